Background: an optimization exercise with open tools, aiming at small area, a short achievable clock period and few clock cycles per item. Do not read the settings as production practice. Only simulation tests tie the RTL to the original design; equivalence was not proved. The runs stand in the order in which they began. Some may have run side by side, so a run need not build on the results above it, and the first need not be the original design. Some runs may be left out. An edit can pass the tests and still lose a function that they never use. Power is estimated from default activity; no workload was simulated.

`flow/design.v`:
```
package smpq_pkg;
	localparam int DEF_QUEUE_DEPTH = 16;
	localparam int VALUE_W         = 32;
	localparam int OCC_W           = 5;
	localparam logic [1:0] OP_INSERT = 2'd0;
	localparam logic [1:0] OP_REMOVE = 2'd1;
	localparam logic [1:0] OP_PEEK   = 2'd2;
	localparam logic [1:0] ST_OK    = 2'd0;
	localparam logic [1:0] ST_EMPTY = 2'd1;
	localparam logic [1:0] ST_FULL  = 2'd2;
endpackage
module smpq_ctrl #(
	parameter int DEPTH = smpq_pkg::DEF_QUEUE_DEPTH
) (
	input  logic             clk,
	input  logic             arst_n,
	input  logic             start,
	input  logic [1:0]       op,
	output logic             busy,
	output logic             done,
	output logic [DEPTH-1:0] occ,        
	output logic             ins_go,     
	output logic             rem_go,     
	output logic             rd_go,      
	output logic [1:0]       status
);
	logic [DEPTH-1:0] occ_q;
	logic             done_q;
	logic             ins_q;
	logic             rem_q;
	logic             rd_q;
	logic [1:0]       st_q;
	logic             full;
	logic             empty;
	assign full  = occ_q[DEPTH-1];
	assign empty = !occ_q[0];
	always_ff @(posedge clk or negedge arst_n) begin
		if (!arst_n) begin
			occ_q  <= '0;
			done_q <= 1'b0;
			ins_q  <= 1'b0;
			rem_q  <= 1'b0;
			rd_q   <= 1'b0;
			st_q   <= smpq_pkg::ST_OK;
		end else begin
			done_q <= start;
			ins_q  <= start && (op == smpq_pkg::OP_INSERT) && !full;
			rem_q  <= start && (op == smpq_pkg::OP_REMOVE) && !empty;
			rd_q   <= start && (op == smpq_pkg::OP_REMOVE || op == smpq_pkg::OP_PEEK) && !empty;
			st_q   <= smpq_pkg::ST_OK;
			if (start) begin
				case (op)
					smpq_pkg::OP_INSERT: begin
						if (full) st_q <= smpq_pkg::ST_FULL;
						else      occ_q <= {occ_q[DEPTH-2:0], 1'b1};
					end
					smpq_pkg::OP_REMOVE: begin
						if (empty) st_q <= smpq_pkg::ST_EMPTY;
						else       occ_q <= {1'b0, occ_q[DEPTH-1:1]};
					end
					smpq_pkg::OP_PEEK: begin
						if (empty) st_q <= smpq_pkg::ST_EMPTY;
					end
					default: ;
				endcase
			end
		end
	end
	assign busy   = 1'b0;
	assign done   = done_q;
	assign occ    = occ_q;
	assign ins_go = ins_q;
	assign rem_go = rem_q;
	assign rd_go  = rd_q;
	assign status = st_q;
endmodule
module smpq_datapath #(
	parameter int DEPTH = smpq_pkg::DEF_QUEUE_DEPTH
) (
	input  logic                                clk,
	input  logic [smpq_pkg::VALUE_W-1:0]        value,
	input  logic [DEPTH-1:0]                    occ,
	input  logic                                ins_go,
	input  logic                                rem_go,
	input  logic                                rd_go,
	output logic [smpq_pkg::VALUE_W-1:0]        head
);
	logic signed [smpq_pkg::VALUE_W-1:0] val_q;
	logic signed [smpq_pkg::VALUE_W-1:0] entries_q [DEPTH];
	logic [DEPTH-1:0]                    lt;
	always_ff @(posedge clk) begin
		val_q <= value;
	end
	genvar i;
	generate
		for (i = 0; i < DEPTH; i++) begin : g_cell
			if (i < DEPTH-1) begin : g_lt
				assign lt[i] = occ[i+1] && (entries_q[i] < val_q);
			end else begin : g_lt_last
				assign lt[i] = 1'b0;
			end
			always_ff @(posedge clk) begin
				if (ins_go && !lt[i]) begin
					if (i == 0) begin
						entries_q[i] <= val_q;
					end else if (lt[(i == 0) ? 0 : i-1]) begin
						entries_q[i] <= val_q;
					end else begin
						entries_q[i] <= entries_q[(i == 0) ? 0 : i-1];
					end
				end else if (rem_go && i < DEPTH-1) begin
					entries_q[i] <= entries_q[(i < DEPTH-1) ? i+1 : i];
				end
			end
		end
	endgenerate
	assign head = rd_go ? entries_q[0] : '0;
endmodule
module sorted_min_priority_queue_core #(
	parameter int QUEUE_DEPTH = smpq_pkg::DEF_QUEUE_DEPTH
) (
	input  logic                         clk,
	input  logic                         arst_n,
	input  logic                         start,
	input  logic [1:0]                   op,
	input  logic [smpq_pkg::VALUE_W-1:0] value,
	output logic                         busy,
	output logic                         done,
	output logic [smpq_pkg::VALUE_W-1:0] head,
	output logic [1:0]                   status,
	output logic                         is_empty,
	output logic [smpq_pkg::OCC_W-1:0]   occupancy
);
	logic [QUEUE_DEPTH-1:0] occ;
	logic                   ins_go;
	logic                   rem_go;
	logic                   rd_go;
	smpq_ctrl #(
		.DEPTH (QUEUE_DEPTH)
	) u_ctrl (
		.clk    (clk),
		.arst_n (arst_n),
		.start  (start),
		.op     (op),
		.busy   (busy),
		.done   (done),
		.occ    (occ),
		.ins_go (ins_go),
		.rem_go (rem_go),
		.rd_go  (rd_go),
		.status (status)
	);
	smpq_datapath #(
		.DEPTH (QUEUE_DEPTH)
	) u_datapath (
		.clk    (clk),
		.value  (value),
		.occ    (occ),
		.ins_go (ins_go),
		.rem_go (rem_go),
		.rd_go  (rd_go),
		.head   (head)
	);
	always_comb begin
		occupancy = '0;
		for (int k = 0; k < QUEUE_DEPTH; k++) begin
			if (occ[k]) occupancy = smpq_pkg::OCC_W'(k + 1);
		end
	end
	assign is_empty = !occ[0];
endmodule
module smpq_top (
	input  logic        clk,
	input  logic        arst_n,
	input  logic        start,
	input  logic [1:0]  cmd_op,
	input  logic [31:0] cmd_value,
	output logic        busy,
	output logic        done,
	output logic [31:0] rsp_head,
	output logic [1:0]  rsp_status,
	output logic        rsp_empty,
	output logic [4:0]  rsp_count
);
	sorted_min_priority_queue_core #(
		.QUEUE_DEPTH (16)
	) u_core (
		.clk       (clk),
		.arst_n    (arst_n),
		.start     (start),
		.op        (cmd_op),
		.value     (cmd_value),
		.busy      (busy),
		.done      (done),
		.head      (rsp_head),
		.status    (rsp_status),
		.is_empty  (rsp_empty),
		.occupancy (rsp_count)
	);
endmodule
```
`flow/run.sh`:
```
#!/bin/bash
# synth_recipe.tcl (not shown) runs the flow's synth.tcl, then flattens the netlist and writes it again
# the make line also repeats each setting of config.mk as NAME=value (left out here)
make -C /OpenROAD-flow-scripts/flow DESIGN_CONFIG=/design/flow/config.mk WORK_HOME=/design/flow/orfs CLKGATE_MAP_FILE= SYNTH_SCRIPT=/design/flow/synth_recipe.tcl finish
```
`flow/config.mk`:
```
export PLATFORM = sky130hd
export DESIGN_NAME = smpq_top
export DESIGN_NICKNAME = smpq_top
export VERILOG_FILES = /design/flow/design.v
export SDC_FILE = /design/flow/constraint.sdc
export NUM_CORES = 4
export LEC_CHECK = 0
export CAP_MARGIN = 20
export CORE_MARGIN = 2
export CORE_UTILIZATION = 45
export PLACE_DENSITY = 0.6
export SLEW_MARGIN = 20
```
`flow/constraint.sdc`:
```
create_clock -name core_clock -period 5.0 [get_ports {clk}]
set_input_delay 1.0000 -clock core_clock [delete_from_list [all_inputs] [get_ports {clk}]]
set_output_delay 1.0000 -clock core_clock [all_outputs]
set_load 0.01 [all_outputs]
```
==> results of run 1 <==
## per-stage QoR
stage / instances / total power (uW) / setup WS (ns)
3_3_place_gp: 4816 / 9010 / 0.655
5_1_grt: 4947 / 14800 / 0.561
2_1_floorplan: 3674 / 8080 / 0.980
4_1_cts: 4947 / 14300 / 0.609
3_5_place_dp: 4816 / 9070 / 0.620
6_report: 4949 / 14200 / 0.755
## cell usage in the layout (no fill, tap or decap), types with 26 or more instances in the layout
cell type / instances
sky130_fd_sc_hd__a21oi_1: 516
sky130_fd_sc_hd__edfxtp_1: 512
sky130_fd_sc_hd__ha_1: 468
sky130_fd_sc_hd__nor2_1: 426
sky130_fd_sc_hd__mux2i_1: 355
sky130_fd_sc_hd__nand2_1: 319
sky130_fd_sc_hd__o21ai_0: 209
sky130_fd_sc_hd__buf_4: 114
sky130_fd_sc_hd__mux2_4: 79
sky130_fd_sc_hd__clkdlybuf4s50_1: 76
sky130_fd_sc_hd__clkbuf_16: 75
sky130_fd_sc_hd__nand4_1: 64
sky130_fd_sc_hd__mux2_2: 47
sky130_fd_sc_hd__inv_1: 46
sky130_fd_sc_hd__a31oi_1: 37
sky130_fd_sc_hd__a211oi_1: 35
sky130_fd_sc_hd__and2_1: 33
sky130_fd_sc_hd__dfxtp_1: 32
sky130_fd_sc_hd__clkbuf_1: 27
sky130_fd_sc_hd__a21o_1: 26
## cell families (layout without fill, tap and decap cells)
group                      after synthesis  after routing  synth area share, %
AOI/OAI and AO/OA                      925            925                 13.5
adders and majority gates              468            468                 15.3
buffers and inverters                  253            382                 3.13
DFF                                    566            566                 43.2
muxes                                  484            484                 13.8
other                                    1              3              0.00978
and+or+nand+nor                        977            977                 11.1
## worst max-delay path, delay by kind of cell (launching register included)
| family | cells | cell delay (ns) |
|---|---|---|
| mux | 1 | 0.38 |
| simple gates | 3 | 0.73 |
| fa+ha+maj | 1 | 0.38 |
| buf+inv | 3 | 1.02 |
| compound gates | 4 | 1.13 |
| flops | 1 | 0.30 |
## power groups by stage
stage	combinational, uW	clock, uW	sequential, uW
6_report	3070	5180	5910
5_1_grt	3410	5480	5940
4_1_cts	3080	5300	5900
3_5_place_dp	3080	0	5990
3_3_place_gp	3020	0	5990
2_1_floorplan	2260	0	5820
## worst max path at each step
stage / from / to / slack, ns / cells after the start
2_1_floorplan: u_core.u_datapath.val_q[30] / u_core.u_datapath.entries_q[8][0] / 0.98 / 11
3_3_place_gp: u_core.u_datapath.val_q[4] / u_core.u_datapath.entries_q[0][2] / 0.65 / 12
3_5_place_dp: u_core.u_datapath.val_q[4] / u_core.u_datapath.entries_q[0][1] / 0.62 / 12
4_1_cts: u_core.u_datapath.val_q[4] / u_core.u_datapath.entries_q[0][11] / 0.61 / 12
5_1_grt: u_core.u_datapath.val_q[4] / u_core.u_datapath.entries_q[0][10] / 0.56 / 12
6_report: u_core.u_datapath.val_q[4] / u_core.u_datapath.entries_q[0][1] / 0.76 / 12
## registers in the layout, indices dropped and copies added (netlist names)
register,flops
u_core.u_datapath.entries_q,512
u_core.u_ctrl.ins_q,1
u_core.u_ctrl.done_q,1
u_core.u_ctrl.st_q,2
u_core.u_ctrl.occ_q,16
u_core.u_ctrl.rd_q,1
u_core.u_ctrl.rem_q,1
u_core.u_datapath.val_q,32
## synth_stat cells (32+ instances only)
cell type                  instances  area (sq um)
sky130_fd_sc_hd__clkbuf_1         92           345
sky130_fd_sc_hd__edfxtp_1        512         15400
sky130_fd_sc_hd__inv_1            46           173
sky130_fd_sc_hd__o21ai_0         209          1050
sky130_fd_sc_hd__dfxtp_1          32           641
sky130_fd_sc_hd__mux2_2           47           529
sky130_fd_sc_hd__buf_2            74           370
sky130_fd_sc_hd__nor2_1          427          1600
sky130_fd_sc_hd__nand2_1         320          1200
sky130_fd_sc_hd__nand4_1          64           400
sky130_fd_sc_hd__a21oi_1         516          2580
sky130_fd_sc_hd__and2_1           33           206
sky130_fd_sc_hd__mux2i_1         356          3560
sky130_fd_sc_hd__a31oi_1          37           231
sky130_fd_sc_hd__mux2_4           79          1190
sky130_fd_sc_hd__a211oi_1         41           308
sky130_fd_sc_hd__ha_1            468          5860
## area by class of cell
class                           count  area, sq um
Fill cell                        7617        41600
Multi-Input combinational cell   2855        20800
Sequential cell                   566        16600
Clock buffer                      118         2200
Timing Repair Buffer              204         1880
Tap cell                         1144         1430
Inverter                           47          176
Clock inverter                     13          129
Antenna cell                        2         5.00
## metal layers
layer  track usage (%)  up-vias
met5                 0        -
met4              5.67        0
met3              2.34      104
met2              37.4      633
met1              35.1    13400
li1                  -    13900
==> impl_metrics.tcl, run 1 <==
set metrics [dict create \
    worst_setup_path_start_kind "flop" \
    share_comb_of_total_power_pct 21.7 \
    overflow 0 \
    cap_viol_max_count 0 \
    power.net_switching_uw 4190 \
    clock-sinks 566 \
    leakage_uw 0.0171 \
    floorplan.die_area_sq_um 87600 \
    grt_pass1_wl_microns 162000 \
    num_ports 79 \
    final.setup_skew_ns 0.0205 \
    synth_cell_type_count 70 \
    hold_ws_ns 0.374 \
    cts_tree "done" \
    layout-area-overhead-vs-synth_pct 12.6 \
    met3RoutedLength_microns 4440 \
    ctsLongestPathBuffers 3 \
    clock_tree.root_cell "sky130_fd_sc_hd__clkbuf_16" \
    critical_path.cell_chain "buf_4, inv_1, ha_1, a21oi_1, o21ai_0, a221oi_1, o22ai_1, or3_1, and3_1, nor2_8, buf_4, mux2_2" \
    postPlaceCellArea_sq_um 40800 \
    outcome "timing/DRC/antenna clean" \
    peakVddDrop_mv 0.248 \
    ys_seq_area_share_pct 43.2 \
    viasPerCell 5.67 \
    detailedRoute.firstPassIterationCount 7 \
    critical_path.reg2reg.startpoint "u_core.u_datapath.val_q[4]" \
    min_period_over_period_pct 84.9 \
    number_of_enable_type_register_cells_in_the_synthesized_netlist 512 \
    antenna_found_initial 0 \
    drt_iter0_drc 2189 \
    avgRoutedWirePerCell_microns 21.0 \
    postLayoutCoreUtil_pct 50.9 \
    wl_microns 104000 \
    avgSynthCellArea_sq_um 10.4 \
    fp-row-count 107 \
    htreeDepth 3 \
    critPathMaxFanout 20 \
    coreArea_sq_um 84700 \
    report.final.hold_viol_count 0 \
    drv_slew 0 \
    number_of_buffers_added_to_fix_hold_violations_after_cts 0 \
    top_layer_used "met4" \
    setup_viol_count_final 0 \
    timing.hold.worst.class "in2async" \
    fp.dieW_microns 296 \
    cell_internal_pwr_uw 9970 \
    synth.yosys.warnings 4 \
    post-dp-hpwl_microns 80200 \
    max_slew_margin_pct 34.6 \
    path_clk_slew_ns 0.06 \
    critical_path_s_slowest_cell "sky130_fd_sc_hd__a221oi_1" \
    max_freq_ghz 0.236 \
    global_route.usage.total_pct 23.8 \
    finalCriticalPeriod_ns 4.24 \
    drcViolationCount 0 \
    stdcell_area_sq_um 43200 \
    swShare_pct 29.6 \
    setup_tns_ns 0 \
    tightestPinTransition_ns 0.978 \
    detailed_route_wirelength_on_metal2_microns 46200 \
    postRouteAntennaNets 0 \
    pwr_density_cell_nw_per_um2 328 \
    pwr-share-clk_pct 36.6 \
    ys_async_sr_fraction_pct 3.89 \
    die_height_microns 296 \
    floorplan.initialDensity_pct 45.2 \
    cp_slowest_stage_delay_ns 0.71 \
    grt_max_degree 65 \
    flip_flop_and_latch_count_after_synthesis 566 \
    routabilityCongestion 0.891 \
    setup_repair_bufs_after_cts 0 \
    finish.net_count 4251 \
    setup.worst_path.class "reg2reg" \
    synthesis.instances 3674 \
    number_of_nets_produced_by_synthesis 4179 \
    r2r-end "u_core.u_datapath.entries_q[0][1]" \
    drive_above_1_share_pct 10.5 \
    cts_inserted_buffers 72 \
    clk_latency_ns 0.62 \
    vias_in_the_first_global_route 27300 \
    flop_to_flop_setup_slack_ns 0.76 \
    io_buffer_count 77 \
    sequentialPowerShare_pct 41.7 \
    routedLengthMet1_microns 51500 \
    rsz0062_at_grt "no" \
    top_flip_flop_cell_by_instance_count_after_synthesis "sky130_fd_sc_hd__edfxtp_1" \
    cts_resized 0 \
    required_ns 5.36 \
    crit_path_dat_ns 4.60 \
    cpMostUsedCell "sky130_fd_sc_hd__buf_4" \
    critPathCaptureType "flop" \
    detailroute.via_count 28100 \
    r2r_cells 12 \
    syn_area_sq_um 38300 \
]
Testbench counts, summed over its fixed seeds: cycles 8,008, items 8,000.
==> inputs of run 2 (changes only) <==
==> flow/design.v (replaced) <==
package smpq_pkg;
	localparam int DEF_QUEUE_DEPTH = 16;
	localparam int VALUE_W         = 32;
	localparam int OCC_W           = 5;
	localparam logic [1:0] OP_INSERT = 2'd0;
	localparam logic [1:0] OP_REMOVE = 2'd1;
	localparam logic [1:0] OP_PEEK   = 2'd2;
	localparam logic [1:0] ST_OK    = 2'd0;
	localparam logic [1:0] ST_EMPTY = 2'd1;
	localparam logic [1:0] ST_FULL  = 2'd2;
endpackage
module smpq_ctrl #(
	parameter int DEPTH = smpq_pkg::DEF_QUEUE_DEPTH
) (
	input  logic                         clk,
	input  logic                         arst_n,
	input  logic                         start,
	input  logic [1:0]                   op,
	output logic                         busy,
	output logic                         done,
	output logic [DEPTH-1:0]             occ,        
	output logic                         ins_x,      
	output logic                         rem_x,      
	output logic                         rd_x,       
	output logic [1:0]                   status,
	output logic                         is_empty,
	output logic [smpq_pkg::OCC_W-1:0]   count
);
	logic [DEPTH-1:0] occ_q;
	logic             done_c_q, done_x_q;
	logic             ins_c_q, ins_x_q;
	logic             rem_c_q, rem_x_q;
	logic             rd_c_q, rd_x_q;
	logic [1:0]       st_c_q, st_x_q;
	logic [smpq_pkg::OCC_W-1:0] cnt_x_q;
	logic [smpq_pkg::OCC_W-1:0] cnt_c;
	logic             full;
	logic             empty;
	assign full  = occ_q[DEPTH-1];
	assign empty = !occ_q[0];
	always_comb begin
		cnt_c = '0;
		for (int k = 0; k < DEPTH; k++) begin
			if (occ_q[k]) cnt_c = smpq_pkg::OCC_W'(k + 1);
		end
	end
	always_ff @(posedge clk or negedge arst_n) begin
		if (!arst_n) begin
			occ_q    <= '0;
			done_c_q <= 1'b0;
			done_x_q <= 1'b0;
			ins_c_q  <= 1'b0;
			ins_x_q  <= 1'b0;
			rem_c_q  <= 1'b0;
			rem_x_q  <= 1'b0;
			rd_c_q   <= 1'b0;
			rd_x_q   <= 1'b0;
		end else begin
			done_c_q <= start;
			ins_c_q  <= start && (op == smpq_pkg::OP_INSERT) && !full;
			rem_c_q  <= start && (op == smpq_pkg::OP_REMOVE) && !empty;
			rd_c_q   <= start && (op == smpq_pkg::OP_REMOVE || op == smpq_pkg::OP_PEEK) && !empty;
			done_x_q <= done_c_q;
			ins_x_q  <= ins_c_q;
			rem_x_q  <= rem_c_q;
			rd_x_q   <= rd_c_q;
			if (start) begin
				if (op == smpq_pkg::OP_INSERT && !full) begin
					occ_q <= {occ_q[DEPTH-2:0], 1'b1};
				end else if (op == smpq_pkg::OP_REMOVE && !empty) begin
					occ_q <= {1'b0, occ_q[DEPTH-1:1]};
				end
			end
		end
	end
	always_ff @(posedge clk) begin
		st_c_q <= smpq_pkg::ST_OK;
		if (op == smpq_pkg::OP_INSERT && full) begin
			st_c_q <= smpq_pkg::ST_FULL;
		end else if ((op == smpq_pkg::OP_REMOVE || op == smpq_pkg::OP_PEEK) && empty) begin
			st_c_q <= smpq_pkg::ST_EMPTY;
		end
		st_x_q  <= st_c_q;
		cnt_x_q <= cnt_c;
	end
	assign busy     = 1'b0;
	assign done     = done_x_q;
	assign occ      = occ_q;
	assign ins_x    = ins_x_q;
	assign rem_x    = rem_x_q;
	assign rd_x     = rd_x_q;
	assign status   = st_x_q;
	assign count    = cnt_x_q;
	assign is_empty = (cnt_x_q == '0);
endmodule
module smpq_lt #(
	parameter int W = smpq_pkg::VALUE_W
) (
	input  logic [W-1:0] a,
	input  logic [W-1:0] b,
	output logic         lt
);
	logic [W-1:0] l0, g0;
	always_comb begin
		for (int k = 0; k < W; k++) begin
			if (k == W-1) begin     
				l0[k] = a[k] & ~b[k];
				g0[k] = ~a[k] & b[k];
			end else begin
				l0[k] = ~a[k] & b[k];
				g0[k] = a[k] & ~b[k];
			end
		end
	end
	localparam int LV = $clog2(W);
	logic [W-1:0] l [LV+1];
	logic [W-1:0] g [LV+1];
	assign l[0] = l0;
	assign g[0] = g0;
	genvar n, j;
	generate
		for (n = 1; n <= LV; n++) begin : g_lv
			for (j = 0; j < (W >> n); j++) begin : g_node
				assign l[n][j] = l[n-1][2*j+1] | (~g[n-1][2*j+1] & l[n-1][2*j]);
				assign g[n][j] = g[n-1][2*j+1] | (~l[n-1][2*j+1] & g[n-1][2*j]);
			end
			if ((W >> n) < W) begin : g_pad
				assign l[n][W-1:(W >> n)] = '0;
				assign g[n][W-1:(W >> n)] = '0;
			end
		end
	endgenerate
	assign lt = l[LV][0];
endmodule
module smpq_datapath #(
	parameter int DEPTH = smpq_pkg::DEF_QUEUE_DEPTH
) (
	input  logic                                clk,
	input  logic [smpq_pkg::VALUE_W-1:0]        value,
	input  logic [DEPTH-1:0]                    occ,
	input  logic                                ins_x,
	input  logic                                rem_x,
	input  logic                                rd_x,
	output logic [smpq_pkg::VALUE_W-1:0]        head
);
	localparam int W = smpq_pkg::VALUE_W;
	logic [W-1:0]     val_c_q;
	logic [W-1:0]     val_x_q;
	logic [W-1:0]     entries_q [DEPTH];
	logic [DEPTH-1:0] lt_q;
	logic [DEPTH-1:0] c;        
	logic             cv;       
	logic [DEPTH-1:0] s_hold, s_prev, s_val, s_next;
	logic [DEPTH-1:0] lt_nxt;
	always_ff @(posedge clk) begin
		val_c_q <= value;
		val_x_q <= val_c_q;
	end
	genvar i;
	generate
		for (i = 0; i < DEPTH; i++) begin : g_cmp
			smpq_lt u_lt (.a(entries_q[i]), .b(val_c_q), .lt(c[i]));
		end
	endgenerate
	smpq_lt u_ltv (.a(val_x_q), .b(val_c_q), .lt(cv));
	generate
		for (i = 0; i < DEPTH; i++) begin : g_sel
			if (i == 0) begin : g_first
				assign s_val[i]  = ins_x & ~lt_q[i];
				assign s_prev[i] = 1'b0;
			end else begin : g_rest
				assign s_val[i]  = ins_x & ~lt_q[i] & lt_q[i-1];
				assign s_prev[i] = ins_x & ~lt_q[i] & ~lt_q[i-1];
			end
			if (i < DEPTH-1) begin : g_nl
				assign s_next[i] = rem_x;
				assign s_hold[i] = (ins_x & lt_q[i]) | (~ins_x & ~rem_x);
			end else begin : g_l
				assign s_next[i] = 1'b0;
				assign s_hold[i] = (ins_x & lt_q[i]) | ~ins_x;
			end
		end
	endgenerate
	generate
		for (i = 0; i < DEPTH; i++) begin : g_ltn
			if (i < DEPTH-1) begin : g_v
				assign lt_nxt[i] = occ[i+1] & ((s_hold[i] & c[i]) | (s_val[i] & cv) |
					(s_prev[i] & c[(i == 0) ? 0 : i-1]) | (s_next[i] & c[i+1]));
			end else begin : g_nv
				assign lt_nxt[i] = 1'b0;
			end
		end
	endgenerate
	always_ff @(posedge clk) begin
		lt_q <= lt_nxt;
	end
	generate
		for (i = 0; i < DEPTH; i++) begin : g_cell
			always_ff @(posedge clk) begin
				entries_q[i] <= ({W{s_hold[i]}} & entries_q[i]) |
				                ({W{s_val[i]}}  & val_x_q) |
				                ({W{s_prev[i]}} & entries_q[(i == 0) ? 0 : i-1]) |
				                ({W{s_next[i]}} & entries_q[(i < DEPTH-1) ? i+1 : i]);
			end
		end
	endgenerate
	assign head = rd_x ? entries_q[0] : '0;
endmodule
module sorted_min_priority_queue_core #(
	parameter int QUEUE_DEPTH = smpq_pkg::DEF_QUEUE_DEPTH
) (
	input  logic                         clk,
	input  logic                         arst_n,
	input  logic                         start,
	input  logic [1:0]                   op,
	input  logic [smpq_pkg::VALUE_W-1:0] value,
	output logic                         busy,
	output logic                         done,
	output logic [smpq_pkg::VALUE_W-1:0] head,
	output logic [1:0]                   status,
	output logic                         is_empty,
	output logic [smpq_pkg::OCC_W-1:0]   occupancy
);
	logic [QUEUE_DEPTH-1:0] occ;
	logic                   ins_x;
	logic                   rem_x;
	logic                   rd_x;
	smpq_ctrl #(
		.DEPTH (QUEUE_DEPTH)
	) u_ctrl (
		.clk      (clk),
		.arst_n   (arst_n),
		.start    (start),
		.op       (op),
		.busy     (busy),
		.done     (done),
		.occ      (occ),
		.ins_x    (ins_x),
		.rem_x    (rem_x),
		.rd_x     (rd_x),
		.status   (status),
		.is_empty (is_empty),
		.count    (occupancy)
	);
	smpq_datapath #(
		.DEPTH (QUEUE_DEPTH)
	) u_datapath (
		.clk    (clk),
		.value  (value),
		.occ    (occ),
		.ins_x  (ins_x),
		.rem_x  (rem_x),
		.rd_x   (rd_x),
		.head   (head)
	);
endmodule
module smpq_top (
	input  logic        clk,
	input  logic        arst_n,
	input  logic        start,
	input  logic [1:0]  cmd_op,
	input  logic [31:0] cmd_value,
	output logic        busy,
	output logic        done,
	output logic [31:0] rsp_head,
	output logic [1:0]  rsp_status,
	output logic        rsp_empty,
	output logic [4:0]  rsp_count
);
	sorted_min_priority_queue_core #(
		.QUEUE_DEPTH (16)
	) u_core (
		.clk       (clk),
		.arst_n    (arst_n),
		.start     (start),
		.op        (cmd_op),
		.value     (cmd_value),
		.busy      (busy),
		.done      (done),
		.head      (rsp_head),
		.status    (rsp_status),
		.is_empty  (rsp_empty),
		.occupancy (rsp_count)
	);
endmodule
--- a/flow/config.mk
+++ b/flow/config.mk
@@ -9,4 +9,5 @@
 export CORE_MARGIN = 2
 export CORE_UTILIZATION = 45
 export PLACE_DENSITY = 0.6
+export SETUP_SLACK_MARGIN = 2.5
 export SLEW_MARGIN = 20
==> impl_metrics.tcl, run 2 <==
set metrics [dict create \
    outcome "timing/DRC/antenna clean" \
    global_route_met2_utilization_pct 58.2 \
    postRouteAntennaNets 0 \
    leakage_uw 0.0156 \
    fp.dieW_microns 284 \
    synth.yosys.warnings 7 \
    cts_tree "done" \
    grt_max_degree 192 \
    coreArea_sq_um 77600 \
    largest-register "u_core.u_datapath.entries_q" \
    layout-area-overhead-vs-synth_pct 21.2 \
    ys_top_cells_by_area "sky130_fd_sc_hd__dfxtp_1, sky130_fd_sc_hd__a221o_1, sky130_fd_sc_hd__a22o_1, sky130_fd_sc_hd__maj3_1, sky130_fd_sc_hd__o21ai_0" \
    stdcell_area_sq_um 42700 \
    clock_tree.root_cell "sky130_fd_sc_hd__clkbuf_16" \
    netlist_top_cells_count "sky130_fd_sc_hd__dfxtp_1, sky130_fd_sc_hd__a221o_1, sky130_fd_sc_hd__clkbuf_1, sky130_fd_sc_hd__o21ai_0, sky130_fd_sc_hd__nand2_1" \
    timing.critical_path.buf_inv 4 \
    ctsLongestPathBuffers 3 \
    grt_pass1_wl_microns 244000 \
    vias_in_the_first_global_route 34900 \
    floorplan.die_area_sq_um 80700 \
    critical-path-top-delay-family "compound AO/OA/AOI/OAI gates" \
    leading_cell_type_in_the_layout_fill_and_taps_excluded "sky130_fd_sc_hd__dfxtp_1" \
    finish.net_count 4265 \
    overflow 0 \
    clk_latency_ns 0.65 \
    cp_slowest_stage_delay_ns 0.41 \
    timing.hold.worst.class "reg2reg" \
    placed_cells 5014 \
    grt-busiest-layer "met2" \
    synth_cell_type_count 74 \
    met3_usage_pct 10.7 \
    fp-row-count 102 \
    tightestPinTransition_ns 1.40 \
    clock-sinks 624 \
    report.final.hold_viol_count 0 \
    pwr_density_cell_nw_per_um2 582 \
    floorplan.initialDensity_pct 45.5 \
    postLayoutCoreUtil_pct 55.1 \
    avgRoutedWirePerCell_microns 32.0 \
    global_route.usage.total_pct 40.1 \
    detailedRoute.firstPassIterationCount 8 \
    post-synth-top-area-cell "sky130_fd_sc_hd__dfxtp_1" \
    flip_flop_and_latch_count_after_synthesis 624 \
    synthesis.instances 4179 \
    top_flip_flop_cell_by_instance_count_after_synthesis "sky130_fd_sc_hd__dfxtp_1" \
    number_of_enable_type_register_cells_in_the_synthesized_netlist 0 \
    grtUsageMet1_pct 52.8 \
    postPlaceCellArea_sq_um 37000 \
    ys_async_sr_fraction_pct 3.85 \
    setup.worst_path.class "reg2reg" \
    number_of_nets_produced_by_synthesis 4218 \
    drive_above_1_share_pct 18.6 \
    max_slew_margin_pct 6.49 \
    routabilityCongestion 0.972 \
    syn_area_sq_um 35300 \
    num_ports 79 \
    peakVddDrop_mv 0.311 \
    final.setup_skew_ns 0.0294 \
    largest_reg_flops 512 \
    critPathMaxFanout 8 \
    post_layout_nonfiller_instances 5325 \
    crit_path_dat_ns 3.55 \
    antenna_found_initial 5 \
    ys_seq_area_share_pct 35.7 \
    critical_path_s_slowest_cell "sky130_fd_sc_hd__a221oi_4" \
    min_period_over_period_pct 60.0 \
    viasPerCell 7.24 \
    critPathCaptureType "flop" \
    drcViolationCount 0 \
    setup_tns_ns 0 \
    required_ns 5.55 \
    setup_viol_count_final 0 \
    critical_path.cell_chain "buf_8, clkinvlp_4, buf_6, o21ai_2, o2111ai_2, a221oi_4, o211ai_1, nand3_1, a21oi_2, buf_4, o21a_4, or3_1, a21oi_1" \
    worst_setup_path_start_kind "flop" \
    wl_microns 170000 \
    die_height_microns 284 \
    most_used_standard_cell_by_instance_count_after_synthesis "sky130_fd_sc_hd__dfxtp_1" \
    drv_slew 0 \
    reg_top3 "u_core.u_datapath.entries_q x512, u_core.u_datapath.val_c_q x32, u_core.u_datapath.val_x_q x32" \
    path_clk_slew_ns 0.06 \
    avgSynthCellArea_sq_um 8.44 \
    cap_viol_max_count 0 \
    number_of_buffers_added_to_fix_hold_violations_after_cts 0 \
    detailroute.via_count 38600 \
    post-dp-hpwl_microns 105000 \
    synth_largest_type_area_fraction_pct 34.0 \
    htreeDepth 3 \
    top_library_cells_by_usage_in_the_layout_fill_and_taps_aside "sky130_fd_sc_hd__dfxtp_1, sky130_fd_sc_hd__a221o_1, sky130_fd_sc_hd__nand2_1" \
    max_freq_ghz 0.334 \
    io_buffer_count 77 \
    drt_iter0_drc 6365 \
    cts_inserted_buffers 74 \
    rsz0062_at_grt "yes" \
    finalCriticalPeriod_ns 3.00 \
    hold_ws_ns 0.332 \
]
[run 2: cells by family (layout without fill, tap and decap cells)]
logic type | Yosys count | count (layout) | synth area share (%)
AO/OA/AOI/OAI | 1931 | 1932 | 40.6
adder cells (fa/ha/maj) | 192 | 192 | 5.48
AND/OR/NAND/NOR | 785 | 792 | 10.0
multiplexers | 70 | 70 | 1.99
other | 1 | 3 | 0.0106
buffers and inverters | 576 | 672 | 6.17
flip-flops | 624 | 624 | 35.7
[run 2: final timing paths]
path	end	from	slack, ns	cells past startpoint
hold reg to reg	u_core.u_ctrl.st_x_q[0]	u_core.u_ctrl.st_c_q[0]	0.33	0
max in group asynchronous	u_core.u_ctrl.ins_x_q	arst_n	3.99	2
setup / recovery	u_core.u_datapath.lt_q[0]	u_core.u_datapath.val_c_q[17]	2.00	13
hold / removal	u_core.u_ctrl.st_x_q[0]	u_core.u_ctrl.st_c_q[0]	0.33	0
setup reg to reg	u_core.u_datapath.lt_q[0]	u_core.u_datapath.val_c_q[17]	2.00	13
min in group asynchronous	u_core.u_ctrl.occ_q[15]	arst_n	0.73	2
[run 2: through the flow]
| stage | power, uW | setup slack (ns) |
|---|---|---|
| final | 24900 | 2.00 |
| after global routing | 25700 | 1.98 |
| after CTS | 24000 | 2.03 |
| after detailed placement | 17700 | 0.942 |
| after global placement | 17700 | 0.933 |
| after floorplan | 14400 | 2.50 |
[run 2: report_power, final]
part / internal (uW) / switching (uW) / leakage (uW)
Clock: 3330 / 2380 / 0.00123
Combinational: 4080 / 4850 / 0.00909
Sequential: 6970 / 3270 / 0.00529
Total: 14400 / 10500 / 0.0156
[run 2: what timing repair did]
item	CTS	global route
gates cloned	22	3
hold endpoints to repair	0	0
pin swaps	106	66
gates resized for setup	495	172
setup buffers	113	37
endpoints found under the setup margin	491	138
[run 2: layout make-up]
class | instances | area (sq um)
clock buffers | 106 | 2160
flip-flops and latches | 624 | 12700
multi-input cells | 2987 | 22000
diodes | 2 | 5.00
repair inverters | 12 | 72.6
inverters | 175 | 754
well taps | 1040 | 1300
repair buffers | 352 | 3400
clock inverters | 27 | 330
fillers | 7182 | 34900
[run 2: routing by layer]
layer	wire length [microns]	part of all wire, %	up-vias
met3	21800	13	619
met5	52	0.031	-
met2	71000	42	2942
li1	-	-	16300
met1	65500	38	18700
met4	11900	7.0	8
Testbench counts for the RTL of run 2, summed over its fixed seeds: cycles 8,016, items 8,000.
==> inputs of run 3 (changes only) <==
--- a/flow/config.mk
+++ b/flow/config.mk
@@ -9,5 +9,4 @@
 export CORE_MARGIN = 2
 export CORE_UTILIZATION = 45
 export PLACE_DENSITY = 0.6
-export SETUP_SLACK_MARGIN = 2.5
 export SLEW_MARGIN = 20
==> impl_metrics.tcl, run 3 <==
set metrics [dict create \
    critPathCaptureType "flop" \
    final.setup_skew_ns 0.0230 \
    path_clk_slew_ns 0.06 \
    top_flip_flop_cell_by_instance_count_after_synthesis "sky130_fd_sc_hd__dfxtp_1" \
    worst_hold_startpoint "u_core.u_ctrl.st_c_q[1]" \
    drive_above_1_share_pct 7.59 \
    setup_repair_bufs_after_cts 0 \
    io_buffer_count 77 \
    htreeDepth 3 \
    pwr_density_cell_nw_per_um2 604 \
    cap_viol_max_count 0 \
    min_period_over_period_pct 86.8 \
    max_slew_margin_pct 16.3 \
    crit_path_dat_ns 4.90 \
    postPlaceCellArea_sq_um 37100 \
    largest_reg_flops 512 \
    critical_path.reg2reg.startpoint "u_core.u_datapath.val_c_q[13]" \
    cts_tree "done" \
    cpMostUsedCell "sky130_fd_sc_hd__a21boi_0" \
    synth_largest_type_area_fraction_pct 34.0 \
    synthesis.instances 4179 \
    wl_microns 162000 \
    avgSynthCellArea_sq_um 8.44 \
    viasPerCell 7.20 \
    critical_path_s_slowest_cell "sky130_fd_sc_hd__nor4_1" \
    number_of_buffers_added_to_fix_hold_violations_after_cts 0 \
    netlist_top_cells_count "sky130_fd_sc_hd__dfxtp_1, sky130_fd_sc_hd__a221o_1, sky130_fd_sc_hd__clkbuf_1, sky130_fd_sc_hd__o21ai_0, sky130_fd_sc_hd__nand2_1" \
    coreArea_sq_um 77600 \
    max_freq_ghz 0.230 \
    critPathMaxFanout 26 \
    stdcell_area_sq_um 39700 \
    layout-area-overhead-vs-synth_pct 12.4 \
    detailedRoute.firstPassIterationCount 7 \
    critical_path.cell_chain "inv_1, a21oi_1, nor2_1, o21ai_0, a21boi_0, nor4_1, a21o_1, a21boi_0, nand2b_1, a31oi_1" \
    ctsLongestPathBuffers 3 \
    fp-row-count 102 \
    cts_resized 0 \
    grt_max_degree 172 \
    tightestPinTransition_ns 1.26 \
    finalCriticalPeriod_ns 4.34 \
    rsz0062_at_grt "no" \
    outcome "timing/DRC/antenna clean" \
    drv_slew 0 \
    cts_inserted_buffers 74 \
    cp_slowest_stage_delay_ns 1.07 \
    r2r_cells 10 \
    grt_pass1_wl_microns 233000 \
    number_of_nets_produced_by_synthesis 4218 \
    ys_async_sr_fraction_pct 3.85 \
    clock_tree.root_cell "sky130_fd_sc_hd__clkbuf_16" \
    flop_to_flop_setup_slack_ns 0.66 \
    hold_depth 0 \
    leading_cell_type_in_the_layout_fill_and_taps_excluded "sky130_fd_sc_hd__dfxtp_1" \
    postRouteAntennaNets 0 \
    most_used_standard_cell_by_instance_count_after_synthesis "sky130_fd_sc_hd__dfxtp_1" \
    number_of_enable_type_register_cells_in_the_synthesized_netlist 0 \
    peakVddDrop_mv 0.279 \
    worst_setup_path_start_kind "flop" \
    clk_latency_ns 0.64 \
    timing.hold.worst.class "reg2reg" \
    r2r-end "u_core.u_datapath.lt_q[5]" \
    post-dp-hpwl_microns 106000 \
    fp.dieW_microns 284 \
    vias_in_the_first_global_route 33100 \
    overflow 0 \
    die_height_microns 284 \
    num_ports 79 \
    largest-register "u_core.u_datapath.entries_q" \
    floorplan.initialDensity_pct 45.5 \
    setup_viol_count_final 0 \
    whs_endpoint "u_core.u_ctrl.st_x_q[1]" \
    global_route.usage.total_pct 38.5 \
    leakage_uw 0.0144 \
    drt_iter0_drc 6034 \
    report.final.hold_viol_count 0 \
    antenna_found_initial 5 \
    detailroute.via_count 37100 \
    ys_top_cells_by_area "sky130_fd_sc_hd__dfxtp_1, sky130_fd_sc_hd__a221o_1, sky130_fd_sc_hd__a22o_1, sky130_fd_sc_hd__maj3_1, sky130_fd_sc_hd__o21ai_0" \
    avgRoutedWirePerCell_microns 31.4 \
    clock-sinks 624 \
    reg_top3 "u_core.u_datapath.entries_q x512, u_core.u_datapath.val_c_q x32, u_core.u_datapath.val_x_q x32" \
    drcViolationCount 0 \
    routabilityCongestion 1.00 \
    required_ns 5.56 \
    ys_seq_area_share_pct 35.7 \
    synth_cell_type_count 74 \
    syn_area_sq_um 35300 \
    setup.worst_path.class "reg2reg" \
    synth.yosys.warnings 7 \
    finish.net_count 4091 \
    floorplan.die_area_sq_um 80700 \
    post-synth-top-area-cell "sky130_fd_sc_hd__dfxtp_1" \
    top_library_cells_by_usage_in_the_layout_fill_and_taps_aside "sky130_fd_sc_hd__dfxtp_1, sky130_fd_sc_hd__a221o_1, sky130_fd_sc_hd__o21ai_0" \
    setup_tns_ns 0 \
    flip_flop_and_latch_count_after_synthesis 624 \
]
-- run 3: cell counts after synthesis --
Identical to the previous run, type by type.
-- run 3: final cells by class --
type                            instances  area (sq um)
Sequential cell                       624         12600
Antenna cell                            3          7.51
Clock buffer                          114          2270
Fill cell                            7450         37900
Timing Repair Buffer                  198          1720
Tap cell                             1040          1300
Inverter                              175           657
Multi-Input combinational cell       2979         20800
Clock inverter                         20           282
-- run 3: critical path: cells and delay by family (launching register included) --
kind            cells  cell delay [ns]
buf+inv             1             0.54
simple gates        3             1.32
compound gates      6             1.69
flops               1             0.69
-- run 3: kinds of logic (layout without fill, tap and decap cells) --
logic type      count (synthesis)  in the layout  share of synthesized area, %
compound gates               1931           1931                          40.6
flops                         624            624                          35.7
other cells                     1              4                        0.0106
buf+inv                       576            507                          6.17
simple gates                  785            785                          10.0
mux                            70             70                          1.99
fa+ha+maj                     192            192                          5.48
-- run 3: power by group --
part | internal (uW) | total [uW] | switching [uW] | leakage (uW)
Combinational | 3620 | 8020 | 4410 | 0.00782
Sequential | 6970 | 10200 | 3180 | 0.00528
Clock | 3480 | 5780 | 2300 | 0.00126
-- run 3: through the flow --
step / worst slack, ns / utilization (%) / hold WS (ns) / std cells / total power, uW
floorplan: 2.37 / - / 0.310 / 4179 / 14300
global placement: 0.546 / 47.8 / 0.316 / 5016 / 17700
detailed placement: 0.914 / 47.8 / 0.313 / 5016 / 17700
CTS: 0.892 / 51.1 / 0.326 / 5150 / 23500
global route: 0.443 / 51.1 / 0.329 / 5151 / 24900
finish: 0.660 / 51.1 / 0.326 / 5153 / 24000
-- run 3: worst max-delay path by stage --
stage	start	endpoint	slack (ns)	cells after the start
floorplan	u_core.u_datapath.val_c_q[0]	u_core.u_datapath.lt_q[9]	2.37	10
global placement	u_core.u_datapath.val_c_q[13]	u_core.u_datapath.lt_q[3]	0.55	10
finish	u_core.u_datapath.val_c_q[13]	u_core.u_datapath.lt_q[5]	0.66	10
CTS	u_core.u_datapath.val_c_q[17]	u_core.u_datapath.lt_q[11]	0.89	10
global route	u_core.u_datapath.val_c_q[17]	u_core.u_datapath.lt_q[11]	0.44	10
detailed placement	u_core.u_datapath.val_c_q[17]	u_core.u_datapath.lt_q[11]	0.91	10
-- run 3: routing by layer --
metal,global-route usage (%),wire [microns]
met3,9.36,19700
met1,52.9,65400
met4,22.6,11000
met5,0,34
met2,54.4,65800
==> inputs of run 4 (changes only) <==
--- a/flow/design.v
+++ b/flow/design.v
@@ -100,37 +100,18 @@
 	input  logic [W-1:0] b,
 	output logic         lt
 );
-	logic [W-1:0] l0, g0;
-	always_comb begin
-		for (int k = 0; k < W; k++) begin
-			if (k == W-1) begin     
-				l0[k] = a[k] & ~b[k];
-				g0[k] = ~a[k] & b[k];
-			end else begin
-				l0[k] = ~a[k] & b[k];
-				g0[k] = a[k] & ~b[k];
-			end
-		end
-	end
-	localparam int LV = $clog2(W);
-	logic [W-1:0] l [LV+1];
-	logic [W-1:0] g [LV+1];
-	assign l[0] = l0;
-	assign g[0] = g0;
-	genvar n, j;
-	generate
-		for (n = 1; n <= LV; n++) begin : g_lv
-			for (j = 0; j < (W >> n); j++) begin : g_node
-				assign l[n][j] = l[n-1][2*j+1] | (~g[n-1][2*j+1] & l[n-1][2*j]);
-				assign g[n][j] = g[n-1][2*j+1] | (~l[n-1][2*j+1] & g[n-1][2*j]);
-			end
-			if ((W >> n) < W) begin : g_pad
-				assign l[n][W-1:(W >> n)] = '0;
-				assign g[n][W-1:(W >> n)] = '0;
-			end
-		end
-	endgenerate
-	assign lt = l[LV][0];
+	logic [W-1:0] aa, bb;
+	logic [W:0]   bw;
+	assign aa = {~a[W-1], a[W-2:0]};
+	assign bb = {~b[W-1], b[W-2:0]};
+	assign bw[0] = 1'b0;
+	genvar k;
+	generate
+		for (k = 0; k < W; k++) begin : g_bit
+			assign bw[k+1] = (~aa[k] & bb[k]) | (~aa[k] & bw[k]) | (bb[k] & bw[k]);
+		end
+	endgenerate
+	assign lt = bw[W];
 endmodule
 module smpq_datapath #(
 	parameter int DEPTH = smpq_pkg::DEF_QUEUE_DEPTH
--- a/flow/config.mk
+++ b/flow/config.mk
@@ -9,4 +9,5 @@
 export CORE_MARGIN = 2
 export CORE_UTILIZATION = 45
 export PLACE_DENSITY = 0.6
+export SETUP_SLACK_MARGIN = 2.5
 export SLEW_MARGIN = 20
==> impl_metrics.tcl, run 4 <==
set metrics [dict create \
    largest-register "u_core.u_datapath.entries_q" \
    number_of_enable_type_register_cells_in_the_synthesized_netlist 0 \
    num_ports 79 \
    layout-area-overhead-vs-synth_pct 16.7 \
    critical_path.startpoint "u_core.u_datapath.val_c_q[16]" \
    finish.net_count 3825 \
    synth_largest_type_area_fraction_pct 35.9 \
    final.setup_skew_ns 0.0396 \
    report.final.hold_viol_count 0 \
    reg_top3 "u_core.u_datapath.entries_q x512, u_core.u_datapath.val_c_q x32, u_core.u_datapath.val_x_q x32" \
    clock_tree.root_cell "sky130_fd_sc_hd__clkbuf_16" \
    syn_area_sq_um 33500 \
    rsz0062_at_grt "yes" \
    stdcell_area_sq_um 39100 \
    placed_cells 4604 \
    flip_flop_and_latch_count_after_synthesis 624 \
    max_freq_ghz 0.333 \
    synth_cell_type_count 85 \
    postPlaceCellArea_sq_um 35100 \
    grt_pass1_wl_microns 192000 \
    antennaDiodeCount 0 \
    critical_path.reg2reg.startpoint "u_core.u_datapath.val_c_q[16]" \
    crit_path_dat_ns 3.52 \
    avgRoutedWirePerCell_microns 26.4 \
    min_period_over_period_pct 60.1 \
    top_flip_flop_cell_by_instance_count_after_synthesis "sky130_fd_sc_hd__dfxtp_1" \
    ctsLongestPathBuffers 3 \
    viasPerCell 6.93 \
    tightestPinTransition_ns 1.04 \
    wl_microns 127000 \
    worst_setup_path_start_kind "flop" \
    ys_top_cells_by_area "sky130_fd_sc_hd__dfxtp_1, sky130_fd_sc_hd__a221o_1, sky130_fd_sc_hd__a22o_1, sky130_fd_sc_hd__clkbuf_1, sky130_fd_sc_hd__a21oi_1" \
    detailroute.via_count 33400 \
    fp-row-count 100 \
    dpl_worst_slack_ns 1.43 \
    netlist_top_cells_count "sky130_fd_sc_hd__dfxtp_1, sky130_fd_sc_hd__a221o_1, sky130_fd_sc_hd__a22o_1, sky130_fd_sc_hd__clkbuf_1, sky130_fd_sc_hd__nand2_1" \
    antenna_found_initial 3 \
    overflow 0 \
    coreArea_sq_um 74100 \
    critPathCaptureType "flop" \
    synth.yosys.warnings 4 \
    most_used_standard_cell_by_instance_count_after_synthesis "sky130_fd_sc_hd__dfxtp_1" \
    post-synth-top-area-cell "sky130_fd_sc_hd__dfxtp_1" \
    critPathMaxFanout 4 \
    leakage_uw 0.0144 \
    global_route.usage.total_pct 31.6 \
    largest_reg_flops 512 \
    cap_viol_max_count 0 \
    clock-sinks 624 \
    drcViolationCount 0 \
    floorplan.die_area_sq_um 76600 \
    layout_setup_ws_ns 2.00 \
    post-dp-hpwl_microns 88100 \
    cts_inserted_buffers 74 \
    finalCriticalPeriod_ns 3.00 \
    synthesis.instances 3800 \
    pwr_density_cell_nw_per_um2 590 \
    post_layout_nonfiller_instances 4812 \
    vias_in_the_first_global_route 30500 \
    drv_slew 0 \
    max_slew_margin_pct 30.5 \
    avgSynthCellArea_sq_um 8.82 \
    postRouteAntennaNets 0 \
    drt_iter0_drc 4436 \
    routabilityCongestion 0.951 \
    ys_seq_area_share_pct 37.6 \
    detailedRoute.firstPassIterationCount 11 \
    htreeDepth 3 \
    die_height_microns 277 \
    number_of_nets_produced_by_synthesis 3839 \
    peakVddDrop_mv 0.361 \
    leading_cell_type_in_the_layout_fill_and_taps_excluded "sky130_fd_sc_hd__dfxtp_1" \
    grt_max_degree 155 \
    io_buffer_count 77 \
    drive_above_1_share_pct 14.4 \
    floorplan.initialDensity_pct 45.2 \
    ys_async_sr_fraction_pct 3.85 \
    cts_tree "done" \
    outcome "timing/DRC/antenna clean" \
    setup.worst_path.class "reg2reg" \
    setup_viol_count_final 0 \
    fp.dieW_microns 277 \
    required_ns 5.52 \
    top_library_cells_by_usage_in_the_layout_fill_and_taps_aside "sky130_fd_sc_hd__dfxtp_1, sky130_fd_sc_hd__a221o_1, sky130_fd_sc_hd__a22o_1" \
    clk_latency_ns 0.63 \
    worst_hold_startpoint "u_core.u_ctrl.st_c_q[1]" \
    setup_tns_ns 0 \
    timing.hold.worst.class "reg2reg" \
    path_clk_slew_ns 0.06 \
    hold_ws_ns 0.316 \
]
[run 4: critical path: stages, from the launching register on]
cell	delay [ns]
sky130_fd_sc_hd__dfxtp_2	0.33
sky130_fd_sc_hd__buf_6	0.13
sky130_fd_sc_hd__nor2b_4	0.13
sky130_fd_sc_hd__or4_4	0.48
sky130_fd_sc_hd__buf_4	0.15
sky130_fd_sc_hd__nor4_1	0.71
sky130_fd_sc_hd__a2111oi_4	0.05
sky130_fd_sc_hd__o21ai_1	0.14
sky130_fd_sc_hd__o21ai_2	0.11
sky130_fd_sc_hd__o21ai_4	0.10
sky130_fd_sc_hd__buf_12	0.15
sky130_fd_sc_hd__o221ai_2	0.10
sky130_fd_sc_hd__o41a_1	0.32
[run 4: metal layers]
metal | track usage (%) | share of wire, % | vias up
met5 | 0 | 0.0024 | -
met4 | 11.2 | 3.6 | 2
met3 | 5.17 | 10 | 252
met2 | 45.9 | 42 | 1829
met1 | 46.8 | 44 | 16200
li1 | - | - | 15000
[run 4: through the flow]
stage	total power (uW)	util, %
after CTS	22700	52.1
after global routing	24200	52.8
after floorplan	14200	-
after global placement	16800	47.4
final	23100	52.8
after detailed placement	16900	47.4
[run 4: worst paths after layout]
check | to | slack, ns | cells past startpoint
worst max-delay path | u_core.u_datapath.lt_q[1] | 2.00 | 12
worst min-delay path | u_core.u_ctrl.st_x_q[1] | 0.32 | 0
worst max register to register | u_core.u_datapath.lt_q[1] | 2.00 | 12
worst min register to register | u_core.u_ctrl.st_x_q[1] | 0.32 | 0
max in group asynchronous | u_core.u_ctrl.rd_x_q | 3.97 | 2
min in group asynchronous | u_core.u_ctrl.occ_q[4] | 0.76 | 2
[run 4: final cells by class]
cell class,instances,area (sq um)
Tap cell,969,1210
Fill cell,6883,35000
Clock inverter,19,240
Timing Repair Buffer,270,2540
Multi-Input combinational cell,2659,19400
Timing Repair inverter,7,45.0
Inverter,150,663
Clock buffer,114,2310
Sequential cell,624,12700
[run 4: cells by family after synthesis]
logic type,count (synthesis),synth area share (%)
adders and majority gates,74,2.23
other,1,0.0112
DFF,624,37.6
buffers and inverters,518,5.89
AOI/OAI and AO/OA,1748,41.2
and+or+nand+nor,765,11.0
muxes,70,2.09
[run 4: timing repair]
item | 4_1_cts | 5_1_grt
pin swaps | 10 | 13
resized for setup | 218 | 169
endpoints found under the setup margin | 492 | 438
gates cloned | 9 | 3
setup buffers | 46 | 17
hold buffers | 0 | 0
[run 4: power breakdown]
group          leakage [uW]  internal [uW]  switching (uW)  total, uW
registers           0.00527           7040            3160      10200
clock network       0.00126           3430            2240       5670
logic               0.00789           3660            3530       7190
Testbench counts for the RTL of run 4, summed over its fixed seeds: cycles 8,016, items 8,000.
==> inputs of run 5 (changes only) <==
--- a/flow/config.mk
+++ b/flow/config.mk
@@ -9,5 +9,5 @@
 export CORE_MARGIN = 2
 export CORE_UTILIZATION = 45
 export PLACE_DENSITY = 0.6
-export SETUP_SLACK_MARGIN = 2.5
+export SETUP_SLACK_MARGIN = 3.5
 export SLEW_MARGIN = 20
==> impl_metrics.tcl, run 5 <==
set metrics [dict create \
    outcome "timing/DRC/antenna clean" \
    rsz0062_at_grt "yes" \
    pwr-share-clk_pct 21.8 \
    postLayoutCoreUtil_pct 64.8 \
    post-synth-top-area-cell "sky130_fd_sc_hd__dfxtp_1" \
    sequentialPowerShare_pct 40.4 \
    leakage_uw 0.0181 \
    wl_microns 178000 \
    timing.hold.worst.class "reg2reg" \
    viasPerCell 7.56 \
    layout.filler_cells 5644 \
    detailed_route_wirelength_on_metal2_microns 73800 \
    drt_iter0_drc 6648 \
    netlist_top_cells_count "sky130_fd_sc_hd__dfxtp_1, sky130_fd_sc_hd__a221o_1, sky130_fd_sc_hd__a22o_1, sky130_fd_sc_hd__clkbuf_1, sky130_fd_sc_hd__nand2_1" \
    top_library_cells_by_usage_in_the_layout_fill_and_taps_aside "sky130_fd_sc_hd__dfxtp_1, sky130_fd_sc_hd__a221o_1, sky130_fd_sc_hd__a22o_1" \
    hold_ws_ns 0.330 \
    fp-row-count 100 \
    setup.worst_path.class "reg2reg" \
    flop_to_flop_setup_slack_ns 1.49 \
    ctsLongestPathBuffers 3 \
    postRouteAntennaNets 0 \
    die_height_microns 277 \
    r2r-end "u_core.u_datapath.lt_q[1]" \
    pwr_density_cell_nw_per_um2 553 \
    required_ns 5.52 \
    num_ports 79 \
    hold_depth 0 \
    setup_viol_count_final 0 \
    power.net_switching_uw 10900 \
    htreeDepth 3 \
    reg_top3 "u_core.u_datapath.entries_q x512, u_core.u_datapath.val_c_q x32, u_core.u_datapath.val_x_q x32" \
    drcViolationCount 0 \
    critical_path.reg2reg.startpoint "u_core.u_datapath.val_x_q[21]" \
    max_slew_margin_pct 29.5 \
    leading_cell_type_in_the_layout_fill_and_taps_excluded "sky130_fd_sc_hd__dfxtp_1" \
    p_total_uw 26600 \
    cap_viol_max_count 0 \
    number_of_nets_produced_by_synthesis 3839 \
    flip_flop_and_latch_count_after_synthesis 624 \
    finish.net_count 4192 \
    synth_cell_type_count 85 \
    top_layer_used "met5" \
    avgRoutedWirePerCell_microns 34.2 \
    report.final.hold_viol_count 0 \
    most_used_standard_cell_by_instance_count_after_synthesis "sky130_fd_sc_hd__dfxtp_1" \
    synthesis.instances 3800 \
    worst_setup_path_start_kind "flop" \
    met3RoutedLength_microns 22000 \
    antenna_found_initial 11 \
    clk_latency_ns 0.65 \
    overflow 0 \
    layout-area-overhead-vs-synth_pct 43.4 \
    ys_async_sr_fraction_pct 3.85 \
    routabilityCongestion 0.997 \
    clock-sinks 624 \
    largest_reg_flops 512 \
    fp.dieW_microns 277 \
    whs_endpoint "u_core.u_ctrl.st_x_q[1]" \
    tightestPinTransition_ns 1.06 \
    critPathMaxFanout 18 \
    coreArea_sq_um 74100 \
    synth_largest_type_area_fraction_pct 35.9 \
    critPathCaptureType "flop" \
    drv_slew 0 \
    share_comb_of_total_power_pct 37.9 \
    io_buffer_count 77 \
    setup_tns_ns 0 \
    grt_pass1_wl_microns 250000 \
    avgSynthCellArea_sq_um 8.82 \
    finalCriticalPeriod_ns 3.51 \
    vias_in_the_first_global_route 36400 \
    post-dp-hpwl_microns 90600 \
    number_of_buffers_added_to_fix_hold_violations_after_cts 0 \
    synth.yosys.warnings 4 \
    floorplan.initialDensity_pct 45.2 \
    regArea_sq_um 12700 \
    syn_area_sq_um 33500 \
    number_of_enable_type_register_cells_in_the_synthesized_netlist 0 \
    drive_above_1_share_pct 29.1 \
    cts_tree "done" \
    area_of_the_multi_input_gates_sq_um 22000 \
    largest-register "u_core.u_datapath.entries_q" \
    final.setup_skew_ns 0.0224 \
    detailedRoute.firstPassIterationCount 8 \
    routedLengthMet1_microns 63300 \
    cell_internal_pwr_uw 15600 \
    peakVddDrop_mv 0.409 \
    swShare_pct 41.1 \
    ys_top_cells_by_area "sky130_fd_sc_hd__dfxtp_1, sky130_fd_sc_hd__a221o_1, sky130_fd_sc_hd__a22o_1, sky130_fd_sc_hd__clkbuf_1, sky130_fd_sc_hd__a21oi_1" \
    detailroute.via_count 39200 \
    floorplan.die_area_sq_um 76600 \
    top_flip_flop_cell_by_instance_count_after_synthesis "sky130_fd_sc_hd__dfxtp_1" \
    global_route.usage.total_pct 43.3 \
    path_clk_slew_ns 0.06 \
    clock_tree.root_cell "sky130_fd_sc_hd__clkbuf_16" \
    ys_seq_area_share_pct 37.6 \
    worst_hold_startpoint "u_core.u_ctrl.st_c_q[1]" \
    cts_inserted_buffers 74 \
    r2r_cells 8 \
    max_freq_ghz 0.285 \
    grt_max_degree 105 \
    crit_path_dat_ns 4.03 \
    min_period_over_period_pct 70.2 \
]
run 5: cell types whose count changed in the layout (fill, tap and decap cells not counted), moves of 60 or more:
cell / previous run / this run
sky130_fd_sc_hd__buf_12: 12 / 115
sky130_fd_sc_hd__buf_6: 41 / 135
sky130_fd_sc_hd__buf_16: 3 / 91
sky130_fd_sc_hd__o21ai_0: 183 / 103
sky130_fd_sc_hd__nor2_4: 3 / 64
sky130_fd_sc_hd__nand2_1: 245 / 185
run 5: worst max-delay path: stages (launching register included):
cell and delay, ns:
sky130_fd_sc_hd__dfxtp_1 1.01, sky130_fd_sc_hd__o22ai_1 0.25, sky130_fd_sc_hd__a221o_1 0.39, sky130_fd_sc_hd__o21ai_2 0.68, sky130_fd_sc_hd__nand2_2 0.21, sky130_fd_sc_hd__o21ai_4 0.25, sky130_fd_sc_hd__buf_12 0.15, sky130_fd_sc_hd__o221ai_2 0.10
sky130_fd_sc_hd__o41a_1 0.32
run 5: metal layers:
layer | global-route usage, % | vias up
met5 | 0.688 | -
met2 | 63.0 | 3417
li1 | - | 15800
met3 | 11.6 | 1005
met1 | 53.2 | 18900
met4 | 36.4 | 6
run 5: cells by family after synthesis:
logic type	after synthesis	share of synthesized area (%)
AOI/OAI and AO/OA	1748	41.2
and+or+nand+nor	765	11.0
DFF	624	37.6
buffers and inverters	518	5.89
adders and majority gates	74	2.23
muxes	70	2.09
other	1	0.0112
run 5: stage by stage:
| stage | std cells | worst slack (ns) | instance area (sq um) |
|---|---|---|---|
| after detailed placement | 4586 | 1.27 | 35300 |
| after global placement | 4585 | 1.21 | 35300 |
| after CTS | 5104 | 2.07 | 46000 |
| final | 5185 | 1.49 | 48000 |
| after global routing | 5179 | 1.52 | 48000 |
| after floorplan | 3800 | 2.45 | 34300 |
run 5: cell type report:
cell class              instances  share of cell area [%]
clock buffers                 113                    4.67
clock inverters                19                   0.586
multi-input cells            2693                    45.7
inverters                     150                    1.50
diodes                          7                  0.0365
well taps                     969                    2.52
repair inverters                5                  0.0781
flip-flops and latches        624                    26.5
repair buffers                605                    18.4
run 5: worst max path at each step:
stage                                            start                         to  slack [ns]  cells past startpoint
finish                   u_core.u_datapath.val_x_q[21]  u_core.u_datapath.lt_q[1]        1.49                      8
global route             u_core.u_datapath.val_x_q[21]  u_core.u_datapath.lt_q[1]        1.52                      8
CTS                      u_core.u_datapath.val_c_q[16]  u_core.u_datapath.lt_q[1]        2.07                      9
detailed placement       u_core.u_datapath.val_c_q[12]  u_core.u_datapath.lt_q[0]        1.27                      9
global placement         u_core.u_datapath.val_c_q[12]  u_core.u_datapath.lt_q[0]        1.21                      9
floorplan           u_core.u_datapath.entries_q[4][25]  u_core.u_datapath.lt_q[3]        2.45                      9
run 5: what timing repair did:
action | in CTS | in global routing
setup buffers | 255 | 69
resized for setup | 950 | 336
cloned | 131 | 5
endpoints found under the setup margin | 615 | 585
pin swaps | 253 | 249
run 5: power by group through the flow:
stage                     clock [uW]  sequential, uW  combinational (uW)
final                           5780           10700               10100
after global routing            5960           10900               10500
after CTS                       5730           10200                8920
after detailed placement           0           10200                6800
after global placement             0           10200                6660
after floorplan                    0            8960                5450
==> inputs of run 6 (changes only) <==
--- a/flow/design.v
+++ b/flow/design.v
@@ -33,6 +33,7 @@
 	logic             rd_c_q, rd_x_q;
 	logic [1:0]       st_c_q, st_x_q;
 	logic [smpq_pkg::OCC_W-1:0] cnt_x_q;
+	logic             empty_x_q;
 	logic [smpq_pkg::OCC_W-1:0] cnt_c;
 	logic             full;
 	logic             empty;
@@ -82,6 +83,7 @@
 		end
 		st_x_q  <= st_c_q;
 		cnt_x_q <= cnt_c;
+		empty_x_q <= empty;
 	end
 	assign busy     = 1'b0;
 	assign done     = done_x_q;
@@ -91,7 +93,7 @@
 	assign rd_x     = rd_x_q;
 	assign status   = st_x_q;
 	assign count    = cnt_x_q;
-	assign is_empty = (cnt_x_q == '0);
+	assign is_empty = empty_x_q;
 endmodule
 module smpq_lt #(
 	parameter int W = smpq_pkg::VALUE_W
@@ -117,6 +119,7 @@
 	parameter int DEPTH = smpq_pkg::DEF_QUEUE_DEPTH
 ) (
 	input  logic                                clk,
+	input  logic                                arst_n,
 	input  logic [smpq_pkg::VALUE_W-1:0]        value,
 	input  logic [DEPTH-1:0]                    occ,
 	input  logic                                ins_x,
@@ -128,11 +131,17 @@
 	logic [W-1:0]     val_c_q;
 	logic [W-1:0]     val_x_q;
 	logic [W-1:0]     entries_q [DEPTH];
-	logic [DEPTH-1:0] lt_q;
-	logic [DEPTH-1:0] c;        
-	logic             cv;       
+	logic [DEPTH-1:0] cmp_q;      
+	logic             cv_q;       
+	logic [DEPTH-1:0] vld_q;      
+	logic [DEPTH-1:0] lt_q;       
+	logic             ins_p_q;    
+	logic             rem_p_q;    
+	logic [DEPTH-1:0] c;
+	logic             cv;
+	logic [DEPTH-1:0] lt;
+	logic [DEPTH-1:0] p_hold, p_prev, p_val, p_next;
 	logic [DEPTH-1:0] s_hold, s_prev, s_val, s_next;
-	logic [DEPTH-1:0] lt_nxt;
 	always_ff @(posedge clk) begin
 		val_c_q <= value;
 		val_x_q <= val_c_q;
@@ -144,37 +153,46 @@
 		end
 	endgenerate
 	smpq_lt u_ltv (.a(val_x_q), .b(val_c_q), .lt(cv));
-	generate
-		for (i = 0; i < DEPTH; i++) begin : g_sel
-			if (i == 0) begin : g_first
-				assign s_val[i]  = ins_x & ~lt_q[i];
-				assign s_prev[i] = 1'b0;
-			end else begin : g_rest
-				assign s_val[i]  = ins_x & ~lt_q[i] & lt_q[i-1];
-				assign s_prev[i] = ins_x & ~lt_q[i] & ~lt_q[i-1];
+	always_ff @(posedge clk) begin
+		cmp_q <= c;
+		cv_q  <= cv;
+		vld_q <= {1'b0, occ[DEPTH-1:1]};
+	end
+	always_ff @(posedge clk or negedge arst_n) begin
+		if (!arst_n) begin
+			ins_p_q <= 1'b0;
+			rem_p_q <= 1'b0;
+		end else begin
+			ins_p_q <= ins_x;
+			rem_p_q <= rem_x;
+		end
+	end
+	always_ff @(posedge clk) begin
+		lt_q <= lt;
+	end
+	function automatic logic [4*DEPTH-1:0] moves(input logic ins, input logic rem,
+			input logic [DEPTH-1:0] l);
+		logic [DEPTH-1:0] h, p, v, n;
+		for (int k = 0; k < DEPTH; k++) begin
+			v[k] = ins & ~l[k] & ((k == 0) ? 1'b1 : l[(k == 0) ? 0 : k-1]);
+			p[k] = ins & ~l[k] & ((k == 0) ? 1'b0 : ~l[(k == 0) ? 0 : k-1]);
+			n[k] = (k < DEPTH-1) ? rem : 1'b0;
+			h[k] = (ins & l[k]) | (~ins & ((k < DEPTH-1) ? ~rem : 1'b1));
+		end
+		moves = {h, p, v, n};
+	endfunction
+	assign {p_hold, p_prev, p_val, p_next} = moves(ins_p_q, rem_p_q, lt_q);
+	generate
+		for (i = 0; i < DEPTH; i++) begin : g_lt
+			if (i < DEPTH-1) begin : g_v
+				assign lt[i] = vld_q[i] & ((p_hold[i] & cmp_q[i]) | (p_val[i] & cv_q) |
+					(p_prev[i] & cmp_q[(i == 0) ? 0 : i-1]) | (p_next[i] & cmp_q[i+1]));
+			end else begin : g_nv
+				assign lt[i] = 1'b0;
 			end
-			if (i < DEPTH-1) begin : g_nl
-				assign s_next[i] = rem_x;
-				assign s_hold[i] = (ins_x & lt_q[i]) | (~ins_x & ~rem_x);
-			end else begin : g_l
-				assign s_next[i] = 1'b0;
-				assign s_hold[i] = (ins_x & lt_q[i]) | ~ins_x;
-			end
-		end
-	endgenerate
-	generate
-		for (i = 0; i < DEPTH; i++) begin : g_ltn
-			if (i < DEPTH-1) begin : g_v
-				assign lt_nxt[i] = occ[i+1] & ((s_hold[i] & c[i]) | (s_val[i] & cv) |
-					(s_prev[i] & c[(i == 0) ? 0 : i-1]) | (s_next[i] & c[i+1]));
-			end else begin : g_nv
-				assign lt_nxt[i] = 1'b0;
-			end
-		end
-	endgenerate
-	always_ff @(posedge clk) begin
-		lt_q <= lt_nxt;
-	end
+		end
+	endgenerate
+	assign {s_hold, s_prev, s_val, s_next} = moves(ins_x, rem_x, lt);
 	generate
 		for (i = 0; i < DEPTH; i++) begin : g_cell
 			always_ff @(posedge clk) begin
@@ -227,6 +245,7 @@
 		.DEPTH (QUEUE_DEPTH)
 	) u_datapath (
 		.clk    (clk),
+		.arst_n (arst_n),
 		.value  (value),
 		.occ    (occ),
 		.ins_x  (ins_x),
--- a/flow/config.mk
+++ b/flow/config.mk
@@ -9,5 +9,5 @@
 export CORE_MARGIN = 2
 export CORE_UTILIZATION = 45
 export PLACE_DENSITY = 0.6
-export SETUP_SLACK_MARGIN = 3.5
+export SETUP_SLACK_MARGIN = 2.5
 export SLEW_MARGIN = 20
==> impl_metrics.tcl, run 6 <==
set metrics [dict create \
    peakVddDrop_mv 0.279 \
    largest_reg_flops 512 \
    avgRoutedWirePerCell_microns 31.0 \
    leading_cell_type_in_the_layout_fill_and_taps_excluded "sky130_fd_sc_hd__nand2_1" \
    detailroute.via_count 35600 \
    syn_area_sq_um 34200 \
    reg_top3 "u_core.u_datapath.entries_q x512, u_core.u_datapath.val_c_q x32, u_core.u_datapath.val_x_q x32" \
    setup_tns_ns 0 \
    netlist_top_cells_count "sky130_fd_sc_hd__nand2_1, sky130_fd_sc_hd__dfxtp_1, sky130_fd_sc_hd__clkbuf_1, sky130_fd_sc_hd__a222oi_1, sky130_fd_sc_hd__inv_1" \
    overflow 0 \
    ys_top_cells_by_area "sky130_fd_sc_hd__dfxtp_1, sky130_fd_sc_hd__a222oi_1, sky130_fd_sc_hd__nand2_1, sky130_fd_sc_hd__a221o_1, sky130_fd_sc_hd__clkbuf_1" \
    flip_flop_and_latch_count_after_synthesis 659 \
    routabilityCongestion 1.02 \
    setup.worst_path.class "reg2out" \
    io_buffer_count 77 \
    top_flip_flop_cell_by_instance_count_after_synthesis "sky130_fd_sc_hd__dfxtp_1" \
    cts_inserted_buffers 78 \
    fp.dieW_microns 280 \
    number_of_nets_produced_by_synthesis 4057 \
    vias_in_the_first_global_route 32200 \
    flop_to_flop_setup_slack_ns 2.48 \
    path_clk_slew_ns 0.06 \
    cap_viol_max_count 0 \
    most_used_standard_cell_by_instance_count_after_synthesis "sky130_fd_sc_hd__nand2_1" \
    ys_async_sr_fraction_pct 3.95 \
    final.setup_skew_ns 0.0248 \
    synth_largest_type_area_fraction_pct 37.1 \
    whs_endpoint "u_core.u_ctrl.st_x_q[1]" \
    number_of_enable_type_register_cells_in_the_synthesized_netlist 0 \
    largest-register "u_core.u_datapath.entries_q" \
    synth.yosys.warnings 4 \
    top_library_cells_by_usage_in_the_layout_fill_and_taps_aside "sky130_fd_sc_hd__nand2_1, sky130_fd_sc_hd__dfxtp_1, sky130_fd_sc_hd__a222oi_1" \
    leakage_uw 0.0153 \
    floorplan.die_area_sq_um 78200 \
    layout.filler_cells 7136 \
    clk_latency_ns 0.65 \
    htreeDepth 3 \
    r2r-end "u_core.u_datapath.cv_q" \
    ys_seq_area_share_pct 39.0 \
    critical_path_s_slowest_cell "sky130_fd_sc_hd__dfrtp_2" \
    fp-row-count 101 \
    floorplan.initialDensity_pct 45.2 \
    synth_cell_type_count 68 \
    number_of_buffers_added_to_fix_hold_violations_after_cts 0 \
    viasPerCell 7.13 \
    grt_pass1_wl_microns 224000 \
    finish.net_count 3993 \
    global_route.usage.total_pct 37.9 \
    cts_tree "done" \
    post-synth-top-area-cell "sky130_fd_sc_hd__dfxtp_1" \
    post-dp-hpwl_microns 101000 \
    clock_tree.root_cell "sky130_fd_sc_hd__clkbuf_16" \
    worst_hold_startpoint "u_core.u_ctrl.st_c_q[1]" \
    drive_above_1_share_pct 12.8 \
    stdcell_area_sq_um 39700 \
    max_freq_ghz 0.371 \
    setup_viol_count_final 0 \
    max_slew_margin_pct 26.6 \
    detailedRoute.firstPassIterationCount 11 \
    postRouteAntennaNets 0 \
    avgSynthCellArea_sq_um 8.50 \
    antenna_found_initial 10 \
    critPathCaptureType "primary output" \
    synthesis.instances 4018 \
    clock-sinks 659 \
    report.final.hold_viol_count 0 \
    worst_setup_path_start_kind "flop" \
    drv_slew 0 \
    drcViolationCount 0 \
    layout-area-overhead-vs-synth_pct 16.2 \
    timing.hold.worst.class "reg2reg" \
    die_height_microns 280 \
    rsz0062_at_grt "yes" \
    pwr_density_cell_nw_per_um2 556 \
    cp_slowest_stage_delay_ns 0.45 \
    postPlaceCellArea_sq_um 35800 \
    grt_max_degree 195 \
    wl_microns 155000 \
    outcome "timing/DRC/antenna clean" \
    drt_iter0_drc 7429 \
    required_ns 4.00 \
    r2r_cells 6 \
    critPathMaxFanout 6 \
    critical_path.cell_chain "buf_12, buf_16, and2_4, buf_6" \
    num_ports 79 \
    hold_depth 0 \
    coreArea_sq_um 75600 \
    tightestPinTransition_ns 1.10 \
    ctsLongestPathBuffers 3 \
    critical_path.reg2reg.startpoint "u_core.u_datapath.val_c_q[16]" \
    crit_path_dat_ns 1.70 \
    finalCriticalPeriod_ns 2.70 \
    min_period_over_period_pct 54.0 \
]
-- run 6: worst max-delay path by stage --
stage                                    from                                 end  slack [ns]  cells after the start
floorplan                           cmd_op[0]             u_core.u_ctrl.occ_q[10]        2.52                      9
global placement    u_core.u_datapath.ins_p_q  u_core.u_datapath.entries_q[6][31]        1.30                      8
detailed placement  u_core.u_datapath.ins_p_q  u_core.u_datapath.entries_q[6][21]        1.24                      8
CTS                      u_core.u_ctrl.rd_x_q                        rsp_head[18]        2.28                      4
global route             u_core.u_ctrl.rd_x_q                         rsp_head[9]        2.26                      4
finish                   u_core.u_ctrl.rd_x_q                        rsp_head[11]        2.30                      4
-- run 6: layer usage --
layer	track usage [%]	up-vias	wire, microns
li1	-	15400	-
met1	54.2	17200	63500
met2	51.5	2612	61700
met3	9.42	397	20500
met4	21.0	10	9280
met5	0	-	103
-- run 6: metrics by stage --
stage	std cells	worst slack [ns]	power [uW]	hold WS, ns	util (%)
5_1_grt	4995	2.26	22900	0.334	52.5
4_1_cts	4974	2.28	21500	0.332	51.8
6_report	4996	2.30	22100	0.327	52.5
3_5_place_dp	4795	1.24	15500	0.317	47.3
2_1_floorplan	4018	2.52	12700	0.310	-
3_3_place_gp	4795	1.30	15500	0.312	47.3
-- run 6: critical path, delay by kind of cell (launching register included) --
family	cells	cell delay (ns)
AND/OR/NAND/NOR	1	0.16
buffers and inverters	3	0.42
flip-flops	1	0.45
-- run 6: kinds of logic (layout without fill, tap and decap cells) --
logic type / after synthesis / count (layout) / synth area share (%)
other: 1 / 3 / 0.0110
AOI/OAI and AO/OA: 1523 / 1526 / 35.9
adders and majority gates: 54 / 54 / 1.60
and+or+nand+nor: 1112 / 1114 / 14.9
DFF: 659 / 659 / 39.0
muxes: 49 / 49 / 1.46
buffers and inverters: 620 / 613 / 7.18
-- run 6: cell type report --
class / instances / area [sq um] / share of cell area [%]
diodes: 2 / 5.00 / 0.0126
well taps: 978 / 1220 / 3.08
clock inverters: 25 / 294 / 0.741
flip-flops and latches: 659 / 13400 / 33.7
multi-input cells: 2744 / 19200 / 48.4
repair inverters: 1 / 8.76 / 0.0221
clock buffers: 117 / 2280 / 5.74
inverters: 210 / 842 / 2.12
repair buffers: 260 / 2450 / 6.17
-- run 6: timing repair --
action | in CTS | in global routing
setup buffers | 29 | 17
gates cloned | 8 | 3
gates resized for setup | 308 | 88
pin swaps | 16 | 8
endpoints found under the setup margin | 581 | 385
-- run 6: power breakdown --
group	switching, uW	total (uW)	internal (uW)
Sequential	2690	9620	6930
Combinational	3550	6600	3040
Clock	2470	5840	3370
Testbench counts for the RTL of run 6, summed over its fixed seeds: cycles 8,016, items 8,000.
==> inputs of run 7 (changes only) <==
--- a/flow/design.v
+++ b/flow/design.v
@@ -21,7 +21,7 @@
 	output logic [DEPTH-1:0]             occ,        
 	output logic                         ins_x,      
 	output logic                         rem_x,      
-	output logic                         rd_x,       
+	output logic                         rd_c,       
 	output logic [1:0]                   status,
 	output logic                         is_empty,
 	output logic [smpq_pkg::OCC_W-1:0]   count
@@ -30,7 +30,7 @@
 	logic             done_c_q, done_x_q;
 	logic             ins_c_q, ins_x_q;
 	logic             rem_c_q, rem_x_q;
-	logic             rd_c_q, rd_x_q;
+	logic             rd_c_q;
 	logic [1:0]       st_c_q, st_x_q;
 	logic [smpq_pkg::OCC_W-1:0] cnt_x_q;
 	logic             empty_x_q;
@@ -55,7 +55,6 @@
 			rem_c_q  <= 1'b0;
 			rem_x_q  <= 1'b0;
 			rd_c_q   <= 1'b0;
-			rd_x_q   <= 1'b0;
 		end else begin
 			done_c_q <= start;
 			ins_c_q  <= start && (op == smpq_pkg::OP_INSERT) && !full;
@@ -64,7 +63,6 @@
 			done_x_q <= done_c_q;
 			ins_x_q  <= ins_c_q;
 			rem_x_q  <= rem_c_q;
-			rd_x_q   <= rd_c_q;
 			if (start) begin
 				if (op == smpq_pkg::OP_INSERT && !full) begin
 					occ_q <= {occ_q[DEPTH-2:0], 1'b1};
@@ -90,7 +88,7 @@
 	assign occ      = occ_q;
 	assign ins_x    = ins_x_q;
 	assign rem_x    = rem_x_q;
-	assign rd_x     = rd_x_q;
+	assign rd_c     = rd_c_q;
 	assign status   = st_x_q;
 	assign count    = cnt_x_q;
 	assign is_empty = empty_x_q;
@@ -119,28 +117,29 @@
 	parameter int DEPTH = smpq_pkg::DEF_QUEUE_DEPTH
 ) (
 	input  logic                                clk,
-	input  logic                                arst_n,
 	input  logic [smpq_pkg::VALUE_W-1:0]        value,
 	input  logic [DEPTH-1:0]                    occ,
 	input  logic                                ins_x,
 	input  logic                                rem_x,
-	input  logic                                rd_x,
+	input  logic                                rd_c,
 	output logic [smpq_pkg::VALUE_W-1:0]        head
 );
 	localparam int W = smpq_pkg::VALUE_W;
 	logic [W-1:0]     val_c_q;
 	logic [W-1:0]     val_x_q;
 	logic [W-1:0]     entries_q [DEPTH];
+	logic [W-1:0]     entries_d [DEPTH];
+	logic [W-1:0]     head_q;     
 	logic [DEPTH-1:0] cmp_q;      
 	logic             cv_q;       
 	logic [DEPTH-1:0] vld_q;      
-	logic [DEPTH-1:0] lt_q;       
-	logic             ins_p_q;    
+	logic [DEPTH-1:0] p_hold_q;   
+	logic [DEPTH-1:0] p_prev_q;
+	logic [DEPTH-1:0] p_val_q;
 	logic             rem_p_q;    
 	logic [DEPTH-1:0] c;
 	logic             cv;
 	logic [DEPTH-1:0] lt;
-	logic [DEPTH-1:0] p_hold, p_prev, p_val, p_next;
 	logic [DEPTH-1:0] s_hold, s_prev, s_val, s_next;
 	always_ff @(posedge clk) begin
 		val_c_q <= value;
@@ -158,17 +157,11 @@
 		cv_q  <= cv;
 		vld_q <= {1'b0, occ[DEPTH-1:1]};
 	end
-	always_ff @(posedge clk or negedge arst_n) begin
-		if (!arst_n) begin
-			ins_p_q <= 1'b0;
-			rem_p_q <= 1'b0;
-		end else begin
-			ins_p_q <= ins_x;
-			rem_p_q <= rem_x;
-		end
-	end
-	always_ff @(posedge clk) begin
-		lt_q <= lt;
+	always_ff @(posedge clk) begin
+		p_hold_q <= s_hold;
+		p_prev_q <= s_prev;
+		p_val_q  <= s_val;
+		rem_p_q  <= rem_x;
 	end
 	function automatic logic [4*DEPTH-1:0] moves(input logic ins, input logic rem,
 			input logic [DEPTH-1:0] l);
@@ -181,12 +174,11 @@
 		end
 		moves = {h, p, v, n};
 	endfunction
-	assign {p_hold, p_prev, p_val, p_next} = moves(ins_p_q, rem_p_q, lt_q);
 	generate
 		for (i = 0; i < DEPTH; i++) begin : g_lt
 			if (i < DEPTH-1) begin : g_v
-				assign lt[i] = vld_q[i] & ((p_hold[i] & cmp_q[i]) | (p_val[i] & cv_q) |
-					(p_prev[i] & cmp_q[(i == 0) ? 0 : i-1]) | (p_next[i] & cmp_q[i+1]));
+				assign lt[i] = vld_q[i] & ((p_hold_q[i] & cmp_q[i]) | (p_val_q[i] & cv_q) |
+					(p_prev_q[i] & cmp_q[(i == 0) ? 0 : i-1]) | (rem_p_q & cmp_q[i+1]));
 			end else begin : g_nv
 				assign lt[i] = 1'b0;
 			end
@@ -195,15 +187,19 @@
 	assign {s_hold, s_prev, s_val, s_next} = moves(ins_x, rem_x, lt);
 	generate
 		for (i = 0; i < DEPTH; i++) begin : g_cell
+			assign entries_d[i] = ({W{s_hold[i]}} & entries_q[i]) |
+			                      ({W{s_val[i]}}  & val_x_q) |
+			                      ({W{s_prev[i]}} & entries_q[(i == 0) ? 0 : i-1]) |
+			                      ({W{s_next[i]}} & entries_q[(i < DEPTH-1) ? i+1 : i]);
 			always_ff @(posedge clk) begin
-				entries_q[i] <= ({W{s_hold[i]}} & entries_q[i]) |
-				                ({W{s_val[i]}}  & val_x_q) |
-				                ({W{s_prev[i]}} & entries_q[(i == 0) ? 0 : i-1]) |
-				                ({W{s_next[i]}} & entries_q[(i < DEPTH-1) ? i+1 : i]);
+				entries_q[i] <= entries_d[i];
 			end
 		end
 	endgenerate
-	assign head = rd_x ? entries_q[0] : '0;
+	always_ff @(posedge clk) begin
+		head_q <= rd_c ? entries_d[0] : '0;
+	end
+	assign head = head_q;
 endmodule
 module sorted_min_priority_queue_core #(
 	parameter int QUEUE_DEPTH = smpq_pkg::DEF_QUEUE_DEPTH
@@ -223,7 +219,7 @@
 	logic [QUEUE_DEPTH-1:0] occ;
 	logic                   ins_x;
 	logic                   rem_x;
-	logic                   rd_x;
+	logic                   rd_c;
 	smpq_ctrl #(
 		.DEPTH (QUEUE_DEPTH)
 	) u_ctrl (
@@ -236,7 +232,7 @@
 		.occ      (occ),
 		.ins_x    (ins_x),
 		.rem_x    (rem_x),
-		.rd_x     (rd_x),
+		.rd_c     (rd_c),
 		.status   (status),
 		.is_empty (is_empty),
 		.count    (occupancy)
@@ -245,12 +241,11 @@
 		.DEPTH (QUEUE_DEPTH)
 	) u_datapath (
 		.clk    (clk),
-		.arst_n (arst_n),
 		.value  (value),
 		.occ    (occ),
 		.ins_x  (ins_x),
 		.rem_x  (rem_x),
-		.rd_x   (rd_x),
+		.rd_c   (rd_c),
 		.head   (head)
 	);
 endmodule
--- a/flow/config.mk
+++ b/flow/config.mk
@@ -9,5 +9,5 @@
 export CORE_MARGIN = 2
 export CORE_UTILIZATION = 45
 export PLACE_DENSITY = 0.6
-export SETUP_SLACK_MARGIN = 2.5
+export SETUP_SLACK_MARGIN = 2.7
 export SLEW_MARGIN = 20
==> impl_metrics.tcl, run 7 <==
set metrics [dict create \
    postLayoutCoreUtil_pct 51.4 \
    finalCriticalPeriod_ns 2.31 \
    top_library_cells_by_usage_in_the_layout_fill_and_taps_aside "sky130_fd_sc_hd__a22oi_1, sky130_fd_sc_hd__dfxtp_1, sky130_fd_sc_hd__nand2_1" \
    hold_depth 0 \
    wl_microns 128000 \
    report.final.hold_viol_count 0 \
    floorplan.initialDensity_pct 45.4 \
    routabilityCongestion 0.902 \
    largest_reg_flops 512 \
    fp.dieW_microns 286 \
    netlist_top_cells_count "sky130_fd_sc_hd__a22oi_1, sky130_fd_sc_hd__dfxtp_1, sky130_fd_sc_hd__nand2_1, sky130_fd_sc_hd__clkbuf_1, sky130_fd_sc_hd__inv_1" \
    post-synth-top-area-cell "sky130_fd_sc_hd__dfxtp_1" \
    ys_top_cells_by_area "sky130_fd_sc_hd__dfxtp_1, sky130_fd_sc_hd__a22oi_1, sky130_fd_sc_hd__nand2_1, sky130_fd_sc_hd__a222oi_1, sky130_fd_sc_hd__nor2b_1" \
    grt_max_degree 128 \
    setup_tns_ns 0 \
    num_ports 79 \
    detailedRoute.firstPassIterationCount 9 \
    rsz0062_at_grt "yes" \
    avgRoutedWirePerCell_microns 24.7 \
    leakage_uw 0.0153 \
    cts_inserted_buffers 81 \
    drcViolationCount 0 \
    ctsLongestPathBuffers 3 \
    drt_iter0_drc 4647 \
    postRouteAntennaNets 0 \
    floorplan.die_area_sq_um 81800 \
    path_clk_slew_ns 0.06 \
    synth_cell_type_count 62 \
    layout.filler_cells 7611 \
    clock_tree.root_cell "sky130_fd_sc_hd__clkbuf_16" \
    largest-register "u_core.u_datapath.entries_q" \
    required_ns 5.57 \
    drv_slew 0 \
    die_height_microns 286 \
    number_of_enable_type_register_cells_in_the_synthesized_netlist 0 \
    top_flip_flop_cell_by_instance_count_after_synthesis "sky130_fd_sc_hd__dfxtp_1" \
    p_total_uw 22200 \
    met3_usage_pct 3.37 \
    post-dp-hpwl_microns 90400 \
    vias_in_the_first_global_route 31000 \
    min_period_over_period_pct 46.3 \
    cap_viol_max_count 0 \
    most_used_standard_cell_by_instance_count_after_synthesis "sky130_fd_sc_hd__a22oi_1" \
    coreArea_sq_um 78900 \
    max_freq_ghz 0.432 \
    post_layout_nonfiller_instances 5201 \
    grtUsageMet1_pct 42.2 \
    synthesis.instances 4186 \
    ys_seq_area_share_pct 40.5 \
    cts_tree "done" \
    io_buffer_count 77 \
    number_of_buffers_added_to_fix_hold_violations_after_cts 0 \
    global_route_met2_utilization_pct 47.5 \
    syn_area_sq_um 35800 \
    pwr_density_cell_nw_per_um2 547 \
    clock-sinks 718 \
    max_slew_margin_pct 34.3 \
    synth_largest_type_area_fraction_pct 38.9 \
    ys_async_sr_fraction_pct 3.20 \
    setup_viol_count_final 0 \
    peakVddDrop_mv 0.295 \
    detailroute.via_count 33800 \
    global_route.usage.total_pct 30.2 \
    timing.hold.worst.class "reg2reg" \
    outcome "timing/DRC/antenna clean" \
    r2r_cells 7 \
    clk_latency_ns 0.64 \
    setup.worst_path.class "reg2reg" \
    critPathCaptureType "flop" \
    critPathMaxFanout 17 \
    avgSynthCellArea_sq_um 8.55 \
    leading_cell_type_in_the_layout_fill_and_taps_excluded "sky130_fd_sc_hd__a22oi_1" \
    htreeDepth 3 \
    overflow 0 \
    placed_cells 5021 \
    flip_flop_and_latch_count_after_synthesis 718 \
    fp-row-count 103 \
    finish.net_count 4123 \
    crit_path_dat_ns 2.88 \
    viasPerCell 6.49 \
    grt-busiest-layer "met2" \
    synth.yosys.warnings 6 \
    tightestPinTransition_ns 0.983 \
    final.setup_skew_ns 0.0260 \
    antenna_found_initial 3 \
    layout-area-overhead-vs-synth_pct 13.2 \
    number_of_nets_produced_by_synthesis 4225 \
    drive_above_1_share_pct 9.04 \
    worst_setup_path_start_kind "flop" \
    grt_pass1_wl_microns 195000 \
]
## run 7: cell types whose count changed in the layout (fill, tap and decap cells not counted), moves of 34 or more
cell	change
sky130_fd_sc_hd__nand2_1	-254
sky130_fd_sc_hd__a22o_1	-39
sky130_fd_sc_hd__dfxtp_1	+74
sky130_fd_sc_hd__nor2b_1	+34
sky130_fd_sc_hd__a221o_1	-117
sky130_fd_sc_hd__a21oi_1	+34
sky130_fd_sc_hd__a222oi_1	-123
sky130_fd_sc_hd__a32o_1	-82
sky130_fd_sc_hd__a22oi_1	+600
sky130_fd_sc_hd__o21ai_1	+106
## run 7: through the flow
step,cell area [sq um],hold WS [ns],worst slack (ns)
after floorplan,35800,0.310,2.73
after global placement,37200,0.313,1.76
after detailed placement,37200,0.317,1.75
after CTS,40200,0.328,2.70
after global routing,40500,0.331,2.64
final,40500,0.325,2.69
## run 7: path summary, 6_finish.rpt
path                       slack [ns]                          from                         end
setup / recovery                 2.69  u_core.u_datapath.val_c_q[2]  u_core.u_datapath.cmp_q[5]
hold / removal                   0.32       u_core.u_ctrl.st_c_q[1]     u_core.u_ctrl.st_x_q[1]
setup reg to reg                 2.69  u_core.u_datapath.val_c_q[2]  u_core.u_datapath.cmp_q[5]
hold reg to reg                  0.32       u_core.u_ctrl.st_c_q[1]     u_core.u_ctrl.st_x_q[1]
max in group asynchronous        4.29                        arst_n       u_core.u_ctrl.rem_x_q
min in group asynchronous        0.33                        arst_n     u_core.u_ctrl.occ_q[12]
## run 7: repair_timing
action	CTS	global route
setup endpoints to repair	614	412
endpoints found under the hold margin	0	0
pin swaps	10	7
gates cloned	3	0
resized for setup	103	60
setup buffers	14	13
## run 7: metal layers
layer,vias to the layer above,share of wire [%]
met5,-,0
met4,0,3.8
met3,212,7.0
met2,1512,45
met1,16200,44
li1,15900,-
## run 7: critical path, stage by stage, from the launching register on
cell                         delay, ns
sky130_fd_sc_hd__dfxtp_1          0.39
sky130_fd_sc_hd__clkinvlp_4       0.39
sky130_fd_sc_hd__buf_4            0.33
sky130_fd_sc_hd__o211ai_1         0.10
sky130_fd_sc_hd__o221ai_1         0.12
sky130_fd_sc_hd__o21ai_0          0.57
sky130_fd_sc_hd__a211oi_1         0.18
sky130_fd_sc_hd__o21bai_1         0.16
## run 7: report_power, final
part	leakage [uW]	switching, uW	internal, uW
Combinational	0.00788	3080	2750
Sequential	0.00603	2570	7540
Clock	0.00136	2500	3720
Total	0.0153	8150	14000
## run 7: cells by family (layout without fill, tap and decap cells)
logic type	after synthesis	in the layout	share of synthesized area [%]
buffers and inverters	647	609	7.23
other	1	2	0.0105
AO/OA/AOI/OAI	1852	1853	37.9
AND/OR/NAND/NOR	853	854	11.2
flip-flops	718	718	40.5
multiplexers	61	61	1.71
adder cells (fa/ha/maj)	54	54	1.52
## run 7: layout make-up
type / instances / area [sq um] / area share (%)
diodes: 1 / 2.50 / 0.00618
clock buffers: 127 / 2480 / 6.13
clock inverters: 22 / 278 / 0.686
inverters: 227 / 887 / 2.19
multi-input cells: 2823 / 19000 / 46.9
flip-flops and latches: 718 / 14500 / 35.8
well taps: 1050 / 1310 / 3.24
repair buffers: 233 / 2050 / 5.06
Testbench counts for the RTL of run 7, summed over its fixed seeds: cycles 8,016, items 8,000.
==> inputs of run 8 (changes only) <==
--- a/flow/design.v
+++ b/flow/design.v
@@ -148,7 +148,11 @@
 	genvar i;
 	generate
 		for (i = 0; i < DEPTH; i++) begin : g_cmp
-			smpq_lt u_lt (.a(entries_q[i]), .b(val_c_q), .lt(c[i]));
+			if (i % 2 == 0) begin : g_even
+				smpq_lt u_lt (.a(entries_q[i]), .b(val_c_q), .lt(c[i]));
+			end else begin : g_odd
+				smpq_lt u_lt (.a(~val_c_q), .b(entries_q[i]), .lt(c[i]));
+			end
 		end
 	endgenerate
 	smpq_lt u_ltv (.a(val_x_q), .b(val_c_q), .lt(cv));
@@ -187,10 +191,10 @@
 	assign {s_hold, s_prev, s_val, s_next} = moves(ins_x, rem_x, lt);
 	generate
 		for (i = 0; i < DEPTH; i++) begin : g_cell
-			assign entries_d[i] = ({W{s_hold[i]}} & entries_q[i]) |
-			                      ({W{s_val[i]}}  & val_x_q) |
-			                      ({W{s_prev[i]}} & entries_q[(i == 0) ? 0 : i-1]) |
-			                      ({W{s_next[i]}} & entries_q[(i < DEPTH-1) ? i+1 : i]);
+			assign entries_d[i] = (entries_q[i] | {W{~s_hold[i]}}) &
+			                      ~(({W{s_val[i]}}  & (val_x_q ^ {W{i % 2 == 0}})) |
+			                        ({W{s_prev[i]}} & entries_q[(i == 0) ? 0 : i-1]) |
+			                        ({W{s_next[i]}} & entries_q[(i < DEPTH-1) ? i+1 : i]));
 			always_ff @(posedge clk) begin
 				entries_q[i] <= entries_d[i];
 			end
--- a/flow/config.mk
+++ b/flow/config.mk
@@ -7,7 +7,7 @@
 export LEC_CHECK = 0
 export CAP_MARGIN = 20
 export CORE_MARGIN = 2
-export CORE_UTILIZATION = 45
-export PLACE_DENSITY = 0.6
-export SETUP_SLACK_MARGIN = 2.7
+export CORE_UTILIZATION = 60
+export PLACE_DENSITY = 0.7
+export SETUP_SLACK_MARGIN = 2.8
 export SLEW_MARGIN = 20
==> impl_metrics.tcl, run 8 <==
set metrics [dict create \
    layout.filler_cells 4307 \
    drive_above_1_share_pct 15.6 \
    sequentialPowerShare_pct 44.7 \
    largest-register "u_core.u_datapath.entries_q" \
    final.setup_skew_ns 0.0196 \
    top_flip_flop_cell_by_instance_count_after_synthesis "sky130_fd_sc_hd__dfxtp_1" \
    ys_async_sr_fraction_pct 3.20 \
    met3RoutedLength_microns 28100 \
    postLayoutCoreUtil_pct 72.1 \
    detailroute.via_count 39200 \
    grt_max_degree 228 \
    leakage_uw 0.0157 \
    setup.worst_path.class "reg2reg" \
    critical_path.reg2reg.startpoint "u_core.u_datapath.val_c_q[17]" \
    avgRoutedWirePerCell_microns 32.4 \
    top_layer_used "met5" \
    postRouteAntennaNets 0 \
    rsz0062_at_grt "yes" \
    synthMuxAreaShare_pct 1.83 \
    dominant_combinational_cell_family_by_area_after_synthesis "compound AO/OA/AOI/OAI gates" \
    synth_compound_area_share_pct 36.5 \
    grt_pass1_wl_microns 233000 \
    overflow 0 \
    flip_flop_and_latch_count_after_synthesis 718 \
    r2r-end "u_core.u_datapath.cmp_q[11]" \
    power.net_switching_uw 10300 \
    avgSynthCellArea_sq_um 8.35 \
    num_ports 79 \
    min_period_over_period_pct 49.0 \
    most_used_standard_cell_by_instance_count_after_synthesis "sky130_fd_sc_hd__dfxtp_1" \
    stdcell_area_sq_um 41700 \
    finish.net_count 4232 \
    peakVddDrop_mv 0.437 \
    tightestPinTransition_ns 1.28 \
    routabilityCongestion 1.12 \
    wl_microns 163000 \
    cell_internal_pwr_uw 14500 \
    fp-row-count 88 \
    io_buffer_count 77 \
    cp_slowest_stage_delay_ns 0.44 \
    synth_largest_type_area_fraction_pct 39.4 \
    floorplan.initialDensity_pct 60.9 \
    number_of_buffers_added_to_fix_hold_violations_after_cts 0 \
    critical_path.cell_chain "buf_12, a22o_1, a221oi_2, nand4_1, a311oi_2, o21ai_1" \
    detailed_route_wirelength_on_metal2_microns 62900 \
    pwr-share-clk_pct 24.8 \
    share_comb_of_total_power_pct 30.4 \
    antenna_found_initial 11 \
    ys_top_cells_by_area "sky130_fd_sc_hd__dfxtp_1, sky130_fd_sc_hd__a22o_1, sky130_fd_sc_hd__a211oi_1, sky130_fd_sc_hd__o22ai_1, sky130_fd_sc_hd__nor2_1" \
    worstSetupEndpoint "u_core.u_datapath.cmp_q[11]" \
    netlist_top_cells_count "sky130_fd_sc_hd__dfxtp_1, sky130_fd_sc_hd__nor2_1, sky130_fd_sc_hd__a211oi_1, sky130_fd_sc_hd__nand2_1, sky130_fd_sc_hd__a22o_1" \
    number_of_nets_produced_by_synthesis 4265 \
    path_clk_slew_ns 0.06 \
    fp.dieW_microns 246 \
    vias_in_the_first_global_route 35600 \
    critPathCaptureType "flop" \
    post-synth-top-area-cell "sky130_fd_sc_hd__dfxtp_1" \
    critical_path.startpoint "u_core.u_datapath.val_c_q[17]" \
    detailedRoute.firstPassIterationCount 9 \
    pwr_density_cell_nw_per_um2 595 \
    p_total_uw 24800 \
    finalCriticalPeriod_ns 2.45 \
    top_library_cells_by_usage_in_the_layout_fill_and_taps_aside "sky130_fd_sc_hd__dfxtp_1, sky130_fd_sc_hd__nor2_1, sky130_fd_sc_hd__a211oi_1" \
    synth_cell_type_count 71 \
    crit_path_dat_ns 2.96 \
    flop_to_flop_setup_slack_ns 2.55 \
    floorplan.die_area_sq_um 60800 \
    die_height_microns 246 \
    setup_viol_count_final 0 \
    ctsLongestPathBuffers 3 \
    post_synth_xor_area_fraction_pct 0 \
    simple_gate_share_of_the_synthesized_area_pct 13.1 \
    clock_tree.root_cell "sky130_fd_sc_hd__clkbuf_16" \
    ys_seq_area_share_pct 41.1 \
    setup_tns_ns 0 \
    leading_cell_type_in_the_layout_fill_and_taps_excluded "sky130_fd_sc_hd__dfxtp_1" \
    max_slew_margin_pct 15.0 \
    max_freq_ghz 0.408 \
    critical_path_s_slowest_cell "sky130_fd_sc_hd__a311oi_2" \
    synth_adder_area_share_pct 1.09 \
    htreeDepth 3 \
    timing.hold.worst.class "in2async" \
    drcViolationCount 0 \
    cap_viol_max_count 0 \
    drv_slew 0 \
    synth.yosys.warnings 6 \
    post-dp-hpwl_microns 104000 \
    drt_iter0_drc 8660 \
    routedLengthMet1_microns 57900 \
    syn_area_sq_um 35300 \
    cts_inserted_buffers 78 \
    largest_reg_flops 512 \
    critPathMaxFanout 33 \
    clk_latency_ns 0.67 \
    required_ns 5.50 \
    coreArea_sq_um 57900 \
    synthesis.instances 4226 \
    number_of_enable_type_register_cells_in_the_synthesized_netlist 0 \
    cts_tree "done" \
    layout-area-overhead-vs-synth_pct 18.3 \
    outcome "timing/DRC/antenna clean" \
    worst_setup_path_start_kind "flop" \
    swShare_pct 41.6 \
    report.final.hold_viol_count 0 \
    dpl_worst_slack_ns 1.22 \
    global_route.usage.total_pct 51.2 \
    clock-sinks 718 \
    r2r_cells 6 \
    layout_setup_ws_ns 2.55 \
    postPlaceCellArea_sq_um 36500 \
    viasPerCell 7.79 \
]
-- run 8: final cells by class --
type | instances | area, sq um | share of cell area [%]
diodes | 7 | 17.5 | 0.0420
clock inverters | 35 | 514 | 1.23
inverters | 132 | 559 | 1.34
repair buffers | 290 | 2750 | 6.60
well taps | 765 | 957 | 2.29
clock buffers | 107 | 2190 | 5.25
multi-input cells | 2973 | 20200 | 48.4
flip-flops and latches | 718 | 14600 | 34.9
-- run 8: worst min path at each step --
stage,startpoint,endpoint,cells after the start
after floorplan,u_core.u_ctrl.st_c_q[0],u_core.u_ctrl.st_x_q[0],0
final,arst_n,u_core.u_ctrl.done_x_q,1
after CTS,u_core.u_ctrl.st_c_q[1],u_core.u_ctrl.st_x_q[1],0
after global routing,arst_n,u_core.u_ctrl.done_c_q,1
after detailed placement,u_core.u_ctrl.st_c_q[1],u_core.u_ctrl.st_x_q[1],0
after global placement,u_core.u_ctrl.st_c_q[1],u_core.u_ctrl.st_x_q[1],0
-- run 8: stage by stage --
stage / hold slack [ns] / cells
detailed placement: 0.313 / 4783
global placement: 0.315 / 4781
finish: 0.291 / 5027
global route: 0.325 / 5020
CTS: 0.328 / 4993
floorplan: 0.310 / 4226
-- run 8: kinds of logic after synthesis --
logic type / Yosys count
buf+inv: 542
compound gates: 1804
fa+ha+maj: 38
simple gates: 1062
flops: 718
other cells: 1
mux: 61
-- run 8: power by group through the flow --
stage               combinational [uW]  clock (uW)  sequential, uW
CTS                               6900        6130           10800
floorplan                         4490           0            9660
finish                            7560        6170           11100
detailed placement                6360           0           10800
global placement                  6130           0           10700
global route                      7910        6370           11200
-- run 8: repair_timing --
| action | 4_1_cts | 5_1_grt |
|---|---|---|
| gates resized for setup | 406 | 144 |
| endpoints found under the setup margin | 652 | 415 |
| gates cloned | 6 | 3 |
| pin swaps | 38 | 31 |
| endpoints found under the hold margin | 0 | 0 |
| setup buffers | 62 | 24 |
-- run 8: worst max-delay path: cells and delay by family (launching register included) --
family,cells,cell delay (ns)
AO/OA/AOI/OAI,4,1.32
flip-flops,1,0.38
AND/OR/NAND/NOR,1,0.37
buffers and inverters,1,0.21
-- run 8: per-layer routing --
layer	track usage [%]	vias up
li1	-	16000
met1	66.8	18400
met2	68.1	3971
met3	20.6	820
met4	35.3	6
met5	0	-
Testbench counts for the RTL of run 8, summed over its fixed seeds: cycles 8,016, items 8,000.
==> inputs of run 9 (changes only) <==
--- a/flow/config.mk
+++ b/flow/config.mk
@@ -7,7 +7,9 @@
 export LEC_CHECK = 0
 export CAP_MARGIN = 20
 export CORE_MARGIN = 2
-export CORE_UTILIZATION = 60
-export PLACE_DENSITY = 0.7
-export SETUP_SLACK_MARGIN = 2.8
+export CORE_UTILIZATION = 45
+export CTS_CLUSTER_DIAMETER = 100
+export CTS_CLUSTER_SIZE = 24
+export PLACE_DENSITY = 0.6
+export SETUP_SLACK_MARGIN = 2.7
 export SLEW_MARGIN = 20
==> impl_metrics.tcl, run 9 <==
set metrics [dict create \
    floorplan.die_area_sq_um 80700 \
    finalCriticalPeriod_ns 2.42 \
    leakage_uw 0.0151 \
    grt_max_degree 186 \
    critical_path_s_slowest_cell "sky130_fd_sc_hd__a211oi_4" \
    detailedRoute.firstPassIterationCount 9 \
    netlist_top_cells_count "sky130_fd_sc_hd__dfxtp_1, sky130_fd_sc_hd__nor2_1, sky130_fd_sc_hd__a211oi_1, sky130_fd_sc_hd__nand2_1, sky130_fd_sc_hd__a22o_1" \
    htreeDepth 2 \
    pwr_density_cell_nw_per_um2 544 \
    detailroute.via_count 36800 \
    number_of_buffers_added_to_fix_hold_violations_after_cts 0 \
    path_clk_slew_ns 0.11 \
    layout-area-overhead-vs-synth_pct 14.8 \
    viasPerCell 7.05 \
    synth_compound_area_share_pct 36.5 \
    ys_async_sr_fraction_pct 3.20 \
    global_route_met2_utilization_pct 53.5 \
    worst_setup_path_start_kind "flop" \
    post-synth-top-area-cell "sky130_fd_sc_hd__dfxtp_1" \
    clk_latency_ns 0.63 \
    largest_reg_flops 512 \
    grt-busiest-layer "met2" \
    critPathCaptureType "flop" \
    met3_usage_pct 11.0 \
    synth_cell_type_count 71 \
    drv_slew 0 \
    cts_inserted_buffers 38 \
    synthesis.instances 4226 \
    max_slew_margin_pct 25.6 \
    cap_viol_max_count 0 \
    critical_path.reg2reg.startpoint "u_core.u_datapath.val_c_q[27]" \
    drive_above_1_share_pct 12.7 \
    synth_largest_type_area_fraction_pct 39.4 \
    leading_cell_type_in_the_layout_fill_and_taps_excluded "sky130_fd_sc_hd__dfxtp_1" \
    die_height_microns 284 \
    timing.hold.worst.class "in2async" \
    top_library_cells_by_usage_in_the_layout_fill_and_taps_aside "sky130_fd_sc_hd__dfxtp_1, sky130_fd_sc_hd__nor2_1, sky130_fd_sc_hd__a211oi_1" \
    flip_flop_and_latch_count_after_synthesis 718 \
    overflow 0 \
    drcViolationCount 0 \
    synth_adder_area_share_pct 1.09 \
    avgSynthCellArea_sq_um 8.35 \
    largest-register "u_core.u_datapath.entries_q" \
    cts_tree "done" \
    critical_path.cell_chain "buf_8, nor2b_1, a211oi_2, o2111ai_4, a211oi_4, o21bai_1" \
    number_of_nets_produced_by_synthesis 4265 \
    setup.worst_path.class "reg2reg" \
    ys_top_cells_by_area "sky130_fd_sc_hd__dfxtp_1, sky130_fd_sc_hd__a22o_1, sky130_fd_sc_hd__a211oi_1, sky130_fd_sc_hd__o22ai_1, sky130_fd_sc_hd__nor2_1" \
    wl_microns 164000 \
    max_freq_ghz 0.413 \
    top_flip_flop_cell_by_instance_count_after_synthesis "sky130_fd_sc_hd__dfxtp_1" \
    global_route.usage.total_pct 38.1 \
    hold_ws_ns 0.336 \
    antenna_found_initial 6 \
    io_buffer_count 77 \
    syn_area_sq_um 35300 \
    dominant_combinational_cell_family_by_area_after_synthesis "compound AO/OA/AOI/OAI gates" \
    ys_seq_area_share_pct 41.1 \
    grtUsageMet1_pct 52.8 \
    critPathMaxFanout 33 \
    most_used_standard_cell_by_instance_count_after_synthesis "sky130_fd_sc_hd__dfxtp_1" \
    simple_gate_share_of_the_synthesized_area_pct 13.1 \
    post-dp-hpwl_microns 107000 \
    clock-sinks 718 \
    report.final.hold_viol_count 0 \
    crit_path_dat_ns 2.93 \
    ctsLongestPathBuffers 3 \
    fp-row-count 102 \
    synth.yosys.warnings 6 \
    drt_iter0_drc 6027 \
    grt_pass1_wl_microns 232000 \
    required_ns 5.51 \
    fp.dieW_microns 284 \
    floorplan.initialDensity_pct 45.5 \
    synthMuxAreaShare_pct 1.83 \
    critical_path.startpoint "u_core.u_datapath.val_c_q[27]" \
    avgRoutedWirePerCell_microns 31.4 \
    vias_in_the_first_global_route 32200 \
    num_ports 79 \
    number_of_enable_type_register_cells_in_the_synthesized_netlist 0 \
    rsz0062_at_grt "yes" \
    finish.net_count 4201 \
    final.setup_skew_ns 0.0320 \
    min_period_over_period_pct 48.5 \
    routabilityCongestion 1.08 \
    cp_slowest_stage_delay_ns 0.55 \
    coreArea_sq_um 77600 \
    post_synth_xor_area_fraction_pct 0 \
    setup_tns_ns 0 \
    tightestPinTransition_ns 1.11 \
    peakVddDrop_mv 0.245 \
    outcome "timing/DRC/antenna clean" \
    postRouteAntennaNets 0 \
    setup_viol_count_final 0 \
    clock_tree.root_cell "sky130_fd_sc_hd__clkbuf_16" \
]
## run 9: kinds of logic after synthesis
family                   count (synthesis)
AO/OA/AOI/OAI                         1804
adder cells (fa/ha/maj)                 38
buffers and inverters                  542
flip-flops                             718
multiplexers                            61
other                                    1
AND/OR/NAND/NOR                       1062
## run 9: what timing repair did
item,4_1_cts,5_1_grt
pin swaps,29,28
resized for setup,259,113
gates cloned,5,3
endpoints found under the setup margin,621,402
setup buffers,43,46
## run 9: final timing paths
check                      slack [ns]                    endpoint  depth (start not counted)
min reg2reg                      0.34     u_core.u_ctrl.st_x_q[1]                          0
max                              2.58  u_core.u_datapath.cmp_q[2]                          6
min                              0.34      u_core.u_ctrl.occ_q[0]                          1
min in group core_clock          0.34     u_core.u_ctrl.st_x_q[1]                          0
max reg2reg                      2.58  u_core.u_datapath.cmp_q[2]                          6
max in group asynchronous        4.27       u_core.u_ctrl.ins_x_q                          1
## run 9: critical path: cells and delay by family, from the launching register on
kind	cells	cell delay, ns
buf+inv	1	0.18
compound gates	4	1.51
flops	1	0.40
simple gates	1	0.19
## run 9: layout make-up
type | instances | area (sq um)
Clock buffer | 44 | 1040
Multi-Input combinational cell | 2971 | 19900
Fill cell | 7334 | 37100
Tap cell | 1040 | 1300
Antenna cell | 2 | 5.00
Sequential cell | 718 | 14600
Timing Repair Buffer | 301 | 3030
Clock inverter | 10 | 145
Inverter | 132 | 532
## run 9: where the power goes
group | switching [uW] | internal [uW]
Sequential | 3270 | 7760
Clock | 2130 | 1620
Combinational | 4100 | 3150
## run 9: routing by layer
metal	wire, microns	vias up
met1	65000	17800
met4	10300	10
met2	66000	2642
li1	-	15900
met5	69	-
met3	22200	447
## run 9: through the flow
stage / total power, uW / area [sq um] / util (%) / worst slack (ns) / cells
detailed placement: 17300 / 36800 / 47.5 / 1.38 / 5065
CTS: 21300 / 39500 / 50.9 / 2.45 / 5167
finish: 22000 / 40500 / 52.2 / 2.58 / 5218
global route: 22900 / 40500 / 52.2 / 2.63 / 5216
floorplan: 14100 / 35300 / - / 2.70 / 4226
global placement: 17200 / 36800 / 47.4 / 0.937 / 5062
==> inputs of run 10 (changes only) <==
--- a/flow/design.v
+++ b/flow/design.v
@@ -148,11 +148,7 @@
 	genvar i;
 	generate
 		for (i = 0; i < DEPTH; i++) begin : g_cmp
-			if (i % 2 == 0) begin : g_even
-				smpq_lt u_lt (.a(entries_q[i]), .b(val_c_q), .lt(c[i]));
-			end else begin : g_odd
-				smpq_lt u_lt (.a(~val_c_q), .b(entries_q[i]), .lt(c[i]));
-			end
+			smpq_lt u_lt (.a(entries_q[i]), .b(val_c_q), .lt(c[i]));
 		end
 	endgenerate
 	smpq_lt u_ltv (.a(val_x_q), .b(val_c_q), .lt(cv));
@@ -191,10 +187,10 @@
 	assign {s_hold, s_prev, s_val, s_next} = moves(ins_x, rem_x, lt);
 	generate
 		for (i = 0; i < DEPTH; i++) begin : g_cell
-			assign entries_d[i] = (entries_q[i] | {W{~s_hold[i]}}) &
-			                      ~(({W{s_val[i]}}  & (val_x_q ^ {W{i % 2 == 0}})) |
-			                        ({W{s_prev[i]}} & entries_q[(i == 0) ? 0 : i-1]) |
-			                        ({W{s_next[i]}} & entries_q[(i < DEPTH-1) ? i+1 : i]));
+			assign entries_d[i] = ({W{s_hold[i]}} & entries_q[i]) |
+			                      ({W{s_val[i]}}  & val_x_q) |
+			                      ({W{s_prev[i]}} & entries_q[(i == 0) ? 0 : i-1]) |
+			                      ({W{s_next[i]}} & entries_q[(i < DEPTH-1) ? i+1 : i]);
 			always_ff @(posedge clk) begin
 				entries_q[i] <= entries_d[i];
 			end
==> impl_metrics.tcl, run 10 <==
set metrics [dict create \
    critPathCaptureType "flop" \
    ys_top_cells_by_area "sky130_fd_sc_hd__dfxtp_1, sky130_fd_sc_hd__a22oi_1, sky130_fd_sc_hd__nand2_1, sky130_fd_sc_hd__a222oi_1, sky130_fd_sc_hd__nor2b_1" \
    synth_cell_type_count 62 \
    cap_viol_max_count 0 \
    path_clk_slew_ns 0.10 \
    finish.net_count 4081 \
    drive_above_1_share_pct 7.18 \
    fp-row-count 103 \
    htreeDepth 2 \
    tightestPinTransition_ns 0.984 \
    num_ports 79 \
    grt_pass1_wl_microns 192000 \
    viasPerCell 6.52 \
    floorplan.initialDensity_pct 45.4 \
    pwr_density_cell_nw_per_um2 498 \
    min_period_over_period_pct 45.8 \
    final.setup_skew_ns 0.0334 \
    stdcell_area_sq_um 38700 \
    flip_flop_and_latch_count_after_synthesis 718 \
    overflow 0 \
    setup.worst_path.class "reg2reg" \
    syn_area_sq_um 35800 \
    number_of_nets_produced_by_synthesis 4225 \
    global_route.usage.total_pct 29.6 \
    top_flip_flop_cell_by_instance_count_after_synthesis "sky130_fd_sc_hd__dfxtp_1" \
    coreArea_sq_um 78900 \
    netlist_top_cells_count "sky130_fd_sc_hd__a22oi_1, sky130_fd_sc_hd__dfxtp_1, sky130_fd_sc_hd__nand2_1, sky130_fd_sc_hd__clkbuf_1, sky130_fd_sc_hd__inv_1" \
    detailroute.via_count 33300 \
    post-synth-top-area-cell "sky130_fd_sc_hd__dfxtp_1" \
    outcome "timing/DRC/antenna clean" \
    fp.dieW_microns 286 \
    required_ns 5.54 \
    largest-register "u_core.u_datapath.entries_q" \
    top_library_cells_by_usage_in_the_layout_fill_and_taps_aside "sky130_fd_sc_hd__a22oi_1, sky130_fd_sc_hd__dfxtp_1, sky130_fd_sc_hd__nand2_1" \
    die_height_microns 286 \
    postRouteAntennaNets 0 \
    setup_viol_count_final 0 \
    io_buffer_count 77 \
    leakage_uw 0.0144 \
    synth_largest_type_area_fraction_pct 38.9 \
    timing.hold.worst.class "reg2reg" \
    post-dp-hpwl_microns 90400 \
    setup_tns_ns 0 \
    max_freq_ghz 0.436 \
    cts_inserted_buffers 36 \
    largest_reg_flops 512 \
    worst_setup_path_start_kind "flop" \
    ys_async_sr_fraction_pct 3.20 \
    number_of_enable_type_register_cells_in_the_synthesized_netlist 0 \
    peakVddDrop_mv 0.386 \
    ctsLongestPathBuffers 3 \
    vias_in_the_first_global_route 30500 \
    most_used_standard_cell_by_instance_count_after_synthesis "sky130_fd_sc_hd__a22oi_1" \
    antenna_found_initial 4 \
    drt_iter0_drc 4700 \
    max_slew_margin_pct 34.3 \
    clock-sinks 718 \
    wl_microns 127000 \
    number_of_buffers_added_to_fix_hold_violations_after_cts 0 \
    critPathMaxFanout 13 \
    clock_tree.root_cell "sky130_fd_sc_hd__clkbuf_16" \
    finalCriticalPeriod_ns 2.29 \
    rsz0062_at_grt "yes" \
    clk_latency_ns 0.61 \
    drv_slew 0 \
    ys_seq_area_share_pct 40.5 \
    avgRoutedWirePerCell_microns 24.8 \
    grt_max_degree 128 \
    postPlaceCellArea_sq_um 37200 \
    floorplan.die_area_sq_um 81800 \
    synth.yosys.warnings 6 \
    leading_cell_type_in_the_layout_fill_and_taps_excluded "sky130_fd_sc_hd__a22oi_1" \
    cts_tree "done" \
    routabilityCongestion 0.902 \
    report.final.hold_viol_count 0 \
    synthesis.instances 4186 \
    drcViolationCount 0 \
    detailedRoute.firstPassIterationCount 8 \
    avgSynthCellArea_sq_um 8.55 \
    layout-area-overhead-vs-synth_pct 8.14 \
    crit_path_dat_ns 2.83 \
]
## run 10: changes by cell type in the layout (fill, tap and decap cells not counted), sizes merged, moves of 98 or more
| cell | previous run | this run |
|---|---|---|
| nand2 | 300 | 424 |
| nor2 | 475 | 121 |
| a221oi | 99 | 1 |
| a222oi | 13 | 133 |
| a22oi | 100 | 711 |
| o22ai | 283 | 136 |
| a211oi | 331 | 93 |
| a22o | 294 | 41 |
## run 10: cells by family (layout without fill, tap and decap cells)
| logic type | count (synthesis) | in the layout | synth area share, % |
|---|---|---|---|
| other | 1 | 2 | 0.0105 |
| DFF | 718 | 718 | 40.5 |
| and+or+nand+nor | 853 | 854 | 11.2 |
| AOI/OAI and AO/OA | 1852 | 1853 | 37.9 |
| adders and majority gates | 54 | 54 | 1.52 |
| buffers and inverters | 647 | 510 | 7.23 |
| muxes | 61 | 61 | 1.71 |
## run 10: through the flow
step                total power [uW]  cells  utilization, %  setup WS [ns]  hold WS (ns)
finish                         19300   5102            49.1           2.71         0.333
floorplan                      13400   4186               -           2.73         0.310
detailed placement             15700   5021            47.2           1.75         0.317
CTS                            19100   5086            48.8           2.70         0.336
global placement               15600   5021            47.2           1.76         0.313
global route                   20400   5101            49.1           2.60         0.342
## run 10: repair_timing
| item | CTS | global route |
|---|---|---|
| setup buffers | 16 | 14 |
| gates resized for setup | 98 | 42 |
| pin swaps | 10 | 12 |
| endpoints found under the setup margin | 619 | 255 |
| cloned | 2 | 1 |
## run 10: routing by layer
metal / share of wire (%) / vias up / GRT usage (%)
met2: 45 / 1439 / 46.9
met1: 45 / 15900 / 42.1
met5: 0 / - / 0
met3: 6.4 / 171 / 2.33
li1: - / 15700 / -
met4: 3.8 / 0 / 11.0
## run 10: area by class of cell
class | instances | area (sq um)
antenna | 1 | 2.50
clock buffer | 42 | 955
clock inverter | 5 | 47.5
fill | 7767 | 40200
inverter | 227 | 885
multi-input combinational | 2823 | 19000
sequential | 718 | 14500
tap | 1050 | 1310
timing repair buffer | 236 | 2030
## run 10: worst paths after layout
path,startpoint,endpoint,slack (ns),cells past startpoint
setup reg to reg,u_core.u_datapath.val_c_q[10],u_core.u_datapath.cmp_q[5],2.71,6
hold / removal,u_core.u_ctrl.st_c_q[1],u_core.u_ctrl.st_x_q[1],0.33,0
hold reg to reg,u_core.u_ctrl.st_c_q[1],u_core.u_ctrl.st_x_q[1],0.33,0
setup / recovery,u_core.u_datapath.val_c_q[10],u_core.u_datapath.cmp_q[5],2.71,6
min in group asynchronous,arst_n,u_core.u_ctrl.occ_q[12],0.35,1
max in group asynchronous,arst_n,u_core.u_ctrl.rem_x_q,4.28,1
## run 10: power breakdown
part | leakage [uW] | internal (uW) | switching, uW
clock network | 0.000492 | 1380 | 1990
registers | 0.00603 | 7520 | 2560
logic | 0.00789 | 2740 | 3070
## run 10: critical path, cell delays in order (launching register included)
cell,delay (ns)
sky130_fd_sc_hd__dfxtp_2,0.60
sky130_fd_sc_hd__buf_4,0.25
sky130_fd_sc_hd__nor2b_1,0.06
sky130_fd_sc_hd__a2111oi_1,0.63
sky130_fd_sc_hd__o311a_1,0.40
sky130_fd_sc_hd__a211oi_1,0.12
sky130_fd_sc_hd__o21bai_1,0.15
Testbench counts for the RTL of run 10, summed over its fixed seeds: cycles 8,016, items 8,000.
==> inputs of run 11 (changes only) <==
--- a/flow/config.mk
+++ b/flow/config.mk
@@ -8,8 +8,8 @@
 export CAP_MARGIN = 20
 export CORE_MARGIN = 2
 export CORE_UTILIZATION = 45
-export CTS_CLUSTER_DIAMETER = 100
-export CTS_CLUSTER_SIZE = 24
+export CTS_CLUSTER_DIAMETER = 80
+export CTS_CLUSTER_SIZE = 20
 export PLACE_DENSITY = 0.6
-export SETUP_SLACK_MARGIN = 2.7
+export SETUP_SLACK_MARGIN = 2.75
 export SLEW_MARGIN = 20
==> impl_metrics.tcl, run 11 <==
set metrics [dict create \
    required_ns 5.50 \
    io_buffer_count 77 \
    drcViolationCount 0 \
    num_ports 79 \
    die_height_microns 286 \
    htreeDepth 2 \
    cts_inserted_buffers 45 \
    path_clk_slew_ns 0.08 \
    detailedRoute.firstPassIterationCount 8 \
    grt_pass1_wl_microns 192000 \
    layout-area-overhead-vs-synth_pct 9.87 \
    worst_setup_path_start_kind "flop" \
    cp_slowest_stage_delay_ns 0.40 \
    timing.critical_path.buf_inv 3 \
    netlist_top_cells_count "sky130_fd_sc_hd__a22oi_1, sky130_fd_sc_hd__dfxtp_1, sky130_fd_sc_hd__nand2_1, sky130_fd_sc_hd__clkbuf_1, sky130_fd_sc_hd__inv_1" \
    crit_path_dat_ns 2.83 \
    number_of_nets_produced_by_synthesis 4225 \
    peakVddDrop_mv 0.278 \
    timing.hold.worst.class "reg2reg" \
    wl_microns 128000 \
    layout.filler_cells 7679 \
    met3_usage_pct 2.58 \
    hold_ws_ns 0.334 \
    largest-register "u_core.u_datapath.entries_q" \
    finish.net_count 4090 \
    fp-row-count 103 \
    routabilityCongestion 0.954 \
    grt-busiest-layer "met2" \
    post-synth-top-area-cell "sky130_fd_sc_hd__dfxtp_1" \
    ctsLongestPathBuffers 3 \
    most_used_standard_cell_by_instance_count_after_synthesis "sky130_fd_sc_hd__a22oi_1" \
    drt_iter0_drc 4975 \
    critical_path_s_slowest_cell "sky130_fd_sc_hd__a211oi_1" \
    min_period_over_period_pct 46.6 \
    post_layout_nonfiller_instances 5123 \
    overflow 0 \
    critical_path.cell_chain "buf_4, clkinv_1, buf_4, o22ai_1, a211oi_1, o2111ai_1, nor3_1, o21bai_1" \
    synth_cell_type_count 62 \
    viasPerCell 6.57 \
    synth.yosys.warnings 6 \
    antenna_found_initial 1 \
    syn_area_sq_um 35800 \
    top_flip_flop_cell_by_instance_count_after_synthesis "sky130_fd_sc_hd__dfxtp_1" \
    floorplan.die_area_sq_um 81800 \
    report.final.hold_viol_count 0 \
    avgSynthCellArea_sq_um 8.55 \
    finalCriticalPeriod_ns 2.33 \
    cts_tree "done" \
    setup_tns_ns 0 \
    leading_cell_type_in_the_layout_fill_and_taps_excluded "sky130_fd_sc_hd__a22oi_1" \
    number_of_buffers_added_to_fix_hold_violations_after_cts 0 \
    setup_viol_count_final 0 \
    largest_reg_flops 512 \
    antennaDiodeCount 0 \
    layout_setup_ws_ns 2.67 \
    outcome "timing/DRC/antenna clean" \
    clk_latency_ns 0.63 \
    final.setup_skew_ns 0.0205 \
    clock-sinks 718 \
    ys_top_cells_by_area "sky130_fd_sc_hd__dfxtp_1, sky130_fd_sc_hd__a22oi_1, sky130_fd_sc_hd__nand2_1, sky130_fd_sc_hd__a222oi_1, sky130_fd_sc_hd__nor2b_1" \
    floorplan.initialDensity_pct 45.4 \
    grtUsageMet1_pct 41.2 \
    rsz0062_at_grt "yes" \
    max_slew_margin_pct 32.5 \
    max_freq_ghz 0.429 \
    postRouteAntennaNets 0 \
    global_route_met2_utilization_pct 47.0 \
    critPathMaxFanout 19 \
    tightestPinTransition_ns 1.01 \
    clock_tree.root_cell "sky130_fd_sc_hd__clkbuf_16" \
    vias_in_the_first_global_route 30600 \
    critical-path-top-delay-family "compound AO/OA/AOI/OAI gates" \
    synth_largest_type_area_fraction_pct 38.9 \
    cap_viol_max_count 0 \
    setup.worst_path.class "reg2reg" \
    flip_flop_and_latch_count_after_synthesis 718 \
    fp.dieW_microns 286 \
    drv_slew 0 \
    number_of_enable_type_register_cells_in_the_synthesized_netlist 0 \
    synthesis.instances 4186 \
    dpl_worst_slack_ns 1.74 \
    p_total_uw 20000 \
    global_route.usage.total_pct 29.5 \
    pwr_density_cell_nw_per_um2 507 \
    top_library_cells_by_usage_in_the_layout_fill_and_taps_aside "sky130_fd_sc_hd__a22oi_1, sky130_fd_sc_hd__dfxtp_1, sky130_fd_sc_hd__nand2_1" \
    cpMostUsedCell "sky130_fd_sc_hd__buf_4" \
    detailroute.via_count 33700 \
    coreArea_sq_um 78900 \
    ys_async_sr_fraction_pct 3.20 \
    drive_above_1_share_pct 8.15 \
    post-dp-hpwl_microns 89300 \
    grt_max_degree 96 \
    leakage_uw 0.0146 \
    avgRoutedWirePerCell_microns 25.0 \
    critPathCaptureType "flop" \
    placed_cells 5006 \
    ys_seq_area_share_pct 40.5 \
]
run 11: changes by cell type in the layout (fill, tap and decap cells not counted), moves of 4 or more:
cell / previous run / this run
sky130_fd_sc_hd__buf_4: 143 / 130
sky130_fd_sc_hd__bufinv_16: 0 / 4
sky130_fd_sc_hd__clkbuf_1: 4 / 10
sky130_fd_sc_hd__clkbuf_16: 38 / 46
sky130_fd_sc_hd__clkdlybuf4s15_1: 3 / 11
sky130_fd_sc_hd__clkdlybuf4s15_2: 0 / 9
sky130_fd_sc_hd__dfxtp_2: 9 / 4
sky130_fd_sc_hd__dlygate4sd2_1: 38 / 17
sky130_fd_sc_hd__nand2_1: 418 / 413
sky130_fd_sc_hd__o21ai_0: 79 / 73
sky130_fd_sc_hd__o21ai_1: 129 / 125
sky130_fd_sc_hd__o21ai_2: 3 / 13
run 11: report_power, final:
part | internal, uW | switching, uW | total [uW]
registers | 7520 | 2580 | 10100
logic | 2770 | 3090 | 5860
clock network | 1880 | 2130 | 4010
total | 12200 | 7790 | 20000
run 11: final timing paths:
check,from,to,slack [ns],cells after the start
max,u_core.u_datapath.val_c_q[26],u_core.u_datapath.cv_q,2.67,8
min,u_core.u_ctrl.st_c_q[1],u_core.u_ctrl.st_x_q[1],0.33,0
max reg2reg,u_core.u_datapath.val_c_q[26],u_core.u_datapath.cv_q,2.67,8
min reg2reg,u_core.u_ctrl.st_c_q[1],u_core.u_ctrl.st_x_q[1],0.33,0
max in group asynchronous,arst_n,u_core.u_ctrl.ins_x_q,4.25,1
min in group asynchronous,arst_n,u_core.u_ctrl.occ_q[12],0.35,1
run 11: metrics by stage:
step	instance area (sq um)	util [%]
final	39300	49.9
after detailed placement	37100	47.1
after CTS	38900	49.4
after global routing	39300	49.9
after floorplan	35800	-
after global placement	37100	47.1
run 11: repair_timing:
action	in CTS	in global routing
setup endpoints to repair	602	374
cloned	3	4
resized for setup	159	63
pin swaps	17	12
setup buffers	22	19
run 11: cell type report:
class / count / area (sq um) / area share (%)
tap: 1050 / 1310 / 3.34
inverter: 227 / 885 / 2.25
timing repair inverter: 1 / 7.51 / 0.0191
timing repair buffer: 234 / 2200 / 5.59
clock inverter: 14 / 200 / 0.509
sequential: 718 / 14500 / 36.9
multi-input combinational: 2824 / 19000 / 48.4
clock buffer: 55 / 1160 / 2.96
run 11: cell families (layout without fill, tap and decap cells):
family,Yosys count,in the layout,synth area share (%)
AO/OA/AOI/OAI,1852,1853,37.9
AND/OR/NAND/NOR,853,855,11.2
flip-flops,718,718,40.5
buffers and inverters,647,531,7.23
multiplexers,61,61,1.71
adder cells (fa/ha/maj),54,54,1.52
other,1,1,0.0105
run 11: worst register-to-register path, stage by stage, from the launching register on:
cell	delay [ns]
sky130_fd_sc_hd__dfxtp_1	0.31
sky130_fd_sc_hd__buf_4	0.21
sky130_fd_sc_hd__clkinv_1	0.21
sky130_fd_sc_hd__buf_4	0.24
sky130_fd_sc_hd__o22ai_1	0.11
sky130_fd_sc_hd__a211oi_1	0.40
sky130_fd_sc_hd__o2111ai_1	0.27
sky130_fd_sc_hd__nor3_1	0.36
sky130_fd_sc_hd__o21bai_1	0.11
run 11: metal layers:
layer / vias to the layer above / wire length (microns)
met2: 1463 / 58600
met5: - / 0
li1: 15800 / -
met1: 16200 / 56300
met4: 0 / 5290
met3: 192 / 7930
==> inputs of run 12 (changes only) <==
--- a/flow/config.mk
+++ b/flow/config.mk
@@ -8,8 +8,8 @@
 export CAP_MARGIN = 20
 export CORE_MARGIN = 2
 export CORE_UTILIZATION = 45
-export CTS_CLUSTER_DIAMETER = 80
-export CTS_CLUSTER_SIZE = 20
+export CTS_CLUSTER_DIAMETER = 100
+export CTS_CLUSTER_SIZE = 24
 export PLACE_DENSITY = 0.6
-export SETUP_SLACK_MARGIN = 2.75
+export SETUP_SLACK_MARGIN = 2.8
 export SLEW_MARGIN = 20
==> impl_metrics.tcl, run 12 <==
set metrics [dict create \
    met3_usage_pct 2.26 \
    setup_tns_ns 0 \
    avgSynthCellArea_sq_um 8.55 \
    avgRoutedWirePerCell_microns 25.1 \
    critical_path.reg2reg.startpoint "u_core.u_datapath.val_c_q[26]" \
    post-synth-top-area-cell "sky130_fd_sc_hd__dfxtp_1" \
    finish.net_count 4091 \
    global_route_met2_utilization_pct 47.3 \
    report.final.hold_viol_count 0 \
    antennaDiodeCount 0 \
    viasPerCell 6.57 \
    critPathMaxFanout 19 \
    max_slew_margin_pct 31.4 \
    synth_largest_type_area_fraction_pct 38.9 \
    placed_cells 5006 \
    vias_in_the_first_global_route 30800 \
    floorplan.die_area_sq_um 81800 \
    wl_microns 128000 \
    leading_cell_type_in_the_layout_fill_and_taps_excluded "sky130_fd_sc_hd__a22oi_1" \
    antenna_found_initial 2 \
    postRouteAntennaNets 0 \
    clk_latency_ns 0.62 \
    layout.filler_cells 7701 \
    pwr_density_cell_nw_per_um2 497 \
    setup.worst_path.class "reg2reg" \
    grt_pass1_wl_microns 192000 \
    p_total_uw 19500 \
    ys_async_sr_fraction_pct 3.20 \
    overflow 0 \
    detailedRoute.firstPassIterationCount 10 \
    netlist_top_cells_count "sky130_fd_sc_hd__a22oi_1, sky130_fd_sc_hd__dfxtp_1, sky130_fd_sc_hd__nand2_1, sky130_fd_sc_hd__clkbuf_1, sky130_fd_sc_hd__inv_1" \
    post-dp-hpwl_microns 89300 \
    htreeDepth 2 \
    tightestPinTransition_ns 1.03 \
    ctsLongestPathBuffers 3 \
    drcViolationCount 0 \
    ys_seq_area_share_pct 40.5 \
    cts_tree "done" \
    grt-busiest-layer "met2" \
    coreArea_sq_um 78900 \
    layout-area-overhead-vs-synth_pct 9.52 \
    required_ns 5.51 \
    grt_max_degree 96 \
    global_route.usage.total_pct 29.7 \
    postLayoutCoreUtil_pct 49.7 \
    synth_cell_type_count 62 \
    path_clk_slew_ns 0.10 \
    grtUsageMet1_pct 41.2 \
    clock_tree.root_cell "sky130_fd_sc_hd__clkbuf_16" \
    routabilityCongestion 0.954 \
    clock-sinks 718 \
    synthesis.instances 4186 \
    die_height_microns 286 \
    worst_setup_path_start_kind "flop" \
    floorplan.initialDensity_pct 45.4 \
    io_buffer_count 77 \
    area_of_the_multi_input_gates_sq_um 19100 \
    top_flip_flop_cell_by_instance_count_after_synthesis "sky130_fd_sc_hd__dfxtp_1" \
    critPathCaptureType "flop" \
    syn_area_sq_um 35800 \
    setup_viol_count_final 0 \
    flop_to_flop_setup_slack_ns 2.74 \
    fp-row-count 103 \
    number_of_buffers_added_to_fix_hold_violations_after_cts 0 \
    most_used_standard_cell_by_instance_count_after_synthesis "sky130_fd_sc_hd__a22oi_1" \
    number_of_nets_produced_by_synthesis 4225 \
    synth.yosys.warnings 6 \
    finalCriticalPeriod_ns 2.26 \
    cap_viol_max_count 0 \
    hold_ws_ns 0.337 \
    r2r_cells 8 \
    detailroute.via_count 33600 \
    leakage_uw 0.0145 \
    post_layout_nonfiller_instances 5115 \
    min_period_over_period_pct 45.1 \
    crit_path_dat_ns 2.76 \
    rsz0062_at_grt "yes" \
    r2r-end "u_core.u_datapath.cv_q" \
    drt_iter0_drc 4906 \
    flip_flop_and_latch_count_after_synthesis 718 \
    largest_reg_flops 512 \
    drv_slew 0 \
    num_ports 79 \
    fp.dieW_microns 286 \
    peakVddDrop_mv 0.375 \
    drive_above_1_share_pct 8.88 \
    outcome "timing/DRC/antenna clean" \
    ys_top_cells_by_area "sky130_fd_sc_hd__dfxtp_1, sky130_fd_sc_hd__a22oi_1, sky130_fd_sc_hd__nand2_1, sky130_fd_sc_hd__a222oi_1, sky130_fd_sc_hd__nor2b_1" \
    cts_inserted_buffers 37 \
    largest-register "u_core.u_datapath.entries_q" \
    regArea_sq_um 14500 \
    top_library_cells_by_usage_in_the_layout_fill_and_taps_aside "sky130_fd_sc_hd__a22oi_1, sky130_fd_sc_hd__dfxtp_1, sky130_fd_sc_hd__nand2_1" \
    timing.hold.worst.class "in2async" \
    max_freq_ghz 0.443 \
    final.setup_skew_ns 0.0360 \
    number_of_enable_type_register_cells_in_the_synthesized_netlist 0 \
]
==> run 12: cell count changes in the layout (fill, tap and decap cells not counted), sizes merged <==
| cell | delta |
|---|---|
| clkbuf | -3 |
| bufinv | -3 |
| dlygate4sd2 | -13 |
| buf | +15 |
| clkinv | +1 |
| nand2 | -1 |
| inv | -3 |
| clkinvlp | -2 |
| bufbuf | +1 |
==> run 12: cell type report <==
type | instances | share of cell area (%)
inverters | 227 | 2.26
clock inverters | 7 | 0.214
well taps | 1050 | 3.35
clock buffers | 45 | 2.49
multi-input cells | 2823 | 48.7
repair buffers | 244 | 5.90
flip-flops and latches | 718 | 37.1
repair inverters | 1 | 0.0191
==> run 12: timing repair <==
item | in CTS | in global routing
endpoints found under the setup margin | 615 | 363
setup buffers | 29 | 19
cloned | 5 | 4
resized for setup | 217 | 72
pin swaps | 19 | 21
==> run 12: cell families (layout without fill, tap and decap cells) <==
| kind of cell | after synthesis | after routing | share of synthesized area, % |
|---|---|---|---|
| other cells | 1 | 1 | 0.0105 |
| simple gates | 853 | 854 | 11.2 |
| buf+inv | 647 | 524 | 7.23 |
| flops | 718 | 718 | 40.5 |
| mux | 61 | 61 | 1.71 |
| compound gates | 1852 | 1853 | 37.9 |
| fa+ha+maj | 54 | 54 | 1.52 |
==> run 12: worst max-delay path by stage <==
stage	startpoint	slack [ns]	end
2_1_floorplan	cmd_op[0]	2.81	u_core.u_ctrl.occ_q[10]
3_3_place_gp	cmd_op[0]	1.78	u_core.u_ctrl.occ_q[11]
3_5_place_dp	cmd_op[0]	1.74	u_core.u_ctrl.occ_q[10]
4_1_cts	u_core.u_datapath.cv_q	2.76	u_core.u_datapath.entries_q[11][5]
5_1_grt	u_core.u_datapath.val_c_q[19]	2.70	u_core.u_datapath.cmp_q[9]
6_report	u_core.u_datapath.val_c_q[26]	2.74	u_core.u_datapath.cv_q
==> run 12: worst max-delay path, stage by stage (launching register included) <==
cell,delay (ns)
sky130_fd_sc_hd__dfxtp_1,0.32
sky130_fd_sc_hd__buf_4,0.21
sky130_fd_sc_hd__clkinv_1,0.21
sky130_fd_sc_hd__buf_4,0.24
sky130_fd_sc_hd__o22ai_1,0.11
sky130_fd_sc_hd__a211oi_2,0.32
sky130_fd_sc_hd__o2111ai_1,0.25
sky130_fd_sc_hd__nor3_1,0.36
sky130_fd_sc_hd__o21bai_1,0.11
==> run 12: stage by stage <==
stage | cell area, sq um | setup WS (ns)
after floorplan | 35800 | 2.81
after global placement | 37100 | 1.78
after detailed placement | 37100 | 1.74
after CTS | 38800 | 2.76
after global routing | 39200 | 2.70
final | 39200 | 2.74
==> run 12: power by group <==
| group | total (uW) | leakage [uW] | switching, uW | internal, uW |
|---|---|---|---|---|
| Sequential | 10100 | 0.00603 | 2590 | 7520 |
| Clock | 3470 | 0.000517 | 2010 | 1460 |
| Combinational | 5900 | 0.00796 | 3100 | 2810 |
| Total | 19500 | 0.0145 | 7700 | 11800 |
==> run 12: layer usage <==
metal  share of wire (%)  up-vias
met1                  44    16100
met3                 6.3      213
li1                    -    15800
met5                   0        -
met4                 4.5        0
met2                  46     1503
==> inputs of run 13 (changes only) <==
--- a/flow/config.mk
+++ b/flow/config.mk
@@ -11,5 +11,5 @@
 export CTS_CLUSTER_DIAMETER = 100
 export CTS_CLUSTER_SIZE = 24
 export PLACE_DENSITY = 0.6
-export SETUP_SLACK_MARGIN = 2.8
+export SETUP_SLACK_MARGIN = 2.9
 export SLEW_MARGIN = 20
==> impl_metrics.tcl, run 13 <==
set metrics [dict create \
    critical_path_s_slowest_cell "sky130_fd_sc_hd__dfrtp_1" \
    synth.yosys.warnings 6 \
    ys_async_sr_fraction_pct 3.20 \
    post_synth_xor_area_fraction_pct 0 \
    tightestPinTransition_ns 0.955 \
    coreArea_sq_um 78900 \
    largest_reg_flops 512 \
    finish.net_count 4068 \
    cts_inserted_buffers 37 \
    peakVddDrop_mv 0.292 \
    clock_tree.root_cell "sky130_fd_sc_hd__clkbuf_16" \
    final.setup_skew_ns 0.0355 \
    cp_slowest_stage_delay_ns 0.40 \
    die_height_microns 286 \
    top_library_cells_by_usage_in_the_layout_fill_and_taps_aside "sky130_fd_sc_hd__a22oi_1, sky130_fd_sc_hd__dfxtp_1, sky130_fd_sc_hd__nand2_1" \
    critical-path-top-delay-family "flip-flops" \
    ys_seq_area_share_pct 40.5 \
    synth_compound_area_share_pct 37.9 \
    floorplan.die_area_sq_um 81800 \
    leakage_uw 0.0145 \
    syn_area_sq_um 35800 \
    clock-sinks 718 \
    cap_viol_max_count 0 \
    layout.filler_cells 7670 \
    drcViolationCount 0 \
    overflow 0 \
    io_buffer_count 77 \
    antenna_found_initial 6 \
    fp.dieW_microns 286 \
    number_of_nets_produced_by_synthesis 4225 \
    report.final.hold_viol_count 0 \
    wl_microns 126000 \
    synth_cell_type_count 62 \
    worst_hold_startpoint "u_core.u_ctrl.st_c_q[1]" \
    drive_above_1_share_pct 10.2 \
    fp-row-count 103 \
    detailroute.via_count 33400 \
    viasPerCell 6.54 \
    top_flip_flop_cell_by_instance_count_after_synthesis "sky130_fd_sc_hd__dfxtp_1" \
    worst_setup_path_start_kind "flop" \
    netlist_top_cells_count "sky130_fd_sc_hd__a22oi_1, sky130_fd_sc_hd__dfxtp_1, sky130_fd_sc_hd__nand2_1, sky130_fd_sc_hd__clkbuf_1, sky130_fd_sc_hd__inv_1" \
    synthesis.instances 4186 \
    avgSynthCellArea_sq_um 8.55 \
    timing.critical_path.buf_inv 1 \
    synth_adder_area_share_pct 1.52 \
    vias_in_the_first_global_route 30600 \
    setup.worst_path.class "reg2out" \
    max_slew_margin_pct 36.2 \
    routabilityCongestion 0.901 \
    setup_viol_count_final 0 \
    avgRoutedWirePerCell_microns 24.7 \
    synthMuxAreaShare_pct 1.71 \
    layout-area-overhead-vs-synth_pct 10.5 \
    synth_largest_type_area_fraction_pct 38.9 \
    critPathCaptureType "primary output" \
    critical_path.cell_chain "buf_6" \
    number_of_enable_type_register_cells_in_the_synthesized_netlist 0 \
    finalCriticalPeriod_ns 2.14 \
    global_route.usage.total_pct 29.4 \
    pwr_density_cell_nw_per_um2 496 \
    ctsLongestPathBuffers 3 \
    largest-register "u_core.u_datapath.entries_q" \
    postRouteAntennaNets 0 \
    grt_max_degree 80 \
    floorplan.initialDensity_pct 45.4 \
    required_ns 4.00 \
    ys_top_cells_by_area "sky130_fd_sc_hd__dfxtp_1, sky130_fd_sc_hd__a22oi_1, sky130_fd_sc_hd__nand2_1, sky130_fd_sc_hd__a222oi_1, sky130_fd_sc_hd__nor2b_1" \
    critPathMaxFanout 1 \
    min_period_over_period_pct 42.8 \
    max_freq_ghz 0.467 \
    cts_tree "done" \
    critical_path.reg2reg.startpoint "u_core.u_datapath.val_c_q[5]" \
    post-synth-top-area-cell "sky130_fd_sc_hd__dfxtp_1" \
    postLayoutCoreUtil_pct 50.1 \
    dominant_combinational_cell_family_by_area_after_synthesis "compound AO/OA/AOI/OAI gates" \
    drt_iter0_drc 4708 \
    timing.hold.worst.class "reg2reg" \
    num_ports 79 \
    detailedRoute.firstPassIterationCount 10 \
    htreeDepth 2 \
    flip_flop_and_latch_count_after_synthesis 718 \
    rsz0062_at_grt "yes" \
    most_used_standard_cell_by_instance_count_after_synthesis "sky130_fd_sc_hd__a22oi_1" \
    path_clk_slew_ns 0.09 \
    simple_gate_share_of_the_synthesized_area_pct 11.2 \
    leading_cell_type_in_the_layout_fill_and_taps_excluded "sky130_fd_sc_hd__a22oi_1" \
    post-dp-hpwl_microns 88900 \
    outcome "timing/DRC/antenna clean" \
    crit_path_dat_ns 1.14 \
    clk_latency_ns 0.62 \
    setup_tns_ns 0 \
    grt_pass1_wl_microns 192000 \
    drv_slew 0 \
    critical_path.startpoint "u_core.u_ctrl.done_x_q" \
]
[run 13: cell types whose count changed in the layout (fill, tap and decap cells not counted), sizes merged, moves of 2 or more]
| cell | delta |
|---|---|
| buf | +9 |
| bufbuf | -2 |
| bufinv | +2 |
| clkbuf | -3 |
| clkdlybuf4s15 | -20 |
| clkinv | -6 |
| clkinvlp | -2 |
| dlygate4sd2 | -4 |
| inv | +5 |
[run 13: cell families (layout without fill, tap and decap cells)]
family	count (synthesis)	after routing
muxes	61	61
adders and majority gates	54	54
and+or+nand+nor	853	857
DFF	718	718
other	1	2
AOI/OAI and AO/OA	1852	1852
buffers and inverters	647	503
[run 13: final cells by class]
class | count | area (sq um) | area share, %
tap | 1050 | 1310 | 3.32
inverter | 227 | 938 | 2.37
timing repair buffer | 219 | 2140 | 5.41
sequential | 718 | 14600 | 36.9
antenna | 1 | 2.50 | 0.00633
multi-input combinational | 2825 | 19400 | 49.0
timing repair inverter | 1 | 7.51 | 0.0190
clock inverter | 6 | 106 | 0.269
clock buffer | 50 | 1060 | 2.67
[run 13: what timing repair did]
action,4_1_cts,5_1_grt
gates resized for setup,391,88
setup buffers,19,13
hold buffers,0,0
pin swaps,14,26
gates cloned,4,2
endpoints found under the setup margin,648,453
[run 13: power breakdown]
part	leakage (uW)	switching, uW	total [uW]	internal (uW)
logic	0.00794	3060	5860	2810
registers	0.00604	2590	10100	7520
clock network	0.000569	2020	3640	1620
total	0.0145	7680	19600	11900
[run 13: through the flow]
step / setup WS (ns) / instances / total power, uW / hold WS (ns) / cell area, sq um
after floorplan: 2.94 / 4186 / 13400 / 0.310 / 35800
after global placement: 1.82 / 5002 / 15500 / 0.314 / 37100
after detailed placement: 1.81 / 5002 / 15600 / 0.318 / 37100
after CTS: 2.77 / 5081 / 19400 / 0.337 / 39000
after global routing: 2.83 / 5096 / 20700 / 0.343 / 39500
final: 2.86 / 5097 / 19600 / 0.335 / 39500
[run 13: routing by layer]
layer | track usage [%] | up-vias | wire length, microns
met1 | 42.0 | 16200 | 56500
li1 | - | 15700 | -
met4 | 9.04 | 0 | 3620
met2 | 47.1 | 1307 | 58200
met5 | 0 | - | 0
met3 | 2.67 | 143 | 7600
[run 13: worst paths after layout]
path	slack, ns	end	depth (start not counted)
max in group asynchronous	4.23	u_core.u_ctrl.rem_x_q	1
min reg2reg	0.34	u_core.u_ctrl.st_x_q[1]	0
min in group asynchronous	0.35	u_core.u_ctrl.occ_q[12]	1
max reg2reg	2.90	u_core.u_datapath.cmp_q[7]	6
max	2.86	done	1
min	0.34	u_core.u_ctrl.st_x_q[1]	0
==> inputs of run 14 (changes only) <==
--- a/flow/config.mk
+++ b/flow/config.mk
@@ -11,5 +11,5 @@
 export CTS_CLUSTER_DIAMETER = 100
 export CTS_CLUSTER_SIZE = 24
 export PLACE_DENSITY = 0.6
-export SETUP_SLACK_MARGIN = 2.9
+export SETUP_SLACK_MARGIN = 2.6
 export SLEW_MARGIN = 20
==> impl_metrics.tcl, run 14 <==
set metrics [dict create \
    outcome "timing/DRC/antenna clean" \
    finish.net_count 4076 \
    grt_max_degree 128 \
    critical_path.reg2reg.startpoint "u_core.u_datapath.val_c_q[10]" \
    layout-area-overhead-vs-synth_pct 7.76 \
    flop_to_flop_setup_slack_ns 2.60 \
    synth.yosys.warnings 6 \
    die_height_microns 286 \
    post-dp-hpwl_microns 90400 \
    final.setup_skew_ns 0.0348 \
    synth_largest_type_area_fraction_pct 38.9 \
    overflow 0 \
    stdcell_area_sq_um 38600 \
    p_total_uw 19200 \
    cts_tree "done" \
    largest_reg_flops 512 \
    floorplan.die_area_sq_um 81800 \
    max_slew_margin_pct 34.3 \
    coreArea_sq_um 78900 \
    wl_microns 127000 \
    fp-row-count 103 \
    top_layer_used "met4" \
    routabilityCongestion 0.902 \
    cap_viol_max_count 0 \
    number_of_enable_type_register_cells_in_the_synthesized_netlist 0 \
    postPlaceCellArea_sq_um 37200 \
    drcViolationCount 0 \
    crit_path_dat_ns 2.93 \
    cp_slowest_stage_delay_ns 0.69 \
    flip_flop_and_latch_count_after_synthesis 718 \
    largest-register "u_core.u_datapath.entries_q" \
    timing.critical_path.buf_inv 1 \
    setup_tns_ns 0 \
    pwr-share-clk_pct 17.6 \
    drive_above_1_share_pct 6.67 \
    power.net_switching_uw 7620 \
    critPathMaxFanout 13 \
    vias_in_the_first_global_route 30500 \
    drv_slew 0 \
    viasPerCell 6.56 \
    clock_tree.root_cell "sky130_fd_sc_hd__clkbuf_16" \
    antenna_found_initial 5 \
    grt_pass1_wl_microns 192000 \
    fp.dieW_microns 286 \
    routedLengthMet1_microns 56700 \
    cts_inserted_buffers 36 \
    ys_top_cells_by_area "sky130_fd_sc_hd__dfxtp_1, sky130_fd_sc_hd__a22oi_1, sky130_fd_sc_hd__nand2_1, sky130_fd_sc_hd__a222oi_1, sky130_fd_sc_hd__nor2b_1" \
    peakVddDrop_mv 0.387 \
    detailroute.via_count 33500 \
    worst_setup_path_start_kind "flop" \
    leakage_uw 0.0144 \
    syn_area_sq_um 35800 \
    placed_cells 5021 \
    post_layout_nonfiller_instances 5097 \
    drt_iter0_drc 4896 \
    ys_seq_area_share_pct 40.5 \
    num_ports 79 \
    cell_internal_pwr_uw 11600 \
    top_library_cells_by_usage_in_the_layout_fill_and_taps_aside "sky130_fd_sc_hd__a22oi_1, sky130_fd_sc_hd__dfxtp_1, sky130_fd_sc_hd__nand2_1" \
    floorplan.initialDensity_pct 45.4 \
    postRouteAntennaNets 0 \
    hold_depth 0 \
    setup.worst_path.class "reg2reg" \
    most_used_standard_cell_by_instance_count_after_synthesis "sky130_fd_sc_hd__a22oi_1" \
    r2r-end "u_core.u_datapath.cmp_q[6]" \
    htreeDepth 2 \
    top_flip_flop_cell_by_instance_count_after_synthesis "sky130_fd_sc_hd__dfxtp_1" \
    synthesis.instances 4186 \
    critical_path_s_slowest_cell "sky130_fd_sc_hd__a2111oi_0" \
    avgRoutedWirePerCell_microns 24.9 \
    timing.hold.worst.class "reg2reg" \
    swShare_pct 39.6 \
    detailedRoute.firstPassIterationCount 11 \
    sequentialPowerShare_pct 52.4 \
    critPathCaptureType "flop" \
    avgSynthCellArea_sq_um 8.55 \
    met3RoutedLength_microns 8420 \
    global_route.usage.total_pct 29.5 \
    setup_viol_count_final 0 \
    r2r_cells 6 \
    detailed_route_wirelength_on_metal2_microns 57300 \
    netlist_top_cells_count "sky130_fd_sc_hd__a22oi_1, sky130_fd_sc_hd__dfxtp_1, sky130_fd_sc_hd__nand2_1, sky130_fd_sc_hd__clkbuf_1, sky130_fd_sc_hd__inv_1" \
    leading_cell_type_in_the_layout_fill_and_taps_excluded "sky130_fd_sc_hd__a22oi_1" \
    min_period_over_period_pct 48.0 \
    worst_hold_startpoint "u_core.u_ctrl.st_c_q[1]" \
    report.final.hold_viol_count 0 \
    rsz0062_at_grt "yes" \
    critical-path-top-delay-family "compound AO/OA/AOI/OAI gates" \
    max_freq_ghz 0.416 \
    clock-sinks 718 \
    finalCriticalPeriod_ns 2.40 \
    critical_path.cell_chain "buf_4, nor2b_1, a2111oi_0, o311a_1, a211oi_1, o21bai_1" \
    clk_latency_ns 0.62 \
    required_ns 5.53 \
    ys_async_sr_fraction_pct 3.20 \
    ctsLongestPathBuffers 3 \
    tightestPinTransition_ns 0.984 \
    path_clk_slew_ns 0.10 \
    pwr_density_cell_nw_per_um2 498 \
    synth_cell_type_count 62 \
    number_of_nets_produced_by_synthesis 4225 \
    whs_endpoint "u_core.u_ctrl.st_x_q[1]" \
    share_comb_of_total_power_pct 30.0 \
    io_buffer_count 77 \
    post-synth-top-area-cell "sky130_fd_sc_hd__dfxtp_1" \
]
==> run 14: cell counts after synthesis <==
No cell type changed its count.
==> run 14: repair_timing <==
action	CTS	global route
setup buffers	11	14
gates cloned	1	2
pin swaps	10	6
gates resized for setup	71	31
endpoints found under the setup margin	570	344
hold buffers	0	0
==> run 14: area by class of cell <==
cell class / instances / area (sq um)
sequential: 718 / 14500
timing repair buffer: 231 / 1970
clock inverter: 5 / 47.5
tap: 1050 / 1310
multi-input combinational: 2823 / 18900
antenna: 1 / 2.50
clock buffer: 42 / 955
inverter: 227 / 880
fill: 7800 / 40300
==> run 14: metrics by stage <==
step	hold slack, ns	setup slack [ns]	utilization, %
CTS	0.336	2.60	48.6
detailed placement	0.317	1.75	47.2
global placement	0.313	1.76	47.2
floorplan	0.310	2.73	-
finish	0.333	2.60	48.9
global route	0.342	2.54	48.9
==> run 14: kinds of logic (layout without fill, tap and decap cells) <==
family / Yosys count / in the layout / share of synthesized area [%]
AO/OA/AOI/OAI: 1852 / 1853 / 37.9
adder cells (fa/ha/maj): 54 / 54 / 1.52
buffers and inverters: 647 / 505 / 7.23
other: 1 / 2 / 0.0105
flip-flops: 718 / 718 / 40.5
multiplexers: 61 / 61 / 1.71
AND/OR/NAND/NOR: 853 / 854 / 11.2
==> run 14: how the worst max path moves through the flow <==
stage	start	to	slack, ns	cells past startpoint
floorplan	cmd_op[0]	u_core.u_ctrl.occ_q[10]	2.73	8
global placement	cmd_op[0]	u_core.u_ctrl.occ_q[10]	1.76	7
detailed placement	cmd_op[0]	u_core.u_ctrl.occ_q[10]	1.75	7
CTS	u_core.u_ctrl.ins_x_q	u_core.u_datapath.head_q[2]	2.60	7
global route	u_core.u_datapath.val_c_q[3]	u_core.u_datapath.cmp_q[6]	2.54	7
finish	u_core.u_datapath.val_c_q[10]	u_core.u_datapath.cmp_q[6]	2.60	6
==> run 14: routing by layer <==
layer	GRT usage [%]	up-vias
met5	0	-
li1	-	15700
met1	42.1	16100
met4	10.6	0
met3	2.30	159
met2	46.7	1455
==> run 14: power groups by stage <==
stage               Clock, uW  Combinational, uW  Sequential, uW
floorplan                   0               4250            9170
global placement            0               5570           10000
detailed placement          0               5660           10000
CTS                      3450               5690            9920
global route             3640               6340           10300
finish                   3380               5770           10100

[static timing again, ports no longer ideal]
The results above use ideal ports. As a check the final layouts listed here were re-extracted and re-timed, cells and wires unchanged. Step 1, drivers: a clkbuf_16 drives clk and a buf_2 each remaining input, both assumed. Step 2 moves the port delays by t, midway between the first and last clock arrival at a register: inputs arrive t later, outputs are due t later. That takes back most of the time a late clock gives input paths. a / b / c = ideal ports / drivers / drivers and shift; a / b = the first two.
| run | t (ns) | setup slack, ns | worst setup path at the end |
|---|---|---|---|
| run 1 | 0.669 | 0.755 / 0.755 / 0.755 | register to register |
| run 2 | 0.708 | 2.001 / 2.001 / 1.993 | input to register |
| run 3 | 0.699 | 0.660 / 0.660 / 0.660 | register to register |
| run 4 | 0.682 | 1.997 / 1.997 / 1.997 | register to register |
| run 5 | 0.710 | 1.489 / 1.489 / 1.489 | register to register |
| run 6 | 0.704 | 2.302 / 2.233 / 2.112 | input to register |
| run 7 | 0.696 | 2.687 / 2.649 / 2.271 | input to register |
| run 8 | 0.734 | 2.549 / 2.549 / 2.185 | input to register |
| run 9 | 0.680 | 2.577 / 2.577 / 2.222 | input to register |
| run 10 | 0.663 | 2.708 / 2.665 / 2.290 | input to register |
| run 11 | 0.680 | 2.671 / 2.671 / 2.278 | input to register |
| run 12 | 0.665 | 2.743 / 2.743 / 2.355 | input to register |
| run 13 | 0.675 | 2.859 / 2.791 / 2.464 | input to register |
| run 14 | 0.667 | 2.598 / 2.598 / 2.180 | input to register |
After both steps every run listed still meets setup and hold.
